This design comes from an exercise in tuning for small area, a short achievable clock period and few clock cycles per item on the open sky130 flow, not from production work.
Function was checked by simulation only, so behaviour that the tests miss may differ from the original.
Order is by start time. A run may have started before the one above it ended, and the first run may already hold edits.
Some runs may be left out. An edit can pass the tests and still lose a function that they never use.

`flow/run.sh`:
```
#!/bin/bash
# synth_recipe.tcl (not shown) runs the flow's synth.tcl, then flattens the netlist and writes it again
# the make line also repeats each setting of config.mk as NAME=value (left out here)
make -C /OpenROAD-flow-scripts/flow DESIGN_CONFIG=/design/flow/config.mk WORK_HOME=/design/flow/orfs CLKGATE_MAP_FILE= SYNTH_SCRIPT=/design/flow/synth_recipe.tcl finish
```
`flow/config.mk`:
```
export PLATFORM = sky130hd
export DESIGN_NAME = pot_pickup_cv_mixer
export DESIGN_NICKNAME = pot_pickup_cv_mixer
export VERILOG_FILES = /design/flow/design.v
export SDC_FILE = /design/flow/constraint.sdc
export NUM_CORES = 4
export LEC_CHECK = 0
export CAP_MARGIN = 20
export CORE_MARGIN = 2
export CORE_UTILIZATION = 40
export SLEW_MARGIN = 20
```
`flow/constraint.sdc`:
```
create_clock -name core_clock -period 12.0 [get_ports {clk}]
set_input_delay 2.4000 -clock core_clock [delete_from_list [all_inputs] [get_ports {clk}]]
set_output_delay 2.4000 -clock core_clock [all_outputs]
set_load 0.01 [all_outputs]
```
`flow/design.v`:
```
`timescale 1ns / 1ps
package ppcm_pkg;
	localparam int FS_BITS    = 12;
	localparam int FULL_SCALE = (1 << FS_BITS) - 1;
	localparam logic [FS_BITS-1:0] FS_MAX = '1;
	localparam int NUM_KNOBS   = 3;
	localparam int NUM_PRESETS = 32;
	localparam int STORE_DEPTH = NUM_KNOBS * NUM_PRESETS;
	localparam int ADDR_W      = $clog2(STORE_DEPTH);
	localparam int KIND_W    = 2;
	localparam int PRESET_W  = 5;
	localparam int KNOB_W    = 2;
	localparam int VAL_W     = 8;
	localparam int DEPTH_W   = 7;
	localparam int MODE_W    = 2;
	localparam int CFG_W     = DEPTH_W;
	localparam int CFG_IDX_W = 2;
	localparam int PROD_W    = FS_BITS + VAL_W;
	localparam int SPROD_W   = PROD_W + 2;
	localparam int SVAL_W    = VAL_W + 3;
	localparam int PCT_W     = FS_BITS + DEPTH_W;
	localparam int MAX_DEPTH = 100;
	localparam int RCP_SHIFT = PCT_W;
	localparam int RCP_MUL   = (1 << RCP_SHIFT) / MAX_DEPTH + 1;
	localparam int RCP_W     = $clog2(RCP_MUL + 1);
	localparam int RCPP_W    = PCT_W + RCP_W;
	localparam logic [RCP_W-1:0] RCP_K = RCP_W'(RCP_MUL);
	localparam logic [DEPTH_W-1:0] DEPTH_CAP = DEPTH_W'(MAX_DEPTH);
	localparam int DIV_CNT_W = $clog2(FS_BITS + 1);
	localparam logic [KIND_W-1:0] KIND_SAMPLE = 2'd0;
	localparam logic [KIND_W-1:0] KIND_LOAD   = 2'd1;
	localparam logic [KIND_W-1:0] KIND_CLEAR  = 2'd2;
	localparam logic [MODE_W-1:0] CV_OFF = 2'd0;
	localparam logic [MODE_W-1:0] CV_UNI = 2'd1;
	localparam logic [MODE_W-1:0] CV_BI  = 2'd2;
	localparam logic [CFG_IDX_W-1:0] REG_CV_MODE   = 2'd0;
	localparam logic [CFG_IDX_W-1:0] REG_CV_TARGET = 2'd1;
	localparam logic [CFG_IDX_W-1:0] REG_CV_DEPTH  = 2'd2;
	typedef enum logic [2:0] {
		S_IDLE,
		S_READ,
		S_RCP,
		S_COR,
		S_MUL2,
		S_MAP2,
		S_FIN
	} state_t;
	typedef struct packed {
		logic              re;
		logic              we;
		logic [ADDR_W-1:0] addr;
		logic [VAL_W-1:0]  wdata;
	} ram_req_t;
	typedef struct packed {
		logic              start;
		logic [PROD_W-1:0] dividend;
		logic [VAL_W-1:0]  divisor;
	} div_req_t;
	typedef struct packed {
		logic               busy;
		logic               done;
		logic [FS_BITS-1:0] quot;
	} div_rsp_t;
	function automatic logic [VAL_W-1:0] div_fs(input logic [PROD_W-1:0] m);
		logic [PROD_W-1:0] s;
		logic [PROD_W-1:0] r;
		logic [VAL_W-1:0]  q;
		s = m + (m >> FS_BITS);
		q = s[PROD_W-1:FS_BITS];
		r = m - {q, {FS_BITS{1'b0}}} + PROD_W'(q);
		if (r >= PROD_W'(FULL_SCALE)) begin
			q = q + 1'b1;
		end
		div_fs = q;
	endfunction
	function automatic logic [VAL_W-1:0] clamp_r(input logic signed [SVAL_W-1:0] x,
			input logic [VAL_W-1:0] lo, input logic [VAL_W-1:0] hi);
		logic signed [SVAL_W-1:0] slo;
		logic signed [SVAL_W-1:0] shi;
		logic [VAL_W-1:0]         res;
		slo = $signed({3'b000, lo});
		shi = $signed({3'b000, hi});
		if (x < slo) begin
			res = lo;
		end else if (x > shi) begin
			res = hi;
		end else begin
			res = x[VAL_W-1:0];
		end
		clamp_r = res;
	endfunction
	function automatic logic [VAL_W-1:0] to_range(input logic signed [SPROD_W-1:0] prod,
			input logic [VAL_W-1:0] lo, input logic [VAL_W-1:0] hi);
		logic [SPROD_W-1:0]       mag;
		logic [VAL_W-1:0]         q;
		logic signed [SVAL_W-1:0] x;
		mag = prod[SPROD_W-1] ? $unsigned(-prod) : $unsigned(prod);
		q = div_fs(mag[PROD_W-1:0]);
		x = prod[SPROD_W-1] ? -$signed({3'b000, q}) : $signed({3'b000, q});
		x = x + $signed({3'b000, lo});
		to_range = clamp_r(x, lo, hi);
	endfunction
	function automatic logic [FS_BITS-1:0] pct_fix(input logic [FS_BITS-1:0] est,
			input logic [PCT_W-1:0] n);
		logic [PCT_W-1:0]   back;
		logic [FS_BITS-1:0] res;
		back = PCT_W'(est) * PCT_W'(MAX_DEPTH);
		res = (back > n) ? est - 1'b1 : est;
		pct_fix = res;
	endfunction
endpackage
`timescale 1ns / 1ps
module ppcm_ram (
	input  logic                       clk,
	input  ppcm_pkg::ram_req_t         req,
	output logic [ppcm_pkg::VAL_W-1:0] rdata
);
	logic [ppcm_pkg::VAL_W-1:0] mem [ppcm_pkg::STORE_DEPTH];
	logic [ppcm_pkg::VAL_W-1:0] rdata_q;
	always_ff @(posedge clk) begin
		if (req.we) begin
			mem[req.addr] <= req.wdata;
		end
		if (req.re) begin
			rdata_q <= mem[req.addr];
		end
	end
	assign rdata = rdata_q;
endmodule
`timescale 1ns / 1ps
module ppcm_lvl_div (
	input  logic               clk,
	input  logic               arst_n,
	input  ppcm_pkg::div_req_t req,
	output ppcm_pkg::div_rsp_t rsp
);
	logic [ppcm_pkg::DIV_CNT_W-1:0] cnt_q;
	logic                           done_q;
	logic [ppcm_pkg::VAL_W-1:0]     rem_q;
	logic [ppcm_pkg::FS_BITS-1:0]   quo_q;
	logic [ppcm_pkg::VAL_W-1:0]     divisor_q;
	logic [ppcm_pkg::VAL_W:0]       trial;
	logic [ppcm_pkg::VAL_W:0]       diff;
	logic                           qbit;
	logic [ppcm_pkg::VAL_W-1:0]     rem_nx;
	always_comb begin
		trial  = {rem_q, quo_q[ppcm_pkg::FS_BITS-1]};
		diff   = trial - {1'b0, divisor_q};
		qbit   = trial >= {1'b0, divisor_q};
		rem_nx = qbit ? diff[ppcm_pkg::VAL_W-1:0] : trial[ppcm_pkg::VAL_W-1:0];
	end
	always_ff @(posedge clk or negedge arst_n) begin
		if (!arst_n) begin
			cnt_q  <= '0;
			done_q <= 1'b0;
		end else if (req.start) begin
			cnt_q  <= ppcm_pkg::DIV_CNT_W'(ppcm_pkg::FS_BITS);
			done_q <= 1'b0;
		end else if (cnt_q != '0) begin
			cnt_q <= cnt_q - 1'b1;
			if (cnt_q == ppcm_pkg::DIV_CNT_W'(1)) begin
				done_q <= 1'b1;
			end
		end
	end
	always_ff @(posedge clk) begin
		if (req.start) begin
			rem_q     <= req.dividend[ppcm_pkg::PROD_W-1:ppcm_pkg::FS_BITS];
			quo_q     <= req.dividend[ppcm_pkg::FS_BITS-1:0];
			divisor_q <= req.divisor;
		end else if (cnt_q != '0) begin
			rem_q <= rem_nx;
			quo_q <= {quo_q[ppcm_pkg::FS_BITS-2:0], qbit};
		end
	end
	assign rsp.busy = cnt_q != '0;
	assign rsp.done = done_q;
	assign rsp.quot = quo_q;
endmodule
`timescale 1ns / 1ps
module pot_pickup_cv_mixer (
	input  logic                           clk,
	input  logic                           arst_n,
	input  logic                           in_valid,
	output logic                           in_ready,
	input  logic [ppcm_pkg::KIND_W-1:0]    in_kind,
	input  logic [ppcm_pkg::PRESET_W-1:0]  in_preset,
	input  logic [ppcm_pkg::KNOB_W-1:0]    in_knob,
	input  logic [ppcm_pkg::FS_BITS-1:0]   in_knob_reading,
	input  logic [ppcm_pkg::FS_BITS-1:0]   in_cv_reading,
	input  logic [ppcm_pkg::VAL_W-1:0]     in_range_low,
	input  logic [ppcm_pkg::VAL_W-1:0]     in_range_high,
	input  logic [ppcm_pkg::VAL_W-1:0]     in_load_value,
	output logic                           out_valid,
	input  logic                           out_ready,
	output logic [ppcm_pkg::FS_BITS-1:0]   out_drive_level,
	output logic [ppcm_pkg::VAL_W-1:0]     out_param_value,
	output logic                           out_picked_up,
	input  logic                           cfg_we,
	input  logic [ppcm_pkg::CFG_IDX_W-1:0] cfg_index,
	input  logic [ppcm_pkg::CFG_W-1:0]     cfg_data
);
	ppcm_pkg::state_t state_q, state_d;
	logic in_xfer, out_free, fin_go, div_start;
	logic [ppcm_pkg::MODE_W-1:0]  cv_mode_q;
	logic [ppcm_pkg::KNOB_W-1:0]  cv_target_q;
	logic [ppcm_pkg::DEPTH_W-1:0] cv_depth_q;
	logic [ppcm_pkg::KIND_W-1:0]  kind_q;
	logic [ppcm_pkg::KNOB_W-1:0]  knob_q;
	logic [ppcm_pkg::FS_BITS-1:0] rd_q, cvr_q;
	logic [ppcm_pkg::VAL_W-1:0]   lo_q, hi_q, load_q;
	logic [ppcm_pkg::ADDR_W-1:0]  addr_q;
	logic                         valid_q;
	logic [ppcm_pkg::NUM_KNOBS-1:0] flags_q;
	ppcm_pkg::ram_req_t          ram_req;
	logic [ppcm_pkg::VAL_W-1:0]  ram_rdata;
	ppcm_pkg::div_req_t          div_req;
	ppcm_pkg::div_rsp_t          div_rsp;
	logic [ppcm_pkg::ADDR_W-1:0]  in_addr;
	logic                         in_knob_ok;
	logic signed [ppcm_pkg::VAL_W:0] span;
	logic [ppcm_pkg::VAL_W-1:0]   span_mag;
	logic signed [ppcm_pkg::VAL_W:0] num, num_neg;
	logic [ppcm_pkg::VAL_W-1:0]   num_mag;
	logic [ppcm_pkg::DEPTH_W-1:0] depth_sat;
	logic [ppcm_pkg::RCPP_W-1:0]  rcp_c, rcp_h;
	logic [ppcm_pkg::FS_BITS-1:0] h_full;
	logic signed [ppcm_pkg::SPROD_W-1:0] prod_p_s1, prod_c_s4, prod_h_s4;
	logic [ppcm_pkg::PCT_W-1:0]   pct_c_s1, pct_h_s1;
	logic [ppcm_pkg::VAL_W-1:0]   p8_s2, c8_s5, h8_s5;
	logic [ppcm_pkg::FS_BITS-1:0] est_c_s2, est_h_s2, c_s3;
	logic [ppcm_pkg::FS_BITS-2:0] h_s3;
	logic                          hit, flag_cur, flag_new, cv_sel, wr_en;
	logic [ppcm_pkg::FS_BITS:0]    lvl_uni;
	logic signed [ppcm_pkg::FS_BITS+1:0] u_bi, sum_bi;
	logic signed [ppcm_pkg::SVAL_W-1:0]  dch, dch_c, shi;
	logic [ppcm_pkg::FS_BITS-1:0]  level_cv, level_map, level_calc, lvl_out;
	logic [ppcm_pkg::VAL_W-1:0]    v_cv, wr_data, pv_out;
	logic                          pu_out;
	logic                          out_valid_q;
	logic [ppcm_pkg::FS_BITS-1:0]  out_level_q;
	logic [ppcm_pkg::VAL_W-1:0]    out_value_q;
	logic                          out_pu_q;
	always_comb begin
		in_addr = ppcm_pkg::ADDR_W'(in_preset) * ppcm_pkg::ADDR_W'(ppcm_pkg::NUM_KNOBS)
			+ ppcm_pkg::ADDR_W'(in_knob);
		in_knob_ok = (int'(in_knob) < ppcm_pkg::NUM_KNOBS)
			&& (int'(in_preset) < ppcm_pkg::NUM_PRESETS);
	end
	always_comb begin
		state_d = state_q;
		unique case (state_q)
			ppcm_pkg::S_IDLE: if (in_xfer) state_d = ppcm_pkg::S_READ;
			ppcm_pkg::S_READ: state_d = ppcm_pkg::S_RCP;
			ppcm_pkg::S_RCP:  state_d = ppcm_pkg::S_COR;
			ppcm_pkg::S_COR:  state_d = ppcm_pkg::S_MUL2;
			ppcm_pkg::S_MUL2: state_d = ppcm_pkg::S_MAP2;
			ppcm_pkg::S_MAP2: state_d = ppcm_pkg::S_FIN;
			ppcm_pkg::S_FIN:  if (fin_go) state_d = ppcm_pkg::S_IDLE;
			default:          state_d = ppcm_pkg::S_IDLE;
		endcase
	end
	always_comb begin
		out_free  = !out_valid_q || out_ready;
		in_ready  = state_q == ppcm_pkg::S_IDLE;
		in_xfer   = in_valid && in_ready;
		div_start = state_q == ppcm_pkg::S_READ;
		fin_go    = (state_q == ppcm_pkg::S_FIN) && div_rsp.done && out_free;
	end
	always_ff @(posedge clk or negedge arst_n) begin
		if (!arst_n) begin
			state_q <= ppcm_pkg::S_IDLE;
		end else begin
			state_q <= state_d;
		end
	end
	always_ff @(posedge clk or negedge arst_n) begin
		if (!arst_n) begin
			cv_mode_q   <= ppcm_pkg::CV_OFF;
			cv_target_q <= '0;
			cv_depth_q  <= '0;
		end else if (cfg_we) begin
			unique case (cfg_index)
				ppcm_pkg::REG_CV_MODE:   cv_mode_q   <= cfg_data[ppcm_pkg::MODE_W-1:0];
				ppcm_pkg::REG_CV_TARGET: cv_target_q <= cfg_data[ppcm_pkg::KNOB_W-1:0];
				ppcm_pkg::REG_CV_DEPTH:  cv_depth_q  <= cfg_data;
				default: ;
			endcase
		end
	end
	always_ff @(posedge clk) begin
		if (in_xfer) begin
			kind_q  <= in_kind;
			knob_q  <= in_knob;
			rd_q    <= in_knob_reading;
			cvr_q   <= in_cv_reading;
			lo_q    <= in_range_low;
			hi_q    <= in_range_high;
			load_q  <= in_load_value;
			addr_q  <= in_addr;
			valid_q <= in_knob_ok;
		end
	end
	always_comb begin
		span      = $signed({1'b0, hi_q}) - $signed({1'b0, lo_q});
		span_mag  = span[ppcm_pkg::VAL_W] ? 8'(-span) : span[ppcm_pkg::VAL_W-1:0];
		num       = $signed({1'b0, ram_rdata}) - $signed({1'b0, lo_q});
		num_neg   = -num;
		num_mag   = num[ppcm_pkg::VAL_W] ? num_neg[ppcm_pkg::VAL_W-1:0]
		                                 : num[ppcm_pkg::VAL_W-1:0];
		depth_sat = (cv_depth_q > ppcm_pkg::DEPTH_CAP) ? ppcm_pkg::DEPTH_CAP : cv_depth_q;
		rcp_c     = ppcm_pkg::RCPP_W'(pct_c_s1) * ppcm_pkg::RCPP_W'(ppcm_pkg::RCP_K);
		rcp_h     = ppcm_pkg::RCPP_W'(pct_h_s1) * ppcm_pkg::RCPP_W'(ppcm_pkg::RCP_K);
		h_full    = ppcm_pkg::pct_fix(est_h_s2, pct_h_s1);
	end
	always_comb begin
		ram_req.re    = in_xfer;
		ram_req.we    = fin_go && wr_en;
		ram_req.addr  = in_xfer ? in_addr : addr_q;
		ram_req.wdata = wr_data;
	end
	ppcm_ram u_ram (
		.clk   (clk),
		.req   (ram_req),
		.rdata (ram_rdata)
	);
	always_comb begin
		div_req.start    = div_start;
		div_req.dividend = {num_mag, {ppcm_pkg::FS_BITS{1'b0}}} - ppcm_pkg::PROD_W'(num_mag);
		div_req.divisor  = span_mag;
	end
	ppcm_lvl_div u_div (
		.clk    (clk),
		.arst_n (arst_n),
		.req    (div_req),
		.rsp    (div_rsp)
	);
	always_ff @(posedge clk) begin
		unique case (state_q)
			ppcm_pkg::S_READ: begin
				prod_p_s1 <= $signed({1'b0, rd_q}) * span;
				pct_c_s1  <= ppcm_pkg::PCT_W'(cvr_q) * ppcm_pkg::PCT_W'(depth_sat);
				pct_h_s1  <= {depth_sat, {ppcm_pkg::FS_BITS{1'b0}}}
					- ppcm_pkg::PCT_W'(depth_sat);
			end
			ppcm_pkg::S_RCP: begin
				p8_s2    <= ppcm_pkg::to_range(prod_p_s1, lo_q, hi_q);
				est_c_s2 <= rcp_c[ppcm_pkg::RCP_SHIFT +: ppcm_pkg::FS_BITS];
				est_h_s2 <= rcp_h[ppcm_pkg::RCP_SHIFT +: ppcm_pkg::FS_BITS];
			end
			ppcm_pkg::S_COR: begin
				c_s3 <= ppcm_pkg::pct_fix(est_c_s2, pct_c_s1);
				h_s3 <= h_full[ppcm_pkg::FS_BITS-1:1];
			end
			ppcm_pkg::S_MUL2: begin
				prod_c_s4 <= $signed({1'b0, c_s3}) * span;
				prod_h_s4 <= $signed({2'b00, h_s3}) * span;
			end
			ppcm_pkg::S_MAP2: begin
				c8_s5 <= ppcm_pkg::to_range(prod_c_s4, lo_q, hi_q);
				h8_s5 <= ppcm_pkg::to_range(prod_h_s4, lo_q, hi_q);
			end
			default: ;
		endcase
	end
	always_comb begin
		lvl_uni = {1'b0, rd_q} + {1'b0, c_s3};
		u_bi    = $signed({2'b00, c_s3}) - $signed({3'b000, h_s3});
		sum_bi  = $signed({2'b00, rd_q}) + u_bi;
		shi     = $signed({3'b000, hi_q});
		dch     = $signed({3'b000, c8_s5}) - $signed({3'b000, h8_s5});
		if (dch < -shi) begin
			dch_c = -shi;
		end else if (dch > shi) begin
			dch_c = shi;
		end else begin
			dch_c = dch;
		end
		unique case (cv_mode_q)
			ppcm_pkg::CV_UNI: begin
				level_cv = lvl_uni[ppcm_pkg::FS_BITS] ? ppcm_pkg::FS_MAX
					: lvl_uni[ppcm_pkg::FS_BITS-1:0];
				v_cv = ppcm_pkg::clamp_r($signed({3'b000, p8_s2}) + $signed({3'b000, c8_s5}),
					lo_q, hi_q);
			end
			ppcm_pkg::CV_BI: begin
				if (sum_bi < 0) begin
					level_cv = '0;
				end else if (sum_bi > $signed({2'b00, ppcm_pkg::FS_MAX})) begin
					level_cv = ppcm_pkg::FS_MAX;
				end else begin
					level_cv = sum_bi[ppcm_pkg::FS_BITS-1:0];
				end
				v_cv = ppcm_pkg::clamp_r($signed({3'b000, p8_s2}) + dch_c, lo_q, hi_q);
			end
			default: begin
				level_cv = rd_q;
				v_cv     = p8_s2;
			end
		endcase
	end
	always_comb begin
		if (num == '0 || num[ppcm_pkg::VAL_W] != span[ppcm_pkg::VAL_W]) begin
			level_map = '0;
		end else if (num_mag > span_mag) begin
			level_map = ppcm_pkg::FS_MAX;
		end else begin
			level_map = div_rsp.quot;
		end
	end
	always_comb begin
		flag_cur = flags_q[knob_q];
		hit      = p8_s2 == ram_rdata;
		flag_new = flag_cur || hit;
		cv_sel   = (cv_target_q == knob_q) && (cv_depth_q != '0);
		wr_en    = 1'b0;
		wr_data  = load_q;
		level_calc = '0;
		priority if (cv_sel) begin
			level_calc = level_cv;
			wr_data    = v_cv;
		end else if (flag_new) begin
			level_calc = rd_q;
			wr_data    = p8_s2;
		end else if (lo_q != hi_q) begin
			level_calc = level_map;
		end else begin
			level_calc = '0;
		end
		if (kind_q == ppcm_pkg::KIND_LOAD) begin
			wr_data = load_q;
		end
		if (valid_q) begin
			wr_en = (kind_q == ppcm_pkg::KIND_LOAD)
				|| ((kind_q == ppcm_pkg::KIND_SAMPLE) && (cv_sel || flag_new));
		end
		lvl_out = (valid_q && kind_q == ppcm_pkg::KIND_SAMPLE) ? level_calc : '0;
		pv_out  = !valid_q ? '0 : (wr_en ? wr_data : ram_rdata);
		if (!valid_q || kind_q == ppcm_pkg::KIND_CLEAR) begin
			pu_out = 1'b0;
		end else if (kind_q == ppcm_pkg::KIND_SAMPLE) begin
			pu_out = flag_new;
		end else begin
			pu_out = flag_cur;
		end
	end
	always_ff @(posedge clk or negedge arst_n) begin
		if (!arst_n) begin
			flags_q <= '0;
		end else if (fin_go) begin
			if (kind_q == ppcm_pkg::KIND_CLEAR) begin
				flags_q <= '0;
			end else if (valid_q && kind_q == ppcm_pkg::KIND_SAMPLE && hit) begin
				flags_q[knob_q] <= 1'b1;
			end
		end
	end
	always_ff @(posedge clk or negedge arst_n) begin
		if (!arst_n) begin
			out_valid_q <= 1'b0;
		end else if (fin_go) begin
			out_valid_q <= 1'b1;
		end else if (out_ready) begin
			out_valid_q <= 1'b0;
		end
	end
	always_ff @(posedge clk) begin
		if (fin_go) begin
			out_level_q <= lvl_out;
			out_value_q <= pv_out;
			out_pu_q    <= pu_out;
		end
	end
	assign out_valid       = out_valid_q;
	assign out_drive_level = out_level_q;
	assign out_param_value = out_value_q;
	assign out_picked_up   = out_pu_q;
endmodule
```
==> results of run 1 <==
==> sequential cells by signal, summed over array words and instances, names as in the netlist, 18 cells and up <==
name       flops
pct_h_s1      18
prod_c_s4     21
u_ram.mem    768
prod_p_s1     21
pct_c_s1      19
prod_h_s4     21
==> cells by family after synthesis <==
family                     count (synthesis)
AOI/OAI and AO/OA                       1515
xor gates and xnor gates                 405
adders and majority gates               1421
buffers and inverters                   1292
DFF                                     1079
muxes                                     60
and+or+nand+nor                         1464
==> metrics by stage <==
step           cells  cell area (µm²)
3_5_place_dp    9809            84410
2_1_floorplan   7236            80200
6_report       10030            88650
4_1_cts        10020            88340
3_3_place_gp    9808            84380
5_1_grt        10030            88650
==> cell type report <==
cell class / instances / area (µm²) / area share [%]
repair buffers: 177 / 1657 / 1.869
multi-input cells: 4865 / 43600 / 49.19
diodes: 4 / 10.01 / 0.01129
clock buffers: 128 / 2883 / 3.252
well taps: 2656 / 3323 / 3.749
clock inverters: 85 / 1044 / 1.177
inverters: 1040 / 3909 / 4.409
flip-flops and latches: 1079 / 32220 / 36.34
==> worst register-to-register path: cells and delay by family (launching register included) <==
family                   cells  cell delay (ns)
adder cells (fa/ha/maj)      6             1.96
buffers and inverters        4             0.56
multiplexers                 2             0.28
XOR/XNOR                     6             1.12
flip-flops                   1             0.43
AO/OA/AOI/OAI               15             3.55
AND/OR/NAND/NOR             14             3.36
==> layer usage <==
metal / routed length (µm) / part of all wire, % / track usage (%) / up-vias
li1: - / - / - / 25780
met1: 91280 / 42 / 27.28 / 27500
met2: 107200 / 49 / 36.74 / 1628
met3: 11430 / 5.3 / 2.174 / 334
met4: 7375 / 3.4 / 7.253 / 0
met5: 0 / 0 / 0 / -
==> layout by cell type (no fill, tap or decap), drive strengths merged, types with 84 or more instances in the layout <==
cell type	instances
xnor2	304
clkbuf	128
nand4	100
fa	467
a22oi	283
a21o	96
and2	142
a21oi	299
clkdlybuf4s50	93
o21ai	257
xor2	100
inv	1037
ha	953
buf	84
edfxtp	1049
nor2	326
nand2	432
==> how the worst max path moves through the flow <==
stage                                 from                 end  slack (ns)  cells past startpoint
detailed placement  prod_p_s1[8]$_DFFE_PP_  p8_s2[7]$_DFFE_PN_       -0.05                     49
floorplan           prod_p_s1[8]$_DFFE_PP_  p8_s2[7]$_DFFE_PN_        0.49                     49
global placement    prod_p_s1[8]$_DFFE_PP_  p8_s2[7]$_DFFE_PN_       -0.02                     49
global route        prod_h_s4[0]$_DFFE_PN_  h8_s5[1]$_DFFE_PN_       -0.09                     51
finish              prod_p_s1[8]$_DFFE_PP_  p8_s2[2]$_DFFE_PN_        0.47                     47
CTS                 prod_p_s1[8]$_DFFE_PP_  p8_s2[2]$_DFFE_PN_        0.04                     49
==> what timing repair did <==
| item | in CTS | in global routing |
|---|---|---|
| endpoints found under the setup margin | 6 | 24 |
| setup buffers | 0 | 8 |
| pin swaps | 0 | 9 |
| gates resized for setup | 1 | 37 |
==> impl_metrics.prom, run 1 <==
# TYPE chip_impl_metric gauge
chip_impl_metric{name="worst-path-max-fanout",unit=""} 9
chip_impl_info{name="min_delay_worst_endpoint",value="u_div.done_q$_DFFE_PN0P_"} 1
chip_impl_metric{name="clock_latency",unit="ns"} 0.79
chip_impl_metric{name="drt-total-wl",unit="µm"} 217300
chip_impl_metric{name="post_synth_mux_area_share",unit="%"} 0.7707
chip_impl_metric{name="whs",unit="ns"} 0.5032
chip_impl_metric{name="numCtsBuffers",unit=""} 112
chip_impl_metric{name="critical_path.max_stage_delay",unit="ns"} 0.66
chip_impl_metric{name="max-slew-margin-rel",unit="%"} 23.87
chip_impl_metric{name="synthXorXnorAreaFrac",unit="%"} 4.440
chip_impl_metric{name="chipHeight",unit="µm"} 451.8
chip_impl_info{name="rr_startpoint",value="prod_p_s1[8]$_DFFE_PP_"} 1
chip_impl_metric{name="clockBufferDepth",unit=""} 3
chip_impl_info{name="hold_path.class",value="reg -> reg"} 1
chip_impl_metric{name="min_path_cells",unit=""} 2
chip_impl_metric{name="route.detailed.vias_per_inst",unit=""} 5.506
chip_impl_metric{name="die_w",unit="µm"} 451.8
chip_impl_metric{name="postSynthAreaPerCell",unit="µm²"} 11.08
chip_impl_metric{name="post_synth_fa_ha_maj_area_fraction",unit="%"} 26.54
chip_impl_metric{name="tightest_slew",unit="ns"} 1.139
chip_impl_info{name="yosys-top-cells-count",value="1,049 x edfxtp_1, 1,036 x inv_1, 953 x ha_1, 467 x fa_1, 431 x nand2_1"} 1
chip_impl_metric{name="antenna_violations_before_repair",unit=""} 8
chip_impl_metric{name="synth_top_cell_area_share",unit="%"} 39.28
chip_impl_metric{name="detailedPlace.worstSlack",unit="ns"} -0.05088
chip_impl_metric{name="number_of_rows_in_the_core_area",unit=""} 164
chip_impl_metric{name="synthesis.area",unit="µm²"} 80200
chip_impl_metric{name="n_fill_cell",unit=""} 18380
chip_impl_metric{name="cp_data_required_time",unit="ns"} 12.45
chip_impl_metric{name="timing_hold_violations_final",unit=""} 0
chip_impl_metric{name="place_hpwl",unit="µm"} 154600
chip_impl_info{name="worstSetupPathType",value="reg -> reg"} 1
chip_impl_metric{name="area.growth.synth_to_final",unit="%"} 10.53
chip_impl_metric{name="postLayoutCoreUtil",unit="%"} 44.44
chip_impl_info{name="family_with_the_most_delay_on_the_worst_path",value="compound AO/OA/AOI/OAI gates"} 1
chip_impl_metric{name="rrSetupSlack",unit="ns"} 0.47
chip_impl_metric{name="start_util",unit="%"} 40.21
chip_impl_metric{name="initialDrtViolationCount",unit=""} 3666
chip_impl_metric{name="detail_route.wl_per_cell",unit="µm"} 21.66
chip_impl_metric{name="timing.max_cap.violations",unit=""} 0
chip_impl_metric{name="synth_simple_gate_area_share",unit="%"} 9.072
chip_impl_metric{name="global_route.usage.total",unit="%"} 21.10
chip_impl_info{name="hold_path_startpoint",value="u_div.done_q$_DFFE_PN0P_"} 1
chip_impl_metric{name="num-nets-final",unit=""} 8766
chip_impl_info{name="cp-start-kind",value="flip-flop"} 1
chip_impl_metric{name="timing.clock.skew",unit="ns"} 0.09649
chip_impl_info{name="end_kind",value="flip-flop"} 1
chip_impl_metric{name="rr_worst_depth",unit=""} 47
chip_impl_metric{name="async_reset_ff_share",unit="%"} 2.132
chip_impl_metric{name="io_buffer_count",unit=""} 93
chip_impl_info{name="run_status",value="timing/DRC/antenna clean"} 1
chip_impl_info{name="timing.critical_path.slowest_stage_cell",value="or4b_2"} 1
chip_impl_metric{name="place.gp.congestion",unit=""} 0.9132
chip_impl_metric{name="path_buf_inv",unit=""} 4
chip_impl_info{name="post_synth_top_flop",value="edfxtp_1"} 1
chip_impl_metric{name="yosysSeqAreaShare",unit="%"} 40.17
chip_impl_info{name="synth_area_leader_cell",value="edfxtp_1"} 1
chip_impl_metric{name="final-max-slew-violation-count",unit=""} 0
chip_impl_metric{name="period_minus_slack",unit="ns"} 11.53
chip_impl_metric{name="synth-edff-count",unit=""} 1049
chip_impl_metric{name="critical_path_at",unit="ns"} 11.98
chip_impl_metric{name="design.die.area",unit="µm²"} 204100
chip_impl_info{name="crit_top_cell",value="ha_1"} 1
chip_impl_metric{name="synth.distinct_cells",unit=""} 98
chip_impl_metric{name="maxClockFrequency",unit="MHz"} 86.70
chip_impl_metric{name="clk_pin_slew",unit="ns"} 0.06
chip_impl_metric{name="fin_tns_setup",unit="ns"} 0
chip_impl_metric{name="route.detailed.drc",unit=""} 0
chip_impl_metric{name="min_period_over_period",unit="%"} 96.12
chip_impl_metric{name="drt-pass1-iter-count",unit=""} 9
chip_impl_metric{name="synth-warning-count",unit=""} 3
chip_impl_metric{name="post_synth_inst_count",unit=""} 7236
chip_impl_info{name="crit-reg2reg-capture",value="p8_s2[2]$_DFFE_PN_"} 1
chip_impl_metric{name="synth_nets",unit=""} 8727
chip_impl_metric{name="setup_viol",unit=""} 0
chip_impl_metric{name="global_route_wire_length_before_repair",unit="µm"} 333700
chip_impl_info{name="clk_root_buffer_cell",value="clkbuf_16"} 1
chip_impl_metric{name="htree_levels",unit=""} 3
chip_impl_info{name="synth_comb_area_leader",value="adder cells"} 1
chip_impl_metric{name="grt_pass1_vias",unit=""} 56000
chip_impl_metric{name="grt_overflow",unit=""} 0
chip_impl_metric{name="ioPinCount",unit=""} 94
chip_impl_info{name="netlist_top_cells_area",value="edfxtp_1 39%, ha_1 15%, fa_1 12%"} 1
chip_impl_metric{name="ant_nets",unit=""} 0
chip_impl_info{name="yosys.cell_count.top_type",value="edfxtp_1"} 1
chip_impl_metric{name="ys_seq_elements",unit=""} 1079
chip_impl_metric{name="synth_compound_gate_area_share",unit="%"} 12.93
chip_impl_metric{name="fin_ws",unit="ns"} 0.4654
chip_impl_metric{name="clkSinkCount",unit=""} 1079
chip_impl_metric{name="grt_start_max_net_pins",unit=""} 98
chip_impl_metric{name="vias",unit=""} 55250
chip_impl_metric{name="cts_hold_repair.buffers",unit=""} 0
chip_impl_metric{name="drive_above_1_share",unit="%"} 5.614
chip_impl_metric{name="core_area",unit="µm²"} 199500
chip_impl_info{name="clock_tree_from_tritoncts",value="done"} 1
Testbench counts, summed over its fixed seeds: cycles 205,628, items 13,686.
Power of run 1 is left out: the tool's default activity adds up to more than one toggle a clock period on the data nets, which glitch-free logic cannot reach.
==> inputs of run 2 (changes only) <==
==> flow/design.v (replaced) <==
`timescale 1ns / 1ps
package ppcm_pkg;
	localparam int FS_BITS    = 12;
	localparam logic [FS_BITS-1:0] FS_MAX = '1;
	localparam int NUM_KNOBS   = 3;
	localparam int NUM_PRESETS = 32;
	localparam int KIND_W    = 2;
	localparam int PRESET_W  = 5;
	localparam int KNOB_W    = 2;
	localparam int VAL_W     = 8;
	localparam int DEPTH_W   = 7;
	localparam int MODE_W    = 2;
	localparam int CFG_W     = DEPTH_W;
	localparam int CFG_IDX_W = 2;
	localparam int MAX_DEPTH = 100;
	localparam logic [DEPTH_W-1:0] DEPTH_CAP = DEPTH_W'(MAX_DEPTH);
	localparam logic [KIND_W-1:0] KIND_SAMPLE = 2'd0;
	localparam logic [KIND_W-1:0] KIND_LOAD   = 2'd1;
	localparam logic [KIND_W-1:0] KIND_CLEAR  = 2'd2;
	localparam logic [MODE_W-1:0] CV_OFF = 2'd0;
	localparam logic [MODE_W-1:0] CV_UNI = 2'd1;
	localparam logic [MODE_W-1:0] CV_BI  = 2'd2;
	localparam logic [CFG_IDX_W-1:0] REG_CV_MODE   = 2'd0;
	localparam logic [CFG_IDX_W-1:0] REG_CV_TARGET = 2'd1;
	localparam logic [CFG_IDX_W-1:0] REG_CV_DEPTH  = 2'd2;
	function automatic logic [VAL_W-1:0] div_fs(input logic [19:0] m);
		logic [20:0] m1;
		logic [21:0] s;
		m1 = {1'b0, m} + 21'd1;
		s = {1'b0, m1} + {13'd0, m1[20:12]};
		div_fs = s[19:12];
	endfunction
	function automatic logic [VAL_W-1:0] scale_sel(input logic [VAL_W-1:0] q,
			input logic [VAL_W-1:0] lo, input logic [VAL_W-1:0] hi, input logic neg);
		logic [VAL_W-1:0] r;
		if (!neg) begin
			r = lo + q;
		end else if (q != '0) begin
			r = lo;
		end else begin
			r = hi;
		end
		scale_sel = r;
	endfunction
	function automatic logic [VAL_W-1:0] clamp_r(input logic signed [10:0] x,
			input logic [VAL_W-1:0] lo, input logic [VAL_W-1:0] hi);
		logic [VAL_W-1:0] res;
		if (x < $signed({3'b000, lo})) begin
			res = lo;
		end else if (x > $signed({3'b000, hi})) begin
			res = hi;
		end else begin
			res = x[VAL_W-1:0];
		end
		clamp_r = res;
	endfunction
	function automatic logic [19:0] div_step(input logic [19:0] rq, input logic [VAL_W-1:0] dvs);
		logic [VAL_W:0] trial;
		logic [VAL_W:0] diff;
		logic           qbit;
		trial = {rq[19:12], rq[11]};
		diff  = trial - {1'b0, dvs};
		qbit  = !diff[VAL_W];
		div_step = {qbit ? diff[VAL_W-1:0] : trial[VAL_W-1:0], rq[10:0], qbit};
	endfunction
	function automatic logic [18:0] cv_k(input logic [6:0] d);
		logic [18:0] k;
		case (d)
			7'd0: k = 19'd0;
			7'd1: k = 19'd5243;
			7'd2: k = 19'd10486;
			7'd3: k = 19'd15729;
			7'd4: k = 19'd20972;
			7'd5: k = 19'd26215;
			7'd6: k = 19'd31458;
			7'd7: k = 19'd36701;
			7'd8: k = 19'd41944;
			7'd9: k = 19'd47186;
			7'd10: k = 19'd52429;
			7'd11: k = 19'd57672;
			7'd12: k = 19'd62915;
			7'd13: k = 19'd68158;
			7'd14: k = 19'd73401;
			7'd15: k = 19'd78644;
			7'd16: k = 19'd83887;
			7'd17: k = 19'd89129;
			7'd18: k = 19'd94372;
			7'd19: k = 19'd99615;
			7'd20: k = 19'd104858;
			7'd21: k = 19'd110101;
			7'd22: k = 19'd115344;
			7'd23: k = 19'd120587;
			7'd24: k = 19'd125830;
			7'd25: k = 19'd131072;
			7'd26: k = 19'd136315;
			7'd27: k = 19'd141558;
			7'd28: k = 19'd146801;
			7'd29: k = 19'd152044;
			7'd30: k = 19'd157287;
			7'd31: k = 19'd162530;
			7'd32: k = 19'd167773;
			7'd33: k = 19'd173016;
			7'd34: k = 19'd178258;
			7'd35: k = 19'd183501;
			7'd36: k = 19'd188744;
			7'd37: k = 19'd193987;
			7'd38: k = 19'd199230;
			7'd39: k = 19'd204473;
			7'd40: k = 19'd209716;
			7'd41: k = 19'd214959;
			7'd42: k = 19'd220201;
			7'd43: k = 19'd225444;
			7'd44: k = 19'd230687;
			7'd45: k = 19'd235930;
			7'd46: k = 19'd241173;
			7'd47: k = 19'd246416;
			7'd48: k = 19'd251659;
			7'd49: k = 19'd256902;
			7'd50: k = 19'd262144;
			7'd51: k = 19'd267387;
			7'd52: k = 19'd272630;
			7'd53: k = 19'd277873;
			7'd54: k = 19'd283116;
			7'd55: k = 19'd288359;
			7'd56: k = 19'd293602;
			7'd57: k = 19'd298845;
			7'd58: k = 19'd304088;
			7'd59: k = 19'd309330;
			7'd60: k = 19'd314573;
			7'd61: k = 19'd319816;
			7'd62: k = 19'd325059;
			7'd63: k = 19'd330302;
			7'd64: k = 19'd335545;
			7'd65: k = 19'd340788;
			7'd66: k = 19'd346031;
			7'd67: k = 19'd351273;
			7'd68: k = 19'd356516;
			7'd69: k = 19'd361759;
			7'd70: k = 19'd367002;
			7'd71: k = 19'd372245;
			7'd72: k = 19'd377488;
			7'd73: k = 19'd382731;
			7'd74: k = 19'd387974;
			7'd75: k = 19'd393216;
			7'd76: k = 19'd398459;
			7'd77: k = 19'd403702;
			7'd78: k = 19'd408945;
			7'd79: k = 19'd414188;
			7'd80: k = 19'd419431;
			7'd81: k = 19'd424674;
			7'd82: k = 19'd429917;
			7'd83: k = 19'd435160;
			7'd84: k = 19'd440402;
			7'd85: k = 19'd445645;
			7'd86: k = 19'd450888;
			7'd87: k = 19'd456131;
			7'd88: k = 19'd461374;
			7'd89: k = 19'd466617;
			7'd90: k = 19'd471860;
			7'd91: k = 19'd477103;
			7'd92: k = 19'd482345;
			7'd93: k = 19'd487588;
			7'd94: k = 19'd492831;
			7'd95: k = 19'd498074;
			7'd96: k = 19'd503317;
			7'd97: k = 19'd508560;
			7'd98: k = 19'd513803;
			7'd99: k = 19'd519046;
			default: k = 19'd0;
		endcase
		cv_k = k;
	endfunction
	function automatic logic [10:0] cv_h(input logic [6:0] d);
		logic [10:0] h;
		case (d)
			7'd0: h = 11'd0;
			7'd1: h = 11'd20;
			7'd2: h = 11'd40;
			7'd3: h = 11'd61;
			7'd4: h = 11'd81;
			7'd5: h = 11'd102;
			7'd6: h = 11'd122;
			7'd7: h = 11'd143;
			7'd8: h = 11'd163;
			7'd9: h = 11'd184;
			7'd10: h = 11'd204;
			7'd11: h = 11'd225;
			7'd12: h = 11'd245;
			7'd13: h = 11'd266;
			7'd14: h = 11'd286;
			7'd15: h = 11'd307;
			7'd16: h = 11'd327;
			7'd17: h = 11'd348;
			7'd18: h = 11'd368;
			7'd19: h = 11'd389;
			7'd20: h = 11'd409;
			7'd21: h = 11'd429;
			7'd22: h = 11'd450;
			7'd23: h = 11'd470;
			7'd24: h = 11'd491;
			7'd25: h = 11'd511;
			7'd26: h = 11'd532;
			7'd27: h = 11'd552;
			7'd28: h = 11'd573;
			7'd29: h = 11'd593;
			7'd30: h = 11'd614;
			7'd31: h = 11'd634;
			7'd32: h = 11'd655;
			7'd33: h = 11'd675;
			7'd34: h = 11'd696;
			7'd35: h = 11'd716;
			7'd36: h = 11'd737;
			7'd37: h = 11'd757;
			7'd38: h = 11'd778;
			7'd39: h = 11'd798;
			7'd40: h = 11'd819;
			7'd41: h = 11'd839;
			7'd42: h = 11'd859;
			7'd43: h = 11'd880;
			7'd44: h = 11'd900;
			7'd45: h = 11'd921;
			7'd46: h = 11'd941;
			7'd47: h = 11'd962;
			7'd48: h = 11'd982;
			7'd49: h = 11'd1003;
			7'd50: h = 11'd1023;
			7'd51: h = 11'd1044;
			7'd52: h = 11'd1064;
			7'd53: h = 11'd1085;
			7'd54: h = 11'd1105;
			7'd55: h = 11'd1126;
			7'd56: h = 11'd1146;
			7'd57: h = 11'd1167;
			7'd58: h = 11'd1187;
			7'd59: h = 11'd1208;
			7'd60: h = 11'd1228;
			7'd61: h = 11'd1248;
			7'd62: h = 11'd1269;
			7'd63: h = 11'd1289;
			7'd64: h = 11'd1310;
			7'd65: h = 11'd1330;
			7'd66: h = 11'd1351;
			7'd67: h = 11'd1371;
			7'd68: h = 11'd1392;
			7'd69: h = 11'd1412;
			7'd70: h = 11'd1433;
			7'd71: h = 11'd1453;
			7'd72: h = 11'd1474;
			7'd73: h = 11'd1494;
			7'd74: h = 11'd1515;
			7'd75: h = 11'd1535;
			7'd76: h = 11'd1556;
			7'd77: h = 11'd1576;
			7'd78: h = 11'd1597;
			7'd79: h = 11'd1617;
			7'd80: h = 11'd1638;
			7'd81: h = 11'd1658;
			7'd82: h = 11'd1678;
			7'd83: h = 11'd1699;
			7'd84: h = 11'd1719;
			7'd85: h = 11'd1740;
			7'd86: h = 11'd1760;
			7'd87: h = 11'd1781;
			7'd88: h = 11'd1801;
			7'd89: h = 11'd1822;
			7'd90: h = 11'd1842;
			7'd91: h = 11'd1863;
			7'd92: h = 11'd1883;
			7'd93: h = 11'd1904;
			7'd94: h = 11'd1924;
			7'd95: h = 11'd1945;
			7'd96: h = 11'd1965;
			7'd97: h = 11'd1986;
			7'd98: h = 11'd2006;
			7'd99: h = 11'd2027;
			7'd100: h = 11'd2047;
			default: h = 11'd0;
		endcase
		cv_h = h;
	endfunction
endpackage
`timescale 1ns / 1ps
module ppcm_ram (
	input  logic                          clk,
	input  logic                          we,
	input  logic [ppcm_pkg::PRESET_W-1:0] wp,
	input  logic [ppcm_pkg::KNOB_W-1:0]   wk,
	input  logic [ppcm_pkg::VAL_W-1:0]    wd,
	input  logic [ppcm_pkg::PRESET_W-1:0] rp,
	input  logic [ppcm_pkg::KNOB_W-1:0]   rk,
	output logic [ppcm_pkg::VAL_W-1:0]    rdata
);
	logic [ppcm_pkg::NUM_PRESETS-1:0][ppcm_pkg::NUM_KNOBS-1:0][ppcm_pkg::VAL_W-1:0] mem_q;
	always_ff @(posedge clk) begin
		for (int p = 0; p < ppcm_pkg::NUM_PRESETS; p++) begin
			for (int k = 0; k < ppcm_pkg::NUM_KNOBS; k++) begin
				if (we && wp == ppcm_pkg::PRESET_W'(p) && wk == ppcm_pkg::KNOB_W'(k)) begin
					mem_q[p][k] <= wd;
				end
			end
		end
	end
	always_comb begin
		rdata = '0;
		for (int p = 0; p < ppcm_pkg::NUM_PRESETS; p++) begin
			for (int k = 0; k < ppcm_pkg::NUM_KNOBS; k++) begin
				rdata = rdata | (mem_q[p][k]
					& {ppcm_pkg::VAL_W{rp == ppcm_pkg::PRESET_W'(p) && rk == ppcm_pkg::KNOB_W'(k)}});
			end
		end
	end
endmodule
`timescale 1ns / 1ps
module ppcm_lvl_div #(
	parameter int N = 1
) (
	input  logic [19:0]                   rq_i,
	input  logic [ppcm_pkg::VAL_W-1:0]    dvs,
	output logic [19:0]                   rq_o
);
	always_comb begin
		rq_o = rq_i;
		for (int i = 0; i < N; i++) begin
			rq_o = ppcm_pkg::div_step(rq_o, dvs);
		end
	end
endmodule
`timescale 1ns / 1ps
module pot_pickup_cv_mixer (
	input  logic                           clk,
	input  logic                           arst_n,
	input  logic                           in_valid,
	output logic                           in_ready,
	input  logic [ppcm_pkg::KIND_W-1:0]    in_kind,
	input  logic [ppcm_pkg::PRESET_W-1:0]  in_preset,
	input  logic [ppcm_pkg::KNOB_W-1:0]    in_knob,
	input  logic [ppcm_pkg::FS_BITS-1:0]   in_knob_reading,
	input  logic [ppcm_pkg::FS_BITS-1:0]   in_cv_reading,
	input  logic [ppcm_pkg::VAL_W-1:0]     in_range_low,
	input  logic [ppcm_pkg::VAL_W-1:0]     in_range_high,
	input  logic [ppcm_pkg::VAL_W-1:0]     in_load_value,
	output logic                           out_valid,
	input  logic                           out_ready,
	output logic [ppcm_pkg::FS_BITS-1:0]   out_drive_level,
	output logic [ppcm_pkg::VAL_W-1:0]     out_param_value,
	output logic                           out_picked_up,
	input  logic                           cfg_we,
	input  logic [ppcm_pkg::CFG_IDX_W-1:0] cfg_index,
	input  logic [ppcm_pkg::CFG_W-1:0]     cfg_data
);
	localparam int VW = ppcm_pkg::VAL_W;
	localparam int FW = ppcm_pkg::FS_BITS;
	localparam int PW = ppcm_pkg::PRESET_W;
	localparam int KW = ppcm_pkg::KNOB_W;
	localparam int NDIV_E = 2;
	localparam int NDIV_F = 5;
	localparam int NDIV_G = 5;
	logic en;
	logic [ppcm_pkg::MODE_W-1:0]  cv_mode_q;
	logic [KW-1:0]                cv_target_q;
	logic [ppcm_pkg::DEPTH_W-1:0] cv_depth_q;
	always_ff @(posedge clk or negedge arst_n) begin
		if (!arst_n) begin
			cv_mode_q   <= ppcm_pkg::CV_OFF;
			cv_target_q <= '0;
			cv_depth_q  <= '0;
		end else if (cfg_we) begin
			unique case (cfg_index)
				ppcm_pkg::REG_CV_MODE:   cv_mode_q   <= cfg_data[ppcm_pkg::MODE_W-1:0];
				ppcm_pkg::REG_CV_TARGET: cv_target_q <= cfg_data[KW-1:0];
				ppcm_pkg::REG_CV_DEPTH:  cv_depth_q  <= cfg_data;
				default: ;
			endcase
		end
	end
	logic [ppcm_pkg::DEPTH_W-1:0] dsat;
	logic [18:0] cvk_q;
	logic [10:0] cvh_q;
	logic        cvfull_q, cvon_q;
	logic        m_uni_q, m_bi_q;
	always_comb begin
		dsat = (cv_depth_q > ppcm_pkg::DEPTH_CAP) ? ppcm_pkg::DEPTH_CAP : cv_depth_q;
	end
	always_ff @(posedge clk) begin
		cvk_q    <= ppcm_pkg::cv_k(dsat);
		cvh_q    <= ppcm_pkg::cv_h(dsat);
		cvfull_q <= dsat == ppcm_pkg::DEPTH_CAP;
		cvon_q   <= cv_depth_q != '0;
		m_uni_q  <= cv_mode_q == ppcm_pkg::CV_UNI;
		m_bi_q   <= cv_mode_q == ppcm_pkg::CV_BI;
	end
	logic            a_v;
	logic [1:0]      a_kind;
	logic [PW-1:0]   a_preset;
	logic [KW-1:0]   a_knob;
	logic [FW-1:0]   a_rd, a_cvr;
	logic [VW-1:0]   a_lo, a_hi, a_ld;
	assign in_ready = en;
	always_ff @(posedge clk or negedge arst_n) begin
		if (!arst_n) begin
			a_v <= 1'b0;
		end else if (en) begin
			a_v <= in_valid;
		end
	end
	always_ff @(posedge clk) begin
		if (en) begin
			a_kind   <= in_kind;
			a_preset <= in_preset;
			a_knob   <= in_knob;
			a_rd     <= in_knob_reading;
			a_cvr    <= in_cv_reading;
			a_lo     <= in_range_low;
			a_hi     <= in_range_high;
			a_ld     <= in_load_value;
		end
	end
	logic            a_neg;
	logic [VW-1:0]   a_span;
	logic [19:0]     a_mp, a_mh;
	logic [30:0]     a_mc;
	logic [VW-1:0]   a_p8, a_h8;
	always_comb begin
		a_neg  = a_hi < a_lo;
		a_span = a_neg ? a_lo - a_hi : a_hi - a_lo;
		a_mp   = 20'(a_rd) * 20'(a_span);
		a_mh   = 20'(cvh_q) * 20'(a_span);
		a_mc   = 31'(a_cvr) * 31'(cvk_q);
		a_p8   = ppcm_pkg::scale_sel(ppcm_pkg::div_fs(a_mp), a_lo, a_hi, a_neg);
		a_h8   = ppcm_pkg::scale_sel(ppcm_pkg::div_fs(a_mh), a_lo, a_hi, a_neg);
	end
	logic            b_v;
	logic            b_load, b_sample, b_clear, b_k3, b_cvsel, b_neg;
	logic [PW-1:0]   b_preset;
	logic [KW-1:0]   b_knob;
	logic [FW-1:0]   b_rd, b_c;
	logic [VW-1:0]   b_lo, b_hi, b_span, b_p8v, b_h8;
	always_ff @(posedge clk or negedge arst_n) begin
		if (!arst_n) begin
			b_v <= 1'b0;
		end else if (en) begin
			b_v <= a_v;
		end
	end
	always_ff @(posedge clk) begin
		if (en) begin
			b_load   <= a_kind == ppcm_pkg::KIND_LOAD;
			b_sample <= a_kind == ppcm_pkg::KIND_SAMPLE;
			b_clear  <= a_kind == ppcm_pkg::KIND_CLEAR;
			b_k3     <= a_knob == 2'd3;
			b_cvsel  <= (a_knob == cv_target_q) && cvon_q;
			b_neg    <= a_neg;
			b_preset <= a_preset;
			b_knob   <= a_knob;
			b_rd     <= a_rd;
			b_c      <= cvfull_q ? a_cvr : a_mc[30:19];
			b_lo     <= a_lo;
			b_hi     <= a_hi;
			b_span   <= a_span;
			b_p8v    <= (a_kind == ppcm_pkg::KIND_LOAD) ? a_ld : a_p8;
			b_h8     <= a_h8;
		end
	end
	logic [19:0]     b_mc;
	logic [VW-1:0]   b_c8;
	logic [FW:0]     b_uni;
	logic signed [FW+1:0] b_bi;
	logic [FW-1:0]   b_lvl;
	always_comb begin
		b_mc  = 20'(b_c) * 20'(b_span);
		b_c8  = ppcm_pkg::scale_sel(ppcm_pkg::div_fs(b_mc), b_lo, b_hi, b_neg);
		b_uni = {1'b0, b_rd} + {1'b0, b_c};
		b_bi  = $signed({2'b00, b_rd}) + $signed({2'b00, b_c}) - $signed({3'b000, cvh_q});
		if (!b_cvsel) begin
			b_lvl = b_rd;
		end else if (m_uni_q) begin
			b_lvl = b_uni[FW] ? ppcm_pkg::FS_MAX : b_uni[FW-1:0];
		end else if (m_bi_q) begin
			if (b_bi < 0) begin
				b_lvl = '0;
			end else if (b_bi > $signed({2'b00, ppcm_pkg::FS_MAX})) begin
				b_lvl = ppcm_pkg::FS_MAX;
			end else begin
				b_lvl = b_bi[FW-1:0];
			end
		end else begin
			b_lvl = b_rd;
		end
	end
	logic            c_v;
	logic            c_load, c_sample, c_clear, c_k3, c_cvsel, c_neg;
	logic [PW-1:0]   c_preset;
	logic [KW-1:0]   c_knob;
	logic [FW-1:0]   c_lvl;
	logic [VW-1:0]   c_lo, c_hi, c_span, c_p8v, c_h8, c_c8;
	always_ff @(posedge clk or negedge arst_n) begin
		if (!arst_n) begin
			c_v <= 1'b0;
		end else if (en) begin
			c_v <= b_v;
		end
	end
	always_ff @(posedge clk) begin
		if (en) begin
			c_load   <= b_load;
			c_sample <= b_sample;
			c_clear  <= b_clear;
			c_k3     <= b_k3;
			c_cvsel  <= b_cvsel;
			c_neg    <= b_neg;
			c_preset <= b_preset;
			c_knob   <= b_knob;
			c_lvl    <= b_lvl;
			c_lo     <= b_lo;
			c_hi     <= b_hi;
			c_span   <= b_span;
			c_p8v    <= b_p8v;
			c_h8     <= b_h8;
			c_c8     <= b_c8;
		end
	end
	logic signed [10:0] c_dch, c_dchc, c_shi;
	logic [VW-1:0]   c_vcv, c_wd;
	always_comb begin
		c_shi = $signed({3'b000, c_hi});
		c_dch = $signed({3'b000, c_c8}) - $signed({3'b000, c_h8});
		if (c_dch < -c_shi) begin
			c_dchc = -c_shi;
		end else if (c_dch > c_shi) begin
			c_dchc = c_shi;
		end else begin
			c_dchc = c_dch;
		end
		if (m_uni_q) begin
			c_vcv = ppcm_pkg::clamp_r($signed({3'b000, c_p8v}) + $signed({3'b000, c_c8}), c_lo, c_hi);
		end else if (m_bi_q) begin
			c_vcv = ppcm_pkg::clamp_r($signed({3'b000, c_p8v}) + c_dchc, c_lo, c_hi);
		end else begin
			c_vcv = c_p8v;
		end
		c_wd = (c_cvsel && !c_load) ? c_vcv : c_p8v;
	end
	logic            d_v;
	logic            d_load, d_sample, d_clear, d_k3, d_cvsel, d_neg, d_map;
	logic [PW-1:0]   d_preset;
	logic [KW-1:0]   d_knob;
	logic [FW-1:0]   d_lvl;
	logic [VW-1:0]   d_lo, d_span, d_p8v, d_wd;
	always_ff @(posedge clk or negedge arst_n) begin
		if (!arst_n) begin
			d_v <= 1'b0;
		end else if (en) begin
			d_v <= c_v;
		end
	end
	always_ff @(posedge clk) begin
		if (en) begin
			d_load   <= c_load;
			d_sample <= c_sample;
			d_clear  <= c_clear;
			d_k3     <= c_k3;
			d_cvsel  <= c_cvsel;
			d_neg    <= c_neg;
			d_map    <= c_span != '0;
			d_preset <= c_preset;
			d_knob   <= c_knob;
			d_lvl    <= c_lvl;
			d_lo     <= c_lo;
			d_span   <= c_span;
			d_p8v    <= c_p8v;
			d_wd     <= c_wd;
		end
	end
	logic [VW-1:0]   d_srd;
	logic            d_fwd;
	logic            e_v;
	logic            e_load, e_sample, e_clear, e_k3, e_cvsel, e_neg, e_map, e_fwd;
	logic [PW-1:0]   e_preset;
	logic [KW-1:0]   e_knob;
	logic [FW-1:0]   e_lvl;
	logic [VW-1:0]   e_lo, e_span, e_p8v, e_wd, e_srd;
	logic            w_we, l_we;
	logic [VW-1:0]   l_wd;
	logic [ppcm_pkg::NUM_KNOBS-1:0] flags_q;
	ppcm_ram u_ram (
		.clk   (clk),
		.we    (w_we && en),
		.wp    (e_preset),
		.wk    (e_knob),
		.wd    (e_wd),
		.rp    (d_preset),
		.rk    (d_knob),
		.rdata (d_srd)
	);
	always_comb begin
		d_fwd = e_v && (e_preset == d_preset) && (e_knob == d_knob);
	end
	always_ff @(posedge clk or negedge arst_n) begin
		if (!arst_n) begin
			e_v <= 1'b0;
		end else if (en) begin
			e_v <= d_v;
		end
	end
	always_ff @(posedge clk) begin
		if (en) begin
			e_load   <= d_load;
			e_sample <= d_sample;
			e_clear  <= d_clear;
			e_k3     <= d_k3;
			e_cvsel  <= d_cvsel;
			e_neg    <= d_neg;
			e_map    <= d_map;
			e_fwd    <= d_fwd;
			e_preset <= d_preset;
			e_knob   <= d_knob;
			e_lvl    <= d_lvl;
			e_lo     <= d_lo;
			e_span   <= d_span;
			e_p8v    <= d_p8v;
			e_wd     <= d_wd;
			e_srd    <= d_srd;
			l_we     <= w_we;
			l_wd     <= e_wd;
		end
	end
	logic [VW-1:0]   e_s;
	logic            e_hit, e_fk, e_usea, e_zero, e_sat, e_useq, e_pu;
	logic [VW:0]     e_num;
	logic [VW-1:0]   e_nmag, e_val;
	logic [FW-1:0]   e_lvlx;
	logic [19:0]     e_rq0, e_rq;
	always_comb begin
		e_s    = (e_fwd && l_we) ? l_wd : e_srd;
		e_hit  = e_p8v == e_s;
		e_fk   = flags_q[e_knob];
		w_we   = e_v && !e_k3 && (e_load || (e_sample && (e_cvsel || e_fk)));
		e_usea = e_cvsel || e_fk || e_hit;
		e_val  = e_k3 ? '0 : (w_we ? e_wd : e_s);
		if (e_k3 || e_clear) begin
			e_pu = 1'b0;
		end else if (e_sample) begin
			e_pu = e_fk || e_hit;
		end else begin
			e_pu = e_fk;
		end
		e_num  = {1'b0, e_s} - {1'b0, e_lo};
		e_nmag = e_num[VW] ? VW'(-e_num) : e_num[VW-1:0];
		e_zero = !e_map || (e_num == '0) || (e_num[VW] != e_neg);
		e_sat  = e_nmag > e_span;
		if (!e_sample || e_k3) begin
			e_lvlx = '0;
		end else if (e_usea) begin
			e_lvlx = e_lvl;
		end else if (e_zero) begin
			e_lvlx = '0;
		end else begin
			e_lvlx = ppcm_pkg::FS_MAX;
		end
		e_useq = e_sample && !e_k3 && !e_usea && !e_zero && !e_sat;
		e_rq0  = {e_nmag - 8'd1, 4'hF, 8'(-e_nmag)};
	end
	ppcm_lvl_div #(.N(NDIV_E)) u_div_e (
		.rq_i (e_rq0),
		.dvs  (e_span),
		.rq_o (e_rq)
	);
	always_ff @(posedge clk or negedge arst_n) begin
		if (!arst_n) begin
			flags_q <= '0;
		end else if (en && e_v) begin
			if (e_clear) begin
				flags_q <= '0;
			end else if (e_sample && !e_k3 && e_hit) begin
				flags_q[e_knob] <= 1'b1;
			end
		end
	end
	logic            f_v, f_useq, f_pu;
	logic [19:0]     f_rq, f_rqn;
	logic [VW-1:0]   f_span, f_val;
	logic [FW-1:0]   f_lvlx;
	always_ff @(posedge clk or negedge arst_n) begin
		if (!arst_n) begin
			f_v <= 1'b0;
		end else if (en) begin
			f_v <= e_v;
		end
	end
	always_ff @(posedge clk) begin
		if (en) begin
			f_useq <= e_useq;
			f_pu   <= e_pu;
			f_rq   <= e_rq;
			f_span <= e_span;
			f_val  <= e_val;
			f_lvlx <= e_lvlx;
		end
	end
	ppcm_lvl_div #(.N(NDIV_F)) u_div_f (
		.rq_i (f_rq),
		.dvs  (f_span),
		.rq_o (f_rqn)
	);
	logic            g_v, g_useq, g_pu;
	logic [19:0]     g_rq, g_rqn;
	logic [VW-1:0]   g_span, g_val;
	logic [FW-1:0]   g_lvlx;
	always_ff @(posedge clk or negedge arst_n) begin
		if (!arst_n) begin
			g_v <= 1'b0;
		end else if (en) begin
			g_v <= f_v;
		end
	end
	always_ff @(posedge clk) begin
		if (en) begin
			g_useq <= f_useq;
			g_pu   <= f_pu;
			g_rq   <= f_rqn;
			g_span <= f_span;
			g_val  <= f_val;
			g_lvlx <= f_lvlx;
		end
	end
	ppcm_lvl_div #(.N(NDIV_G)) u_div_g (
		.rq_i (g_rq),
		.dvs  (g_span),
		.rq_o (g_rqn)
	);
	logic [FW+VW:0]  g_res;
	always_comb begin
		g_res = {g_useq ? g_rqn[FW-1:0] : g_lvlx, g_val, g_pu};
	end
	logic            o_v, sk_v;
	logic [FW+VW:0]  o_d, sk_d;
	logic            push, o_free;
	always_comb begin
		en     = !sk_v;
		push   = en && g_v;
		o_free = !o_v || out_ready;
	end
	always_ff @(posedge clk or negedge arst_n) begin
		if (!arst_n) begin
			o_v  <= 1'b0;
			sk_v <= 1'b0;
		end else if (o_free) begin
			o_v  <= sk_v || push;
			sk_v <= 1'b0;
		end else if (push) begin
			sk_v <= 1'b1;
		end
	end
	always_ff @(posedge clk) begin
		if (o_free) begin
			if (sk_v) begin
				o_d <= sk_d;
			end else if (push) begin
				o_d <= g_res;
			end
		end else if (push) begin
			sk_d <= g_res;
		end
	end
	assign out_valid       = o_v;
	assign out_drive_level = o_d[FW+VW:VW+1];
	assign out_param_value = o_d[VW:1];
	assign out_picked_up   = o_d[0];
endmodule
==> run 2 against run 1 <==
Still clean. Global-route usage grew 5.6 points. Die area shrank 3.5%. Register-to-register slack gained 0.46 ns. Hold slack lost 0.12 ns. First-iteration DRC count grew 92%. Synthesized cell count shrank 8.8%. Sequential cell count grew 226. Count of clock-buffer cells in the layout grew 47. Worst setup slack gained 0.46 ns. Routed wire length grew 22%. Fmax grew 4.2%. Final cell count shrank 5.7%. Highest routed layer is now met5.
==> impl_metrics.prom, run 2 <==
# TYPE chip_impl_metric gauge
chip_impl_metric{name="critical_path_at",unit="ns"} 11.59
chip_impl_metric{name="start_util",unit="%"} 40.21
chip_impl_metric{name="setup_viol",unit=""} 0
chip_impl_metric{name="htree_levels",unit=""} 4
chip_impl_info{name="yosys-top-cells-count",value="1,249 x edfxtp_1, 615 x nand2_1, 613 x inv_1, 483 x ha_1, 432 x nor2_1"} 1
chip_impl_metric{name="clk_pin_slew",unit="ns"} 0.06
chip_impl_metric{name="clock_latency",unit="ns"} 0.79
chip_impl_metric{name="num-nets-final",unit=""} 7748
chip_impl_metric{name="postSynthAreaPerCell",unit="µm²"} 11.72
chip_impl_metric{name="clkSinkCount",unit=""} 1305
chip_impl_metric{name="fin_tns_setup",unit="ns"} 0
chip_impl_metric{name="yosysSeqAreaShare",unit="%"} 50.09
chip_impl_metric{name="timing.clock.skew",unit="ns"} 0.04684
chip_impl_metric{name="global_route_wire_length_before_repair",unit="µm"} 382700
chip_impl_metric{name="synth-edff-count",unit=""} 1249
chip_impl_info{name="crit_top_cell",value="a21oi_1"} 1
chip_impl_info{name="grt.busiest_layer",value="met2"} 1
chip_impl_metric{name="global_route.usage.met3",unit="%"} 5.525
chip_impl_metric{name="postLayoutCoreUtil",unit="%"} 45.31
chip_impl_metric{name="initialDrtViolationCount",unit=""} 7045
chip_impl_metric{name="antenna_violations_before_repair",unit=""} 8
chip_impl_metric{name="ioPinCount",unit=""} 94
chip_impl_metric{name="cts_hold_repair.buffers",unit=""} 0
chip_impl_metric{name="synth-warning-count",unit=""} 4
chip_impl_info{name="end_kind",value="flip-flop"} 1
chip_impl_info{name="clock_tree_from_tritoncts",value="done"} 1
chip_impl_metric{name="fin_ws",unit="ns"} 0.9257
chip_impl_info{name="rr_startpoint",value="a_hi[0]$_DFFE_PN_"} 1
chip_impl_info{name="synth_area_leader_cell",value="edfxtp_1"} 1
chip_impl_metric{name="ys_seq_elements",unit=""} 1305
chip_impl_info{name="timing.critical_path.slowest_stage_cell",value="fa_1"} 1
chip_impl_metric{name="synth.distinct_cells",unit=""} 91
chip_impl_info{name="mostFrequentLayoutCells",value="1,249 x edfxtp_1, 615 x nand2_1, 609 x inv_1"} 1
chip_impl_metric{name="whs",unit="ns"} 0.3799
chip_impl_info{name="netlist_top_cells_area",value="edfxtp_1 48%, fa_1 9.7%, ha_1 7.8%"} 1
chip_impl_metric{name="cp_data_required_time",unit="ns"} 12.51
chip_impl_metric{name="area.growth.synth_to_final",unit="%"} 12.71
chip_impl_metric{name="route.detailed.drc",unit=""} 0
chip_impl_metric{name="place_hpwl",unit="µm"} 190400
chip_impl_metric{name="final-max-slew-violation-count",unit=""} 0
chip_impl_metric{name="place.gp.congestion",unit=""} 1.027
chip_impl_info{name="cp-start-kind",value="flip-flop"} 1
chip_impl_metric{name="n_fill_cell",unit=""} 17550
chip_impl_metric{name="detailedPlace.worstSlack",unit="ns"} -0.3010
chip_impl_info{name="yosys.cell_count.top_type",value="edfxtp_1"} 1
chip_impl_info{name="run_status",value="timing/DRC/antenna clean"} 1
chip_impl_metric{name="vias",unit=""} 55820
chip_impl_info{name="post_synth_top_flop",value="edfxtp_1"} 1
chip_impl_metric{name="number_of_rows_in_the_core_area",unit=""} 161
chip_impl_metric{name="die_w",unit="µm"} 443.7
chip_impl_metric{name="largest_register_ffs",unit=""} 768
chip_impl_metric{name="chipHeight",unit="µm"} 443.7
chip_impl_metric{name="grt_pass1_vias",unit=""} 55090
chip_impl_metric{name="io_buffer_count",unit=""} 93
chip_impl_metric{name="drive_above_1_share",unit="%"} 8.928
chip_impl_metric{name="global_route.usage.total",unit="%"} 26.66
chip_impl_metric{name="post_synth_inst_count",unit=""} 6597
chip_impl_metric{name="path_buf_inv",unit=""} 5
chip_impl_metric{name="core_area",unit="µm²"} 192400
chip_impl_metric{name="max-slew-margin-rel",unit="%"} 10.67
chip_impl_metric{name="numCtsBuffers",unit=""} 141
chip_impl_metric{name="critical_path.max_stage_delay",unit="ns"} 0.55
chip_impl_metric{name="detail_route.wl_per_cell",unit="µm"} 27.95
chip_impl_info{name="max_flop_register",value="u_ram.mem_q"} 1
chip_impl_info{name="worstSetupStartpoint",value="a_hi[0]$_DFFE_PN_"} 1
chip_impl_metric{name="maxClockFrequency",unit="MHz"} 90.30
chip_impl_metric{name="timing.max_cap.violations",unit=""} 0
chip_impl_metric{name="met1_use_gr",unit="%"} 33.98
chip_impl_metric{name="grt_use_met2",unit="%"} 42.89
chip_impl_metric{name="synth_top_cell_area_share",unit="%"} 48.49
chip_impl_info{name="worstSetupPathType",value="reg -> reg"} 1
chip_impl_info{name="most_common_library_cell_in_the_layout_ignoring_fill_and_taps",value="edfxtp_1"} 1
chip_impl_metric{name="period_minus_slack",unit="ns"} 11.07
chip_impl_metric{name="rrSetupSlack",unit="ns"} 0.93
chip_impl_metric{name="grt_start_max_net_pins",unit=""} 98
chip_impl_metric{name="synth_nets",unit=""} 7526
chip_impl_info{name="hold_path_startpoint",value="c_clear$_DFFE_PN_"} 1
chip_impl_metric{name="drt-pass1-iter-count",unit=""} 6
chip_impl_metric{name="timing_hold_violations_final",unit=""} 0
chip_impl_info{name="hold_path.class",value="reg -> reg"} 1
chip_impl_metric{name="route.detailed.vias_per_inst",unit=""} 5.897
chip_impl_metric{name="synthesis.area",unit="µm²"} 77350
chip_impl_metric{name="drt-total-wl",unit="µm"} 264500
chip_impl_metric{name="min_period_over_period",unit="%"} 92.29
chip_impl_info{name="family_with_the_most_delay_on_the_worst_path",value="compound AO/OA/AOI/OAI gates"} 1
chip_impl_metric{name="grt_overflow",unit=""} 0
chip_impl_info{name="clk_root_buffer_cell",value="clkbuf_16"} 1
chip_impl_metric{name="async_reset_ff_share",unit="%"} 1.762
chip_impl_metric{name="tightest_slew",unit="ns"} 1.339
chip_impl_info{name="largest_registers_in_the_final_layout",value="u_ram.mem_q (768), o_d (21), sk_d (21)"} 1
chip_impl_metric{name="ant_nets",unit=""} 0
chip_impl_metric{name="worst-path-max-fanout",unit=""} 20
chip_impl_metric{name="clockBufferDepth",unit=""} 3
chip_impl_metric{name="design.die.area",unit="µm²"} 196900
## run 2: through the flow
stage	instance area [µm²]	cells
floorplan	77350	6597
global placement	82280	9190
detailed placement	82300	9190
CTS	86890	9449
global route	87160	9460
finish	87170	9465
## run 2: worst reg2reg max path: cells and delay by family (launching register included)
kind / cells / cell delay (ns)
AOI/OAI and AO/OA: 23 / 3.96
xor gates and xnor gates: 4 / 1.07
adders and majority gates: 9 / 3.39
buffers and inverters: 5 / 0.68
DFF: 1 / 0.46
muxes: 2 / 0.58
and+or+nand+nor: 5 / 0.69
## run 2: area by class of cell
class | count | area [µm²] | area share [%]
Multi-Input combinational cell | 4447 | 35830 | 41.10
Sequential cell | 1305 | 38740 | 44.45
Timing Repair Buffer | 301 | 2506 | 2.875
Tap cell | 2526 | 3161 | 3.626
Antenna cell | 6 | 15.01 | 0.01722
Clock buffer | 175 | 3687 | 4.230
Inverter | 623 | 2360 | 2.707
Clock inverter | 82 | 868.3 | 0.9961
## run 2: layer usage
layer  vias to the layer above  routed length, µm
li1                      24350                  -
met2                      2885             122200
met1                     27970             100900
met4                         2              16180
met5                         -                 12
met3                       616              25220
## run 2: logic make-up after synthesis
family,synth area share (%)
buf+inv,4.114
xor+xnor,2.803
simple gates,10.90
flops,50.09
compound gates,12.34
fa+ha+maj,17.53
mux,2.223
## run 2: final timing paths
path | endpoint | depth (start not counted)
worst max register to register | b_h8[7]$_DFFE_PN_ | 48
worst min register to register | d_clear$_DFFE_PN_ | 0
worst min-delay path | d_clear$_DFFE_PN_ | 0
worst max-delay path | b_h8[7]$_DFFE_PN_ | 48
min in group asynchronous | f_v$_DFFE_PN0N_ | 1
max in group asynchronous | cv_depth_q[4]$_DFFE_PN0P_ | 1
## run 2: repair_timing
item,in CTS,in global routing
pin swaps,0,4
setup buffers,2,8
resized for setup,3,27
endpoints found under the setup margin,8,19
Testbench counts for the RTL of run 2, summed over its fixed seeds: cycles 14,304, items 13,686.
Power of run 2 is left out for the same reason.
==> inputs of run 3 (changes only) <==
--- a/flow/design.v
+++ b/flow/design.v
@@ -54,14 +54,30 @@
 		end
 		clamp_r = res;
 	endfunction
-	function automatic logic [19:0] div_step(input logic [19:0] rq, input logic [VAL_W-1:0] dvs);
-		logic [VAL_W:0] trial;
-		logic [VAL_W:0] diff;
-		logic           qbit;
-		trial = {rq[19:12], rq[11]};
-		diff  = trial - {1'b0, dvs};
-		qbit  = !diff[VAL_W];
-		div_step = {qbit ? diff[VAL_W-1:0] : trial[VAL_W-1:0], rq[10:0], qbit};
+	function automatic logic [19:0] div_step4(input logic [19:0] rq, input logic [VAL_W-1:0] dvs,
+			input logic [VAL_W+1:0] d3);
+		logic [VAL_W+1:0] t;
+		logic [VAL_W+2:0] s1, s2, s3;
+		logic [VAL_W-1:0] r;
+		logic [1:0]       q;
+		t  = rq[19:10];
+		s1 = {1'b0, t} - {3'b000, dvs};
+		s2 = {1'b0, t} - {2'b00, dvs, 1'b0};
+		s3 = {1'b0, t} - {1'b0, d3};
+		if (!s3[VAL_W+2]) begin
+			q = 2'd3;
+			r = s3[VAL_W-1:0];
+		end else if (!s2[VAL_W+2]) begin
+			q = 2'd2;
+			r = s2[VAL_W-1:0];
+		end else if (!s1[VAL_W+2]) begin
+			q = 2'd1;
+			r = s1[VAL_W-1:0];
+		end else begin
+			q = 2'd0;
+			r = t[VAL_W-1:0];
+		end
+		div_step4 = {r, rq[9:0], q};
 	endfunction
 	function automatic logic [18:0] cv_k(input logic [6:0] d);
 		logic [18:0] k;
@@ -316,12 +332,13 @@
 ) (
 	input  logic [19:0]                   rq_i,
 	input  logic [ppcm_pkg::VAL_W-1:0]    dvs,
+	input  logic [ppcm_pkg::VAL_W+1:0]    d3,
 	output logic [19:0]                   rq_o
 );
 	always_comb begin
 		rq_o = rq_i;
 		for (int i = 0; i < N; i++) begin
-			rq_o = ppcm_pkg::div_step(rq_o, dvs);
+			rq_o = ppcm_pkg::div_step4(rq_o, dvs, d3);
 		end
 	end
 endmodule
@@ -352,9 +369,9 @@
 	localparam int FW = ppcm_pkg::FS_BITS;
 	localparam int PW = ppcm_pkg::PRESET_W;
 	localparam int KW = ppcm_pkg::KNOB_W;
-	localparam int NDIV_E = 2;
-	localparam int NDIV_F = 5;
-	localparam int NDIV_G = 5;
+	localparam int NDIV_G = 2;
+	localparam int NDIV_H = 2;
+	localparam int NDIV_O = 2;
 	logic en;
 	logic [ppcm_pkg::MODE_W-1:0]  cv_mode_q;
 	logic [KW-1:0]                cv_target_q;
@@ -389,12 +406,19 @@
 		m_uni_q  <= cv_mode_q == ppcm_pkg::CV_UNI;
 		m_bi_q   <= cv_mode_q == ppcm_pkg::CV_BI;
 	end
+	logic            in_neg;
+	logic [VW-1:0]   in_span;
+	always_comb begin
+		in_neg  = in_range_high < in_range_low;
+		in_span = in_neg ? in_range_low - in_range_high : in_range_high - in_range_low;
+	end
 	logic            a_v;
 	logic [1:0]      a_kind;
 	logic [PW-1:0]   a_preset;
 	logic [KW-1:0]   a_knob;
 	logic [FW-1:0]   a_rd, a_cvr;
-	logic [VW-1:0]   a_lo, a_hi, a_ld;
+	logic [VW-1:0]   a_lo, a_hi, a_ld, a_span;
+	logic            a_neg;
 	assign in_ready = en;
 	always_ff @(posedge clk or negedge arst_n) begin
 		if (!arst_n) begin
@@ -413,28 +437,21 @@
 			a_lo     <= in_range_low;
 			a_hi     <= in_range_high;
 			a_ld     <= in_load_value;
+			a_span   <= in_span;
+			a_neg    <= in_neg;
 		end
 	end
-	logic            a_neg;
-	logic [VW-1:0]   a_span;
-	logic [19:0]     a_mp, a_mh;
 	logic [30:0]     a_mc;
-	logic [VW-1:0]   a_p8, a_h8;
 	always_comb begin
-		a_neg  = a_hi < a_lo;
-		a_span = a_neg ? a_lo - a_hi : a_hi - a_lo;
-		a_mp   = 20'(a_rd) * 20'(a_span);
-		a_mh   = 20'(cvh_q) * 20'(a_span);
-		a_mc   = 31'(a_cvr) * 31'(cvk_q);
-		a_p8   = ppcm_pkg::scale_sel(ppcm_pkg::div_fs(a_mp), a_lo, a_hi, a_neg);
-		a_h8   = ppcm_pkg::scale_sel(ppcm_pkg::div_fs(a_mh), a_lo, a_hi, a_neg);
+		a_mc = 31'(a_cvr) * 31'(cvk_q);
 	end
 	logic            b_v;
 	logic            b_load, b_sample, b_clear, b_k3, b_cvsel, b_neg;
 	logic [PW-1:0]   b_preset;
 	logic [KW-1:0]   b_knob;
 	logic [FW-1:0]   b_rd, b_c;
-	logic [VW-1:0]   b_lo, b_hi, b_span, b_p8v, b_h8;
+	logic [VW-1:0]   b_lo, b_hi, b_span, b_ld;
+	logic [19:0]     b_mp, b_mh;
 	always_ff @(posedge clk or negedge arst_n) begin
 		if (!arst_n) begin
 			b_v <= 1'b0;
@@ -457,18 +474,19 @@
 			b_lo     <= a_lo;
 			b_hi     <= a_hi;
 			b_span   <= a_span;
-			b_p8v    <= (a_kind == ppcm_pkg::KIND_LOAD) ? a_ld : a_p8;
-			b_h8     <= a_h8;
+			b_ld     <= a_ld;
+			b_mp     <= 20'(a_rd) * 20'(a_span);
+			b_mh     <= 20'(cvh_q) * 20'(a_span);
 		end
 	end
-	logic [19:0]     b_mc;
-	logic [VW-1:0]   b_c8;
+	logic [VW-1:0]   b_qp, b_qh, b_p8;
 	logic [FW:0]     b_uni;
 	logic signed [FW+1:0] b_bi;
 	logic [FW-1:0]   b_lvl;
 	always_comb begin
-		b_mc  = 20'(b_c) * 20'(b_span);
-		b_c8  = ppcm_pkg::scale_sel(ppcm_pkg::div_fs(b_mc), b_lo, b_hi, b_neg);
+		b_qp  = ppcm_pkg::div_fs(b_mp);
+		b_qh  = ppcm_pkg::div_fs(b_mh);
+		b_p8  = ppcm_pkg::scale_sel(b_qp, b_lo, b_hi, b_neg);
 		b_uni = {1'b0, b_rd} + {1'b0, b_c};
 		b_bi  = $signed({2'b00, b_rd}) + $signed({2'b00, b_c}) - $signed({3'b000, cvh_q});
 		if (!b_cvsel) begin
@@ -488,11 +506,12 @@
 		end
 	end
 	logic            c_v;
-	logic            c_load, c_sample, c_clear, c_k3, c_cvsel, c_neg;
+	logic            c_load, c_sample, c_clear, c_k3, c_cvsel, c_neg, c_lt2;
 	logic [PW-1:0]   c_preset;
 	logic [KW-1:0]   c_knob;
 	logic [FW-1:0]   c_lvl;
-	logic [VW-1:0]   c_lo, c_hi, c_span, c_p8v, c_h8, c_c8;
+	logic [VW-1:0]   c_lo, c_hi, c_span, c_p8v, c_qp, c_qh;
+	logic [19:0]     c_mc;
 	always_ff @(posedge clk or negedge arst_n) begin
 		if (!arst_n) begin
 			c_v <= 1'b0;
@@ -508,44 +527,51 @@
 			c_k3     <= b_k3;
 			c_cvsel  <= b_cvsel;
 			c_neg    <= b_neg;
+			c_lt2    <= {b_hi, 1'b0} < {1'b0, b_lo};
 			c_preset <= b_preset;
 			c_knob   <= b_knob;
 			c_lvl    <= b_lvl;
 			c_lo     <= b_lo;
 			c_hi     <= b_hi;
 			c_span   <= b_span;
-			c_p8v    <= b_p8v;
-			c_h8     <= b_h8;
-			c_c8     <= b_c8;
+			c_p8v    <= b_load ? b_ld : b_p8;
+			c_qp     <= b_qp;
+			c_qh     <= b_qh;
+			c_mc     <= 20'(b_c) * 20'(b_span);
 		end
 	end
-	logic signed [10:0] c_dch, c_dchc, c_shi;
-	logic [VW-1:0]   c_vcv, c_wd;
-	always_comb begin
-		c_shi = $signed({3'b000, c_hi});
-		c_dch = $signed({3'b000, c_c8}) - $signed({3'b000, c_h8});
-		if (c_dch < -c_shi) begin
-			c_dchc = -c_shi;
-		end else if (c_dch > c_shi) begin
-			c_dchc = c_shi;
-		end else begin
-			c_dchc = c_dch;
-		end
+	logic [VW-1:0]   c_qc;
+	logic            c_pz, c_cz, c_hz, c_vlo;
+	logic signed [VW+2:0] c_t;
+	always_comb begin
+		c_qc = ppcm_pkg::div_fs(c_mc);
+		c_pz = c_qp == '0;
+		c_cz = c_qc == '0;
+		c_hz = c_qh == '0;
 		if (m_uni_q) begin
-			c_vcv = ppcm_pkg::clamp_r($signed({3'b000, c_p8v}) + $signed({3'b000, c_c8}), c_lo, c_hi);
+			c_t   = $signed({3'b000, c_qp}) + $signed({3'b000, c_qc}) + $signed({3'b000, c_lo});
+			c_vlo = c_pz && c_cz && c_lt2;
 		end else if (m_bi_q) begin
-			c_vcv = ppcm_pkg::clamp_r($signed({3'b000, c_p8v}) + c_dchc, c_lo, c_hi);
+			c_t   = $signed({3'b000, c_qp}) + $signed({3'b000, c_qc}) - $signed({3'b000, c_qh});
+			if (c_cz == c_hz) begin
+				c_vlo = c_pz;
+			end else if (!c_cz) begin
+				c_vlo = c_pz && c_lt2;
+			end else begin
+				c_vlo = c_pz || (c_hi != '0);
+			end
 		end else begin
-			c_vcv = c_p8v;
+			c_t   = $signed({3'b000, c_qp});
+			c_vlo = !c_pz;
 		end
-		c_wd = (c_cvsel && !c_load) ? c_vcv : c_p8v;
 	end
 	logic            d_v;
-	logic            d_load, d_sample, d_clear, d_k3, d_cvsel, d_neg, d_map;
+	logic            d_load, d_sample, d_clear, d_k3, d_cvsel, d_neg, d_vlo;
 	logic [PW-1:0]   d_preset;
 	logic [KW-1:0]   d_knob;
 	logic [FW-1:0]   d_lvl;
-	logic [VW-1:0]   d_lo, d_span, d_p8v, d_wd;
+	logic [VW-1:0]   d_lo, d_hi, d_span, d_p8v;
+	logic signed [VW+2:0] d_t;
 	always_ff @(posedge clk or negedge arst_n) begin
 		if (!arst_n) begin
 			d_v <= 1'b0;
@@ -561,24 +587,37 @@
 			d_k3     <= c_k3;
 			d_cvsel  <= c_cvsel;
 			d_neg    <= c_neg;
-			d_map    <= c_span != '0;
+			d_vlo    <= c_vlo;
 			d_preset <= c_preset;
 			d_knob   <= c_knob;
 			d_lvl    <= c_lvl;
 			d_lo     <= c_lo;
+			d_hi     <= c_hi;
 			d_span   <= c_span;
 			d_p8v    <= c_p8v;
-			d_wd     <= c_wd;
+			d_t      <= c_t;
 		end
 	end
-	logic [VW-1:0]   d_srd;
+	logic [VW-1:0]   d_vcv, d_wd, d_srd;
 	logic            d_fwd;
+	always_comb begin
+		if (d_neg) begin
+			d_vcv = d_vlo ? d_lo : d_hi;
+		end else if (d_t < 0) begin
+			d_vcv = d_lo;
+		end else if (d_t > $signed({3'b000, d_span})) begin
+			d_vcv = d_hi;
+		end else begin
+			d_vcv = d_lo + d_t[VW-1:0];
+		end
+		d_wd = (d_cvsel && !d_load) ? d_vcv : d_p8v;
+	end
 	logic            e_v;
-	logic            e_load, e_sample, e_clear, e_k3, e_cvsel, e_neg, e_map, e_fwd;
+	logic            e_load, e_sample, e_clear, e_k3, e_cvsel, e_neg, e_fwd;
 	logic [PW-1:0]   e_preset;
 	logic [KW-1:0]   e_knob;
 	logic [FW-1:0]   e_lvl;
-	logic [VW-1:0]   e_lo, e_span, e_p8v, e_wd, e_srd;
+	logic [VW-1:0]   e_lo, e_hi, e_span, e_p8v, e_wd, e_srd;
 	logic            w_we, l_we;
 	logic [VW-1:0]   l_wd;
 	logic [ppcm_pkg::NUM_KNOBS-1:0] flags_q;
@@ -610,12 +649,12 @@
 			e_k3     <= d_k3;
 			e_cvsel  <= d_cvsel;
 			e_neg    <= d_neg;
-			e_map    <= d_map;
 			e_fwd    <= d_fwd;
 			e_preset <= d_preset;
 			e_knob   <= d_knob;
 			e_lvl    <= d_lvl;
 			e_lo     <= d_lo;
+			e_hi     <= d_hi;
 			e_span   <= d_span;
 			e_p8v    <= d_p8v;
 			e_wd     <= d_wd;
@@ -624,16 +663,19 @@
 			l_wd     <= e_wd;
 		end
 	end
-	logic [VW-1:0]   e_s;
-	logic            e_hit, e_fk, e_usea, e_zero, e_sat, e_useq, e_pu;
-	logic [VW:0]     e_num;
-	logic [VW-1:0]   e_nmag, e_val;
+	logic [VW-1:0]   e_s, e_val, e_rem0;
+	logic            e_hit, e_fk, e_usea, e_zero, e_inr, e_useq, e_pu;
 	logic [FW-1:0]   e_lvlx;
-	logic [19:0]     e_rq0, e_rq;
+	logic [VW+1:0]   e_span3;
 	always_comb begin
 		e_s    = (e_fwd && l_we) ? l_wd : e_srd;
 		e_hit  = e_p8v == e_s;
-		e_fk   = flags_q[e_knob];
+		unique case (e_knob)
+			2'd0:    e_fk = flags_q[0];
+			2'd1:    e_fk = flags_q[1];
+			2'd2:    e_fk = flags_q[2];
+			default: e_fk = 1'b0;
+		endcase
 		w_we   = e_v && !e_k3 && (e_load || (e_sample && (e_cvsel || e_fk)));
 		e_usea = e_cvsel || e_fk || e_hit;
 		e_val  = e_k3 ? '0 : (w_we ? e_wd : e_s);
@@ -644,10 +686,15 @@
 		end else begin
 			e_pu = e_fk;
 		end
-		e_num  = {1'b0, e_s} - {1'b0, e_lo};
-		e_nmag = e_num[VW] ? VW'(-e_num) : e_num[VW-1:0];
-		e_zero = !e_map || (e_num == '0) || (e_num[VW] != e_neg);
-		e_sat  = e_nmag > e_span;
+		if (e_neg) begin
+			e_inr  = (e_s >= e_hi) && (e_s < e_lo);
+			e_zero = e_s >= e_lo;
+			e_rem0 = e_lo + ~e_s;
+		end else begin
+			e_inr  = (e_s > e_lo) && (e_s <= e_hi);
+			e_zero = (e_s <= e_lo) || (e_lo == e_hi);
+			e_rem0 = e_s + ~e_lo;
+		end
 		if (!e_sample || e_k3) begin
 			e_lvlx = '0;
 		end else if (e_usea) begin
@@ -657,14 +704,9 @@
 		end else begin
 			e_lvlx = ppcm_pkg::FS_MAX;
 		end
-		e_useq = e_sample && !e_k3 && !e_usea && !e_zero && !e_sat;
-		e_rq0  = {e_nmag - 8'd1, 4'hF, 8'(-e_nmag)};
+		e_useq  = e_sample && !e_k3 && !e_usea && e_inr;
+		e_span3 = {2'b00, e_span} + {1'b0, e_span, 1'b0};
 	end
-	ppcm_lvl_div #(.N(NDIV_E)) u_div_e (
-		.rq_i (e_rq0),
-		.dvs  (e_span),
-		.rq_o (e_rq)
-	);
 	always_ff @(posedge clk or negedge arst_n) begin
 		if (!arst_n) begin
 			flags_q <= '0;
@@ -676,10 +718,10 @@
 			end
 		end
 	end
-	logic            f_v, f_useq, f_pu;
+	logic            f_v, f_pu;
 	logic [19:0]     f_rq, f_rqn;
-	logic [VW-1:0]   f_span, f_val;
-	logic [FW-1:0]   f_lvlx;
+	logic [VW-1:0]   f_dvs, f_val;
+	logic [VW+1:0]   f_d3;
 	always_ff @(posedge clk or negedge arst_n) begin
 		if (!arst_n) begin
 			f_v <= 1'b0;
@@ -689,23 +731,23 @@
 	end
 	always_ff @(posedge clk) begin
 		if (en) begin
-			f_useq <= e_useq;
-			f_pu   <= e_pu;
-			f_rq   <= e_rq;
-			f_span <= e_span;
-			f_val  <= e_val;
-			f_lvlx <= e_lvlx;
+			f_pu  <= e_pu;
+			f_val <= e_val;
+			f_rq  <= e_useq ? {e_rem0, 4'hF, ~e_rem0} : {8'd0, e_lvlx};
+			f_dvs <= e_useq ? e_span : 8'd1;
+			f_d3  <= e_useq ? e_span3 : 10'd3;
 		end
 	end
-	ppcm_lvl_div #(.N(NDIV_F)) u_div_f (
+	ppcm_lvl_div #(.N(NDIV_G)) u_div_g (
 		.rq_i (f_rq),
-		.dvs  (f_span),
+		.dvs  (f_dvs),
+		.d3   (f_d3),
 		.rq_o (f_rqn)
 	);
-	logic            g_v, g_useq, g_pu;
+	logic            g_v, g_pu;
 	logic [19:0]     g_rq, g_rqn;
-	logic [VW-1:0]   g_span, g_val;
-	logic [FW-1:0]   g_lvlx;
+	logic [VW-1:0]   g_dvs, g_val;
+	logic [VW+1:0]   g_d3;
 	always_ff @(posedge clk or negedge arst_n) begin
 		if (!arst_n) begin
 			g_v <= 1'b0;
@@ -715,29 +757,55 @@
 	end
 	always_ff @(posedge clk) begin
 		if (en) begin
-			g_useq <= f_useq;
-			g_pu   <= f_pu;
-			g_rq   <= f_rqn;
-			g_span <= f_span;
-			g_val  <= f_val;
-			g_lvlx <= f_lvlx;
+			g_pu  <= f_pu;
+			g_val <= f_val;
+			g_rq  <= f_rqn;
+			g_dvs <= f_dvs;
+			g_d3  <= f_d3;
 		end
 	end
-	ppcm_lvl_div #(.N(NDIV_G)) u_div_g (
+	ppcm_lvl_div #(.N(NDIV_H)) u_div_h (
 		.rq_i (g_rq),
-		.dvs  (g_span),
+		.dvs  (g_dvs),
+		.d3   (g_d3),
 		.rq_o (g_rqn)
 	);
-	logic [FW+VW:0]  g_res;
+	logic            h_v, h_pu;
+	logic [19:0]     h_rq, h_rqn;
+	logic [VW-1:0]   h_dvs, h_val;
+	logic [VW+1:0]   h_d3;
+	always_ff @(posedge clk or negedge arst_n) begin
+		if (!arst_n) begin
+			h_v <= 1'b0;
+		end else if (en) begin
+			h_v <= g_v;
+		end
+	end
+	always_ff @(posedge clk) begin
+		if (en) begin
+			h_pu  <= g_pu;
+			h_val <= g_val;
+			h_rq  <= g_rqn;
+			h_dvs <= g_dvs;
+			h_d3  <= g_d3;
+		end
+	end
+	ppcm_lvl_div #(.N(NDIV_O)) u_div_o (
+		.rq_i (h_rq),
+		.dvs  (h_dvs),
+		.d3   (h_d3),
+		.rq_o (h_rqn)
+	);
+	logic [FW+VW:0]  h_res;
 	always_comb begin
-		g_res = {g_useq ? g_rqn[FW-1:0] : g_lvlx, g_val, g_pu};
+		h_res = {h_rqn[FW-1:0], h_val, h_pu};
 	end
 	logic            o_v, sk_v;
 	logic [FW+VW:0]  o_d, sk_d;
 	logic            push, o_free;
 	always_comb begin
 		en     = !sk_v;
-		push   = en && g_v;
+		push   = en && h_v;
 		o_free = !o_v || out_ready;
 	end
 	always_ff @(posedge clk or negedge arst_n) begin
@@ -756,10 +824,10 @@
 			if (sk_v) begin
 				o_d <= sk_d;
 			end else if (push) begin
-				o_d <= g_res;
+				o_d <= h_res;
 			end
 		end else if (push) begin
-			sk_d <= g_res;
+			sk_d <= h_res;
 		end
 	end
 	assign out_valid       = o_v;
==> run 3 against run 2 <==
Register-to-register slack better by 4.3 ns. Non-clock buffer count decreased by 35. Critical path type unchanged. Clock skew grew 0.034 ns. Fmax up 63%. Cell area increased by 5.4%. Sequential cell count is 120 higher. First-iteration DRC count rose by 0.33%.
==> impl_metrics.prom, run 3 <==
# TYPE chip_impl_metric gauge
chip_impl_info{name="clk_root_buffer_cell",value="clkbuf_16"} 1
chip_impl_metric{name="clkSinkCount",unit=""} 1425
chip_impl_metric{name="grt_overflow",unit=""} 0
chip_impl_metric{name="io_buffer_count",unit=""} 93
chip_impl_metric{name="post_cts_resized",unit=""} 0
chip_impl_metric{name="place_hpwl",unit="µm"} 187300
chip_impl_metric{name="antenna_violations_before_repair",unit=""} 9
chip_impl_metric{name="synth_top_cell_area_share",unit="%"} 50.34
chip_impl_metric{name="start_util",unit="%"} 40.29
chip_impl_metric{name="timing.clock.skew",unit="ns"} 0.08127
chip_impl_metric{name="cts.repair_timing.setup_buffer_count",unit=""} 0
chip_impl_metric{name="synth.distinct_cells",unit=""} 102
chip_impl_metric{name="timing.max_cap.violations",unit=""} 0
chip_impl_metric{name="clock_latency",unit="ns"} 0.83
chip_impl_info{name="grt_setup_unrepaired",value="false"} 1
chip_impl_metric{name="route.detailed.vias_per_inst",unit=""} 5.792
chip_impl_metric{name="async_reset_ff_share",unit="%"} 1.684
chip_impl_metric{name="final-max-slew-violation-count",unit=""} 0
chip_impl_info{name="cp-start-kind",value="flip-flop"} 1
chip_impl_metric{name="die_w",unit="µm"} 455.7
chip_impl_metric{name="clockBufferDepth",unit=""} 3
chip_impl_info{name="run_status",value="timing/DRC/antenna clean"} 1
chip_impl_metric{name="drt-pass1-iter-count",unit=""} 9
chip_impl_metric{name="timing_hold_violations_final",unit=""} 0
chip_impl_info{name="most_common_library_cell_in_the_layout_ignoring_fill_and_taps",value="edfxtp_1"} 1
chip_impl_metric{name="detail_route.wl_per_cell",unit="µm"} 26.93
chip_impl_info{name="synth_area_leader_cell",value="edfxtp_1"} 1
chip_impl_metric{name="global_route.usage.total",unit="%"} 25.10
chip_impl_metric{name="chipHeight",unit="µm"} 455.7
chip_impl_metric{name="design.die.area",unit="µm²"} 207600
chip_impl_metric{name="synth_nets",unit=""} 7788
chip_impl_metric{name="ys_seq_elements",unit=""} 1425
chip_impl_info{name="post_synth_top_flop",value="edfxtp_1"} 1
chip_impl_metric{name="htree_levels",unit=""} 4
chip_impl_info{name="clock_tree_from_tritoncts",value="done"} 1
chip_impl_metric{name="global_route_wire_length_before_repair",unit="µm"} 383800
chip_impl_metric{name="place.gp.congestion",unit=""} 0.9982
chip_impl_metric{name="synthesis.area",unit="µm²"} 81600
chip_impl_metric{name="synth-warning-count",unit=""} 3
chip_impl_metric{name="route.detailed.drc",unit=""} 0
chip_impl_info{name="yosys-top-cells-count",value="1,368 x edfxtp_1, 631 x inv_1, 598 x nand2_1, 503 x nor2_1, 499 x ha_1"} 1
chip_impl_metric{name="ant_nets",unit=""} 0
chip_impl_metric{name="core_area",unit="µm²"} 202500
chip_impl_metric{name="cts_hold_repair.buffers",unit=""} 0
chip_impl_info{name="mostFrequentLayoutCells",value="1,368 x edfxtp_1, 631 x inv_1, 598 x nand2_1"} 1
chip_impl_metric{name="period_minus_slack",unit="ns"} 6.778
chip_impl_metric{name="synth-edff-count",unit=""} 1368
chip_impl_info{name="yosys.cell_count.top_type",value="edfxtp_1"} 1
chip_impl_metric{name="worst-path-max-fanout",unit=""} 19
chip_impl_metric{name="critical_path_at",unit="ns"} 7.40
chip_impl_info{name="hold_path.class",value="reg -> reg"} 1
chip_impl_metric{name="num-nets-final",unit=""} 7988
chip_impl_metric{name="grt_pass1_vias",unit=""} 56030
chip_impl_info{name="largest_registers_in_the_final_layout",value="u_ram.mem_q (768), o_d (21), sk_d (21)"} 1
chip_impl_metric{name="cp_data_required_time",unit="ns"} 12.63
chip_impl_info{name="netlist_top_cells_area",value="edfxtp_1 50%, fa_1 9.3%, ha_1 7.7%"} 1
chip_impl_metric{name="setup_viol",unit=""} 0
chip_impl_metric{name="max-slew-margin-rel",unit="%"} 13.19
chip_impl_metric{name="drive_above_1_share",unit="%"} 8.254
chip_impl_metric{name="grt_start_max_net_pins",unit=""} 188
chip_impl_metric{name="numCtsBuffers",unit=""} 157
chip_impl_metric{name="postSynthAreaPerCell",unit="µm²"} 11.93
chip_impl_metric{name="number_of_rows_in_the_core_area",unit=""} 165
chip_impl_info{name="end_kind",value="flip-flop"} 1
chip_impl_metric{name="ioPinCount",unit=""} 94
chip_impl_metric{name="drt-total-wl",unit="µm"} 264800
chip_impl_metric{name="maxClockFrequency",unit="MHz"} 147.5
chip_impl_metric{name="initialDrtViolationCount",unit=""} 7068
chip_impl_metric{name="clk_pin_slew",unit="ns"} 0.06
chip_impl_metric{name="area.growth.synth_to_final",unit="%"} 12.65
chip_impl_metric{name="post_synth_inst_count",unit=""} 6838
chip_impl_metric{name="yosysSeqAreaShare",unit="%"} 51.89
chip_impl_metric{name="min_period_over_period",unit="%"} 56.48
chip_impl_info{name="max_flop_register",value="u_ram.mem_q"} 1
chip_impl_metric{name="largest_register_ffs",unit=""} 768
chip_impl_metric{name="fin_tns_setup",unit="ns"} 0
chip_impl_metric{name="vias",unit=""} 56960
chip_impl_info{name="worstSetupPathType",value="reg -> reg"} 1
chip_impl_metric{name="tightest_slew",unit="ns"} 1.301
-- run 3: path summary, 6_finish.rpt --
check | from | cells past startpoint | to | slack, ns
setup / recovery | a_cvr[11]$_DFFE_PN_ | 20 | b_c[11]$_DFFE_PN_ | 5.22
setup reg to reg | a_cvr[11]$_DFFE_PN_ | 20 | b_c[11]$_DFFE_PN_ | 5.22
hold / removal | c_span[1]$_DFFE_PN_ | 0 | d_span[1]$_DFFE_PN_ | 0.37
max in group asynchronous | arst_n | 1 | sk_v$_DFFE_PN0P_ | 9.50
min in group asynchronous | arst_n | 1 | cv_depth_q[5]$_DFFE_PN0P_ | 1.80
hold reg to reg | c_span[1]$_DFFE_PN_ | 0 | d_span[1]$_DFFE_PN_ | 0.37
-- run 3: cell families after synthesis --
| logic type | Yosys count | share of synthesized area [%] |
|---|---|---|
| AND/OR/NAND/NOR | 1937 | 11.41 |
| buffers and inverters | 859 | 3.987 |
| XOR/XNOR | 264 | 2.866 |
| AO/OA/AOI/OAI | 1349 | 11.26 |
| multiplexers | 125 | 1.618 |
| flip-flops | 1425 | 51.89 |
| adder cells (fa/ha/maj) | 879 | 16.97 |
-- run 3: worst max-delay path, stage by stage, from the launching register on --
cell and delay, ns:
edfxtp_1 0.77, nand2_1 0.24, fa_1 0.56, fa_1 0.55, inv_1 0.06, fa_1 0.53, inv_1 0.06, fa_1 0.54
inv_1 0.06, fa_1 0.48, ha_1 0.31, o211ai_1 0.09, nor3_1 0.08, a22oi_1 0.54, nor3_1 0.18, o211ai_1 0.35
a21oi_1 0.20, nor2_1 0.20, o221ai_1 0.22, or4_1 0.51, nand3_1 0.09
-- run 3: metal layers --
metal / vias to the layer above / part of all wire, % / GRT usage [%]
li1: 25190 / - / -
met2: 2815 / 46 / 39.81
met5: - / 0.025 / 0
met4: 10 / 5.0 / 11.17
met3: 626 / 9.8 / 5.638
met1: 28320 / 39 / 32.94
-- run 3: stage by stage --
stage | setup slack [ns] | hold WS (ns) | instances | cell area [µm²] | util, %
finish | 5.222 | 0.3739 | 9835 | 91920 | 45.39
global route | 4.834 | 0.3657 | 9832 | 91920 | 45.39
CTS | 5.273 | 0.3714 | 9831 | 91840 | 45.35
detailed placement | 5.317 | 0.4045 | 9550 | 86530 | 42.72
global placement | 5.291 | 0.4007 | 9548 | 86490 | 42.70
floorplan | 4.231 | 0.4003 | 6838 | 81600 | -
-- run 3: area by class of cell --
cell class	instances	area (µm²)
Antenna cell	3	7.507
Timing Repair Buffer	266	2283
Sequential cell	1425	42340
Clock inverter	99	1242
Multi-Input combinational cell	4554	36240
Tap cell	2672	3343
Inverter	634	2396
Fill cell	18330	110600
Clock buffer	182	4074
Testbench counts for the RTL of run 3, summed over its fixed seeds: cycles 14,344, items 13,686.
Power of run 3 is left out for the same reason.
==> inputs of run 4 (changes only) <==
==> flow/design.v (replaced) <==
`timescale 1ns / 1ps
package ppcm_pkg;
	localparam int FS_BITS    = 12;
	localparam logic [FS_BITS-1:0] FS_MAX = '1;
	localparam int NUM_KNOBS   = 3;
	localparam int NUM_PRESETS = 32;
	localparam int KIND_W    = 2;
	localparam int PRESET_W  = 5;
	localparam int KNOB_W    = 2;
	localparam int VAL_W     = 8;
	localparam int DEPTH_W   = 7;
	localparam int MODE_W    = 2;
	localparam int CFG_W     = DEPTH_W;
	localparam int CFG_IDX_W = 2;
	localparam int MAX_DEPTH = 100;
	localparam logic [DEPTH_W-1:0] DEPTH_CAP = DEPTH_W'(MAX_DEPTH);
	localparam logic [KIND_W-1:0] KIND_SAMPLE = 2'd0;
	localparam logic [KIND_W-1:0] KIND_LOAD   = 2'd1;
	localparam logic [KIND_W-1:0] KIND_CLEAR  = 2'd2;
	localparam logic [MODE_W-1:0] CV_OFF = 2'd0;
	localparam logic [MODE_W-1:0] CV_UNI = 2'd1;
	localparam logic [MODE_W-1:0] CV_BI  = 2'd2;
	localparam logic [CFG_IDX_W-1:0] REG_CV_MODE   = 2'd0;
	localparam logic [CFG_IDX_W-1:0] REG_CV_TARGET = 2'd1;
	localparam logic [CFG_IDX_W-1:0] REG_CV_DEPTH  = 2'd2;
	function automatic logic [VAL_W-1:0] div_fs(input logic [19:0] m);
		logic [VAL_W:0] s;
		s = {1'b0, m[7:0]} + {1'b0, m[19:12]} + 9'd1;
		div_fs = m[19:12] + VAL_W'(&m[11:8] && s[VAL_W]);
	endfunction
	function automatic logic [VAL_W-1:0] scale_sel(input logic [VAL_W-1:0] q,
			input logic [VAL_W-1:0] lo, input logic [VAL_W-1:0] hi, input logic neg);
		logic [VAL_W-1:0] r;
		if (!neg) begin
			r = lo + q;
		end else if (q != '0) begin
			r = lo;
		end else begin
			r = hi;
		end
		scale_sel = r;
	endfunction
	function automatic logic [VAL_W-1:0] clamp_r(input logic signed [10:0] x,
			input logic [VAL_W-1:0] lo, input logic [VAL_W-1:0] hi);
		logic [VAL_W-1:0] res;
		if (x < $signed({3'b000, lo})) begin
			res = lo;
		end else if (x > $signed({3'b000, hi})) begin
			res = hi;
		end else begin
			res = x[VAL_W-1:0];
		end
		clamp_r = res;
	endfunction
	function automatic logic [19:0] div_step4(input logic [19:0] rq, input logic [VAL_W-1:0] dvs,
			input logic [VAL_W+1:0] d3);
		logic [VAL_W+1:0] t;
		logic [VAL_W+2:0] s1, s2, s3;
		logic             g1, g2, g3;
		logic [VAL_W-1:0] r;
		t  = rq[19:10];
		s1 = {1'b0, t} - {3'b000, dvs};
		s2 = {1'b0, t} - {2'b00, dvs, 1'b0};
		s3 = {1'b0, t} - {1'b0, d3};
		g1 = !s1[VAL_W+2];
		g2 = !s2[VAL_W+2];
		g3 = !s3[VAL_W+2];
		r  = (t[VAL_W-1:0] & {VAL_W{!g1}}) | (s1[VAL_W-1:0] & {VAL_W{g1 && !g2}})
			| (s2[VAL_W-1:0] & {VAL_W{g2 && !g3}}) | (s3[VAL_W-1:0] & {VAL_W{g3}});
		div_step4 = {r, rq[9:0], g2, g3 || (g1 && !g2)};
	endfunction
	function automatic logic [19:0] cv_k(input logic [6:0] d);
		logic [19:0] k;
		case (d)
			7'd0: k = 20'd0;
			7'd1: k = 20'd5243;
			7'd2: k = 20'd10486;
			7'd3: k = 20'd15729;
			7'd4: k = 20'd20972;
			7'd5: k = 20'd26215;
			7'd6: k = 20'd31458;
			7'd7: k = 20'd36701;
			7'd8: k = 20'd41944;
			7'd9: k = 20'd47186;
			7'd10: k = 20'd52429;
			7'd11: k = 20'd57672;
			7'd12: k = 20'd62915;
			7'd13: k = 20'd68158;
			7'd14: k = 20'd73401;
			7'd15: k = 20'd78644;
			7'd16: k = 20'd83887;
			7'd17: k = 20'd89129;
			7'd18: k = 20'd94372;
			7'd19: k = 20'd99615;
			7'd20: k = 20'd104858;
			7'd21: k = 20'd110101;
			7'd22: k = 20'd115344;
			7'd23: k = 20'd120587;
			7'd24: k = 20'd125830;
			7'd25: k = 20'd131072;
			7'd26: k = 20'd136315;
			7'd27: k = 20'd141558;
			7'd28: k = 20'd146801;
			7'd29: k = 20'd152044;
			7'd30: k = 20'd157287;
			7'd31: k = 20'd162530;
			7'd32: k = 20'd167773;
			7'd33: k = 20'd173016;
			7'd34: k = 20'd178258;
			7'd35: k = 20'd183501;
			7'd36: k = 20'd188744;
			7'd37: k = 20'd193987;
			7'd38: k = 20'd199230;
			7'd39: k = 20'd204473;
			7'd40: k = 20'd209716;
			7'd41: k = 20'd214959;
			7'd42: k = 20'd220201;
			7'd43: k = 20'd225444;
			7'd44: k = 20'd230687;
			7'd45: k = 20'd235930;
			7'd46: k = 20'd241173;
			7'd47: k = 20'd246416;
			7'd48: k = 20'd251659;
			7'd49: k = 20'd256902;
			7'd50: k = 20'd262144;
			7'd51: k = 20'd267387;
			7'd52: k = 20'd272630;
			7'd53: k = 20'd277873;
			7'd54: k = 20'd283116;
			7'd55: k = 20'd288359;
			7'd56: k = 20'd293602;
			7'd57: k = 20'd298845;
			7'd58: k = 20'd304088;
			7'd59: k = 20'd309330;
			7'd60: k = 20'd314573;
			7'd61: k = 20'd319816;
			7'd62: k = 20'd325059;
			7'd63: k = 20'd330302;
			7'd64: k = 20'd335545;
			7'd65: k = 20'd340788;
			7'd66: k = 20'd346031;
			7'd67: k = 20'd351273;
			7'd68: k = 20'd356516;
			7'd69: k = 20'd361759;
			7'd70: k = 20'd367002;
			7'd71: k = 20'd372245;
			7'd72: k = 20'd377488;
			7'd73: k = 20'd382731;
			7'd74: k = 20'd387974;
			7'd75: k = 20'd393216;
			7'd76: k = 20'd398459;
			7'd77: k = 20'd403702;
			7'd78: k = 20'd408945;
			7'd79: k = 20'd414188;
			7'd80: k = 20'd419431;
			7'd81: k = 20'd424674;
			7'd82: k = 20'd429917;
			7'd83: k = 20'd435160;
			7'd84: k = 20'd440402;
			7'd85: k = 20'd445645;
			7'd86: k = 20'd450888;
			7'd87: k = 20'd456131;
			7'd88: k = 20'd461374;
			7'd89: k = 20'd466617;
			7'd90: k = 20'd471860;
			7'd91: k = 20'd477103;
			7'd92: k = 20'd482345;
			7'd93: k = 20'd487588;
			7'd94: k = 20'd492831;
			7'd95: k = 20'd498074;
			7'd96: k = 20'd503317;
			7'd97: k = 20'd508560;
			7'd98: k = 20'd513803;
			7'd99: k = 20'd519046;
			7'd100: k = 20'd524288;
			default: k = 20'd0;
		endcase
		cv_k = k;
	endfunction
	function automatic logic [10:0] cv_h(input logic [6:0] d);
		logic [10:0] h;
		case (d)
			7'd0: h = 11'd0;
			7'd1: h = 11'd20;
			7'd2: h = 11'd40;
			7'd3: h = 11'd61;
			7'd4: h = 11'd81;
			7'd5: h = 11'd102;
			7'd6: h = 11'd122;
			7'd7: h = 11'd143;
			7'd8: h = 11'd163;
			7'd9: h = 11'd184;
			7'd10: h = 11'd204;
			7'd11: h = 11'd225;
			7'd12: h = 11'd245;
			7'd13: h = 11'd266;
			7'd14: h = 11'd286;
			7'd15: h = 11'd307;
			7'd16: h = 11'd327;
			7'd17: h = 11'd348;
			7'd18: h = 11'd368;
			7'd19: h = 11'd389;
			7'd20: h = 11'd409;
			7'd21: h = 11'd429;
			7'd22: h = 11'd450;
			7'd23: h = 11'd470;
			7'd24: h = 11'd491;
			7'd25: h = 11'd511;
			7'd26: h = 11'd532;
			7'd27: h = 11'd552;
			7'd28: h = 11'd573;
			7'd29: h = 11'd593;
			7'd30: h = 11'd614;
			7'd31: h = 11'd634;
			7'd32: h = 11'd655;
			7'd33: h = 11'd675;
			7'd34: h = 11'd696;
			7'd35: h = 11'd716;
			7'd36: h = 11'd737;
			7'd37: h = 11'd757;
			7'd38: h = 11'd778;
			7'd39: h = 11'd798;
			7'd40: h = 11'd819;
			7'd41: h = 11'd839;
			7'd42: h = 11'd859;
			7'd43: h = 11'd880;
			7'd44: h = 11'd900;
			7'd45: h = 11'd921;
			7'd46: h = 11'd941;
			7'd47: h = 11'd962;
			7'd48: h = 11'd982;
			7'd49: h = 11'd1003;
			7'd50: h = 11'd1023;
			7'd51: h = 11'd1044;
			7'd52: h = 11'd1064;
			7'd53: h = 11'd1085;
			7'd54: h = 11'd1105;
			7'd55: h = 11'd1126;
			7'd56: h = 11'd1146;
			7'd57: h = 11'd1167;
			7'd58: h = 11'd1187;
			7'd59: h = 11'd1208;
			7'd60: h = 11'd1228;
			7'd61: h = 11'd1248;
			7'd62: h = 11'd1269;
			7'd63: h = 11'd1289;
			7'd64: h = 11'd1310;
			7'd65: h = 11'd1330;
			7'd66: h = 11'd1351;
			7'd67: h = 11'd1371;
			7'd68: h = 11'd1392;
			7'd69: h = 11'd1412;
			7'd70: h = 11'd1433;
			7'd71: h = 11'd1453;
			7'd72: h = 11'd1474;
			7'd73: h = 11'd1494;
			7'd74: h = 11'd1515;
			7'd75: h = 11'd1535;
			7'd76: h = 11'd1556;
			7'd77: h = 11'd1576;
			7'd78: h = 11'd1597;
			7'd79: h = 11'd1617;
			7'd80: h = 11'd1638;
			7'd81: h = 11'd1658;
			7'd82: h = 11'd1678;
			7'd83: h = 11'd1699;
			7'd84: h = 11'd1719;
			7'd85: h = 11'd1740;
			7'd86: h = 11'd1760;
			7'd87: h = 11'd1781;
			7'd88: h = 11'd1801;
			7'd89: h = 11'd1822;
			7'd90: h = 11'd1842;
			7'd91: h = 11'd1863;
			7'd92: h = 11'd1883;
			7'd93: h = 11'd1904;
			7'd94: h = 11'd1924;
			7'd95: h = 11'd1945;
			7'd96: h = 11'd1965;
			7'd97: h = 11'd1986;
			7'd98: h = 11'd2006;
			7'd99: h = 11'd2027;
			7'd100: h = 11'd2047;
			default: h = 11'd0;
		endcase
		cv_h = h;
	endfunction
endpackage
`timescale 1ns / 1ps
module ppcm_ram (
	input  logic                          clk,
	input  logic                          we,
	input  logic [ppcm_pkg::PRESET_W-1:0] wp,
	input  logic [ppcm_pkg::KNOB_W-1:0]   wk,
	input  logic [ppcm_pkg::VAL_W-1:0]    wd,
	input  logic [ppcm_pkg::PRESET_W-1:0] rp,
	input  logic [ppcm_pkg::KNOB_W-1:0]   rk,
	output logic [ppcm_pkg::VAL_W-1:0]    rdata
);
	logic [ppcm_pkg::NUM_PRESETS-1:0][ppcm_pkg::NUM_KNOBS-1:0][ppcm_pkg::VAL_W-1:0] mem_q;
	always_ff @(posedge clk) begin
		for (int p = 0; p < ppcm_pkg::NUM_PRESETS; p++) begin
			for (int k = 0; k < ppcm_pkg::NUM_KNOBS; k++) begin
				if (we && wp == ppcm_pkg::PRESET_W'(p) && wk == ppcm_pkg::KNOB_W'(k)) begin
					mem_q[p][k] <= wd;
				end
			end
		end
	end
	always_comb begin
		rdata = '0;
		for (int p = 0; p < ppcm_pkg::NUM_PRESETS; p++) begin
			for (int k = 0; k < ppcm_pkg::NUM_KNOBS; k++) begin
				rdata = rdata | (mem_q[p][k]
					& {ppcm_pkg::VAL_W{rp == ppcm_pkg::PRESET_W'(p) && rk == ppcm_pkg::KNOB_W'(k)}});
			end
		end
	end
endmodule
`timescale 1ns / 1ps
module ppcm_lvl_div #(
	parameter int N = 1
) (
	input  logic [19:0]                   rq_i,
	input  logic [ppcm_pkg::VAL_W-1:0]    dvs,
	input  logic [ppcm_pkg::VAL_W+1:0]    d3,
	output logic [19:0]                   rq_o
);
	always_comb begin
		rq_o = rq_i;
		for (int i = 0; i < N; i++) begin
			rq_o = ppcm_pkg::div_step4(rq_o, dvs, d3);
		end
	end
endmodule
`timescale 1ns / 1ps
module pot_pickup_cv_mixer (
	input  logic                           clk,
	input  logic                           arst_n,
	input  logic                           in_valid,
	output logic                           in_ready,
	input  logic [ppcm_pkg::KIND_W-1:0]    in_kind,
	input  logic [ppcm_pkg::PRESET_W-1:0]  in_preset,
	input  logic [ppcm_pkg::KNOB_W-1:0]    in_knob,
	input  logic [ppcm_pkg::FS_BITS-1:0]   in_knob_reading,
	input  logic [ppcm_pkg::FS_BITS-1:0]   in_cv_reading,
	input  logic [ppcm_pkg::VAL_W-1:0]     in_range_low,
	input  logic [ppcm_pkg::VAL_W-1:0]     in_range_high,
	input  logic [ppcm_pkg::VAL_W-1:0]     in_load_value,
	output logic                           out_valid,
	input  logic                           out_ready,
	output logic [ppcm_pkg::FS_BITS-1:0]   out_drive_level,
	output logic [ppcm_pkg::VAL_W-1:0]     out_param_value,
	output logic                           out_picked_up,
	input  logic                           cfg_we,
	input  logic [ppcm_pkg::CFG_IDX_W-1:0] cfg_index,
	input  logic [ppcm_pkg::CFG_W-1:0]     cfg_data
);
	localparam int VW = ppcm_pkg::VAL_W;
	localparam int FW = ppcm_pkg::FS_BITS;
	localparam int PW = ppcm_pkg::PRESET_W;
	localparam int KW = ppcm_pkg::KNOB_W;
	localparam int NSK = 9;
	logic [NSK-1:0] skv_q;
	logic [NSK-1:0] en;
	logic [ppcm_pkg::MODE_W-1:0]  cv_mode_q;
	logic [KW-1:0]                cv_target_q;
	logic [ppcm_pkg::DEPTH_W-1:0] cv_depth_q;
	always_ff @(posedge clk or negedge arst_n) begin
		if (!arst_n) begin
			cv_mode_q   <= ppcm_pkg::CV_OFF;
			cv_target_q <= '0;
			cv_depth_q  <= '0;
		end else if (cfg_we) begin
			unique case (cfg_index)
				ppcm_pkg::REG_CV_MODE:   cv_mode_q   <= cfg_data[ppcm_pkg::MODE_W-1:0];
				ppcm_pkg::REG_CV_TARGET: cv_target_q <= cfg_data[KW-1:0];
				ppcm_pkg::REG_CV_DEPTH:  cv_depth_q  <= cfg_data;
				default: ;
			endcase
		end
	end
	logic [ppcm_pkg::DEPTH_W-1:0] dsat;
	logic [19:0] cvk_q;
	logic [10:0] cvh_q;
	logic        cvon_q;
	logic        m_uni_q, m_bi_q;
	always_comb begin
		dsat = (cv_depth_q > ppcm_pkg::DEPTH_CAP) ? ppcm_pkg::DEPTH_CAP : cv_depth_q;
	end
	always_ff @(posedge clk) begin
		cvk_q    <= ppcm_pkg::cv_k(dsat);
		cvh_q    <= ppcm_pkg::cv_h(dsat);
		cvon_q   <= cv_depth_q != '0;
		m_uni_q  <= cv_mode_q == ppcm_pkg::CV_UNI;
		m_bi_q   <= cv_mode_q == ppcm_pkg::CV_BI;
	end
	logic            a_v;
	logic [1:0]      a_kind;
	logic [PW-1:0]   a_preset;
	logic [KW-1:0]   a_knob;
	logic [FW-1:0]   a_rd, a_cvr;
	logic [VW-1:0]   a_lo, a_hi;
	assign in_ready = en[0];
	always_ff @(posedge clk or negedge arst_n) begin
		if (!arst_n) begin
			a_v <= 1'b0;
		end else if (en[1]) begin
			a_v <= in_valid;
		end
	end
	always_ff @(posedge clk) begin
		if (en[1]) begin
			a_kind   <= in_kind;
			a_preset <= in_preset;
			a_knob   <= in_knob;
			a_rd     <= (in_kind == ppcm_pkg::KIND_LOAD) ? FW'(in_load_value) : in_knob_reading;
			a_cvr    <= in_cv_reading;
			a_lo     <= in_range_low;
			a_hi     <= in_range_high;
		end
	end
	logic            a_neg;
	logic [VW-1:0]   a_span;
	logic [25:0]     a_pl, a_ph;
	always_comb begin
		a_neg  = a_hi < a_lo;
		a_span = a_neg ? a_lo - a_hi : a_hi - a_lo;
		a_pl   = 26'(a_cvr[5:0]) * 26'(cvk_q);
		a_ph   = 26'(a_cvr[11:6]) * 26'(cvk_q);
	end
	logic            b_v;
	logic            b_load, b_sample, b_clear, b_k3, b_cvsel, b_neg;
	logic [PW-1:0]   b_preset;
	logic [KW-1:0]   b_knob;
	logic [FW-1:0]   b_rd;
	logic [VW-1:0]   b_lo, b_hi, b_span;
	logic [19:0]     b_pl;
	logic [25:0]     b_ph;
	always_ff @(posedge clk or negedge arst_n) begin
		if (!arst_n) begin
			b_v <= 1'b0;
		end else if (en[2]) begin
			b_v <= a_v;
		end
	end
	always_ff @(posedge clk) begin
		if (en[2]) begin
			b_load   <= a_kind == ppcm_pkg::KIND_LOAD;
			b_sample <= a_kind == ppcm_pkg::KIND_SAMPLE;
			b_clear  <= a_kind == ppcm_pkg::KIND_CLEAR;
			b_k3     <= a_knob == 2'd3;
			b_cvsel  <= (a_knob == cv_target_q) && cvon_q;
			b_neg    <= a_neg;
			b_preset <= a_preset;
			b_knob   <= a_knob;
			b_rd     <= a_rd;
			b_lo     <= a_lo;
			b_hi     <= a_hi;
			b_span   <= a_span;
			b_pl     <= a_pl[25:6];
			b_ph     <= a_ph;
		end
	end
	logic [25:0]     b_sum;
	always_comb begin
		b_sum = 26'(b_pl) + b_ph;
	end
	logic            c_v;
	logic            c_load, c_sample, c_clear, c_k3, c_cvsel, c_neg;
	logic [PW-1:0]   c_preset;
	logic [KW-1:0]   c_knob;
	logic [FW-1:0]   c_rd, c_c;
	logic [VW-1:0]   c_lo, c_hi, c_span;
	logic [19:0]     c_mp, c_mh;
	always_ff @(posedge clk or negedge arst_n) begin
		if (!arst_n) begin
			c_v <= 1'b0;
		end else if (en[3]) begin
			c_v <= b_v;
		end
	end
	always_ff @(posedge clk) begin
		if (en[3]) begin
			c_load   <= b_load;
			c_sample <= b_sample;
			c_clear  <= b_clear;
			c_k3     <= b_k3;
			c_cvsel  <= b_cvsel;
			c_neg    <= b_neg;
			c_preset <= b_preset;
			c_knob   <= b_knob;
			c_rd     <= b_rd;
			c_c      <= b_sum[24:13];
			c_lo     <= b_lo;
			c_hi     <= b_hi;
			c_span   <= b_span;
			c_mp     <= 20'(b_rd) * 20'(b_span);
			c_mh     <= 20'(cvh_q) * 20'(b_span);
		end
	end
	logic [VW-1:0]   c_qp, c_qh, c_p8;
	logic [FW:0]     c_uni;
	logic signed [FW+1:0] c_bi;
	logic [FW-1:0]   c_lvl;
	always_comb begin
		c_qp  = ppcm_pkg::div_fs(c_mp);
		c_qh  = ppcm_pkg::div_fs(c_mh);
		c_p8  = ppcm_pkg::scale_sel(c_qp, c_lo, c_hi, c_neg);
		c_uni = {1'b0, c_rd} + {1'b0, c_c};
		c_bi  = $signed({2'b00, c_rd}) + $signed({2'b00, c_c}) - $signed({3'b000, cvh_q});
		if (!c_cvsel) begin
			c_lvl = c_rd;
		end else if (m_uni_q) begin
			c_lvl = c_uni[FW] ? ppcm_pkg::FS_MAX : c_uni[FW-1:0];
		end else if (m_bi_q) begin
			if (c_bi < 0) begin
				c_lvl = '0;
			end else if (c_bi > $signed({2'b00, ppcm_pkg::FS_MAX})) begin
				c_lvl = ppcm_pkg::FS_MAX;
			end else begin
				c_lvl = c_bi[FW-1:0];
			end
		end else begin
			c_lvl = c_rd;
		end
	end
	logic            d_v;
	logic            d_load, d_sample, d_clear, d_k3, d_cvsel, d_neg, d_lt2, d_hnz;
	logic [PW-1:0]   d_preset;
	logic [KW-1:0]   d_knob;
	logic [FW-1:0]   d_lvl;
	logic [VW-1:0]   d_lo, d_hi, d_span, d_p8v, d_qp, d_qh;
	logic [19:0]     d_mc;
	always_ff @(posedge clk or negedge arst_n) begin
		if (!arst_n) begin
			d_v <= 1'b0;
		end else if (en[4]) begin
			d_v <= c_v;
		end
	end
	always_ff @(posedge clk) begin
		if (en[4]) begin
			d_load   <= c_load;
			d_sample <= c_sample;
			d_clear  <= c_clear;
			d_k3     <= c_k3;
			d_cvsel  <= c_cvsel;
			d_neg    <= c_neg;
			d_lt2    <= {c_hi, 1'b0} < {1'b0, c_lo};
			d_hnz    <= c_hi != '0;
			d_preset <= c_preset;
			d_knob   <= c_knob;
			d_lvl    <= c_lvl;
			d_lo     <= c_lo;
			d_hi     <= c_hi;
			d_span   <= c_span;
			d_p8v    <= c_load ? c_rd[VW-1:0] : c_p8;
			d_qp     <= c_qp;
			d_qh     <= c_qh;
			d_mc     <= 20'(c_c) * 20'(c_span);
		end
	end
	logic [VW-1:0]   d_qc;
	logic            d_pz, d_cz, d_hz, d_vlo;
	logic signed [VW+2:0] d_t;
	always_comb begin
		d_qc = ppcm_pkg::div_fs(d_mc);
		d_pz = d_qp == '0;
		d_cz = d_qc == '0;
		d_hz = d_qh == '0;
		if (m_uni_q) begin
			d_t   = $signed({3'b000, d_qp}) + $signed({3'b000, d_qc}) + $signed({3'b000, d_lo});
			d_vlo = d_pz && d_cz && d_lt2;
		end else if (m_bi_q) begin
			d_t   = $signed({3'b000, d_qp}) + $signed({3'b000, d_qc}) - $signed({3'b000, d_qh});
			if (d_cz == d_hz) begin
				d_vlo = d_pz;
			end else if (!d_cz) begin
				d_vlo = d_pz && d_lt2;
			end else begin
				d_vlo = d_pz || d_hnz;
			end
		end else begin
			d_t   = $signed({3'b000, d_qp});
			d_vlo = !d_pz;
		end
	end
	logic            e_v;
	logic            e_load, e_sample, e_clear, e_k3, e_cvsel, e_neg;
	logic [PW-1:0]   e_preset;
	logic [KW-1:0]   e_knob;
	logic [FW-1:0]   e_lvl;
	logic [VW-1:0]   e_lo, e_vneg, e_span, e_p8v;
	logic signed [VW+2:0] e_t;
	always_ff @(posedge clk or negedge arst_n) begin
		if (!arst_n) begin
			e_v <= 1'b0;
		end else if (en[5]) begin
			e_v <= d_v;
		end
	end
	always_ff @(posedge clk) begin
		if (en[5]) begin
			e_load   <= d_load;
			e_sample <= d_sample;
			e_clear  <= d_clear;
			e_k3     <= d_k3;
			e_cvsel  <= d_cvsel;
			e_neg    <= d_neg;
			e_preset <= d_preset;
			e_knob   <= d_knob;
			e_lvl    <= d_lvl;
			e_lo     <= d_lo;
			e_vneg   <= d_vlo ? d_lo : d_hi;
			e_span   <= d_span;
			e_p8v    <= d_p8v;
			e_t      <= d_t;
		end
	end
	logic [VW-1:0]   e_vcv, e_wd, e_srd;
	logic            e_fwd;
	always_comb begin
		if (e_neg) begin
			e_vcv = e_vneg;
		end else if (e_t < 0) begin
			e_vcv = e_lo;
		end else if (e_t > $signed({3'b000, e_span})) begin
			e_vcv = e_lo + e_span;
		end else begin
			e_vcv = e_lo + e_t[VW-1:0];
		end
		e_wd = (e_cvsel && !e_load) ? e_vcv : e_p8v;
	end
	logic            f_v;
	logic            f_load, f_sample, f_clear, f_k3, f_cvsel, f_neg, f_fwd;
	logic [PW-1:0]   f_preset;
	logic [KW-1:0]   f_knob;
	logic [FW-1:0]   f_lvl;
	logic [VW-1:0]   f_lo, f_span, f_p8v, f_wd, f_srd;
	logic            w_we, l_we;
	logic [VW-1:0]   l_wd;
	logic [ppcm_pkg::NUM_KNOBS-1:0] flags_q;
	ppcm_ram u_ram (
		.clk   (clk),
		.we    (w_we && en[6]),
		.wp    (f_preset),
		.wk    (f_knob),
		.wd    (f_wd),
		.rp    (e_preset),
		.rk    (e_knob),
		.rdata (e_srd)
	);
	always_comb begin
		e_fwd = f_v && (f_preset == e_preset) && (f_knob == e_knob);
	end
	always_ff @(posedge clk or negedge arst_n) begin
		if (!arst_n) begin
			f_v <= 1'b0;
		end else if (en[6]) begin
			f_v <= e_v;
		end
	end
	always_ff @(posedge clk) begin
		if (en[6]) begin
			f_load   <= e_load;
			f_sample <= e_sample;
			f_clear  <= e_clear;
			f_k3     <= e_k3;
			f_cvsel  <= e_cvsel;
			f_neg    <= e_neg;
			f_fwd    <= e_fwd;
			f_preset <= e_preset;
			f_knob   <= e_knob;
			f_lvl    <= e_lvl;
			f_lo     <= e_lo;
			f_span   <= e_span;
			f_p8v    <= e_p8v;
			f_wd     <= e_wd;
			f_srd    <= e_srd;
			l_we     <= w_we;
			l_wd     <= f_wd;
		end
	end
	logic [VW-1:0]   f_s, f_val, f_rem0;
	logic            f_hit, f_fk, f_usea, f_inr, f_useq, f_pu;
	logic signed [VW+1:0] f_n;
	logic [FW-1:0]   f_lvlx;
	logic [VW+1:0]   f_span3;
	always_comb begin
		f_s    = (f_fwd && l_we) ? l_wd : f_srd;
		f_hit  = f_p8v == f_s;
		unique case (f_knob)
			2'd0:    f_fk = flags_q[0];
			2'd1:    f_fk = flags_q[1];
			2'd2:    f_fk = flags_q[2];
			default: f_fk = 1'b0;
		endcase
		w_we   = f_v && !f_k3 && (f_load || (f_sample && (f_cvsel || f_fk)));
		f_usea = f_cvsel || f_fk || f_hit;
		f_val  = f_k3 ? '0 : (w_we ? f_wd : f_s);
		if (f_k3 || f_clear) begin
			f_pu = 1'b0;
		end else if (f_sample) begin
			f_pu = f_fk || f_hit;
		end else begin
			f_pu = f_fk;
		end
		f_n    = f_neg ? $signed({2'b00, f_lo}) - $signed({2'b00, f_s})
		               : $signed({2'b00, f_s}) - $signed({2'b00, f_lo});
		f_inr  = (f_n > 0) && (f_n <= $signed({2'b00, f_span}));
		f_rem0 = f_neg ? f_lo + ~f_s : f_s + ~f_lo;
		if (!f_sample || f_k3) begin
			f_lvlx = '0;
		end else if (f_usea) begin
			f_lvlx = f_lvl;
		end else if (f_n <= 0 || f_span == '0) begin
			f_lvlx = '0;
		end else begin
			f_lvlx = ppcm_pkg::FS_MAX;
		end
		f_useq  = f_sample && !f_k3 && !f_usea && f_inr;
		f_span3 = {2'b00, f_span} + {1'b0, f_span, 1'b0};
	end
	always_ff @(posedge clk or negedge arst_n) begin
		if (!arst_n) begin
			flags_q <= '0;
		end else if (en[6] && f_v) begin
			if (f_clear) begin
				flags_q <= '0;
			end else if (f_sample && !f_k3 && f_hit) begin
				flags_q[f_knob] <= 1'b1;
			end
		end
	end
	logic            g_v, g_pu;
	logic [19:0]     g_rq, g_rqn;
	logic [VW-1:0]   g_dvs, g_val;
	logic [VW+1:0]   g_d3;
	always_ff @(posedge clk or negedge arst_n) begin
		if (!arst_n) begin
			g_v <= 1'b0;
		end else if (en[7]) begin
			g_v <= f_v;
		end
	end
	always_ff @(posedge clk) begin
		if (en[7]) begin
			g_pu  <= f_pu;
			g_val <= f_val;
			g_rq  <= f_useq ? {f_rem0, 4'hF, ~f_rem0} : {8'd0, f_lvlx};
			g_dvs <= f_useq ? f_span : 8'd1;
			g_d3  <= f_useq ? f_span3 : 10'd3;
		end
	end
	ppcm_lvl_div #(.N(2)) u_div_g (
		.rq_i (g_rq),
		.dvs  (g_dvs),
		.d3   (g_d3),
		.rq_o (g_rqn)
	);
	logic            h_v, h_pu;
	logic [19:0]     h_rq, h_rqn;
	logic [VW-1:0]   h_dvs, h_val;
	logic [VW+1:0]   h_d3;
	always_ff @(posedge clk or negedge arst_n) begin
		if (!arst_n) begin
			h_v <= 1'b0;
		end else if (en[7]) begin
			h_v <= g_v;
		end
	end
	always_ff @(posedge clk) begin
		if (en[7]) begin
			h_pu  <= g_pu;
			h_val <= g_val;
			h_rq  <= g_rqn;
			h_dvs <= g_dvs;
			h_d3  <= g_d3;
		end
	end
	ppcm_lvl_div #(.N(2)) u_div_h (
		.rq_i (h_rq),
		.dvs  (h_dvs),
		.d3   (h_d3),
		.rq_o (h_rqn)
	);
	logic            i_v, i_pu;
	logic [19:0]     i_rq, i_rqn;
	logic [VW-1:0]   i_dvs, i_val;
	logic [VW+1:0]   i_d3;
	always_ff @(posedge clk or negedge arst_n) begin
		if (!arst_n) begin
			i_v <= 1'b0;
		end else if (en[8]) begin
			i_v <= h_v;
		end
	end
	always_ff @(posedge clk) begin
		if (en[8]) begin
			i_pu  <= h_pu;
			i_val <= h_val;
			i_rq  <= h_rqn;
			i_dvs <= h_dvs;
			i_d3  <= h_d3;
		end
	end
	ppcm_lvl_div #(.N(2)) u_div_i (
		.rq_i (i_rq),
		.dvs  (i_dvs),
		.d3   (i_d3),
		.rq_o (i_rqn)
	);
	logic            r_v;
	logic [FW+VW:0]  r_res;
	always_ff @(posedge clk or negedge arst_n) begin
		if (!arst_n) begin
			r_v <= 1'b0;
		end else if (en[8]) begin
			r_v <= i_v;
		end
	end
	always_ff @(posedge clk) begin
		if (en[8]) begin
			r_res <= {i_rqn[FW-1:0], i_val, i_pu};
		end
	end
	logic            o_v;
	logic [FW+VW:0]  o_d, sk_d;
	logic            push, o_free;
	always_comb begin
		en     = ~skv_q;
		push   = en[8] && r_v;
		o_free = !o_v || out_ready;
	end
	always_ff @(posedge clk or negedge arst_n) begin
		if (!arst_n) begin
			o_v <= 1'b0;
		end else if (o_free) begin
			o_v <= skv_q[8] || push;
		end
	end
	always_ff @(posedge clk or negedge arst_n) begin
		if (!arst_n) begin
			skv_q <= '0;
		end else begin
			for (int k = 0; k < NSK; k++) begin
				if (o_free) begin
					skv_q[k] <= 1'b0;
				end else if (!skv_q[k] && r_v) begin
					skv_q[k] <= 1'b1;
				end
			end
		end
	end
	always_ff @(posedge clk) begin
		if (o_free) begin
			if (skv_q[8]) begin
				o_d <= sk_d;
			end else if (push) begin
				o_d <= r_res;
			end
		end else if (push) begin
			sk_d <= r_res;
		end
	end
	assign out_valid       = o_v;
	assign out_drive_level = o_d[FW+VW:VW+1];
	assign out_param_value = o_d[VW:1];
	assign out_picked_up   = o_d[0];
endmodule
==> run 4 against run 3 <==
Still clean. Sequential share of layout area rose by 1.5 points. Sequential cell count up 92. Cell area rose by 3.0%. Register-to-register slack better by 0.58 ns. Worst setup slack better by 0.58 ns. Via count rose by 0.96%. Utilization is 0.12 points lower. Hold slack improved by 0.022 ns. Critical path type unchanged. Largest cell class unchanged.
==> impl_metrics.prom, run 4 <==
# TYPE chip_impl_metric gauge
chip_impl_info{name="run_status",value="timing/DRC/antenna clean"} 1
chip_impl_metric{name="timing_hold_violations_final",unit=""} 0
chip_impl_info{name="hold_path.class",value="reg -> reg"} 1
chip_impl_info{name="rr_startpoint",value="h_dvs[1]$_DFFE_PN_"} 1
chip_impl_metric{name="drt-pass1-iter-count",unit=""} 9
chip_impl_metric{name="antenna_violations_before_repair",unit=""} 3
chip_impl_metric{name="max-slew-margin-rel",unit="%"} 13.93
chip_impl_metric{name="rrSetupSlack",unit="ns"} 5.80
chip_impl_metric{name="chipHeight",unit="µm"} 462.2
chip_impl_metric{name="grt_start_max_net_pins",unit=""} 99
chip_impl_metric{name="n_fill_cell",unit=""} 18930
chip_impl_metric{name="drt-total-wl",unit="µm"} 260600
chip_impl_info{name="synth_area_leader_cell",value="edfxtp_1"} 1
chip_impl_metric{name="post_cts_resized",unit=""} 0
chip_impl_metric{name="num-nets-final",unit=""} 8038
chip_impl_metric{name="critical_path.max_stage_delay",unit="ns"} 0.63
chip_impl_info{name="worstSetupPathType",value="reg -> reg"} 1
chip_impl_metric{name="cts_hold_repair.buffers",unit=""} 0
chip_impl_info{name="max_flop_register",value="u_ram.mem_q"} 1
chip_impl_info{name="min_delay_worst_endpoint",value="c_preset[1]$_DFFE_PN_"} 1
chip_impl_metric{name="min_period_over_period",unit="%"} 51.65
chip_impl_info{name="grt_setup_unrepaired",value="false"} 1
chip_impl_metric{name="io_buffer_count",unit=""} 93
chip_impl_metric{name="yosysSeqAreaShare",unit="%"} 53.65
chip_impl_metric{name="core_area",unit="µm²"} 209200
chip_impl_metric{name="area.growth.synth_to_final",unit="%"} 12.74
chip_impl_metric{name="fin_tns_setup",unit="ns"} 0
chip_impl_info{name="crit_top_cell",value="o21ai_0"} 1
chip_impl_info{name="netlist_top_cells_area",value="edfxtp_1 52%, fa_1 8.5%, ha_1 7.8%"} 1
chip_impl_metric{name="clkSinkCount",unit=""} 1517
chip_impl_metric{name="drive_above_1_share",unit="%"} 8.564
chip_impl_metric{name="start_util",unit="%"} 40.15
chip_impl_metric{name="vias",unit=""} 57510
chip_impl_metric{name="tightest_slew",unit="ns"} 1.286
chip_impl_metric{name="die_w",unit="µm"} 462.2
chip_impl_metric{name="synth_top_cell_area_share",unit="%"} 51.85
chip_impl_info{name="clk_root_buffer_cell",value="clkbuf_16"} 1
chip_impl_info{name="mostFrequentLayoutCells",value="1,450 x edfxtp_1, 625 x inv_1, 613 x nand2_1"} 1
chip_impl_metric{name="clk_pin_slew",unit="ns"} 0.06
chip_impl_metric{name="detailedPlace.worstSlack",unit="ns"} 5.845
chip_impl_metric{name="final-max-slew-violation-count",unit=""} 0
chip_impl_metric{name="place_hpwl",unit="µm"} 185500
chip_impl_metric{name="async_reset_ff_share",unit="%"} 2.241
chip_impl_metric{name="route.detailed.vias_per_inst",unit=""} 5.731
chip_impl_metric{name="largest_register_ffs",unit=""} 768
chip_impl_info{name="family_with_the_most_delay_on_the_worst_path",value="compound AO/OA/AOI/OAI gates"} 1
chip_impl_metric{name="synth.distinct_cells",unit=""} 90
chip_impl_metric{name="path_buf_inv",unit=""} 2
chip_impl_metric{name="cp_data_required_time",unit="ns"} 12.55
chip_impl_metric{name="cts.repair_timing.setup_buffer_count",unit=""} 0
chip_impl_metric{name="timing.max_cap.violations",unit=""} 0
chip_impl_info{name="post_synth_top_flop",value="edfxtp_1"} 1
chip_impl_info{name="crit_chain",value="inv_1, ha_1, nor2b_1, o21ai_0, a21oi_1, o21a_1, o21ai_1, a21oi_1, nor2_1, nor2_1, o21ai_0, ha_1, nor2b_1, o21ai_0, a21boi_0, o21ai_0, a21boi_0, o21ai_0, o2bb2ai_1, and3_1, inv_1, a22o_1, a221o_1"} 1
chip_impl_metric{name="synth_nets",unit=""} 7837
chip_impl_metric{name="worst-path-max-fanout",unit=""} 11
chip_impl_metric{name="global_route_wire_length_before_repair",unit="µm"} 380800
chip_impl_info{name="crit-reg2reg-capture",value="i_rq[19]$_DFFE_PN_"} 1
chip_impl_info{name="end_kind",value="flip-flop"} 1
chip_impl_metric{name="synthesis.area",unit="µm²"} 83980
chip_impl_metric{name="ioPinCount",unit=""} 94
chip_impl_metric{name="ant_nets",unit=""} 0
chip_impl_metric{name="detail_route.wl_per_cell",unit="µm"} 25.97
chip_impl_metric{name="setup_viol",unit=""} 0
chip_impl_metric{name="initialDrtViolationCount",unit=""} 7140
chip_impl_info{name="most_common_library_cell_in_the_layout_ignoring_fill_and_taps",value="edfxtp_1"} 1
chip_impl_info{name="timing.critical_path.slowest_stage_cell",value="o21ai_0"} 1
chip_impl_metric{name="maxClockFrequency",unit="MHz"} 161.3
chip_impl_info{name="clock_tree_from_tritoncts",value="done"} 1
chip_impl_metric{name="min_path_cells",unit=""} 0
chip_impl_metric{name="number_of_rows_in_the_core_area",unit=""} 168
chip_impl_metric{name="synth-edff-count",unit=""} 1450
chip_impl_metric{name="postSynthAreaPerCell",unit="µm²"} 12.19
chip_impl_metric{name="fin_ws",unit="ns"} 5.802
chip_impl_info{name="hold_path_startpoint",value="b_preset[1]$_DFFE_PN_"} 1
chip_impl_metric{name="ys_seq_elements",unit=""} 1517
chip_impl_metric{name="period_minus_slack",unit="ns"} 6.198
chip_impl_metric{name="post_synth_inst_count",unit=""} 6890
chip_impl_metric{name="grt_overflow",unit=""} 0
chip_impl_metric{name="critical_path_at",unit="ns"} 6.75
chip_impl_info{name="largest_registers_in_the_final_layout",value="u_ram.mem_q (768), b_ph (25)"} 1
chip_impl_metric{name="numCtsBuffers",unit=""} 166
chip_impl_metric{name="synth-warning-count",unit=""} 3
chip_impl_metric{name="grt_pass1_vias",unit=""} 56470
chip_impl_metric{name="timing.clock.skew",unit="ns"} 0.05457
chip_impl_metric{name="route.detailed.drc",unit=""} 0
chip_impl_info{name="yosys-top-cells-count",value="1,450 x edfxtp_1, 633 x inv_1, 613 x nand2_1, 521 x ha_1, 443 x nor2_1"} 1
chip_impl_metric{name="design.die.area",unit="µm²"} 213600
chip_impl_info{name="yosys.cell_count.top_type",value="edfxtp_1"} 1
chip_impl_info{name="cp-start-kind",value="flip-flop"} 1
chip_impl_metric{name="clockBufferDepth",unit=""} 3
chip_impl_metric{name="global_route.usage.total",unit="%"} 24.23
chip_impl_metric{name="rr_worst_depth",unit=""} 23
chip_impl_metric{name="place.gp.congestion",unit=""} 0.9837
chip_impl_metric{name="clock_latency",unit="ns"} 0.83
chip_impl_metric{name="htree_levels",unit=""} 4
-- run 4: kinds of logic (layout without fill, tap and decap cells) --
logic type | after synthesis | after routing | synth area share, %
multiplexers | 123 | 123 | 1.654
buffers and inverters | 894 | 1232 | 4.036
other | 0 | 2 | 0
flip-flops | 1517 | 1517 | 53.65
XOR/XNOR | 257 | 257 | 2.680
AO/OA/AOI/OAI | 1434 | 1434 | 11.81
AND/OR/NAND/NOR | 1789 | 1789 | 9.941
adder cells (fa/ha/maj) | 876 | 876 | 16.23
-- run 4: stage by stage --
stage | utilization (%) | instances | hold slack [ns] | instance area (µm²)
4_1_cts | 45.24 | 10030 | 0.3909 | 94620
2_1_floorplan | - | 6890 | 0.4003 | 83980
3_3_place_gp | 42.57 | 9724 | 0.4013 | 89030
6_report | 45.27 | 10040 | 0.3964 | 94670
3_5_place_dp | 42.59 | 9725 | 0.4045 | 89070
5_1_grt | 45.26 | 10030 | 0.3845 | 94670
-- run 4: worst max-delay path by stage --
stage / from / end / slack, ns / cells after the start
floorplan: a_cvr[6]$_DFFE_PN_ / b_ph[24]$_DFFE_PN_ / 6.82 / 18
global placement: h_dvs[1]$_DFFE_PN_ / i_rq[19]$_DFFE_PN_ / 6.01 / 23
detailed placement: h_dvs[1]$_DFFE_PN_ / i_rq[19]$_DFFE_PN_ / 5.85 / 23
CTS: h_dvs[1]$_DFFE_PN_ / i_rq[19]$_DFFE_PN_ / 5.80 / 23
global route: h_dvs[1]$_DFFE_PN_ / i_rq[19]$_DFFE_PN_ / 5.16 / 23
finish: h_dvs[1]$_DFFE_PN_ / i_rq[19]$_DFFE_PN_ / 5.80 / 23
-- run 4: cell type report --
cell class / instances / area, µm² / share of cell area (%)
antenna: 2 / 5.005 / 0.005286
inverter: 636 / 2396 / 2.531
multi-input combinational: 4479 / 35720 / 37.73
sequential: 1517 / 45050 / 47.59
clock inverter: 95 / 1111 / 1.174
timing repair buffer: 291 / 2431 / 2.568
clock buffer: 210 / 4443 / 4.693
tap: 2805 / 3510 / 3.707
-- run 4: layer usage --
layer,global-route usage [%],part of all wire [%]
met1,33.07,41
met2,37.35,45
met3,5.184,10
met4,10.32,4.6
met5,0,0.012
-- run 4: worst register-to-register path, stage by stage, from the launching register on --
cell	delay [ns]
edfxtp_1	0.45
inv_1	0.28
ha_1	0.29
nor2b_1	0.13
o21ai_0	0.25
a21oi_1	0.15
o21a_1	0.21
o21ai_1	0.19
a21oi_1	0.19
nor2_1	0.42
nor2_1	0.12
o21ai_0	0.63
ha_1	0.36
nor2b_1	0.12
o21ai_0	0.25
a21boi_0	0.18
o21ai_0	0.25
a21boi_0	0.16
o21ai_0	0.16
o2bb2ai_1	0.13
and3_1	0.40
inv_1	0.15
a22o_1	0.22
a221o_1	0.25
Testbench counts for the RTL of run 4, summed over its fixed seeds: cycles 14,424, items 13,686.
Power of run 4 is left out for the same reason.
==> inputs of run 5 (changes only) <==
--- a/flow/config.mk
+++ b/flow/config.mk
@@ -5,6 +5,7 @@
 export SDC_FILE = /design/flow/constraint.sdc
 export NUM_CORES = 4
 export LEC_CHECK = 0
+export ABC_AREA = 1
 export CAP_MARGIN = 20
 export CORE_MARGIN = 2
 export CORE_UTILIZATION = 40
==> run 5 against run 4 <==
Sequential cell count stayed put. First-iteration DRC count fell by 4.4%. Largest cell class unchanged. Fmax rose by 26%. Count of clock-buffer cells in the layout decreased by 10. Global-route usage is 0.32 points lower. Cell area increased by 3.3%. Still clean on timing, DRC and antenna. Clock skew about the same. Sequential share of layout area shrank 1.5 points.
==> impl_metrics.prom, run 5 <==
# TYPE chip_impl_metric gauge
chip_impl_metric{name="critical_path_at",unit="ns"} 5.45
chip_impl_metric{name="tightest_slew",unit="ns"} 1.253
chip_impl_metric{name="global_route.usage.total",unit="%"} 23.91
chip_impl_metric{name="design.die.area",unit="µm²"} 223500
chip_impl_metric{name="drt-total-wl",unit="µm"} 269000
chip_impl_metric{name="maxClockFrequency",unit="MHz"} 203.9
chip_impl_metric{name="place_hpwl",unit="µm"} 198100
chip_impl_metric{name="layout.area.seq",unit="µm²"} 45050
chip_impl_metric{name="timing.clock.skew",unit="ns"} 0.05468
chip_impl_metric{name="num-nets-final",unit=""} 10020
chip_impl_metric{name="min_period_over_period",unit="%"} 40.87
chip_impl_info{name="timing.critical_path.slowest_stage_cell",value="edfxtp_1"} 1
chip_impl_info{name="max_flop_register",value="u_ram.mem_q"} 1
chip_impl_metric{name="final-max-slew-violation-count",unit=""} 0
chip_impl_metric{name="start_util",unit="%"} 40.11
chip_impl_metric{name="timing_hold_violations_final",unit=""} 0
chip_impl_metric{name="synth_compound_gate_area_share",unit="%"} 6.730
chip_impl_metric{name="core_area",unit="µm²"} 219100
chip_impl_info{name="most_common_library_cell_in_the_layout_ignoring_fill_and_taps",value="nand2_1"} 1
chip_impl_info{name="hold_path.class",value="reg -> reg"} 1
chip_impl_metric{name="detail_route.wl_per_cell",unit="µm"} 22.24
chip_impl_metric{name="synth-warning-count",unit=""} 3
chip_impl_metric{name="timing.max_cap.violations",unit=""} 0
chip_impl_info{name="grt_setup_unrepaired",value="false"} 1
chip_impl_metric{name="global_route_wire_length_before_repair",unit="µm"} 401700
chip_impl_info{name="cp-start-kind",value="flip-flop"} 1
chip_impl_metric{name="cp_data_required_time",unit="ns"} 12.55
chip_impl_info{name="run_status",value="timing/DRC/antenna clean"} 1
chip_impl_metric{name="die_w",unit="µm"} 472.7
chip_impl_metric{name="area.growth.synth_to_final",unit="%"} 11.30
chip_impl_metric{name="grt_pass1_vias",unit=""} 63320
chip_impl_metric{name="async_reset_ff_share",unit="%"} 2.241
chip_impl_metric{name="drive_above_1_share",unit="%"} 4.990
chip_impl_info{name="synth_comb_area_leader",value="simple AND/OR/NAND/NOR gates"} 1
chip_impl_info{name="end_kind",value="flip-flop"} 1
chip_impl_metric{name="synth-edff-count",unit=""} 1450
chip_impl_metric{name="post_synth_fa_ha_maj_area_fraction",unit="%"} 15.51
chip_impl_info{name="clk_root_buffer_cell",value="clkbuf_16"} 1
chip_impl_metric{name="post_synth_inst_count",unit=""} 8935
chip_impl_metric{name="yosysSeqAreaShare",unit="%"} 51.27
chip_impl_info{name="yosys.cell_count.top_type",value="nand2_1"} 1
chip_impl_info{name="yosys-top-cells-count",value="2,471 x nand2_1, 1,450 x edfxtp_1, 1,362 x inv_1, 589 x nor2_1, 521 x ha_1"} 1
chip_impl_metric{name="clockBufferDepth",unit=""} 3
chip_impl_metric{name="period_minus_slack",unit="ns"} 4.904
chip_impl_metric{name="grt_start_max_net_pins",unit=""} 81
chip_impl_info{name="clock_tree_from_tritoncts",value="done"} 1
chip_impl_metric{name="multiInputGateArea",unit="µm²"} 36850
chip_impl_info{name="worstSetupPathType",value="reg -> reg"} 1
chip_impl_metric{name="cts_hold_repair.buffers",unit=""} 0
chip_impl_metric{name="synth_simple_gate_area_share",unit="%"} 17.62
chip_impl_metric{name="synthXorXnorAreaFrac",unit="%"} 2.023
chip_impl_metric{name="ioPinCount",unit=""} 94
chip_impl_metric{name="place.gp.congestion",unit=""} 0.9611
chip_impl_metric{name="synth_nets",unit=""} 9882
chip_impl_metric{name="grt_overflow",unit=""} 0
chip_impl_metric{name="synthesis.area",unit="µm²"} 87880
chip_impl_metric{name="post_cts_resized",unit=""} 0
chip_impl_metric{name="htree_levels",unit=""} 4
chip_impl_metric{name="synth_top_cell_area_share",unit="%"} 49.55
chip_impl_metric{name="vias",unit=""} 64230
chip_impl_metric{name="initialDrtViolationCount",unit=""} 6824
chip_impl_metric{name="chipHeight",unit="µm"} 472.7
chip_impl_info{name="crit_chain",value="ha_1, a21oi_1, nand2_1, a21oi_1, nor2_1, o21a_1, o21ai_0, a21oi_1, ha_1, ha_1, inv_1, fa_1, o21ai_0, a21oi_1, o21ai_0, xnor2_1, inv_1, ha_1, a21oi_1, nand2_1, xor2_1, o21ai_0, o21ai_0"} 1
chip_impl_metric{name="fin_tns_setup",unit="ns"} 0
chip_impl_metric{name="clkSinkCount",unit=""} 1517
chip_impl_info{name="post_synth_top_flop",value="edfxtp_1"} 1
chip_impl_metric{name="worst-path-max-fanout",unit=""} 6
chip_impl_info{name="largest_registers_in_the_final_layout",value="u_ram.mem_q (768), b_ph (25)"} 1
chip_impl_metric{name="numCtsBuffers",unit=""} 166
chip_impl_metric{name="critical_path.max_stage_delay",unit="ns"} 0.49
chip_impl_metric{name="max-slew-margin-rel",unit="%"} 16.13
chip_impl_metric{name="cts.repair_timing.setup_buffer_count",unit=""} 0
chip_impl_metric{name="route.detailed.drc",unit=""} 0
chip_impl_metric{name="number_of_rows_in_the_core_area",unit=""} 172
chip_impl_metric{name="route.detailed.vias_per_inst",unit=""} 5.311
chip_impl_metric{name="clk_pin_slew",unit="ns"} 0.06
chip_impl_metric{name="io_buffer_count",unit=""} 93
chip_impl_metric{name="postSynthAreaPerCell",unit="µm²"} 9.835
chip_impl_metric{name="largest_register_ffs",unit=""} 768
chip_impl_metric{name="ant_nets",unit=""} 0
chip_impl_metric{name="post_synth_mux_area_share",unit="%"} 0.01139
chip_impl_metric{name="setup_viol",unit=""} 0
chip_impl_info{name="synth_area_leader_cell",value="edfxtp_1"} 1
chip_impl_metric{name="synth.distinct_cells",unit=""} 64
chip_impl_info{name="netlist_top_cells_area",value="edfxtp_1 50%, nand2_1 11%, fa_1 8.1%"} 1
chip_impl_metric{name="n_fill_cell",unit=""} 20750
chip_impl_metric{name="drt-pass1-iter-count",unit=""} 6
chip_impl_metric{name="clock_latency",unit="ns"} 0.85
chip_impl_metric{name="ys_seq_elements",unit=""} 1517
chip_impl_info{name="mostFrequentLayoutCells",value="2,471 x nand2_1, 1,450 x edfxtp_1, 1,353 x inv_1"} 1
chip_impl_metric{name="antenna_violations_before_repair",unit=""} 6
## run 5: cell count changes in the layout (fill, tap and decap cells not counted), moves of 100 or more
cell	previous run	this run
and2_1	191	2
a21oi_1	288	388
inv_1	625	1353
nor2_1	415	578
a22oi_1	134	4
nand2_1	613	2471
buf_4	194	81
nand3_1	89	412
xnor2_1	187	63
## run 5: layout make-up
cell class                 count  area share [%]
sequential                  1517           46.06
timing repair buffer         177           1.607
inverter                    1374           5.286
multi-input combinational   5840           37.68
clock buffer                 200           4.472
tap                         2871           3.673
clock inverter               110           1.208
antenna                        4         0.01023
## run 5: through the flow
step                      utilization [%]  hold WS, ns  instances  instance area [µm²]  setup WS, ns
after floorplan                         -       0.4003       8935                87880         7.490
after global placement              42.07       0.4004      11770                92170         7.133
after detailed placement            42.08       0.4045      11780                92190         7.114
after CTS                           44.61       0.4002      12090                97740         7.091
after global routing                44.64       0.4037      12090                97800         6.735
final                               44.64       0.4080      12090                97800         7.096
## run 5: final timing paths
path / start / to / slack (ns) / cells after the start
setup / recovery: d_mc[15]$_DFFE_PN_ / e_t[7]$_DFFE_PN_ / 7.10 / 23
hold / removal: i_val[5]$_DFFE_PN_ / r_res[6]$_DFFE_PN_ / 0.41 / 0
setup reg to reg: d_mc[15]$_DFFE_PN_ / e_t[7]$_DFFE_PN_ / 7.10 / 23
hold reg to reg: i_val[5]$_DFFE_PN_ / r_res[6]$_DFFE_PN_ / 0.41 / 0
max in group asynchronous: arst_n / cv_depth_q[0]$_DFFE_PN0P_ / 9.82 / 2
min in group asynchronous: arst_n / skv_q[8]$_DFFE_PN0P_ / 1.65 / 2
## run 5: logic make-up after synthesis
| group | after synthesis |
|---|---|
| and+or+nand+nor | 3778 |
| adders and majority gates | 876 |
| buffers and inverters | 1578 |
| AOI/OAI and AO/OA | 982 |
| DFF | 1517 |
| muxes | 1 |
| xor gates and xnor gates | 203 |
## run 5: critical path, delay by kind of cell, from the launching register on
family                     cells  cell delay, ns
AOI/OAI and AO/OA             11            1.88
adders and majority gates      5            1.60
DFF                            1            0.49
xor gates and xnor gates       2            0.28
and+or+nand+nor                3            0.21
buffers and inverters          2            0.15
## run 5: routing by layer
metal | wire, µm | track usage, % | vias to the layer above
met5 | 27 | 0 | -
met4 | 12120 | 9.899 | 4
met3 | 21170 | 4.109 | 557
met2 | 122300 | 38.07 | 2663
met1 | 113400 | 32.35 | 31100
li1 | - | - | 29900
Power of run 5 is left out for the same reason.
==> inputs of run 6 (changes only) <==
--- a/flow/design.v
+++ b/flow/design.v
@@ -813,17 +813,9 @@
 	);
 	logic            r_v;
 	logic [FW+VW:0]  r_res;
-	always_ff @(posedge clk or negedge arst_n) begin
-		if (!arst_n) begin
-			r_v <= 1'b0;
-		end else if (en[8]) begin
-			r_v <= i_v;
-		end
-	end
-	always_ff @(posedge clk) begin
-		if (en[8]) begin
-			r_res <= {i_rqn[FW-1:0], i_val, i_pu};
-		end
+	always_comb begin
+		r_v   = i_v;
+		r_res = {i_rqn[FW-1:0], i_val, i_pu};
 	end
 	logic            o_v;
 	logic [FW+VW:0]  o_d, sk_d;
--- a/flow/config.mk
+++ b/flow/config.mk
@@ -8,5 +8,5 @@
 export ABC_AREA = 1
 export CAP_MARGIN = 20
 export CORE_MARGIN = 2
-export CORE_UTILIZATION = 40
+export CORE_UTILIZATION = 65
 export SLEW_MARGIN = 20
==> run 6 against run 5 <==
Still clean on timing, DRC and antenna. Synthesized cell count fell by 2.2%. Register-to-register slack got worse by 0.56 ns. Count of clock-buffer cells in the layout fell by 14. Fmax fell by 10%. Clock skew rose by 0.018 ns. Sequential cell count fell by 22. Final cell count fell by 11%. Hold slack got worse by 0.0094 ns. Area after synthesis fell by 1.3%. Cell area fell by 3.1%. Non-clock buffer count fell by 4. First-iteration DRC count rose by 32%. Highest routed layer unchanged.
==> impl_metrics.prom, run 6 <==
# TYPE chip_impl_metric gauge
chip_impl_metric{name="ant_nets",unit=""} 0
chip_impl_metric{name="chipHeight",unit="µm"} 369.2
chip_impl_metric{name="setup_viol",unit=""} 0
chip_impl_info{name="end_kind",value="flip-flop"} 1
chip_impl_metric{name="synth_nets",unit=""} 9688
chip_impl_metric{name="finalNonFillerCells",unit=""} 10750
chip_impl_metric{name="post_synth_mux_area_share",unit="%"} 0.02309
chip_impl_metric{name="core_area",unit="µm²"} 132000
chip_impl_metric{name="dp_cells",unit=""} 10460
chip_impl_info{name="synth_area_leader_cell",value="edfxtp_1"} 1
chip_impl_info{name="hold_path.class",value="reg -> reg"} 1
chip_impl_info{name="most_common_library_cell_in_the_layout_ignoring_fill_and_taps",value="nand2_1"} 1
chip_impl_info{name="yosys.cell_count.top_type",value="nand2_1"} 1
chip_impl_metric{name="cts_hold_repair.buffers",unit=""} 0
chip_impl_metric{name="met1_use_gr",unit="%"} 51.09
chip_impl_metric{name="min_period_over_period",unit="%"} 45.52
chip_impl_info{name="rr_startpoint",value="b_span[7]$_DFFE_PN_"} 1
chip_impl_metric{name="drt-pass1-iter-count",unit=""} 9
chip_impl_info{name="grt.busiest_layer",value="met2"} 1
chip_impl_metric{name="timing.max_cap.violations",unit=""} 0
chip_impl_metric{name="route.detailed.drc",unit=""} 0
chip_impl_metric{name="route.detailed.vias_per_inst",unit=""} 6.131
chip_impl_metric{name="post_synth_fa_ha_maj_area_fraction",unit="%"} 15.72
chip_impl_info{name="yosys-top-cells-count",value="2,412 x nand2_1, 1,429 x edfxtp_1, 1,235 x inv_1, 577 x nor2_1, 521 x ha_1"} 1
chip_impl_info{name="synth_comb_area_leader",value="simple AND/OR/NAND/NOR gates"} 1
chip_impl_metric{name="vias",unit=""} 65900
chip_impl_info{name="post_synth_top_flop",value="edfxtp_1"} 1
chip_impl_metric{name="post_synth_inst_count",unit=""} 8741
chip_impl_metric{name="num-nets-final",unit=""} 9809
chip_impl_metric{name="die_w",unit="µm"} 369.2
chip_impl_metric{name="fin_tns_setup",unit="ns"} 0
chip_impl_metric{name="global_route.usage.met3",unit="%"} 9.888
chip_impl_metric{name="antenna_violations_before_repair",unit=""} 9
chip_impl_metric{name="ioPinCount",unit=""} 94
chip_impl_metric{name="initialDrtViolationCount",unit=""} 9011
chip_impl_metric{name="clk_pin_slew",unit="ns"} 0.06
chip_impl_metric{name="synth_compound_gate_area_share",unit="%"} 6.913
chip_impl_metric{name="global_route_wire_length_before_repair",unit="µm"} 386900
chip_impl_info{name="hold_path_startpoint",value="g_val[2]$_SDFFCE_PP0N_"} 1
chip_impl_metric{name="post_cts_resized",unit=""} 0
chip_impl_metric{name="rrSetupSlack",unit="ns"} 6.54
chip_impl_info{name="largest_registers_in_the_final_layout",value="u_ram.mem_q (768), b_ph (25)"} 1
chip_impl_metric{name="critical_path.max_stage_delay",unit="ns"} 0.92
chip_impl_metric{name="drt-total-wl",unit="µm"} 258000
chip_impl_metric{name="synth_top_cell_area_share",unit="%"} 49.50
chip_impl_info{name="crit_chain",value="nand2_1, fa_1, fa_1, inv_1, fa_1, fa_1, ha_1, nand2_1, o21ai_0, a21oi_1, o21ai_0, a21boi_0, o21ai_0, nand2_1, nand3_1, nand2_1"} 1
chip_impl_metric{name="clock_latency",unit="ns"} 0.86
chip_impl_metric{name="synthesis.area",unit="µm²"} 86690
chip_impl_metric{name="synth.distinct_cells",unit=""} 65
chip_impl_metric{name="async_reset_ff_share",unit="%"} 2.207
chip_impl_info{name="netlist_top_cells_area",value="edfxtp_1 49%, nand2_1 10%, fa_1 8.2%"} 1
chip_impl_metric{name="rr_worst_depth",unit=""} 16
chip_impl_metric{name="start_util",unit="%"} 65.69
chip_impl_metric{name="grt_use_met2",unit="%"} 58.42
chip_impl_metric{name="clockBufferDepth",unit=""} 3
chip_impl_info{name="run_status",value="timing/DRC/antenna clean"} 1
chip_impl_metric{name="synth_simple_gate_area_share",unit="%"} 17.65
chip_impl_info{name="clock_tree_from_tritoncts",value="done"} 1
chip_impl_info{name="min_delay_worst_endpoint",value="h_val[2]$_DFFE_PN_"} 1
chip_impl_metric{name="htree_levels",unit=""} 4
chip_impl_metric{name="synthXorXnorAreaFrac",unit="%"} 2.071
chip_impl_info{name="clk_root_buffer_cell",value="clkbuf_16"} 1
chip_impl_metric{name="dpl-instance-area",unit="µm²"} 89560
chip_impl_metric{name="max-slew-margin-rel",unit="%"} 15.69
chip_impl_info{name="grt_setup_unrepaired",value="false"} 1
chip_impl_metric{name="place_hpwl",unit="µm"} 185800
chip_impl_metric{name="design.die.area",unit="µm²"} 136300
chip_impl_info{name="mostFrequentLayoutCells",value="2,412 x nand2_1, 1,429 x edfxtp_1, 1,226 x inv_1"} 1
chip_impl_metric{name="yosysSeqAreaShare",unit="%"} 51.21
chip_impl_info{name="cp-start-kind",value="flip-flop"} 1
chip_impl_metric{name="area.growth.synth_to_final",unit="%"} 9.275
chip_impl_metric{name="cp_data_required_time",unit="ns"} 12.55
chip_impl_metric{name="period_minus_slack",unit="ns"} 5.463
chip_impl_metric{name="grt_start_max_net_pins",unit=""} 99
chip_impl_info{name="worstSetupPathType",value="reg -> reg"} 1
chip_impl_metric{name="whs",unit="ns"} 0.3986
chip_impl_metric{name="clkSinkCount",unit=""} 1495
chip_impl_metric{name="synth-edff-count",unit=""} 1429
chip_impl_metric{name="io_buffer_count",unit=""} 93
chip_impl_metric{name="detail_route.wl_per_cell",unit="µm"} 24.00
chip_impl_metric{name="drive_above_1_share",unit="%"} 4.705
chip_impl_metric{name="maxClockFrequency",unit="MHz"} 183.1
chip_impl_metric{name="timing.clock.skew",unit="ns"} 0.07304
chip_impl_metric{name="largest_register_ffs",unit=""} 768
chip_impl_info{name="max_flop_register",value="u_ram.mem_q"} 1
chip_impl_info{name="crit-reg2reg-capture",value="c_mp[17]$_DFFE_PN_"} 1
chip_impl_metric{name="min_path_cells",unit=""} 0
chip_impl_metric{name="global_route.usage.total",unit="%"} 38.19
chip_impl_metric{name="final-max-slew-violation-count",unit=""} 0
chip_impl_info{name="timing.critical_path.slowest_stage_cell",value="edfxtp_1"} 1
chip_impl_metric{name="numCtsBuffers",unit=""} 154
chip_impl_metric{name="grt_overflow",unit=""} 0
chip_impl_metric{name="worst-path-max-fanout",unit=""} 24
chip_impl_metric{name="place.gp.congestion",unit=""} 1.044
chip_impl_metric{name="number_of_rows_in_the_core_area",unit=""} 133
chip_impl_metric{name="tightest_slew",unit="ns"} 1.260
chip_impl_metric{name="ys_seq_elements",unit=""} 1495
chip_impl_metric{name="critical_path_at",unit="ns"} 6.02
chip_impl_metric{name="postSynthAreaPerCell",unit="µm²"} 9.918
chip_impl_metric{name="timing_hold_violations_final",unit=""} 0
chip_impl_metric{name="design_area",unit="µm²"} 94730
chip_impl_metric{name="cts.repair_timing.setup_buffer_count",unit=""} 0
chip_impl_metric{name="synth-warning-count",unit=""} 3
chip_impl_metric{name="grt_pass1_vias",unit=""} 64450
## run 6: changes by cell type in the layout (fill, tap and decap cells not counted), moves of 14 or more
| cell | delta |
|---|---|
| inv_1 | -127 |
| nand2_1 | -59 |
| o2111ai_1 | -29 |
| nand4_1 | +24 |
| a22o_1 | +21 |
| edfxtp_1 | -21 |
| a221oi_1 | +19 |
| o21ai_0 | -17 |
| nor2_1 | -16 |
| a31oi_1 | +15 |
| clkbuf_16 | -14 |
## run 6: cell type report
type	instances	area, µm²
Sequential cell	1495	44400
Fill cell	9468	37230
Multi-Input combinational cell	5791	36780
Inverter	1247	4690
Clock buffer	186	4024
Tap cell	1755	2196
Timing Repair Buffer	173	1548
Clock inverter	99	1094
Antenna cell	2	5.005
## run 6: per-stage QoR
stage                     worst slack (ns)  util (%)
final                                6.537     71.79
after global placement               6.703     67.85
after global routing                 6.116     71.78
after CTS                            6.586     71.74
after detailed placement             6.609     67.86
after floorplan                      7.324         -
## run 6: worst max path at each step
stage,end,startpoint,cells after the start
floorplan,c_mp[17]$_DFFE_PN_,b_span[7]$_DFFE_PN_,17
global placement,c_mp[17]$_DFFE_PN_,b_span[7]$_DFFE_PN_,16
detailed placement,c_mp[17]$_DFFE_PN_,b_span[7]$_DFFE_PN_,16
CTS,c_mp[17]$_DFFE_PN_,b_span[7]$_DFFE_PN_,16
global route,c_mh[16]$_DFFE_PN_,b_span[2]$_DFFE_PN_,18
finish,c_mp[17]$_DFFE_PN_,b_span[7]$_DFFE_PN_,16
## run 6: routing by layer
metal / vias up / part of all wire (%)
met5: - / 0.065
met4: 6 / 5.8
met3: 853 / 12
met2: 4092 / 44
met1: 31530 / 38
li1: 29420 / -
## run 6: kinds of logic after synthesis
group | count (synthesis)
AO/OA/AOI/OAI | 988
buffers and inverters | 1455
flip-flops | 1495
AND/OR/NAND/NOR | 3720
XOR/XNOR | 205
adder cells (fa/ha/maj) | 876
multiplexers | 2
## run 6: worst max-delay path, delay by kind of cell, from the launching register on
family                   cells  cell delay (ns)
flip-flops                   1             0.92
buffers and inverters        1             0.06
AO/OA/AOI/OAI                5             1.22
AND/OR/NAND/NOR              5             0.54
adder cells (fa/ha/maj)      5             2.47
Testbench counts for the RTL of run 6, summed over its fixed seeds: cycles 14,384, items 13,686.
Power of run 6 is left out for the same reason.
==> inputs of run 7 (changes only) <==
--- a/flow/design.v
+++ b/flow/design.v
@@ -472,7 +472,8 @@
 	logic [KW-1:0]   c_knob;
 	logic [FW-1:0]   c_rd, c_c;
 	logic [VW-1:0]   c_lo, c_hi, c_span;
-	logic [19:0]     c_mp, c_mh;
+	logic [15:0]     c_mpl, c_mph;
+	logic [14:0]     c_mhl, c_mhh;
 	always_ff @(posedge clk or negedge arst_n) begin
 		if (!arst_n) begin
 			c_v <= 1'b0;
@@ -495,18 +496,19 @@
 			c_lo     <= b_lo;
 			c_hi     <= b_hi;
 			c_span   <= b_span;
-			c_mp     <= 20'(b_rd) * 20'(b_span);
-			c_mh     <= 20'(cvh_q) * 20'(b_span);
+			c_mpl    <= 16'(b_rd) * 16'(b_span[3:0]);
+			c_mph    <= 16'(b_rd) * 16'(b_span[7:4]);
+			c_mhl    <= 15'(cvh_q) * 15'(b_span[3:0]);
+			c_mhh    <= 15'(cvh_q) * 15'(b_span[7:4]);
 		end
 	end
-	logic [VW-1:0]   c_qp, c_qh, c_p8;
+	logic [VW-1:0]   c_qp, c_qh;
 	logic [FW:0]     c_uni;
 	logic signed [FW+1:0] c_bi;
 	logic [FW-1:0]   c_lvl;
 	always_comb begin
-		c_qp  = ppcm_pkg::div_fs(c_mp);
-		c_qh  = ppcm_pkg::div_fs(c_mh);
-		c_p8  = ppcm_pkg::scale_sel(c_qp, c_lo, c_hi, c_neg);
+		c_qp  = ppcm_pkg::div_fs(20'(c_mpl) + {c_mph, 4'd0});
+		c_qh  = ppcm_pkg::div_fs(20'(c_mhl) + {1'b0, c_mhh, 4'd0});
 		c_uni = {1'b0, c_rd} + {1'b0, c_c};
 		c_bi  = $signed({2'b00, c_rd}) + $signed({2'b00, c_c}) - $signed({3'b000, cvh_q});
 		if (!c_cvsel) begin
@@ -530,8 +532,8 @@
 	logic [PW-1:0]   d_preset;
 	logic [KW-1:0]   d_knob;
 	logic [FW-1:0]   d_lvl;
-	logic [VW-1:0]   d_lo, d_hi, d_span, d_p8v, d_qp, d_qh;
-	logic [19:0]     d_mc;
+	logic [VW-1:0]   d_lo, d_hi, d_span, d_ldv, d_qp, d_qh;
+	logic [15:0]     d_mcl, d_mch;
 	always_ff @(posedge clk or negedge arst_n) begin
 		if (!arst_n) begin
 			d_v <= 1'b0;
@@ -555,44 +557,19 @@
 			d_lo     <= c_lo;
 			d_hi     <= c_hi;
 			d_span   <= c_span;
-			d_p8v    <= c_load ? c_rd[VW-1:0] : c_p8;
+			d_ldv    <= c_rd[VW-1:0];
 			d_qp     <= c_qp;
 			d_qh     <= c_qh;
-			d_mc     <= 20'(c_c) * 20'(c_span);
-		end
-	end
-	logic [VW-1:0]   d_qc;
-	logic            d_pz, d_cz, d_hz, d_vlo;
-	logic signed [VW+2:0] d_t;
-	always_comb begin
-		d_qc = ppcm_pkg::div_fs(d_mc);
-		d_pz = d_qp == '0;
-		d_cz = d_qc == '0;
-		d_hz = d_qh == '0;
-		if (m_uni_q) begin
-			d_t   = $signed({3'b000, d_qp}) + $signed({3'b000, d_qc}) + $signed({3'b000, d_lo});
-			d_vlo = d_pz && d_cz && d_lt2;
-		end else if (m_bi_q) begin
-			d_t   = $signed({3'b000, d_qp}) + $signed({3'b000, d_qc}) - $signed({3'b000, d_qh});
-			if (d_cz == d_hz) begin
-				d_vlo = d_pz;
-			end else if (!d_cz) begin
-				d_vlo = d_pz && d_lt2;
-			end else begin
-				d_vlo = d_pz || d_hnz;
-			end
-		end else begin
-			d_t   = $signed({3'b000, d_qp});
-			d_vlo = !d_pz;
+			d_mcl    <= 16'(c_c) * 16'(c_span[3:0]);
+			d_mch    <= 16'(c_c) * 16'(c_span[7:4]);
 		end
 	end
 	logic            e_v;
-	logic            e_load, e_sample, e_clear, e_k3, e_cvsel, e_neg;
+	logic            e_load, e_sample, e_clear, e_k3, e_cvsel, e_neg, e_lt2, e_hnz;
 	logic [PW-1:0]   e_preset;
 	logic [KW-1:0]   e_knob;
 	logic [FW-1:0]   e_lvl;
-	logic [VW-1:0]   e_lo, e_vneg, e_span, e_p8v;
-	logic signed [VW+2:0] e_t;
+	logic [VW-1:0]   e_lo, e_hi, e_span, e_p8v, e_qp, e_qh, e_qc;
 	always_ff @(posedge clk or negedge arst_n) begin
 		if (!arst_n) begin
 			e_v <= 1'b0;
@@ -608,29 +585,88 @@
 			e_k3     <= d_k3;
 			e_cvsel  <= d_cvsel;
 			e_neg    <= d_neg;
+			e_lt2    <= d_lt2;
+			e_hnz    <= d_hnz;
 			e_preset <= d_preset;
 			e_knob   <= d_knob;
 			e_lvl    <= d_lvl;
 			e_lo     <= d_lo;
-			e_vneg   <= d_vlo ? d_lo : d_hi;
+			e_hi     <= d_hi;
 			e_span   <= d_span;
-			e_p8v    <= d_p8v;
-			e_t      <= d_t;
+			e_p8v    <= d_load ? d_ldv : ppcm_pkg::scale_sel(d_qp, d_lo, d_hi, d_neg);
+			e_qp     <= d_qp;
+			e_qh     <= d_qh;
+			e_qc     <= ppcm_pkg::div_fs(20'(d_mcl) + {d_mch, 4'd0});
+		end
+	end
+	logic            e_pz, e_cz, e_hz, e_vlo;
+	logic signed [VW+2:0] e_t;
+	always_comb begin
+		e_pz = e_qp == '0;
+		e_cz = e_qc == '0;
+		e_hz = e_qh == '0;
+		if (m_uni_q) begin
+			e_t   = $signed({3'b000, e_qp}) + $signed({3'b000, e_qc}) + $signed({3'b000, e_lo});
+			e_vlo = e_pz && e_cz && e_lt2;
+		end else if (m_bi_q) begin
+			e_t   = $signed({3'b000, e_qp}) + $signed({3'b000, e_qc}) - $signed({3'b000, e_qh});
+			if (e_cz == e_hz) begin
+				e_vlo = e_pz;
+			end else if (!e_cz) begin
+				e_vlo = e_pz && e_lt2;
+			end else begin
+				e_vlo = e_pz || e_hnz;
+			end
+		end else begin
+			e_t   = $signed({3'b000, e_qp});
+			e_vlo = !e_pz;
+		end
+	end
+	logic            x_v;
+	logic            x_load, x_sample, x_clear, x_k3, x_cvsel, x_neg;
+	logic [PW-1:0]   x_preset;
+	logic [KW-1:0]   x_knob;
+	logic [FW-1:0]   x_lvl;
+	logic [VW-1:0]   x_lo, x_vneg, x_span, x_p8v;
+	logic signed [VW+2:0] x_t;
+	always_ff @(posedge clk or negedge arst_n) begin
+		if (!arst_n) begin
+			x_v <= 1'b0;
+		end else if (en[5]) begin
+			x_v <= e_v;
+		end
+	end
+	always_ff @(posedge clk) begin
+		if (en[5]) begin
+			x_load   <= e_load;
+			x_sample <= e_sample;
+			x_clear  <= e_clear;
+			x_k3     <= e_k3;
+			x_cvsel  <= e_cvsel;
+			x_neg    <= e_neg;
+			x_preset <= e_preset;
+			x_knob   <= e_knob;
+			x_lvl    <= e_lvl;
+			x_lo     <= e_lo;
+			x_vneg   <= e_vlo ? e_lo : e_hi;
+			x_span   <= e_span;
+			x_p8v    <= e_p8v;
+			x_t      <= e_t;
 		end
 	end
-	logic [VW-1:0]   e_vcv, e_wd, e_srd;
-	logic            e_fwd;
+	logic [VW-1:0]   x_vcv, x_wd, x_srd;
+	logic            x_fwd;
 	always_comb begin
-		if (e_neg) begin
-			e_vcv = e_vneg;
-		end else if (e_t < 0) begin
-			e_vcv = e_lo;
-		end else if (e_t > $signed({3'b000, e_span})) begin
-			e_vcv = e_lo + e_span;
+		if (x_neg) begin
+			x_vcv = x_vneg;
+		end else if (x_t < 0) begin
+			x_vcv = x_lo;
+		end else if (x_t > $signed({3'b000, x_span})) begin
+			x_vcv = x_lo + x_span;
 		end else begin
-			e_vcv = e_lo + e_t[VW-1:0];
+			x_vcv = x_lo + x_t[VW-1:0];
 		end
-		e_wd = (e_cvsel && !e_load) ? e_vcv : e_p8v;
+		x_wd = (x_cvsel && !x_load) ? x_vcv : x_p8v;
 	end
 	logic            f_v;
 	logic            f_load, f_sample, f_clear, f_k3, f_cvsel, f_neg, f_fwd;
@@ -647,37 +683,37 @@
 		.wp    (f_preset),
 		.wk    (f_knob),
 		.wd    (f_wd),
-		.rp    (e_preset),
-		.rk    (e_knob),
-		.rdata (e_srd)
+		.rp    (x_preset),
+		.rk    (x_knob),
+		.rdata (x_srd)
 	);
 	always_comb begin
-		e_fwd = f_v && (f_preset == e_preset) && (f_knob == e_knob);
+		x_fwd = f_v && (f_preset == x_preset) && (f_knob == x_knob);
 	end
 	always_ff @(posedge clk or negedge arst_n) begin
 		if (!arst_n) begin
 			f_v <= 1'b0;
 		end else if (en[6]) begin
-			f_v <= e_v;
+			f_v <= x_v;
 		end
 	end
 	always_ff @(posedge clk) begin
 		if (en[6]) begin
-			f_load   <= e_load;
-			f_sample <= e_sample;
-			f_clear  <= e_clear;
-			f_k3     <= e_k3;
-			f_cvsel  <= e_cvsel;
-			f_neg    <= e_neg;
-			f_fwd    <= e_fwd;
-			f_preset <= e_preset;
-			f_knob   <= e_knob;
-			f_lvl    <= e_lvl;
-			f_lo     <= e_lo;
-			f_span   <= e_span;
-			f_p8v    <= e_p8v;
-			f_wd     <= e_wd;
-			f_srd    <= e_srd;
+			f_load   <= x_load;
+			f_sample <= x_sample;
+			f_clear  <= x_clear;
+			f_k3     <= x_k3;
+			f_cvsel  <= x_cvsel;
+			f_neg    <= x_neg;
+			f_fwd    <= x_fwd;
+			f_preset <= x_preset;
+			f_knob   <= x_knob;
+			f_lvl    <= x_lvl;
+			f_lo     <= x_lo;
+			f_span   <= x_span;
+			f_p8v    <= x_p8v;
+			f_wd     <= x_wd;
+			f_srd    <= x_srd;
 			l_we     <= w_we;
 			l_wd     <= f_wd;
 		end
==> run 7 against run 6 <==
Sequential share of layout area increased by 0.83 points. Worst setup slack improved by 0.68 ns. Routed wire length is 9.6% higher. Critical path depth decreased by 2.
==> impl_metrics.prom, run 7 <==
# TYPE chip_impl_metric gauge
chip_impl_info{name="grt_setup_unrepaired",value="false"} 1
chip_impl_metric{name="design.die.area",unit="µm²"} 144700
chip_impl_metric{name="wl_met2",unit="µm"} 127100
chip_impl_info{name="yosys.cell_count.top_type",value="nand2_1"} 1
chip_impl_metric{name="synthesis.area",unit="µm²"} 92070
chip_impl_info{name="rr_startpoint",value="a_cvr[11]$_DFFE_PN_"} 1
chip_impl_metric{name="chipHeight",unit="µm"} 380.4
chip_impl_metric{name="clock_latency",unit="ns"} 0.86
chip_impl_metric{name="vias",unit=""} 70560
chip_impl_info{name="clock_tree_from_tritoncts",value="done"} 1
chip_impl_metric{name="worst-path-max-fanout",unit=""} 19
chip_impl_metric{name="htree_levels",unit=""} 4
chip_impl_metric{name="clkSinkCount",unit=""} 1614
chip_impl_info{name="netlist_top_cells_area",value="edfxtp_1 50%, nand2_1 10%, ha_1 7.6%"} 1
chip_impl_metric{name="place.gp.congestion",unit=""} 1.024
chip_impl_metric{name="clk_pin_slew",unit="ns"} 0.06
chip_impl_metric{name="layout.area.seq",unit="µm²"} 47970
chip_impl_metric{name="timing_hold_violations_final",unit=""} 0
chip_impl_metric{name="number_of_rows_in_the_core_area",unit=""} 138
chip_impl_metric{name="tightest_slew",unit="ns"} 1.348
chip_impl_metric{name="fin_tns_setup",unit="ns"} 0
chip_impl_metric{name="min_period_over_period",unit="%"} 39.84
chip_impl_metric{name="die_w",unit="µm"} 380.4
chip_impl_metric{name="multiInputGateArea",unit="µm²"} 38210
chip_impl_metric{name="route.detailed.drc",unit=""} 0
chip_impl_metric{name="setup_viol",unit=""} 0
chip_impl_metric{name="cts_hold_repair.buffers",unit=""} 0
chip_impl_metric{name="synth_nets",unit=""} 10260
chip_impl_metric{name="timing.max_cap.violations",unit=""} 0
chip_impl_metric{name="cts.repair_timing.setup_buffer_count",unit=""} 0
chip_impl_metric{name="period_minus_slack",unit="ns"} 4.781
chip_impl_metric{name="final-max-slew-violation-count",unit=""} 0
chip_impl_metric{name="core_area",unit="µm²"} 141100
chip_impl_metric{name="route.detailed.vias_per_inst",unit=""} 6.137
chip_impl_metric{name="synth_top_cell_area_share",unit="%"} 50.46
chip_impl_info{name="largest_registers_in_the_final_layout",value="u_ram.mem_q (768), b_ph (25)"} 1
chip_impl_info{name="end_kind",value="flip-flop"} 1
chip_impl_metric{name="synth.distinct_cells",unit=""} 67
chip_impl_metric{name="max-slew-margin-rel",unit="%"} 9.834
chip_impl_metric{name="yosysSeqAreaShare",unit="%"} 52.10
chip_impl_metric{name="ioPinCount",unit=""} 94
chip_impl_metric{name="synth-warning-count",unit=""} 3
chip_impl_metric{name="antenna_violations_before_repair",unit=""} 19
chip_impl_metric{name="ant_nets",unit=""} 0
chip_impl_info{name="top_layer",value="met5"} 1
chip_impl_metric{name="post_synth_inst_count",unit=""} 9333
chip_impl_metric{name="place_hpwl",unit="µm"} 204300
chip_impl_info{name="max_flop_register",value="u_ram.mem_q"} 1
chip_impl_metric{name="initialDrtViolationCount",unit=""} 9907
chip_impl_metric{name="io_buffer_count",unit=""} 93
chip_impl_info{name="run_status",value="timing/DRC/antenna clean"} 1
chip_impl_metric{name="drive_above_1_share",unit="%"} 4.775
chip_impl_metric{name="cp_data_required_time",unit="ns"} 12.59
chip_impl_metric{name="detail_route.wirelength.met1",unit="µm"} 102100
chip_impl_metric{name="grt_overflow",unit=""} 0
chip_impl_metric{name="detail_route.wl_per_cell",unit="µm"} 24.60
chip_impl_info{name="worstSetupPathType",value="reg -> reg"} 1
chip_impl_metric{name="num-nets-final",unit=""} 10400
chip_impl_metric{name="timing.clock.skew",unit="ns"} 0.06538
chip_impl_metric{name="grt_pass1_vias",unit=""} 69250
chip_impl_metric{name="met3_length",unit="µm"} 34190
chip_impl_metric{name="largest_register_ffs",unit=""} 768
chip_impl_metric{name="area.growth.synth_to_final",unit="%"} 9.216
chip_impl_metric{name="grt_start_max_net_pins",unit=""} 80
chip_impl_info{name="most_common_library_cell_in_the_layout_ignoring_fill_and_taps",value="nand2_1"} 1
chip_impl_metric{name="drt-total-wl",unit="µm"} 282800
chip_impl_metric{name="critical_path_at",unit="ns"} 5.37
chip_impl_metric{name="maxClockFrequency",unit="MHz"} 209.2
chip_impl_info{name="clk_root_buffer_cell",value="clkbuf_16"} 1
chip_impl_metric{name="postSynthAreaPerCell",unit="µm²"} 9.865
chip_impl_metric{name="n_fill_cell",unit=""} 10190
chip_impl_metric{name="clockBufferDepth",unit=""} 3
chip_impl_metric{name="async_reset_ff_share",unit="%"} 2.107
chip_impl_info{name="synth_area_leader_cell",value="edfxtp_1"} 1
chip_impl_metric{name="synth-edff-count",unit=""} 1547
chip_impl_metric{name="ys_seq_elements",unit=""} 1614
chip_impl_info{name="hold_path_startpoint",value="b_hi[7]$_DFFE_PN_"} 1
chip_impl_metric{name="numCtsBuffers",unit=""} 162
chip_impl_metric{name="start_util",unit="%"} 65.27
chip_impl_metric{name="post_cts_resized",unit=""} 0
chip_impl_info{name="mostFrequentLayoutCells",value="2,520 x nand2_1, 1,547 x edfxtp_1, 1,316 x inv_1"} 1
chip_impl_info{name="cp-start-kind",value="flip-flop"} 1
chip_impl_metric{name="drt-pass1-iter-count",unit=""} 9
chip_impl_info{name="post_synth_top_flop",value="edfxtp_1"} 1
chip_impl_metric{name="global_route.usage.total",unit="%"} 39.20
chip_impl_metric{name="global_route_wire_length_before_repair",unit="µm"} 423300
chip_impl_info{name="yosys-top-cells-count",value="2,520 x nand2_1, 1,547 x edfxtp_1, 1,325 x inv_1, 662 x nor2_1, 556 x ha_1"} 1
chip_impl_info{name="hold_path.class",value="reg -> reg"} 1
chip_impl_info{name="worstSetupStartpoint",value="a_cvr[11]$_DFFE_PN_"} 1
## run 7: changes by cell type after synthesis, moves of 21 or more
cell,delta
nor2_1,+85
xnor2_1,+24
nand2_1,+108
a22o_1,-21
fa_1,-55
inv_1,+90
xor2_1,+35
o21ai_1,+24
a221oi_1,-23
nand3_1,+27
a21oi_1,+61
edfxtp_1,+118
ha_1,+35
o2111ai_1,+50
## run 7: path summary, 6_finish.rpt
check	end	slack, ns	depth (start not counted)
min in group asynchronous	cv_depth_q[0]$_DFFE_PN0P_	1.62	1
worst max register to register	b_ph[18]$_DFFE_PN_	7.22	14
worst max-delay path	b_ph[18]$_DFFE_PN_	7.22	14
worst min register to register	c_hi[7]$_DFFE_PN_	0.41	0
worst min-delay path	c_hi[7]$_DFFE_PN_	0.41	0
max in group asynchronous	i_v$_DFFE_PN0N_	9.89	1
## run 7: cells by family (layout without fill, tap and decap cells)
logic type,count (synthesis),after routing,share of synthesized area (%)
AND/OR/NAND/NOR,3943,3943,17.62
adder cells (fa/ha/maj),856,856,14.08
AO/OA/AOI/OAI,1101,1101,7.203
multiplexers,2,2,0.02174
XOR/XNOR,264,264,2.511
buffers and inverters,1553,1812,6.469
other,0,15,0
flip-flops,1614,1614,52.10
## run 7: stage by stage
stage               instances  setup slack [ns]  area [µm²]  util, %  hold slack, ns
floorplan                9333             7.530       92070        -          0.4003
global placement        11190             7.454       95110    67.42          0.4007
detailed placement      11190             7.364       95140    67.44          0.4045
CTS                     11480             7.356      100400    71.20          0.4084
global route            11490             6.899      100500    71.26          0.4172
finish                  11500             7.219      100600    71.28          0.4117
## run 7: layer usage
layer,vias to the layer above,GRT usage (%)
met2,4688,61.52
met4,20,21.40
met5,-,0
li1,31480,-
met1,33340,50.64
met3,1038,9.366
## run 7: layout make-up
class / instances / share of cell area, %
diodes: 15 / 0.03733
clock buffers: 189 / 4.173
clock inverters: 99 / 1.100
inverters: 1348 / 5.052
multi-input cells: 6166 / 38.00
flip-flops and latches: 1614 / 47.70
well taps: 1890 / 2.352
repair buffers: 176 / 1.582
## run 7: worst max-delay path, stage by stage (launching register included)
cell and delay (ns):
edfxtp_1 0.93, nand2_1 0.29, fa_1 0.58, fa_1 0.43, fa_1 0.50, inv_1 0.04
ha_1 0.33, nand3_1 0.09, nand2_1 0.19, a21oi_1 0.13, o21ai_0 0.32, inv_1 0.10
o21ai_0 0.30, a21oi_1 0.15, xnor2_1 0.15
Testbench counts for the RTL of run 7, summed over its fixed seeds: cycles 14,424, items 13,686.
Power of run 7 is left out for the same reason.
==> inputs of run 8 (changes only) <==
--- a/flow/design.v
+++ b/flow/design.v
@@ -430,9 +430,17 @@
 		a_ph   = 26'(a_cvr[11:6]) * 26'(cvk_q);
 	end
 	logic            b_v;
+	logic [1:0]      b_kind;
 	logic            b_load, b_sample, b_clear, b_k3, b_cvsel, b_neg;
 	logic [PW-1:0]   b_preset;
 	logic [KW-1:0]   b_knob;
+	always_comb begin
+		b_load   = b_kind == ppcm_pkg::KIND_LOAD;
+		b_sample = b_kind == ppcm_pkg::KIND_SAMPLE;
+		b_clear  = b_kind == ppcm_pkg::KIND_CLEAR;
+		b_k3     = b_knob == 2'd3;
+		b_cvsel  = (b_knob == cv_target_q) && cvon_q;
+	end
 	logic [FW-1:0]   b_rd;
 	logic [VW-1:0]   b_lo, b_hi, b_span;
 	logic [19:0]     b_pl;
@@ -446,11 +454,7 @@
 	end
 	always_ff @(posedge clk) begin
 		if (en[2]) begin
-			b_load   <= a_kind == ppcm_pkg::KIND_LOAD;
-			b_sample <= a_kind == ppcm_pkg::KIND_SAMPLE;
-			b_clear  <= a_kind == ppcm_pkg::KIND_CLEAR;
-			b_k3     <= a_knob == 2'd3;
-			b_cvsel  <= (a_knob == cv_target_q) && cvon_q;
+			b_kind   <= a_kind;
 			b_neg    <= a_neg;
 			b_preset <= a_preset;
 			b_knob   <= a_knob;
@@ -467,9 +471,17 @@
 		b_sum = 26'(b_pl) + b_ph;
 	end
 	logic            c_v;
+	logic [1:0]      c_kind;
 	logic            c_load, c_sample, c_clear, c_k3, c_cvsel, c_neg;
 	logic [PW-1:0]   c_preset;
 	logic [KW-1:0]   c_knob;
+	always_comb begin
+		c_load   = c_kind == ppcm_pkg::KIND_LOAD;
+		c_sample = c_kind == ppcm_pkg::KIND_SAMPLE;
+		c_clear  = c_kind == ppcm_pkg::KIND_CLEAR;
+		c_k3     = c_knob == 2'd3;
+		c_cvsel  = (c_knob == cv_target_q) && cvon_q;
+	end
 	logic [FW-1:0]   c_rd, c_c;
 	logic [VW-1:0]   c_lo, c_hi, c_span;
 	logic [15:0]     c_mpl, c_mph;
@@ -483,11 +495,7 @@
 	end
 	always_ff @(posedge clk) begin
 		if (en[3]) begin
-			c_load   <= b_load;
-			c_sample <= b_sample;
-			c_clear  <= b_clear;
-			c_k3     <= b_k3;
-			c_cvsel  <= b_cvsel;
+			c_kind   <= b_kind;
 			c_neg    <= b_neg;
 			c_preset <= b_preset;
 			c_knob   <= b_knob;
@@ -528,9 +536,17 @@
 		end
 	end
 	logic            d_v;
+	logic [1:0]      d_kind;
 	logic            d_load, d_sample, d_clear, d_k3, d_cvsel, d_neg, d_lt2, d_hnz;
 	logic [PW-1:0]   d_preset;
 	logic [KW-1:0]   d_knob;
+	always_comb begin
+		d_load   = d_kind == ppcm_pkg::KIND_LOAD;
+		d_sample = d_kind == ppcm_pkg::KIND_SAMPLE;
+		d_clear  = d_kind == ppcm_pkg::KIND_CLEAR;
+		d_k3     = d_knob == 2'd3;
+		d_cvsel  = (d_knob == cv_target_q) && cvon_q;
+	end
 	logic [FW-1:0]   d_lvl;
 	logic [VW-1:0]   d_lo, d_hi, d_span, d_ldv, d_qp, d_qh;
 	logic [15:0]     d_mcl, d_mch;
@@ -543,11 +559,7 @@
 	end
 	always_ff @(posedge clk) begin
 		if (en[4]) begin
-			d_load   <= c_load;
-			d_sample <= c_sample;
-			d_clear  <= c_clear;
-			d_k3     <= c_k3;
-			d_cvsel  <= c_cvsel;
+			d_kind   <= c_kind;
 			d_neg    <= c_neg;
 			d_lt2    <= {c_hi, 1'b0} < {1'b0, c_lo};
 			d_hnz    <= c_hi != '0;
@@ -565,9 +577,17 @@
 		end
 	end
 	logic            e_v;
+	logic [1:0]      e_kind;
 	logic            e_load, e_sample, e_clear, e_k3, e_cvsel, e_neg, e_lt2, e_hnz;
 	logic [PW-1:0]   e_preset;
 	logic [KW-1:0]   e_knob;
+	always_comb begin
+		e_load   = e_kind == ppcm_pkg::KIND_LOAD;
+		e_sample = e_kind == ppcm_pkg::KIND_SAMPLE;
+		e_clear  = e_kind == ppcm_pkg::KIND_CLEAR;
+		e_k3     = e_knob == 2'd3;
+		e_cvsel  = (e_knob == cv_target_q) && cvon_q;
+	end
 	logic [FW-1:0]   e_lvl;
 	logic [VW-1:0]   e_lo, e_hi, e_span, e_p8v, e_qp, e_qh, e_qc;
 	always_ff @(posedge clk or negedge arst_n) begin
@@ -579,11 +599,7 @@
 	end
 	always_ff @(posedge clk) begin
 		if (en[5]) begin
-			e_load   <= d_load;
-			e_sample <= d_sample;
-			e_clear  <= d_clear;
-			e_k3     <= d_k3;
-			e_cvsel  <= d_cvsel;
+			e_kind   <= d_kind;
 			e_neg    <= d_neg;
 			e_lt2    <= d_lt2;
 			e_hnz    <= d_hnz;
@@ -623,9 +639,17 @@
 		end
 	end
 	logic            x_v;
+	logic [1:0]      x_kind;
 	logic            x_load, x_sample, x_clear, x_k3, x_cvsel, x_neg;
 	logic [PW-1:0]   x_preset;
 	logic [KW-1:0]   x_knob;
+	always_comb begin
+		x_load   = x_kind == ppcm_pkg::KIND_LOAD;
+		x_sample = x_kind == ppcm_pkg::KIND_SAMPLE;
+		x_clear  = x_kind == ppcm_pkg::KIND_CLEAR;
+		x_k3     = x_knob == 2'd3;
+		x_cvsel  = (x_knob == cv_target_q) && cvon_q;
+	end
 	logic [FW-1:0]   x_lvl;
 	logic [VW-1:0]   x_lo, x_vneg, x_span, x_p8v;
 	logic signed [VW+2:0] x_t;
@@ -638,11 +662,7 @@
 	end
 	always_ff @(posedge clk) begin
 		if (en[5]) begin
-			x_load   <= e_load;
-			x_sample <= e_sample;
-			x_clear  <= e_clear;
-			x_k3     <= e_k3;
-			x_cvsel  <= e_cvsel;
+			x_kind   <= e_kind;
 			x_neg    <= e_neg;
 			x_preset <= e_preset;
 			x_knob   <= e_knob;
@@ -669,9 +689,17 @@
 		x_wd = (x_cvsel && !x_load) ? x_vcv : x_p8v;
 	end
 	logic            f_v;
+	logic [1:0]      f_kind;
 	logic            f_load, f_sample, f_clear, f_k3, f_cvsel, f_neg, f_fwd;
 	logic [PW-1:0]   f_preset;
 	logic [KW-1:0]   f_knob;
+	always_comb begin
+		f_load   = f_kind == ppcm_pkg::KIND_LOAD;
+		f_sample = f_kind == ppcm_pkg::KIND_SAMPLE;
+		f_clear  = f_kind == ppcm_pkg::KIND_CLEAR;
+		f_k3     = f_knob == 2'd3;
+		f_cvsel  = (f_knob == cv_target_q) && cvon_q;
+	end
 	logic [FW-1:0]   f_lvl;
 	logic [VW-1:0]   f_lo, f_span, f_p8v, f_wd, f_srd;
 	logic            w_we, l_we;
@@ -699,11 +727,7 @@
 	end
 	always_ff @(posedge clk) begin
 		if (en[6]) begin
-			f_load   <= x_load;
-			f_sample <= x_sample;
-			f_clear  <= x_clear;
-			f_k3     <= x_k3;
-			f_cvsel  <= x_cvsel;
+			f_kind   <= x_kind;
 			f_neg    <= x_neg;
 			f_fwd    <= x_fwd;
 			f_preset <= x_preset;
@@ -882,15 +906,12 @@
 		end
 	end
 	always_ff @(posedge clk) begin
-		if (o_free) begin
-			if (skv_q[8]) begin
-				o_d <= sk_d;
-			end else if (push) begin
-				o_d <= r_res;
-			end
-		end else if (push) begin
+		if (en[8]) begin
 			sk_d <= r_res;
 		end
+		if (o_free) begin
+			o_d <= skv_q[8] ? sk_d : r_res;
+		end
 	end
 	assign out_valid       = o_v;
 	assign out_drive_level = o_d[FW+VW:VW+1];
--- a/flow/config.mk
+++ b/flow/config.mk
@@ -8,5 +8,5 @@
 export ABC_AREA = 1
 export CAP_MARGIN = 20
 export CORE_MARGIN = 2
-export CORE_UTILIZATION = 65
+export CORE_UTILIZATION = 55
 export SLEW_MARGIN = 20
==> run 8 against run 7 <==
Sequential share of layout area is 0.45 points lower. Fmax down 0.86%. Routed wire length is 1.9% lower. Critical path depth increased by 7. Area after synthesis fell by 0.82%. Clock skew decreased by 0.029 ns. Cell area decreased by 0.18%. Worst setup slack got worse by 0.041 ns. Utilization decreased by 10 points. Largest cell class unchanged.
==> impl_metrics.prom, run 8 <==
# TYPE chip_impl_metric gauge
chip_impl_metric{name="numCtsBuffers",unit=""} 168
chip_impl_metric{name="clkSinkCount",unit=""} 1596
chip_impl_metric{name="synth_top_cell_area_share",unit="%"} 50.28
chip_impl_metric{name="worst-path-max-fanout",unit=""} 7
chip_impl_metric{name="final-max-slew-violation-count",unit=""} 0
chip_impl_info{name="clk_root_buffer_cell",value="clkbuf_16"} 1
chip_impl_metric{name="drt-pass1-iter-count",unit=""} 23
chip_impl_metric{name="ant_nets",unit=""} 0
chip_impl_metric{name="area.growth.synth_to_final",unit="%"} 9.926
chip_impl_info{name="run_status",value="timing/DRC/antenna clean"} 1
chip_impl_info{name="most_common_library_cell_in_the_layout_ignoring_fill_and_taps",value="nand2_1"} 1
chip_impl_metric{name="route.detailed.vias_per_inst",unit=""} 5.787
chip_impl_metric{name="n_fill_cell",unit=""} 14040
chip_impl_metric{name="post_synth_mux_area_share",unit="%"} 0.02192
chip_impl_info{name="synth_area_leader_cell",value="edfxtp_1"} 1
chip_impl_info{name="end_kind",value="flip-flop"} 1
chip_impl_metric{name="place_hpwl",unit="µm"} 203000
chip_impl_metric{name="grt_overflow",unit=""} 0
chip_impl_metric{name="detailedPlace.worstSlack",unit="ns"} 7.199
chip_impl_metric{name="start_util",unit="%"} 55.34
chip_impl_metric{name="chipHeight",unit="µm"} 411.5
chip_impl_metric{name="global_route_wire_length_before_repair",unit="µm"} 412000
chip_impl_metric{name="min_period_over_period",unit="%"} 40.18
chip_impl_metric{name="postSynthAreaPerCell",unit="µm²"} 9.827
chip_impl_info{name="worstSetupPathType",value="reg -> reg"} 1
chip_impl_metric{name="ys_seq_elements",unit=""} 1596
chip_impl_metric{name="multiInputGateArea",unit="µm²"} 38200
chip_impl_metric{name="clk_pin_slew",unit="ns"} 0.06
chip_impl_metric{name="core_area",unit="µm²"} 165000
chip_impl_info{name="worstSetupStartpoint",value="h_dvs[0]$_DFFE_PN_"} 1
chip_impl_metric{name="period_minus_slack",unit="ns"} 4.822
chip_impl_metric{name="global_route.usage.total",unit="%"} 32.85
chip_impl_info{name="hold_path.class",value="reg -> reg"} 1
chip_impl_metric{name="grt_pass1_vias",unit=""} 65610
chip_impl_metric{name="synth_simple_gate_area_share",unit="%"} 17.81
chip_impl_metric{name="route.detailed.drc",unit=""} 0
chip_impl_metric{name="io_buffer_count",unit=""} 93
chip_impl_info{name="netlist_top_cells_area",value="edfxtp_1 50%, nand2_1 10%, ha_1 7.6%"} 1
chip_impl_metric{name="post_cts_resized",unit=""} 0
chip_impl_metric{name="drt-total-wl",unit="µm"} 277400
chip_impl_metric{name="layout.area.seq",unit="µm²"} 47430
chip_impl_metric{name="num-nets-final",unit=""} 10370
chip_impl_metric{name="cts_hold_repair.buffers",unit=""} 0
chip_impl_metric{name="vias",unit=""} 68080
chip_impl_metric{name="number_of_rows_in_the_core_area",unit=""} 149
chip_impl_info{name="cp-start-kind",value="flip-flop"} 1
chip_impl_info{name="timing.critical_path.slowest_stage_cell",value="o21ai_0"} 1
chip_impl_info{name="mostFrequentLayoutCells",value="2,553 x nand2_1, 1,529 x edfxtp_1, 1,278 x inv_1"} 1
chip_impl_info{name="hold_path_startpoint",value="e_preset[0]$_DFFE_PN_"} 1
chip_impl_info{name="yosys-top-cells-count",value="2,554 x nand2_1, 1,529 x edfxtp_1, 1,289 x inv_1, 646 x nor2_1, 556 x ha_1"} 1
chip_impl_info{name="synth_comb_area_leader",value="simple AND/OR/NAND/NOR gates"} 1
chip_impl_metric{name="synth_nets",unit=""} 10220
chip_impl_metric{name="synth.distinct_cells",unit=""} 72
chip_impl_metric{name="tightest_slew",unit="ns"} 1.306
chip_impl_metric{name="fin_tns_setup",unit="ns"} 0
chip_impl_metric{name="synth-edff-count",unit=""} 1529
chip_impl_metric{name="fin_ws",unit="ns"} 7.178
chip_impl_info{name="post_synth_top_flop",value="edfxtp_1"} 1
chip_impl_info{name="largest_registers_in_the_final_layout",value="u_ram.mem_q (768), b_ph (25)"} 1
chip_impl_metric{name="max-slew-margin-rel",unit="%"} 12.25
chip_impl_info{name="rr_startpoint",value="h_dvs[0]$_DFFE_PN_"} 1
chip_impl_info{name="yosys.cell_count.top_type",value="nand2_1"} 1
chip_impl_metric{name="design.die.area",unit="µm²"} 169300
chip_impl_metric{name="largest_register_ffs",unit=""} 768
chip_impl_metric{name="synthesis.area",unit="µm²"} 91310
chip_impl_metric{name="timing.clock.skew",unit="ns"} 0.03667
chip_impl_metric{name="clockBufferDepth",unit=""} 3
chip_impl_metric{name="synthXorXnorAreaFrac",unit="%"} 2.369
chip_impl_metric{name="timing_hold_violations_final",unit=""} 0
chip_impl_metric{name="post_synth_fa_ha_maj_area_fraction",unit="%"} 14.20
chip_impl_metric{name="yosysSeqAreaShare",unit="%"} 51.94
chip_impl_info{name="grt_setup_unrepaired",value="false"} 1
chip_impl_metric{name="ioPinCount",unit=""} 94
chip_impl_metric{name="cp_data_required_time",unit="ns"} 12.57
chip_impl_metric{name="rrSetupSlack",unit="ns"} 7.18
chip_impl_metric{name="synth-warning-count",unit=""} 3
chip_impl_metric{name="post_synth_inst_count",unit=""} 9292
chip_impl_info{name="clock_tree_from_tritoncts",value="done"} 1
chip_impl_metric{name="async_reset_ff_share",unit="%"} 2.130
chip_impl_metric{name="detail_route.wl_per_cell",unit="µm"} 23.58
chip_impl_info{name="crit_top_cell",value="nand2_1"} 1
chip_impl_metric{name="clock_latency",unit="ns"} 0.84
chip_impl_metric{name="maxClockFrequency",unit="MHz"} 207.4
chip_impl_metric{name="setup_viol",unit=""} 0
chip_impl_metric{name="timing.max_cap.violations",unit=""} 0
chip_impl_metric{name="grt_start_max_net_pins",unit=""} 88
chip_impl_metric{name="cts.repair_timing.setup_buffer_count",unit=""} 0
chip_impl_info{name="crit_chain",value="ha_1, inv_1, fa_1, nand3_1, nand3_1, nor2_1, inv_1, o21ai_0, ha_1, nand2_1, nand2_1, nand2_1, nand3_1, nand2_1, nand2_1, a21oi_1, nand4_1, nor2_2, nor2_4, nand2_1, nand3_1"} 1
chip_impl_metric{name="htree_levels",unit=""} 4
chip_impl_metric{name="antenna_violations_before_repair",unit=""} 9
chip_impl_metric{name="critical_path_at",unit="ns"} 5.39
chip_impl_metric{name="initialDrtViolationCount",unit=""} 7911
chip_impl_metric{name="synth_compound_gate_area_share",unit="%"} 7.382
chip_impl_info{name="max_flop_register",value="u_ram.mem_q"} 1
chip_impl_metric{name="die_w",unit="µm"} 411.5
chip_impl_metric{name="critical_path.max_stage_delay",unit="ns"} 0.60
chip_impl_metric{name="drive_above_1_share",unit="%"} 4.754
chip_impl_metric{name="place.gp.congestion",unit=""} 0.9770
==> run 8: worst paths after layout <==
kind                                        endpoint  cells after the start
hold reg to reg                x_preset[0]$_DFFE_PN_                      0
setup / recovery                  i_rq[16]$_DFFE_PN_                     21
max in group asynchronous  cv_depth_q[0]$_DFFE_PN0P_                      2
setup reg to reg                  i_rq[16]$_DFFE_PN_                     21
min in group asynchronous            o_v$_DFFE_PN0N_                      2
hold / removal                 x_preset[0]$_DFFE_PN_                      0
==> run 8: layout make-up <==
type	count	share of cell area (%)
Tap cell	2189	2.729
Clock buffer	209	4.443
Multi-Input combinational cell	6190	38.06
Timing Repair Buffer	183	1.607
Clock inverter	88	1.008
Antenna cell	5	0.01247
Inverter	1304	4.891
Sequential cell	1596	47.25
==> run 8: cell families (layout without fill, tap and decap cells) <==
| kind of cell | after synthesis | after routing |
|---|---|---|
| other | 0 | 5 |
| AND/OR/NAND/NOR | 3962 | 3962 |
| XOR/XNOR | 247 | 247 |
| AO/OA/AOI/OAI | 1123 | 1123 |
| flip-flops | 1596 | 1596 |
| buffers and inverters | 1506 | 1784 |
| multiplexers | 2 | 2 |
| adder cells (fa/ha/maj) | 856 | 856 |
==> run 8: metal layers <==
metal	track usage, %	share of wire, %
met5	0	0.0047
met4	14.27	4.9
met3	6.457	9.7
met2	52.27	46
met1	44.00	40
==> run 8: critical path: cells and delay by family, from the launching register on <==
family                     cells  cell delay, ns
and+or+nand+nor               14            1.95
DFF                            1            0.49
AOI/OAI and AO/OA              2            0.77
adders and majority gates      3            1.14
buffers and inverters          2            0.18
==> run 8: through the flow <==
stage | utilization (%) | cells | hold slack, ns | cell area (µm²)
2_1_floorplan | - | 9292 | 0.4003 | 91310
3_3_place_gp | 57.47 | 11460 | 0.4008 | 94830
3_5_place_dp | 57.48 | 11460 | 0.4045 | 94840
4_1_cts | 60.80 | 11760 | 0.4066 | 100300
5_1_grt | 60.83 | 11760 | 0.4164 | 100400
6_report | 60.84 | 11760 | 0.4046 | 100400
Testbench counts for the RTL of run 8, summed over its fixed seeds: cycles 14,424, items 13,686.
Power of run 8 is left out for the same reason.
==> inputs of run 9 (changes only) <==
--- a/flow/design.v
+++ b/flow/design.v
@@ -484,8 +484,7 @@
 	end
 	logic [FW-1:0]   c_rd, c_c;
 	logic [VW-1:0]   c_lo, c_hi, c_span;
-	logic [15:0]     c_mpl, c_mph;
-	logic [14:0]     c_mhl, c_mhh;
+	logic [19:0]     c_mp, c_mh;
 	always_ff @(posedge clk or negedge arst_n) begin
 		if (!arst_n) begin
 			c_v <= 1'b0;
@@ -504,19 +503,18 @@
 			c_lo     <= b_lo;
 			c_hi     <= b_hi;
 			c_span   <= b_span;
-			c_mpl    <= 16'(b_rd) * 16'(b_span[3:0]);
-			c_mph    <= 16'(b_rd) * 16'(b_span[7:4]);
-			c_mhl    <= 15'(cvh_q) * 15'(b_span[3:0]);
-			c_mhh    <= 15'(cvh_q) * 15'(b_span[7:4]);
+			c_mp     <= 20'(b_rd) * 20'(b_span);
+			c_mh     <= 20'(cvh_q) * 20'(b_span);
 		end
 	end
-	logic [VW-1:0]   c_qp, c_qh;
+	logic [VW-1:0]   c_qp, c_qh, c_p8;
 	logic [FW:0]     c_uni;
 	logic signed [FW+1:0] c_bi;
 	logic [FW-1:0]   c_lvl;
 	always_comb begin
-		c_qp  = ppcm_pkg::div_fs(20'(c_mpl) + {c_mph, 4'd0});
-		c_qh  = ppcm_pkg::div_fs(20'(c_mhl) + {1'b0, c_mhh, 4'd0});
+		c_qp  = ppcm_pkg::div_fs(c_mp);
+		c_qh  = ppcm_pkg::div_fs(c_mh);
+		c_p8  = ppcm_pkg::scale_sel(c_qp, c_lo, c_hi, c_neg);
 		c_uni = {1'b0, c_rd} + {1'b0, c_c};
 		c_bi  = $signed({2'b00, c_rd}) + $signed({2'b00, c_c}) - $signed({3'b000, cvh_q});
 		if (!c_cvsel) begin
@@ -548,8 +546,8 @@
 		d_cvsel  = (d_knob == cv_target_q) && cvon_q;
 	end
 	logic [FW-1:0]   d_lvl;
-	logic [VW-1:0]   d_lo, d_hi, d_span, d_ldv, d_qp, d_qh;
-	logic [15:0]     d_mcl, d_mch;
+	logic [VW-1:0]   d_lo, d_hi, d_span, d_p8v, d_qp, d_qh;
+	logic [19:0]     d_mc;
 	always_ff @(posedge clk or negedge arst_n) begin
 		if (!arst_n) begin
 			d_v <= 1'b0;
@@ -569,16 +567,40 @@
 			d_lo     <= c_lo;
 			d_hi     <= c_hi;
 			d_span   <= c_span;
-			d_ldv    <= c_rd[VW-1:0];
+			d_p8v    <= c_load ? c_rd[VW-1:0] : c_p8;
 			d_qp     <= c_qp;
 			d_qh     <= c_qh;
-			d_mcl    <= 16'(c_c) * 16'(c_span[3:0]);
-			d_mch    <= 16'(c_c) * 16'(c_span[7:4]);
+			d_mc     <= 20'(c_c) * 20'(c_span);
+		end
+	end
+	logic [VW-1:0]   d_qc;
+	logic            d_pz, d_cz, d_hz, d_vlo;
+	logic signed [VW+2:0] d_t;
+	always_comb begin
+		d_qc = ppcm_pkg::div_fs(d_mc);
+		d_pz = d_qp == '0;
+		d_cz = d_qc == '0;
+		d_hz = d_qh == '0;
+		if (m_uni_q) begin
+			d_t   = $signed({3'b000, d_qp}) + $signed({3'b000, d_qc}) + $signed({3'b000, d_lo});
+			d_vlo = d_pz && d_cz && d_lt2;
+		end else if (m_bi_q) begin
+			d_t   = $signed({3'b000, d_qp}) + $signed({3'b000, d_qc}) - $signed({3'b000, d_qh});
+			if (d_cz == d_hz) begin
+				d_vlo = d_pz;
+			end else if (!d_cz) begin
+				d_vlo = d_pz && d_lt2;
+			end else begin
+				d_vlo = d_pz || d_hnz;
+			end
+		end else begin
+			d_t   = $signed({3'b000, d_qp});
+			d_vlo = !d_pz;
 		end
 	end
 	logic            e_v;
 	logic [1:0]      e_kind;
-	logic            e_load, e_sample, e_clear, e_k3, e_cvsel, e_neg, e_lt2, e_hnz;
+	logic            e_load, e_sample, e_clear, e_k3, e_cvsel, e_neg;
 	logic [PW-1:0]   e_preset;
 	logic [KW-1:0]   e_knob;
 	always_comb begin
@@ -589,7 +611,8 @@
 		e_cvsel  = (e_knob == cv_target_q) && cvon_q;
 	end
 	logic [FW-1:0]   e_lvl;
-	logic [VW-1:0]   e_lo, e_hi, e_span, e_p8v, e_qp, e_qh, e_qc;
+	logic [VW-1:0]   e_lo, e_vneg, e_span, e_p8v;
+	logic signed [VW+2:0] e_t;
 	always_ff @(posedge clk or negedge arst_n) begin
 		if (!arst_n) begin
 			e_v <= 1'b0;
@@ -601,92 +624,29 @@
 		if (en[5]) begin
 			e_kind   <= d_kind;
 			e_neg    <= d_neg;
-			e_lt2    <= d_lt2;
-			e_hnz    <= d_hnz;
 			e_preset <= d_preset;
 			e_knob   <= d_knob;
 			e_lvl    <= d_lvl;
 			e_lo     <= d_lo;
-			e_hi     <= d_hi;
+			e_vneg   <= d_vlo ? d_lo : d_hi;
 			e_span   <= d_span;
-			e_p8v    <= d_load ? d_ldv : ppcm_pkg::scale_sel(d_qp, d_lo, d_hi, d_neg);
-			e_qp     <= d_qp;
-			e_qh     <= d_qh;
-			e_qc     <= ppcm_pkg::div_fs(20'(d_mcl) + {d_mch, 4'd0});
+			e_p8v    <= d_p8v;
+			e_t      <= d_t;
 		end
 	end
-	logic            e_pz, e_cz, e_hz, e_vlo;
-	logic signed [VW+2:0] e_t;
+	logic [VW-1:0]   e_vcv, e_wd, e_srd;
+	logic            e_fwd;
 	always_comb begin
-		e_pz = e_qp == '0;
-		e_cz = e_qc == '0;
-		e_hz = e_qh == '0;
-		if (m_uni_q) begin
-			e_t   = $signed({3'b000, e_qp}) + $signed({3'b000, e_qc}) + $signed({3'b000, e_lo});
-			e_vlo = e_pz && e_cz && e_lt2;
-		end else if (m_bi_q) begin
-			e_t   = $signed({3'b000, e_qp}) + $signed({3'b000, e_qc}) - $signed({3'b000, e_qh});
-			if (e_cz == e_hz) begin
-				e_vlo = e_pz;
-			end else if (!e_cz) begin
-				e_vlo = e_pz && e_lt2;
-			end else begin
-				e_vlo = e_pz || e_hnz;
-			end
+		if (e_neg) begin
+			e_vcv = e_vneg;
+		end else if (e_t < 0) begin
+			e_vcv = e_lo;
+		end else if (e_t > $signed({3'b000, e_span})) begin
+			e_vcv = e_lo + e_span;
 		end else begin
-			e_t   = $signed({3'b000, e_qp});
-			e_vlo = !e_pz;
+			e_vcv = e_lo + e_t[VW-1:0];
 		end
-	end
-	logic            x_v;
-	logic [1:0]      x_kind;
-	logic            x_load, x_sample, x_clear, x_k3, x_cvsel, x_neg;
-	logic [PW-1:0]   x_preset;
-	logic [KW-1:0]   x_knob;
-	always_comb begin
-		x_load   = x_kind == ppcm_pkg::KIND_LOAD;
-		x_sample = x_kind == ppcm_pkg::KIND_SAMPLE;
-		x_clear  = x_kind == ppcm_pkg::KIND_CLEAR;
-		x_k3     = x_knob == 2'd3;
-		x_cvsel  = (x_knob == cv_target_q) && cvon_q;
-	end
-	logic [FW-1:0]   x_lvl;
-	logic [VW-1:0]   x_lo, x_vneg, x_span, x_p8v;
-	logic signed [VW+2:0] x_t;
-	always_ff @(posedge clk or negedge arst_n) begin
-		if (!arst_n) begin
-			x_v <= 1'b0;
-		end else if (en[5]) begin
-			x_v <= e_v;
-		end
-	end
-	always_ff @(posedge clk) begin
-		if (en[5]) begin
-			x_kind   <= e_kind;
-			x_neg    <= e_neg;
-			x_preset <= e_preset;
-			x_knob   <= e_knob;
-			x_lvl    <= e_lvl;
-			x_lo     <= e_lo;
-			x_vneg   <= e_vlo ? e_lo : e_hi;
-			x_span   <= e_span;
-			x_p8v    <= e_p8v;
-			x_t      <= e_t;
-		end
-	end
-	logic [VW-1:0]   x_vcv, x_wd, x_srd;
-	logic            x_fwd;
-	always_comb begin
-		if (x_neg) begin
-			x_vcv = x_vneg;
-		end else if (x_t < 0) begin
-			x_vcv = x_lo;
-		end else if (x_t > $signed({3'b000, x_span})) begin
-			x_vcv = x_lo + x_span;
-		end else begin
-			x_vcv = x_lo + x_t[VW-1:0];
-		end
-		x_wd = (x_cvsel && !x_load) ? x_vcv : x_p8v;
+		e_wd = (e_cvsel && !e_load) ? e_vcv : e_p8v;
 	end
 	logic            f_v;
 	logic [1:0]      f_kind;
@@ -711,33 +671,33 @@
 		.wp    (f_preset),
 		.wk    (f_knob),
 		.wd    (f_wd),
-		.rp    (x_preset),
-		.rk    (x_knob),
-		.rdata (x_srd)
+		.rp    (e_preset),
+		.rk    (e_knob),
+		.rdata (e_srd)
 	);
 	always_comb begin
-		x_fwd = f_v && (f_preset == x_preset) && (f_knob == x_knob);
+		e_fwd = f_v && (f_preset == e_preset) && (f_knob == e_knob);
 	end
 	always_ff @(posedge clk or negedge arst_n) begin
 		if (!arst_n) begin
 			f_v <= 1'b0;
 		end else if (en[6]) begin
-			f_v <= x_v;
+			f_v <= e_v;
 		end
 	end
 	always_ff @(posedge clk) begin
 		if (en[6]) begin
-			f_kind   <= x_kind;
-			f_neg    <= x_neg;
-			f_fwd    <= x_fwd;
-			f_preset <= x_preset;
-			f_knob   <= x_knob;
-			f_lvl    <= x_lvl;
-			f_lo     <= x_lo;
-			f_span   <= x_span;
-			f_p8v    <= x_p8v;
-			f_wd     <= x_wd;
-			f_srd    <= x_srd;
+			f_kind   <= e_kind;
+			f_neg    <= e_neg;
+			f_fwd    <= e_fwd;
+			f_preset <= e_preset;
+			f_knob   <= e_knob;
+			f_lvl    <= e_lvl;
+			f_lo     <= e_lo;
+			f_span   <= e_span;
+			f_p8v    <= e_p8v;
+			f_wd     <= e_wd;
+			f_srd    <= e_srd;
 			l_we     <= w_we;
 			l_wd     <= f_wd;
 		end
@@ -873,9 +833,17 @@
 	);
 	logic            r_v;
 	logic [FW+VW:0]  r_res;
-	always_comb begin
-		r_v   = i_v;
-		r_res = {i_rqn[FW-1:0], i_val, i_pu};
+	always_ff @(posedge clk or negedge arst_n) begin
+		if (!arst_n) begin
+			r_v <= 1'b0;
+		end else if (en[8]) begin
+			r_v <= i_v;
+		end
+	end
+	always_ff @(posedge clk) begin
+		if (en[8]) begin
+			r_res <= {i_rqn[FW-1:0], i_val, i_pu};
+		end
 	end
 	logic            o_v;
 	logic [FW+VW:0]  o_d, sk_d;
--- a/flow/config.mk
+++ b/flow/config.mk
@@ -8,5 +8,5 @@
 export ABC_AREA = 1
 export CAP_MARGIN = 20
 export CORE_MARGIN = 2
-export CORE_UTILIZATION = 55
+export CORE_UTILIZATION = 40
 export SLEW_MARGIN = 20
==> run 9 against run 8 <==
Still clean. Final cell count increased by 0.80%. Sequential share of layout area decreased by 1.2 points. Utilization decreased by 16 points. Hold slack improved by 0.0031 ns. Clock skew increased by 0.041 ns. Cell area decreased by 3.4%. Global-route usage decreased by 8.2 points. Fmax decreased by 5.7%. Worst setup slack got worse by 0.29 ns.
==> impl_metrics.prom, run 9 <==
# TYPE chip_impl_metric gauge
chip_impl_info{name="run_status",value="timing/DRC/antenna clean"} 1
chip_impl_metric{name="ys_seq_elements",unit=""} 1502
chip_impl_metric{name="drt-pass1-iter-count",unit=""} 7
chip_impl_metric{name="period_minus_slack",unit="ns"} 5.113
chip_impl_metric{name="initialDrtViolationCount",unit=""} 7167
chip_impl_info{name="hold_path.class",value="reg -> reg"} 1
chip_impl_metric{name="place.gp.congestion",unit=""} 0.9994
chip_impl_info{name="clock_tree_from_tritoncts",value="done"} 1
chip_impl_metric{name="cts_hold_repair.buffers",unit=""} 0
chip_impl_metric{name="chipHeight",unit="µm"} 470.2
chip_impl_metric{name="ioPinCount",unit=""} 94
chip_impl_info{name="netlist_top_cells_area",value="edfxtp_1 50%, nand2_1 10%, fa_1 8.2%"} 1
chip_impl_metric{name="synth.distinct_cells",unit=""} 67
chip_impl_metric{name="numCtsBuffers",unit=""} 164
chip_impl_metric{name="design_area",unit="µm²"} 96920
chip_impl_metric{name="detailedPlace.worstSlack",unit="ns"} 6.906
chip_impl_metric{name="grt_pass1_vias",unit=""} 63340
chip_impl_info{name="max_flop_register",value="u_ram.mem_q"} 1
chip_impl_metric{name="synth-warning-count",unit=""} 3
chip_impl_metric{name="dpl-instance-area",unit="µm²"} 91250
chip_impl_metric{name="largest_register_ffs",unit=""} 768
chip_impl_info{name="grt_setup_unrepaired",value="false"} 1
chip_impl_info{name="timing.critical_path.slowest_stage_cell",value="edfxtp_1"} 1
chip_impl_metric{name="vias",unit=""} 64100
chip_impl_metric{name="critical_path_at",unit="ns"} 5.64
chip_impl_metric{name="setup_viol",unit=""} 0
chip_impl_metric{name="grt_start_max_net_pins",unit=""} 93
chip_impl_metric{name="start_util",unit="%"} 40.15
chip_impl_info{name="cp-start-kind",value="flip-flop"} 1
chip_impl_metric{name="fin_ws",unit="ns"} 6.887
chip_impl_metric{name="n_fill_cell",unit=""} 20490
chip_impl_metric{name="clkSinkCount",unit=""} 1502
chip_impl_metric{name="clk_pin_slew",unit="ns"} 0.06
chip_impl_metric{name="maxClockFrequency",unit="MHz"} 195.6
chip_impl_metric{name="critical_path.max_stage_delay",unit="ns"} 0.98
chip_impl_info{name="mostFrequentLayoutCells",value="2,427 x nand2_1, 1,435 x edfxtp_1, 1,190 x inv_1"} 1
chip_impl_metric{name="clockBufferDepth",unit=""} 3
chip_impl_metric{name="async_reset_ff_share",unit="%"} 2.264
chip_impl_info{name="most_common_library_cell_in_the_layout_ignoring_fill_and_taps",value="nand2_1"} 1
chip_impl_metric{name="ant_nets",unit=""} 0
chip_impl_metric{name="post_synth_inst_count",unit=""} 8721
chip_impl_metric{name="clock_latency",unit="ns"} 0.86
chip_impl_metric{name="core_area",unit="µm²"} 216500
chip_impl_metric{name="detail_route.wl_per_cell",unit="µm"} 23.25
chip_impl_info{name="clk_root_buffer_cell",value="clkbuf_16"} 1
chip_impl_info{name="yosys.cell_count.top_type",value="nand2_1"} 1
chip_impl_metric{name="route.detailed.vias_per_inst",unit=""} 5.406
chip_impl_metric{name="global_route_wire_length_before_repair",unit="µm"} 407800
chip_impl_info{name="post_synth_top_flop",value="edfxtp_1"} 1
chip_impl_metric{name="postSynthAreaPerCell",unit="µm²"} 9.969
chip_impl_metric{name="fin_tns_setup",unit="ns"} 0
chip_impl_metric{name="timing.max_cap.violations",unit=""} 0
chip_impl_info{name="synth_area_leader_cell",value="edfxtp_1"} 1
chip_impl_metric{name="post_cts_resized",unit=""} 0
chip_impl_metric{name="yosysSeqAreaShare",unit="%"} 51.30
chip_impl_metric{name="place_hpwl",unit="µm"} 201900
chip_impl_metric{name="min_path_cells",unit=""} 0
chip_impl_metric{name="num-nets-final",unit=""} 9807
chip_impl_metric{name="final-max-slew-violation-count",unit=""} 0
chip_impl_metric{name="io_buffer_count",unit=""} 93
chip_impl_metric{name="tightest_slew",unit="ns"} 1.316
chip_impl_info{name="end_kind",value="flip-flop"} 1
chip_impl_info{name="yosys-top-cells-count",value="2,427 x nand2_1, 1,435 x edfxtp_1, 1,198 x inv_1, 550 x nor2_1, 521 x ha_1"} 1
chip_impl_metric{name="timing_hold_violations_final",unit=""} 0
chip_impl_metric{name="antenna_violations_before_repair",unit=""} 7
chip_impl_metric{name="synth_top_cell_area_share",unit="%"} 49.56
chip_impl_metric{name="design.die.area",unit="µm²"} 221100
chip_impl_metric{name="number_of_rows_in_the_core_area",unit=""} 171
chip_impl_metric{name="synth-edff-count",unit=""} 1435
chip_impl_metric{name="drt-total-wl",unit="µm"} 275700
chip_impl_metric{name="synthesis.area",unit="µm²"} 86940
chip_impl_metric{name="max-slew-margin-rel",unit="%"} 11.72
chip_impl_metric{name="route.detailed.drc",unit=""} 0
chip_impl_metric{name="global_route.usage.total",unit="%"} 24.67
chip_impl_metric{name="timing.clock.skew",unit="ns"} 0.07790
chip_impl_metric{name="drive_above_1_share",unit="%"} 5.576
chip_impl_metric{name="htree_levels",unit=""} 4
chip_impl_metric{name="rr_worst_depth",unit=""} 18
chip_impl_metric{name="cts.repair_timing.setup_buffer_count",unit=""} 0
chip_impl_metric{name="worst-path-max-fanout",unit=""} 24
chip_impl_info{name="largest_registers_in_the_final_layout",value="u_ram.mem_q (768), b_ph (25)"} 1
chip_impl_metric{name="area.growth.synth_to_final",unit="%"} 11.47
chip_impl_metric{name="grt_overflow",unit=""} 0
chip_impl_metric{name="min_period_over_period",unit="%"} 42.61
chip_impl_info{name="worstSetupPathType",value="reg -> reg"} 1
chip_impl_info{name="crit_chain",value="nand2_1, fa_1, fa_1, inv_1, fa_1, inv_1, fa_1, inv_1, ha_1, nand2_1, inv_1, a21oi_1, o21ai_0, a21oi_1, o21bai_1, nand2_1, nand2_1, xor2_1"} 1
chip_impl_metric{name="die_w",unit="µm"} 470.2
chip_impl_metric{name="synth_nets",unit=""} 9668
chip_impl_metric{name="cp_data_required_time",unit="ns"} 12.52
[run 9: routing by layer]
metal | vias to the layer above | track usage, % | routed length [µm]
met4 | 4 | 11.44 | 14470
met5 | - | 0 | 19
li1 | 29450 | - | -
met1 | 31170 | 32.77 | 113400
met2 | 2843 | 39.45 | 125500
met3 | 632 | 4.154 | 22320
[run 9: layout make-up]
type                            count  area, µm²  share of cell area (%)
Multi-Input combinational cell   5780      36900                   38.08
Inverter                         1237       4654                   4.803
Clock buffer                      203       4375                   4.515
Antenna cell                        1      2.502                0.002582
Timing Repair Buffer              175       1544                   1.593
Tap cell                         2854       3571                   3.685
Clock inverter                    106       1264                   1.304
Sequential cell                  1502      44600                   46.02
[run 9: worst paths after layout]
path,from,endpoint,slack [ns]
max in group asynchronous,arst_n,i_v$_DFFE_PN0N_,9.98
hold / removal,b_hi[3]$_DFFE_PN_,c_hi[3]$_DFFE_PN_,0.41
setup reg to reg,b_span[3]$_DFFE_PN_,c_mp[14]$_DFFE_PN_,6.89
hold reg to reg,b_hi[3]$_DFFE_PN_,c_hi[3]$_DFFE_PN_,0.41
min in group asynchronous,arst_n,cv_depth_q[3]$_DFFE_PN0P_,1.54
setup / recovery,b_span[3]$_DFFE_PN_,c_mp[14]$_DFFE_PN_,6.89
[run 9: cells by family after synthesis]
family          synth area share, %
simple gates                  17.68
compound gates                6.801
mux                         0.02303
xor+xnor                      2.176
flops                         51.30
buf+inv                       6.348
fa+ha+maj                     15.67
[run 9: stage by stage]
step,cells,util [%],hold WS (ns)
6_report,11860,44.76,0.4077
5_1_grt,11860,44.76,0.4022
4_1_cts,11860,44.75,0.3972
3_5_place_dp,11550,42.14,0.4045
3_3_place_gp,11550,42.13,0.4020
2_1_floorplan,8721,-,0.4003
[run 9: critical path, delay by kind of cell (launching register included)]
family,cells,cell delay [ns]
DFF,1,0.98
adders and majority gates,5,2.38
and+or+nand+nor,4,0.39
buffers and inverters,4,0.19
AOI/OAI and AO/OA,4,0.73
xor gates and xnor gates,1,0.13
Testbench counts for the RTL of run 9, summed over its fixed seeds: cycles 14,424, items 13,686.
Power of run 9 is left out for the same reason.
==> inputs of run 10 (changes only) <==
--- a/flow/design.v
+++ b/flow/design.v
@@ -421,11 +421,12 @@
 		end
 	end
 	logic            a_neg;
-	logic [VW-1:0]   a_span;
+	logic [VW-1:0]   a_span, a_span2;
 	logic [25:0]     a_pl, a_ph;
 	always_comb begin
 		a_neg  = a_hi < a_lo;
 		a_span = a_neg ? a_lo - a_hi : a_hi - a_lo;
+		a_span2 = a_neg ? VW'(~(a_hi - a_lo)) + 8'd1 : a_hi - a_lo;
 		a_pl   = 26'(a_cvr[5:0]) * 26'(cvk_q);
 		a_ph   = 26'(a_cvr[11:6]) * 26'(cvk_q);
 	end
@@ -442,7 +443,7 @@
 		b_cvsel  = (b_knob == cv_target_q) && cvon_q;
 	end
 	logic [FW-1:0]   b_rd;
-	logic [VW-1:0]   b_lo, b_hi, b_span;
+	logic [VW-1:0]   b_lo, b_hi, b_span, b_span2;
 	logic [19:0]     b_pl;
 	logic [25:0]     b_ph;
 	always_ff @(posedge clk or negedge arst_n) begin
@@ -462,6 +463,7 @@
 			b_lo     <= a_lo;
 			b_hi     <= a_hi;
 			b_span   <= a_span;
+			b_span2  <= a_span2;
 			b_pl     <= a_pl[25:6];
 			b_ph     <= a_ph;
 		end
@@ -483,7 +485,7 @@
 		c_cvsel  = (c_knob == cv_target_q) && cvon_q;
 	end
 	logic [FW-1:0]   c_rd, c_c;
-	logic [VW-1:0]   c_lo, c_hi, c_span;
+	logic [VW-1:0]   c_lo, c_hi, c_span, c_span2;
 	logic [19:0]     c_mp, c_mh;
 	always_ff @(posedge clk or negedge arst_n) begin
 		if (!arst_n) begin
@@ -503,8 +505,9 @@
 			c_lo     <= b_lo;
 			c_hi     <= b_hi;
 			c_span   <= b_span;
+			c_span2  <= b_span2;
 			c_mp     <= 20'(b_rd) * 20'(b_span);
-			c_mh     <= 20'(cvh_q) * 20'(b_span);
+			c_mh     <= 20'(cvh_q) * 20'(b_span2);
 		end
 	end
 	logic [VW-1:0]   c_qp, c_qh, c_p8;
@@ -570,7 +573,7 @@
 			d_p8v    <= c_load ? c_rd[VW-1:0] : c_p8;
 			d_qp     <= c_qp;
 			d_qh     <= c_qh;
-			d_mc     <= 20'(c_c) * 20'(c_span);
+			d_mc     <= 20'(c_c) * 20'(c_span2);
 		end
 	end
 	logic [VW-1:0]   d_qc;
==> run 10 against run 9 <==
Still clean on timing, DRC and antenna. Global-route usage decreased by 0.31 points. Area after synthesis grew 1.1%. Routed wire length decreased by 0.60%. Count of clock-buffer cells in the layout is 8 higher. Clock skew shrank 0.0028 ns. Hold slack worse by 0.0016 ns. Final cell count grew 1.9%. Critical path depth stayed put. Fmax is 1.2% higher. Register-to-register slack better by 0.06 ns. Worst setup slack gained 0.062 ns.
==> impl_metrics.prom, run 10 <==
# TYPE chip_impl_metric gauge
chip_impl_metric{name="global_route_wire_length_before_repair",unit="µm"} 407300
chip_impl_metric{name="synth_top_cell_area_share",unit="%"} 49.49
chip_impl_info{name="most_common_library_cell_in_the_layout_ignoring_fill_and_taps",value="nand2_1"} 1
chip_impl_info{name="crit_chain",value="nand2_1, fa_1, fa_1, inv_1, fa_1, inv_1, fa_1, inv_1, ha_1, nand2_1, inv_1, a21oi_1, o21ai_0, a21boi_0, o21ai_0, nand3_1, nand3_1, nand2_1"} 1
chip_impl_metric{name="largest_register_ffs",unit=""} 768
chip_impl_metric{name="design_area",unit="µm²"} 97720
chip_impl_metric{name="rr_worst_depth",unit=""} 18
chip_impl_metric{name="grt_overflow",unit=""} 0
chip_impl_info{name="run_status",value="timing/DRC/antenna clean"} 1
chip_impl_metric{name="drive_above_1_share",unit="%"} 4.857
chip_impl_metric{name="post_synth_inst_count",unit=""} 8932
chip_impl_metric{name="synth-warning-count",unit=""} 3
chip_impl_metric{name="route.detailed.vias_per_inst",unit=""} 5.377
chip_impl_metric{name="ys_seq_elements",unit=""} 1516
chip_impl_metric{name="die_w",unit="µm"} 472.8
chip_impl_info{name="grt_setup_unrepaired",value="false"} 1
chip_impl_metric{name="synth-edff-count",unit=""} 1449
chip_impl_metric{name="final-max-slew-violation-count",unit=""} 0
chip_impl_metric{name="number_of_rows_in_the_core_area",unit=""} 172
chip_impl_metric{name="num-nets-final",unit=""} 10020
chip_impl_info{name="worstSetupStartpoint",value="c_span2[2]$_DFFE_PN_"} 1
chip_impl_metric{name="antenna_violations_before_repair",unit=""} 4
chip_impl_info{name="largest_registers_in_the_final_layout",value="u_ram.mem_q (768), b_ph (25)"} 1
chip_impl_metric{name="vias",unit=""} 64960
chip_impl_metric{name="rrSetupSlack",unit="ns"} 6.95
chip_impl_metric{name="cp.depth",unit=""} 18
chip_impl_metric{name="initialDrtViolationCount",unit=""} 6985
chip_impl_metric{name="numCtsBuffers",unit=""} 164
chip_impl_info{name="netlist_top_cells_area",value="edfxtp_1 49%, nand2_1 11%, fa_1 8.1%"} 1
chip_impl_metric{name="ant_nets",unit=""} 0
chip_impl_metric{name="grt_start_max_net_pins",unit=""} 82
chip_impl_metric{name="drt-total-wl",unit="µm"} 274100
chip_impl_metric{name="area.growth.synth_to_final",unit="%"} 11.14
chip_impl_metric{name="postLayoutCoreUtil",unit="%"} 44.60
chip_impl_metric{name="critical_path.max_stage_delay",unit="ns"} 0.64
chip_impl_metric{name="core_area",unit="µm²"} 219100
chip_impl_metric{name="place_hpwl",unit="µm"} 202800
chip_impl_metric{name="path_buf_inv",unit=""} 4
chip_impl_metric{name="detail_route.wl_per_cell",unit="µm"} 22.69
chip_impl_metric{name="timing_hold_violations_final",unit=""} 0
chip_impl_info{name="max_flop_register",value="u_ram.mem_q"} 1
chip_impl_info{name="setup.worst_path.end",value="d_mc[16]$_DFFE_PN_"} 1
chip_impl_metric{name="critical_path_at",unit="ns"} 5.59
chip_impl_metric{name="ioPinCount",unit=""} 94
chip_impl_info{name="timing.critical_path.slowest_stage_cell",value="edfxtp_1"} 1
chip_impl_metric{name="clk_pin_slew",unit="ns"} 0.06
chip_impl_metric{name="dpl-instance-area",unit="µm²"} 92190
chip_impl_info{name="end_kind",value="flip-flop"} 1
chip_impl_info{name="mostFrequentLayoutCells",value="2,514 x nand2_1, 1,449 x edfxtp_1, 1,306 x inv_1"} 1
chip_impl_metric{name="place.gp.congestion",unit=""} 0.9680
chip_impl_metric{name="cts_hold_repair.buffers",unit=""} 0
chip_impl_metric{name="setup_viol",unit=""} 0
chip_impl_metric{name="clock_latency",unit="ns"} 0.84
chip_impl_metric{name="max-slew-margin-rel",unit="%"} 10.89
chip_impl_info{name="crit-reg2reg-capture",value="d_mc[16]$_DFFE_PN_"} 1
chip_impl_metric{name="yosysSeqAreaShare",unit="%"} 51.21
chip_impl_info{name="synth_area_leader_cell",value="edfxtp_1"} 1
chip_impl_metric{name="min_period_over_period",unit="%"} 42.09
chip_impl_metric{name="maxClockFrequency",unit="MHz"} 198.0
chip_impl_metric{name="io_buffer_count",unit=""} 93
chip_impl_metric{name="global_route.usage.total",unit="%"} 24.36
chip_impl_metric{name="start_util",unit="%"} 40.13
chip_impl_metric{name="route.detailed.drc",unit=""} 0
chip_impl_info{name="yosys.cell_count.top_type",value="nand2_1"} 1
chip_impl_metric{name="synth_nets",unit=""} 9880
chip_impl_metric{name="post_cts_resized",unit=""} 0
chip_impl_metric{name="clockBufferDepth",unit=""} 3
chip_impl_metric{name="grt_pass1_vias",unit=""} 63410
chip_impl_metric{name="timing.max_cap.violations",unit=""} 0
chip_impl_metric{name="async_reset_ff_share",unit="%"} 2.243
chip_impl_info{name="clock_tree_from_tritoncts",value="done"} 1
chip_impl_info{name="post_synth_top_flop",value="edfxtp_1"} 1
chip_impl_metric{name="design.die.area",unit="µm²"} 223600
chip_impl_metric{name="synth.distinct_cells",unit=""} 66
chip_impl_metric{name="whs",unit="ns"} 0.4061
chip_impl_metric{name="chipHeight",unit="µm"} 472.8
chip_impl_metric{name="min_path_cells",unit=""} 0
chip_impl_metric{name="htree_levels",unit=""} 4
chip_impl_metric{name="synthesis.area",unit="µm²"} 87920
chip_impl_metric{name="timing.clock.skew",unit="ns"} 0.07512
chip_impl_metric{name="fin_tns_setup",unit="ns"} 0
chip_impl_metric{name="period_minus_slack",unit="ns"} 5.051
chip_impl_info{name="cp-start-kind",value="flip-flop"} 1
chip_impl_info{name="worstSetupPathType",value="reg -> reg"} 1
chip_impl_info{name="clk_root_buffer_cell",value="clkbuf_16"} 1
chip_impl_metric{name="clkSinkCount",unit=""} 1516
chip_impl_info{name="rr_startpoint",value="c_span2[2]$_DFFE_PN_"} 1
chip_impl_info{name="hold_path.class",value="reg -> reg"} 1
chip_impl_metric{name="drt-pass1-iter-count",unit=""} 7
chip_impl_info{name="yosys-top-cells-count",value="2,514 x nand2_1, 1,449 x edfxtp_1, 1,315 x inv_1, 600 x nor2_1, 522 x ha_1"} 1
chip_impl_metric{name="postSynthAreaPerCell",unit="µm²"} 9.843
chip_impl_metric{name="cp_data_required_time",unit="ns"} 12.54
chip_impl_metric{name="worst-path-max-fanout",unit=""} 12
chip_impl_info{name="family_with_the_most_delay_on_the_worst_path",value="adder cells"} 1
chip_impl_metric{name="cts.repair_timing.setup_buffer_count",unit=""} 0
chip_impl_metric{name="tightest_slew",unit="ns"} 1.332
[run 10: final cells by class]
| cell class | count | area, µm² |
|---|---|---|
| Antenna cell | 6 | 15.01 |
| Inverter | 1330 | 5005 |
| Timing Repair Buffer | 175 | 1546 |
| Fill cell | 20680 | 121400 |
| Tap cell | 2871 | 3592 |
| Clock buffer | 211 | 4408 |
| Sequential cell | 1516 | 45020 |
| Clock inverter | 92 | 1057 |
| Multi-Input combinational cell | 5880 | 37070 |
[run 10: cell families (layout without fill, tap and decap cells)]
logic type,Yosys count,count (layout),synth area share (%)
other cells,0,6,0
compound gates,971,971,6.653
flops,1516,1516,51.21
fa+ha+maj,877,877,15.51
simple gates,3813,3813,17.76
xor+xnor,219,219,2.182
buf+inv,1536,1808,6.687
[run 10: per-stage QoR]
| stage | setup WS [ns] | std cells |
|---|---|---|
| 6_report | 6.949 | 12080 |
| 5_1_grt | 6.593 | 12080 |
| 4_1_cts | 6.945 | 12070 |
| 3_5_place_dp | 6.994 | 11770 |
| 3_3_place_gp | 6.957 | 11770 |
| 2_1_floorplan | 7.489 | 8932 |
[run 10: worst min-delay path by stage]
| stage | slack (ns) | endpoint | from |
|---|---|---|---|
| after floorplan | 0.40 | b_kind[0]$_DFFE_PN_ | a_kind[0]$_DFFE_PN_ |
| after global placement | 0.40 | b_rd[2]$_DFFE_PN_ | a_rd[2]$_DFFE_PN_ |
| after detailed placement | 0.40 | b_rd[3]$_DFFE_PN_ | a_rd[3]$_DFFE_PN_ |
| after CTS | 0.41 | r_res[2]$_DFFE_PN_ | i_val[1]$_DFFE_PN_ |
| after global routing | 0.41 | r_res[2]$_DFFE_PN_ | i_val[1]$_DFFE_PN_ |
| final | 0.41 | r_res[2]$_DFFE_PN_ | i_val[1]$_DFFE_PN_ |
[run 10: routing by layer]
layer	share of wire (%)	wire, µm	track usage [%]	up-vias
li1	-	-	-	29910
met1	42	115400	33.25	31700
met2	45	124500	38.53	2823
met3	8.4	23080	4.597	523
met4	4.0	10960	9.127	2
met5	0.025	69	0.2379	-
[run 10: worst register-to-register path: cells and delay by family, from the launching register on]
family	cells	cell delay, ns
compound gates	4	1.05
fa+ha+maj	5	2.38
buf+inv	4	0.19
flops	1	0.64
simple gates	5	0.52
Testbench counts for the RTL of run 10, summed over its fixed seeds: cycles 14,424, items 13,686.
Power of run 10 is left out for the same reason.
==> inputs of run 11 (changes only) <==
--- a/flow/design.v
+++ b/flow/design.v
@@ -549,7 +549,9 @@
 		d_cvsel  = (d_knob == cv_target_q) && cvon_q;
 	end
 	logic [FW-1:0]   d_lvl;
-	logic [VW-1:0]   d_lo, d_hi, d_span, d_p8v, d_qp, d_qh;
+	logic [VW-1:0]   d_lo, d_hi, d_span, d_p8v;
+	logic            d_pz, d_hz;
+	logic signed [VW+2:0] d_base;
 	logic [19:0]     d_mc;
 	always_ff @(posedge clk or negedge arst_n) begin
 		if (!arst_n) begin
@@ -571,24 +573,29 @@
 			d_hi     <= c_hi;
 			d_span   <= c_span;
 			d_p8v    <= c_load ? c_rd[VW-1:0] : c_p8;
-			d_qp     <= c_qp;
-			d_qh     <= c_qh;
+			d_pz     <= c_qp == '0;
+			d_hz     <= c_qh == '0;
+			if (m_uni_q) begin
+				d_base <= $signed({3'b000, c_qp}) + $signed({3'b000, c_lo});
+			end else if (m_bi_q) begin
+				d_base <= $signed({3'b000, c_qp}) - $signed({3'b000, c_qh});
+			end else begin
+				d_base <= $signed({3'b000, c_qp});
+			end
 			d_mc     <= 20'(c_c) * 20'(c_span2);
 		end
 	end
 	logic [VW-1:0]   d_qc;
-	logic            d_pz, d_cz, d_hz, d_vlo;
+	logic            d_cz, d_vlo;
 	logic signed [VW+2:0] d_t;
 	always_comb begin
 		d_qc = ppcm_pkg::div_fs(d_mc);
-		d_pz = d_qp == '0;
 		d_cz = d_qc == '0;
-		d_hz = d_qh == '0;
 		if (m_uni_q) begin
-			d_t   = $signed({3'b000, d_qp}) + $signed({3'b000, d_qc}) + $signed({3'b000, d_lo});
+			d_t   = d_base + $signed({3'b000, d_qc});
 			d_vlo = d_pz && d_cz && d_lt2;
 		end else if (m_bi_q) begin
-			d_t   = $signed({3'b000, d_qp}) + $signed({3'b000, d_qc}) - $signed({3'b000, d_qh});
+			d_t   = d_base + $signed({3'b000, d_qc});
 			if (d_cz == d_hz) begin
 				d_vlo = d_pz;
 			end else if (!d_cz) begin
@@ -597,7 +604,7 @@
 				d_vlo = d_pz || d_hnz;
 			end
 		end else begin
-			d_t   = $signed({3'b000, d_qp});
+			d_t   = d_base;
 			d_vlo = !d_pz;
 		end
 	end
==> run 11 against run 10 <==
Fmax is 3.6% higher. Still clean. Critical endpoint is now c_mp[13]$_DFFE_PN_. Die area is 0.11% lower. Via count is 0.46% lower. Highest routed layer unchanged. Largest cell class unchanged. Hold slack worse by 0.038 ns.
==> impl_metrics.prom, run 11 <==
# TYPE chip_impl_metric gauge
chip_impl_metric{name="tightest_slew",unit="ns"} 1.341
chip_impl_metric{name="num-nets-final",unit=""} 9907
chip_impl_metric{name="setup_viol",unit=""} 0
chip_impl_metric{name="clock_latency",unit="ns"} 0.86
chip_impl_info{name="synth_area_leader_cell",value="edfxtp_1"} 1
chip_impl_metric{name="global_route.usage.total",unit="%"} 24.53
chip_impl_metric{name="maxClockFrequency",unit="MHz"} 205.1
chip_impl_metric{name="grt_overflow",unit=""} 0
chip_impl_info{name="hold_path.class",value="reg -> reg"} 1
chip_impl_info{name="grt_setup_unrepaired",value="false"} 1
chip_impl_metric{name="cp_data_required_time",unit="ns"} 12.57
chip_impl_info{name="run_status",value="timing/DRC/antenna clean"} 1
chip_impl_info{name="largest_registers_in_the_final_layout",value="u_ram.mem_q (768), b_ph (25)"} 1
chip_impl_metric{name="max-slew-margin-rel",unit="%"} 9.795
chip_impl_info{name="max_flop_register",value="u_ram.mem_q"} 1
chip_impl_metric{name="synth-edff-count",unit=""} 1445
chip_impl_metric{name="number_of_rows_in_the_core_area",unit=""} 171
chip_impl_info{name="worstSetupPathType",value="reg -> reg"} 1
chip_impl_metric{name="dp_cells",unit=""} 11660
chip_impl_metric{name="postSynthAreaPerCell",unit="µm²"} 9.929
chip_impl_metric{name="synthesis.area",unit="µm²"} 87820
chip_impl_metric{name="drive_above_1_share",unit="%"} 4.999
chip_impl_metric{name="synth_nets",unit=""} 9785
chip_impl_metric{name="numCtsBuffers",unit=""} 161
chip_impl_metric{name="post_cts_resized",unit=""} 0
chip_impl_info{name="netlist_top_cells_area",value="edfxtp_1 49%, nand2_1 10%, fa_1 8.1%"} 1
chip_impl_metric{name="timing_hold_violations_final",unit=""} 0
chip_impl_metric{name="die_w",unit="µm"} 472.6
chip_impl_info{name="hold_path_startpoint",value="h_val[1]$_DFFE_PN_"} 1
chip_impl_metric{name="timing.max_cap.violations",unit=""} 0
chip_impl_metric{name="period_minus_slack",unit="ns"} 4.875
chip_impl_metric{name="route.detailed.vias_per_inst",unit=""} 5.407
chip_impl_metric{name="finalNonFillerCells",unit=""} 11960
chip_impl_metric{name="ioPinCount",unit=""} 94
chip_impl_metric{name="synth.distinct_cells",unit=""} 76
chip_impl_metric{name="rr_worst_depth",unit=""} 17
chip_impl_metric{name="largest_register_ffs",unit=""} 768
chip_impl_info{name="end_kind",value="flip-flop"} 1
chip_impl_metric{name="design_area",unit="µm²"} 97380
chip_impl_metric{name="clkSinkCount",unit=""} 1512
chip_impl_metric{name="vias",unit=""} 64660
chip_impl_metric{name="worst-path-max-fanout",unit=""} 13
chip_impl_metric{name="clockBufferDepth",unit=""} 3
chip_impl_info{name="clock_tree_from_tritoncts",value="done"} 1
chip_impl_metric{name="synth-warning-count",unit=""} 3
chip_impl_info{name="most_common_library_cell_in_the_layout_ignoring_fill_and_taps",value="nand2_1"} 1
chip_impl_metric{name="route.detailed.drc",unit=""} 0
chip_impl_metric{name="synth_top_cell_area_share",unit="%"} 49.41
chip_impl_metric{name="async_reset_ff_share",unit="%"} 2.249
chip_impl_metric{name="cts.repair_timing.setup_buffer_count",unit=""} 0
chip_impl_metric{name="fin_tns_setup",unit="ns"} 0
chip_impl_info{name="mostFrequentLayoutCells",value="2,362 x nand2_1, 1,445 x edfxtp_1, 1,312 x inv_1"} 1
chip_impl_metric{name="chipHeight",unit="µm"} 472.6
chip_impl_metric{name="cts_hold_repair.buffers",unit=""} 0
chip_impl_metric{name="rrSetupSlack",unit="ns"} 7.12
chip_impl_metric{name="place.gp.congestion",unit=""} 0.9890
chip_impl_metric{name="detail_route.wl_per_cell",unit="µm"} 23.08
chip_impl_metric{name="core_area",unit="µm²"} 217600
chip_impl_metric{name="initialDrtViolationCount",unit=""} 7291
chip_impl_info{name="crit-reg2reg-capture",value="c_mp[13]$_DFFE_PN_"} 1
chip_impl_metric{name="grt_start_max_net_pins",unit=""} 86
chip_impl_metric{name="min_period_over_period",unit="%"} 40.63
chip_impl_metric{name="area.growth.synth_to_final",unit="%"} 10.89
chip_impl_metric{name="post_synth_inst_count",unit=""} 8845
chip_impl_metric{name="dpl-instance-area",unit="µm²"} 92050
chip_impl_metric{name="grt_pass1_vias",unit=""} 63310
chip_impl_metric{name="timing.clock.skew",unit="ns"} 0.07799
chip_impl_metric{name="design.die.area",unit="µm²"} 223300
chip_impl_metric{name="clk_pin_slew",unit="ns"} 0.06
chip_impl_metric{name="global_route_wire_length_before_repair",unit="µm"} 408800
chip_impl_metric{name="min_path_cells",unit=""} 0
chip_impl_info{name="clk_root_buffer_cell",value="clkbuf_16"} 1
chip_impl_metric{name="critical_path_at",unit="ns"} 5.45
chip_impl_info{name="cp-start-kind",value="flip-flop"} 1
chip_impl_metric{name="io_buffer_count",unit=""} 93
chip_impl_metric{name="final-max-slew-violation-count",unit=""} 0
chip_impl_metric{name="antenna_violations_before_repair",unit=""} 10
chip_impl_info{name="yosys.cell_count.top_type",value="nand2_1"} 1
chip_impl_metric{name="ys_seq_elements",unit=""} 1512
chip_impl_metric{name="htree_levels",unit=""} 4
chip_impl_info{name="rr_startpoint",value="b_span[2]$_DFFE_PN_"} 1
chip_impl_metric{name="drt-total-wl",unit="µm"} 275900
chip_impl_metric{name="start_util",unit="%"} 40.36
chip_impl_info{name="post_synth_top_flop",value="edfxtp_1"} 1
chip_impl_metric{name="drt-pass1-iter-count",unit=""} 6
chip_impl_metric{name="yosysSeqAreaShare",unit="%"} 51.13
chip_impl_metric{name="ant_nets",unit=""} 0
chip_impl_info{name="min_delay_worst_endpoint",value="i_val[1]$_DFFE_PN_"} 1
chip_impl_info{name="yosys-top-cells-count",value="2,362 x nand2_1, 1,445 x edfxtp_1, 1,321 x inv_1, 522 x nor2_1, 515 x ha_1"} 1
chip_impl_metric{name="place_hpwl",unit="µm"} 204600
-- run 11: cell types whose count changed in the layout (fill, tap and decap cells not counted), sizes merged, moves of 33 or more --
cell,before,now
nand2,2524,2375
nor2,609,540
nand4,130,169
nand3,395,432
o2111ai,32,69
nor3,46,79
-- run 11: final cells by class --
cell class / instances / area [µm²]
Clock buffer: 192 / 4175
Tap cell: 2854 / 3571
Sequential cell: 1512 / 44900
Timing Repair Buffer: 167 / 1485
Multi-Input combinational cell: 5788 / 37070
Inverter: 1337 / 5035
Fill cell: 20310 / 120200
Antenna cell: 2 / 5.005
Clock inverter: 106 / 1130
-- run 11: per-stage QoR --
step / setup WS [ns] / util, % / hold slack (ns)
after floorplan: 7.564 / - / 0.4003
after global placement: 7.129 / 42.29 / 0.4025
after detailed placement: 7.148 / 42.30 / 0.4045
after CTS: 7.129 / 44.74 / 0.3714
after global routing: 6.662 / 44.75 / 0.3870
final: 7.125 / 44.75 / 0.3678
-- run 11: logic make-up (layout without fill, tap and decap cells) --
group | after synthesis | in the layout | synth area share, %
AND/OR/NAND/NOR | 3699 | 3699 | 17.61
flip-flops | 1512 | 1512 | 51.13
AO/OA/AOI/OAI | 998 | 998 | 6.886
other | 0 | 2 | 0
multiplexers | 4 | 4 | 0.04559
XOR/XNOR | 218 | 218 | 2.174
buffers and inverters | 1545 | 1802 | 6.743
adder cells (fa/ha/maj) | 869 | 869 | 15.41
-- run 11: how the worst max path moves through the flow --
stage	start	cells after the start	end
global placement	b_span[2]$_DFFE_PN_	17	c_mp[13]$_DFFE_PN_
CTS	b_span[2]$_DFFE_PN_	17	c_mp[13]$_DFFE_PN_
global route	b_span[3]$_DFFE_PN_	17	c_mp[13]$_DFFE_PN_
floorplan	b_span[2]$_DFFE_PN_	18	c_mp[13]$_DFFE_PN_
finish	b_span[2]$_DFFE_PN_	17	c_mp[13]$_DFFE_PN_
detailed placement	b_span[2]$_DFFE_PN_	17	c_mp[13]$_DFFE_PN_
-- run 11: layer usage --
layer | track usage [%] | part of all wire [%] | wire length (µm) | vias up
met5 | 0 | 0.022 | 60 | -
met4 | 9.668 | 4.3 | 11930 | 8
met3 | 4.896 | 9.2 | 25350 | 552
met2 | 38.39 | 45 | 123100 | 2808
met1 | 33.49 | 42 | 115500 | 31480
li1 | - | - | - | 29810
-- run 11: worst max-delay path: stages (launching register included) --
cell      delay, ns
edfxtp_1       0.58
nand2_1        0.13
inv_1          0.06
fa_1           0.44
fa_1           0.49
inv_1          0.05
fa_1           0.54
inv_1          0.05
fa_1           0.44
ha_1           0.38
nand2_1        0.06
o21ai_0        0.35
a21boi_0       0.23
o21ai_0        0.40
nand2_1        0.09
a21oi_1        0.14
nor2_1         0.06
xnor2_1        0.12
Testbench counts for the RTL of run 11, summed over its fixed seeds: cycles 14,424, items 13,686.
Power of run 11 is left out for the same reason.
==> inputs of run 12 (changes only) <==
--- a/flow/design.v
+++ b/flow/design.v
@@ -421,12 +421,13 @@
 		end
 	end
 	logic            a_neg;
-	logic [VW-1:0]   a_span, a_span2;
+	logic [VW-1:0]   a_span, a_span2, a_span3;
 	logic [25:0]     a_pl, a_ph;
 	always_comb begin
 		a_neg  = a_hi < a_lo;
 		a_span = a_neg ? a_lo - a_hi : a_hi - a_lo;
 		a_span2 = a_neg ? VW'(~(a_hi - a_lo)) + 8'd1 : a_hi - a_lo;
+		a_span3 = a_neg ? a_lo - a_hi : VW'(~(a_lo - a_hi)) + 8'd1;
 		a_pl   = 26'(a_cvr[5:0]) * 26'(cvk_q);
 		a_ph   = 26'(a_cvr[11:6]) * 26'(cvk_q);
 	end
@@ -443,7 +444,7 @@
 		b_cvsel  = (b_knob == cv_target_q) && cvon_q;
 	end
 	logic [FW-1:0]   b_rd;
-	logic [VW-1:0]   b_lo, b_hi, b_span, b_span2;
+	logic [VW-1:0]   b_lo, b_hi, b_span, b_span2, b_span3;
 	logic [19:0]     b_pl;
 	logic [25:0]     b_ph;
 	always_ff @(posedge clk or negedge arst_n) begin
@@ -464,6 +465,7 @@
 			b_hi     <= a_hi;
 			b_span   <= a_span;
 			b_span2  <= a_span2;
+			b_span3  <= a_span3;
 			b_pl     <= a_pl[25:6];
 			b_ph     <= a_ph;
 		end
@@ -506,7 +508,7 @@
 			c_hi     <= b_hi;
 			c_span   <= b_span;
 			c_span2  <= b_span2;
-			c_mp     <= 20'(b_rd) * 20'(b_span);
+			c_mp     <= 20'(b_rd) * 20'(b_span3);
 			c_mh     <= 20'(cvh_q) * 20'(b_span2);
 		end
 	end
==> run 12 against run 11 <==
Via count grew 1.1%. Hold slack gained 0.0034 ns. Worst setup slack got worse by 0.015 ns. Register-to-register slack about the same. Final cell count is 1.7% higher. Still clean on timing, DRC and antenna. Area after synthesis rose by 0.66%. Sequential cell count grew 7. Synthesized cell count increased by 0.67%. Global-route usage rose by 0.15 points. First-iteration DRC count up 7.6%.
==> impl_metrics.prom, run 12 <==
# TYPE chip_impl_metric gauge
chip_impl_info{name="clock_tree_from_tritoncts",value="done"} 1
chip_impl_metric{name="yosysSeqAreaShare",unit="%"} 51.03
chip_impl_info{name="run_status",value="timing/DRC/antenna clean"} 1
chip_impl_metric{name="area.growth.synth_to_final",unit="%"} 11.54
chip_impl_metric{name="async_reset_ff_share",unit="%"} 2.238
chip_impl_metric{name="numCtsBuffers",unit=""} 166
chip_impl_info{name="max_flop_register",value="u_ram.mem_q"} 1
chip_impl_metric{name="setup_viol",unit=""} 0
chip_impl_metric{name="chipHeight",unit="µm"} 474.1
chip_impl_metric{name="synth_nets",unit=""} 9845
chip_impl_metric{name="worst-path-max-fanout",unit=""} 12
chip_impl_info{name="most_common_library_cell_in_the_layout_ignoring_fill_and_taps",value="nand2_1"} 1
chip_impl_metric{name="period_minus_slack",unit="ns"} 4.890
chip_impl_info{name="grt.busiest_layer",value="met2"} 1
chip_impl_metric{name="design_area",unit="µm²"} 98600
chip_impl_metric{name="final-max-slew-violation-count",unit=""} 0
chip_impl_info{name="largest_registers_in_the_final_layout",value="u_ram.mem_q (768), b_ph (25)"} 1
chip_impl_metric{name="ioPinCount",unit=""} 94
chip_impl_metric{name="maxClockFrequency",unit="MHz"} 204.5
chip_impl_info{name="family_with_the_most_delay_on_the_worst_path",value="adder cells"} 1
chip_impl_info{name="yosys.cell_count.top_type",value="nand2_1"} 1
chip_impl_info{name="clk_root_buffer_cell",value="clkbuf_16"} 1
chip_impl_metric{name="cts_hold_repair.buffers",unit=""} 0
chip_impl_metric{name="synth-edff-count",unit=""} 1452
chip_impl_metric{name="min_period_over_period",unit="%"} 40.75
chip_impl_metric{name="path_buf_inv",unit=""} 3
chip_impl_metric{name="clockBufferDepth",unit=""} 3
chip_impl_info{name="crit_chain",value="nand2_1, inv_1, fa_1, fa_1, inv_1, fa_1, inv_1, fa_1, ha_1, nand2_1, o21ai_0, a21boi_0, o21ai_0, a21oi_1, nor2_1, nor2_1, xnor2_1"} 1
chip_impl_metric{name="antenna_violations_before_repair",unit=""} 6
chip_impl_metric{name="initialDrtViolationCount",unit=""} 7843
chip_impl_info{name="crit_top_cell",value="fa_1"} 1
chip_impl_metric{name="grt_start_max_net_pins",unit=""} 85
chip_impl_metric{name="dpl-instance-area",unit="µm²"} 93000
chip_impl_metric{name="global_route.usage.met3",unit="%"} 4.290
chip_impl_info{name="cp-start-kind",value="flip-flop"} 1
chip_impl_metric{name="timing.max_cap.violations",unit=""} 0
chip_impl_metric{name="start_util",unit="%"} 40.23
chip_impl_metric{name="critical_path.max_stage_delay",unit="ns"} 0.60
chip_impl_metric{name="htree_levels",unit=""} 4
chip_impl_metric{name="ant_nets",unit=""} 0
chip_impl_metric{name="clock_latency",unit="ns"} 0.87
chip_impl_metric{name="num-nets-final",unit=""} 10010
chip_impl_metric{name="synthesis.area",unit="µm²"} 88400
chip_impl_metric{name="synth-warning-count",unit=""} 3
chip_impl_metric{name="fin_tns_setup",unit="ns"} 0
chip_impl_metric{name="route.detailed.drc",unit=""} 0
chip_impl_metric{name="number_of_rows_in_the_core_area",unit=""} 172
chip_impl_metric{name="route.detailed.vias_per_inst",unit=""} 5.374
chip_impl_metric{name="synth_top_cell_area_share",unit="%"} 49.32
chip_impl_metric{name="met1_use_gr",unit="%"} 32.55
chip_impl_metric{name="tightest_slew",unit="ns"} 1.213
chip_impl_metric{name="core_area",unit="µm²"} 219700
chip_impl_metric{name="post_cts_resized",unit=""} 0
chip_impl_info{name="end_kind",value="flip-flop"} 1
chip_impl_metric{name="whs",unit="ns"} 0.3713
chip_impl_info{name="synth_area_leader_cell",value="edfxtp_1"} 1
chip_impl_metric{name="timing.clock.skew",unit="ns"} 0.09336
chip_impl_info{name="timing.critical_path.slowest_stage_cell",value="edfxtp_1"} 1
chip_impl_metric{name="drive_above_1_share",unit="%"} 6.410
chip_impl_info{name="grt_setup_unrepaired",value="false"} 1
chip_impl_metric{name="design.die.area",unit="µm²"} 224800
chip_impl_metric{name="postSynthAreaPerCell",unit="µm²"} 9.928
chip_impl_metric{name="global_route.usage.total",unit="%"} 24.67
chip_impl_metric{name="grt_overflow",unit=""} 0
chip_impl_info{name="mostFrequentLayoutCells",value="2,469 x nand2_1, 1,452 x edfxtp_1, 1,246 x inv_1"} 1
chip_impl_metric{name="ys_seq_elements",unit=""} 1519
chip_impl_metric{name="largest_register_ffs",unit=""} 768
chip_impl_metric{name="postLayoutCoreUtil",unit="%"} 44.87
chip_impl_info{name="post_synth_top_flop",value="edfxtp_1"} 1
chip_impl_info{name="hold_path.class",value="reg -> reg"} 1
chip_impl_metric{name="clkSinkCount",unit=""} 1519
chip_impl_metric{name="vias",unit=""} 65370
chip_impl_metric{name="grt_pass1_vias",unit=""} 64290
chip_impl_metric{name="global_route_wire_length_before_repair",unit="µm"} 412700
chip_impl_metric{name="detail_route.wl_per_cell",unit="µm"} 22.88
chip_impl_metric{name="cts.repair_timing.setup_buffer_count",unit=""} 0
chip_impl_info{name="netlist_top_cells_area",value="edfxtp_1 49%, nand2_1 10%, fa_1 8.0%"} 1
chip_impl_metric{name="die_w",unit="µm"} 474.1
chip_impl_metric{name="place_hpwl",unit="µm"} 205200
chip_impl_metric{name="synth.distinct_cells",unit=""} 71
chip_impl_metric{name="place.gp.congestion",unit=""} 0.9946
chip_impl_metric{name="clk_pin_slew",unit="ns"} 0.07
chip_impl_info{name="worstSetupPathType",value="reg -> reg"} 1
chip_impl_metric{name="io_buffer_count",unit=""} 93
chip_impl_metric{name="cp_data_required_time",unit="ns"} 12.56
chip_impl_metric{name="timing_hold_violations_final",unit=""} 0
chip_impl_metric{name="grt_use_met2",unit="%"} 39.79
chip_impl_metric{name="post_synth_inst_count",unit=""} 8904
chip_impl_metric{name="drt-total-wl",unit="µm"} 278300
chip_impl_metric{name="drt-pass1-iter-count",unit=""} 9
chip_impl_info{name="yosys-top-cells-count",value="2,469 x nand2_1, 1,452 x edfxtp_1, 1,253 x inv_1, 516 x ha_1, 512 x nor2_1"} 1
chip_impl_metric{name="max-slew-margin-rel",unit="%"} 18.81
chip_impl_metric{name="critical_path_at",unit="ns"} 5.45
run 12: cell families (layout without fill, tap and decap cells):
logic type,Yosys count,count (layout),share of synthesized area [%]
muxes,2,2,0.02265
AOI/OAI and AO/OA,955,955,6.626
adders and majority gates,870,870,15.32
DFF,1519,1519,51.03
xor gates and xnor gates,221,221,2.198
other,0,3,0
and+or+nand+nor,3820,3820,18.14
buffers and inverters,1517,1817,6.661
run 12: final timing paths:
path                                              to              startpoint  slack (ns)  depth (start not counted)
setup / recovery                  d_mc[13]$_DFFE_PN_    c_span2[2]$_DFFE_PN_        7.11                         17
hold / removal                    h_val[1]$_DFFE_PN_  g_val[1]$_SDFFCE_PP0N_        0.37                          0
setup reg to reg                  d_mc[13]$_DFFE_PN_    c_span2[2]$_DFFE_PN_        7.11                         17
hold reg to reg                   h_val[1]$_DFFE_PN_  g_val[1]$_SDFFCE_PP0N_        0.37                          0
max in group asynchronous     flags_q[2]$_DFFE_PN0P_                  arst_n        9.93                          2
min in group asynchronous  cv_depth_q[4]$_DFFE_PN0P_                  arst_n        1.50                          1
run 12: through the flow:
stage	setup slack, ns	instances
floorplan	7.593	8904
global placement	7.084	11850
detailed placement	7.128	11850
CTS	7.122	12160
global route	6.872	12160
finish	7.110	12170
run 12: cell type report:
cell class,count,area [µm²]
Antenna cell,3,7.507
Clock buffer,205,4350
Clock inverter,101,1199
Fill cell,20620,121100
Inverter,1307,4917
Multi-Input combinational cell,5868,37540
Sequential cell,1519,45110
Tap cell,2958,3701
Timing Repair Buffer,204,1777
run 12: metal layers:
layer,vias up,part of all wire (%)
li1,30040,-
met1,31820,41
met2,2917,46
met3,587,8.4
met4,2,5.0
met5,-,0.0047
run 12: worst register-to-register path, cell delays in order, from the launching register on:
cell,delay [ns]
edfxtp_1,0.60
nand2_1,0.13
inv_1,0.07
fa_1,0.43
fa_1,0.50
inv_1,0.06
fa_1,0.53
inv_1,0.05
fa_1,0.43
ha_1,0.38
nand2_1,0.07
o21ai_0,0.35
a21boi_0,0.22
o21ai_0,0.39
a21oi_1,0.13
nor2_1,0.11
nor2_1,0.06
xnor2_1,0.12
Testbench counts for the RTL of run 12, summed over its fixed seeds: cycles 14,424, items 13,686.
Power of run 12 is left out for the same reason.

==> what the ideal ports hide <==
The flow's constraints put no driver on any port. The routed layouts listed below were extracted and timed again, unchanged, in two steps. Step 1 sets driving cells, clkbuf_16 on the clock port and buf_2 on the other inputs (assumed; they add their load-dependent delay and slew). Step 2 also shifts input and output timing later by t, the mid clock arrival at the registers, as if the neighbouring blocks saw the same clock. Three values: no drivers, after step 1, after step 2; two values: the first two.
run	t, ns	setup slack, ns	latest minus earliest clock arrival (ns)
run 1	0.818	0.465 / 0.465 / 0.465	0.102 / 0.102
run 2	0.860	0.926 / 0.926 / 0.926	0.075 / 0.076
run 3	0.887	5.222 / 5.222 / 5.222	0.097 / 0.097
run 4	0.897	5.802 / 5.802 / 5.802	0.068 / 0.069
run 5	0.903	7.096 / 7.096 / 7.096	0.084 / 0.085
run 6	0.898	6.537 / 6.537 / 6.537	0.089 / 0.089
run 7	0.914	7.219 / 7.219 / 7.219	0.071 / 0.071
run 8	0.903	7.178 / 7.178 / 7.178	0.048 / 0.048
run 9	0.896	6.887 / 6.887 / 6.887	0.089 / 0.089
run 10	0.878	6.949 / 6.949 / 6.949	0.076 / 0.076
run 11	0.905	7.125 / 7.125 / 7.125	0.078 / 0.078
run 12	0.904	7.110 / 7.110 / 7.110	0.099 / 0.099
After both steps setup and hold are still met in every run listed.
